What follows belongs to an exercise in optimizing a design on an open flow for small area, a short achievable clock period and few clock cycles per item; a production flow would make more cautious choices. RTL that was checked went through simulation tests only; none was proved equivalent to the original. The runs stand in the order in which they began. Some may have run side by side, so a run need not build on the results above it, and the first need not be the original design. Not every run is shown, and edits may drop behaviour that the tests do not exercise. Function not checked in runs 2 and 3: the RTL went through the layout flow alone. No activity file was given, so power comes from the tool's default toggle rates.

==> flow/design.v <==
`default_nettype none
package datapathPkg;
    typedef logic [32-1:0]       word_t;    
    typedef logic [2*32-1:0]     dword_t;   
    typedef logic [$clog2(16)-1:0] regSel_t;
    typedef enum logic [4:0] {
        opAdd = 5'b00011,
        opSub = 5'b00100,
        opAnd = 5'b00101,
        opOr  = 5'b00110,
        opMul = 5'b01110,
        opShl = 5'b11000,
        opShr = 5'b11001
    } aluOp_t;
    typedef struct packed {
        logic rf;
        logic pc;
        logic ir;
        logic ry;
        logic mdr;
        logic rzLo;
        logic rzHi;
        logic mar;
        logic hi;
        logic lo;
    } busSource_t;
    typedef struct packed {
        logic rf;
        logic pc;
        logic ir;
        logic ry;
        logic rz;
        logic mar;
        logic mdr;
        logic hi;
        logic lo;
        logic incPc;
        logic read;    
    } regLoad_t;
endpackage
`default_nettype wire
`timescale 1ns/1ps
`default_nettype none
module registerFile (
    input  logic               Clock,
    input  logic               rstN,
    input  datapathPkg::regSel_t regSel,
    input  logic               write,
    input  datapathPkg::word_t dataIn,
    output datapathPkg::word_t dataOut
);
    datapathPkg::word_t regs [16];
    always_ff @(posedge Clock or negedge rstN) begin
        if (!rstN) begin
            for (int i = 0; i < 16; i++) begin
                regs[i] <= '0;
            end
        end else if (write) begin
            regs[regSel] <= dataIn;    
        end
    end
    assign dataOut = regs[regSel];
endmodule
`default_nettype wire
`timescale 1ns/1ps
`default_nettype none
module specialRegisters (
    input  logic                  Clock,
    input  logic                  rstN,
    input  datapathPkg::regLoad_t loadSel,
    input  datapathPkg::word_t    bus,
    input  datapathPkg::word_t    mdataIn,
    input  datapathPkg::dword_t   aluResult,
    output datapathPkg::word_t    pc,
    output datapathPkg::word_t    ir,
    output datapathPkg::word_t    mar,
    output datapathPkg::word_t    mdr,
    output datapathPkg::word_t    hi,
    output datapathPkg::word_t    lo,
    output datapathPkg::word_t    ry,
    output datapathPkg::word_t    rzLo,
    output datapathPkg::word_t    rzHi
);
    datapathPkg::word_t mdrNext;
    assign mdrNext = loadSel.read ? mdataIn : bus;
    always_ff @(posedge Clock or negedge rstN) begin
        if (!rstN) begin
            pc   <= '0;
            ir   <= '0;
            mar  <= '0;
            mdr  <= '0;
            hi   <= '0;
            lo   <= '0;
            ry   <= '0;
            rzLo <= '0;
            rzHi <= '0;
        end else begin
            if (loadSel.pc) begin
                pc <= bus;               
            end else if (loadSel.incPc) begin
                pc <= pc + datapathPkg::word_t'(1);
            end
            if (loadSel.ir) begin
                ir <= bus;
            end
            if (loadSel.mar) begin
                mar <= bus;
            end
            if (loadSel.mdr) begin
                mdr <= mdrNext;
            end
            if (loadSel.hi) begin
                hi <= bus;
            end
            if (loadSel.lo) begin
                lo <= bus;
            end
            if (loadSel.ry) begin
                ry <= bus;               
            end
            if (loadSel.rz) begin
                {rzHi, rzLo} <= aluResult;
            end
        end
    end
endmodule
`default_nettype wire
`timescale 1ns/1ps
`default_nettype none
module busMux (
    input  logic                    Clock,    
    input  datapathPkg::busSource_t outSel,
    input  datapathPkg::word_t      rf,
    input  datapathPkg::word_t      pc,
    input  datapathPkg::word_t      ir,
    input  datapathPkg::word_t      ry,
    input  datapathPkg::word_t      mdr,
    input  datapathPkg::word_t      rzLo,
    input  datapathPkg::word_t      rzHi,
    input  datapathPkg::word_t      mar,
    input  datapathPkg::word_t      hi,
    input  datapathPkg::word_t      lo,
    output datapathPkg::word_t      bus
);
    always_comb begin
        bus = '0;
        if (outSel.rf) begin
            bus = rf;
        end else if (outSel.pc) begin
            bus = pc;
        end else if (outSel.ir) begin
            bus = ir;
        end else if (outSel.ry) begin
            bus = ry;
        end else if (outSel.mdr) begin
            bus = mdr;
        end else if (outSel.rzLo) begin
            bus = rzLo;
        end else if (outSel.rzHi) begin
            bus = rzHi;
        end else if (outSel.mar) begin
            bus = mar;
        end else if (outSel.hi) begin
            bus = hi;
        end else if (outSel.lo) begin
            bus = lo;
        end
    end
endmodule
`default_nettype wire
`timescale 1ns/1ps
`default_nettype none
module alu (
    input  logic                Clock,
    input  logic                rstN,
    input  datapathPkg::aluOp_t opSelect,
    input  logic                start,
    input  datapathPkg::word_t  a,
    input  datapathPkg::word_t  b,
    output datapathPkg::dword_t result,
    output logic                finished
);
    localparam int wordWidth  = 32;
    localparam int countWidth = $clog2(32);    
    typedef enum logic [1:0] {
        idle,
        shifting,
        multiplying
    } aluState_t;
    aluState_t             state;
    logic [countWidth-1:0] stepCount;       
    logic [countWidth-1:0] shiftAmount;
    datapathPkg::word_t                 mcand;           
    logic                  shiftLeft;       
    logic                  leftDir;
    datapathPkg::word_t                 shiftSrc;
    datapathPkg::word_t                 shifted;
    datapathPkg::word_t                 simpleResult;
    function automatic datapathPkg::dword_t mulStep(datapathPkg::dword_t prod, datapathPkg::word_t m);
        logic [wordWidth:0] sum;
        if (prod[0]) begin
            sum = {1'b0, prod[2*wordWidth-1:wordWidth]} + {1'b0, m};
        end else begin
            sum = {1'b0, prod[2*wordWidth-1:wordWidth]};
        end
        mulStep = {sum, prod[wordWidth-1:1]};
    endfunction
    assign shiftAmount = b[countWidth-1:0];
    assign shiftSrc = (state == idle) ? a : result[wordWidth-1:0];
    assign leftDir  = (state == idle) ? (opSelect == datapathPkg::opShl) : shiftLeft;
    assign shifted  = leftDir ? (shiftSrc << 1) : (shiftSrc >> 1);
    always_comb begin
        case (opSelect)
            datapathPkg::opAdd:   simpleResult = a + b;    
            datapathPkg::opSub:   simpleResult = a - b;
            datapathPkg::opAnd:   simpleResult = a & b;
            datapathPkg::opOr:    simpleResult = a | b;
            default: simpleResult = '0;
        endcase
    end
    always_ff @(posedge Clock or negedge rstN) begin
        if (!rstN) begin
            state     <= idle;
            stepCount <= '0;
            mcand     <= '0;
            shiftLeft <= 1'b0;
            result    <= '0;
            finished  <= 1'b0;
        end else begin
            finished <= 1'b0;
            case (state)
                idle: begin
                    if (start) begin
                        mcand     <= a;
                        shiftLeft <= (opSelect == datapathPkg::opShl);
                        if (opSelect == datapathPkg::opMul) begin
                            result    <= mulStep({{wordWidth{1'b0}}, b}, a);
                            stepCount <= countWidth'(32 - 1);
                            state     <= multiplying;
                        end else if (opSelect == datapathPkg::opShl || opSelect == datapathPkg::opShr) begin
                            if (shiftAmount == '0) begin
                                result   <= {{wordWidth{1'b0}}, a};
                                finished <= 1'b1;
                            end else if (shiftAmount == countWidth'(1)) begin
                                result   <= {{wordWidth{1'b0}}, shifted};
                                finished <= 1'b1;
                            end else begin
                                result    <= {{wordWidth{1'b0}}, shifted};
                                stepCount <= shiftAmount - 1'b1;
                                state     <= shifting;
                            end
                        end else begin
                            result   <= {{wordWidth{1'b0}}, simpleResult};
                            finished <= 1'b1;
                        end
                    end
                end
                shifting: begin
                    result    <= {{wordWidth{1'b0}}, shifted};
                    stepCount <= stepCount - 1'b1;
                    if (stepCount == countWidth'(1)) begin
                        finished <= 1'b1;
                        state    <= idle;
                    end
                end
                multiplying: begin
                    result    <= mulStep(result, mcand);
                    stepCount <= stepCount - 1'b1;
                    if (stepCount == countWidth'(1)) begin
                        finished <= 1'b1;    
                        state    <= idle;
                    end
                end
                default: state <= idle;
            endcase
        end
    end
endmodule
`default_nettype wire
`timescale 1ns/1ps
`default_nettype none
module dataPath (
    input  logic        Clock,
    input  logic        rstN,
    input  logic [9:0]  outSel,      
    input  logic [10:0] loadSel,     
    input  logic [3:0]  regSel,
    input  logic [4:0]  opSelect,
    input  logic        start,
    input  logic [31:0] mdataIn,
    output logic [31:0] busOut,
    output logic        finished
);
    datapathPkg::busSource_t outSelS;
    datapathPkg::regLoad_t   loadSelS;
    datapathPkg::aluOp_t     opSelectS;
    assign outSelS   = datapathPkg::busSource_t'(outSel);
    assign loadSelS  = datapathPkg::regLoad_t'(loadSel);
    assign opSelectS = datapathPkg::aluOp_t'(opSelect);
    datapathPkg::word_t  rfOut;
    datapathPkg::word_t  pc;
    datapathPkg::word_t  ir;
    datapathPkg::word_t  mar;
    datapathPkg::word_t  mdr;
    datapathPkg::word_t  hi;
    datapathPkg::word_t  lo;
    datapathPkg::word_t  ry;
    datapathPkg::word_t  rzLo;
    datapathPkg::word_t  rzHi;
    datapathPkg::dword_t aluResult;
    registerFile u_registerFile (
        .Clock   (Clock),
        .rstN    (rstN),
        .regSel  (regSel),
        .write   (loadSelS.rf),
        .dataIn  (busOut),
        .dataOut (rfOut)
    );
    specialRegisters u_specialRegisters (
        .Clock     (Clock),
        .rstN      (rstN),
        .loadSel   (loadSelS),
        .bus       (busOut),
        .mdataIn   (mdataIn),
        .aluResult (aluResult),
        .pc        (pc),
        .ir        (ir),
        .mar       (mar),
        .mdr       (mdr),
        .hi        (hi),
        .lo        (lo),
        .ry        (ry),
        .rzLo      (rzLo),
        .rzHi      (rzHi)
    );
    busMux u_busMux (
        .Clock  (Clock),
        .outSel (outSelS),
        .rf     (rfOut),
        .pc     (pc),
        .ir     (ir),
        .ry     (ry),
        .mdr    (mdr),
        .rzLo   (rzLo),
        .rzHi   (rzHi),
        .mar    (mar),
        .hi     (hi),
        .lo     (lo),
        .bus    (busOut)
    );
    alu u_alu (
        .Clock    (Clock),
        .rstN     (rstN),
        .opSelect (opSelectS),
        .start    (start),
        .a        (ry),
        .b        (busOut),
        .result   (aluResult),
        .finished (finished)
    );
endmodule
`default_nettype wire
==> flow/run.sh <==
#!/bin/bash
# synth_recipe.tcl (not shown) runs the flow's synth.tcl, then flattens the netlist and writes it again
# the make line also repeats each setting of config.mk as NAME=value (left out here)
make -C /OpenROAD-flow-scripts/flow DESIGN_CONFIG=/design/flow/config.mk WORK_HOME=/design/flow/orfs CLKGATE_MAP_FILE= SYNTH_SCRIPT=/design/flow/synth_recipe.tcl finish
==> flow/config.mk <==
export PLATFORM = sky130hd
export DESIGN_NAME = dataPath
export DESIGN_NICKNAME = dataPath
export VERILOG_FILES = /design/flow/design.v
export SDC_FILE = /design/flow/constraint.sdc
export NUM_CORES = 4
export LEC_CHECK = 0
export CAP_MARGIN = 20
export CORE_MARGIN = 2
export CORE_UTILIZATION = 40
export SLEW_MARGIN = 20
==> flow/constraint.sdc <==
create_clock -name core_clock -period 7.0 [get_ports {Clock}]
set_input_delay 1.4000 -clock core_clock [delete_from_list [all_inputs] [get_ports {Clock}]]
set_output_delay 1.4000 -clock core_clock [all_outputs]
set_load 0.01 [all_outputs]
==> qor.csv, run 1 <==
stage;metric;value;unit
outcome;status;complete, no violations;
die;initial cell density of the core;40.3;%
die;row cnt;126;
routing;wire per inst;27.7;µm
synth;top-area cell type share of the netlist area;47.6;%
hold_path;Hold Crit Start;u_registerFile.regs[10][29];
synth;top cell type by total area after synthesis;dfrtp_1;
cts;Clock transition at path regs;0.06;ns
placed_design;Final Wtd Congestion;0.982;
worst_setup_path;crit-path cells;clkdlybuf4s50_1 > or2_1 > buf_4 > a221oi_1 > o31ai_1 > a221oi_1 > o32a_1 > and3_1 > and4bb_1 > and2_1 > a21oi_1 > xnor2_1 > ha_1 > buf_4 > a21o_1 > a21oi_1 > o21ai_0 > and2_1 > a2111oi_1 > buf_4 > nor3_1 > o31ai_1 > a2111oi_0 > o22a_1;
hold_path;HP Class;register to register;
synth;post-synthesis async set-or-reset flop share;100;%
worst_setup_path;CP Launch Type;primary input;
worst_setup_path;critical path depth;24;
worst_setup_path;critical path fanouts, max;8;
sta;worst-margin pin slew;1.21;ns
cts;CTS resizes;0;
synth;part of the Yosys area used for sequential elements;47.6;%
synth;EDFF count, synth;0;
routing;Routed Antenna Nets;0;
worst_setup_path;crit-path most repeated cell;buf_4;
power;total power;18.8;mW
worst_setup_path;Critical Path Max Stage Delay;0.69;ns
cts;post-CTS setup buffer count;0;
sta;Worst Skew;0.0412;ns
hold_path;Cells on Worst Hold Path;2;
routing;drt first pass iters;6;
die;# IOs;98;
placed_design;placed instance count;6816;
worst_setup_path;Buf+Inv Stages, Crit Path;4;
cells_and_area;share of cells above drive strength 1;15.6;%
die;Die X;349;µm
sta;final setup fails;0;
synth;synth warn;5;
global_route;GR Util All Layers;31.4;%
cts;H-Tree Depth;3;
power;Leak;24.4;nW
sta;Tmin final;6.52;ns
sta;max-slew violation count;0;
die;Die ar.;122000;µm²
worst_setup_path;Setup Crit Path Kind;primary input to register;
global_route;largest net degree at the start of global routing;161;
routing;DR vias/cell;6.20;
synth;synth top area cells;dfrtp_1 48%, o21ai_0 8.2%, nand2_1 5.8%;
cts;CTS tree;done;
cts;Max Root-Sink Buffers;3;
synth;synthesized area;47600;µm²
cts;cts bufs inserted;98;
worst_setup_path;R2R depth;22;
synth;Syn Area/Cell;9.10;µm²
sta;Tcrit/Tclk final;93.1;%
sta;final hold violation count;0;
routing;DRC Markers;0;
worst_setup_path;Worst path slowest cell;clkdlybuf4s50_1;
cells_and_area;growth of design area from synthesis to finish;16.9;%
cells_and_area;Final #Nets;5523;
worst_setup_path;Worst Path Arrival;7.10;ns
synth;Main synth FF type;dfrtp_1;
placed_design;port bufs;97;
cts;Worst-Skew Late Latency;0.73;ns
power;Pwr Density;338;nW/µm²
global_route;vias in the first global route;41000;
sta;RSZ-0062 raised after global routing;false;
global_route;global route overflow;0;
job;Max-cap violations;0;
routing;initial drt markers;5400;
sta;fmax;153;MHz
worst_setup_path;Required @ worst endpoint;7.59;ns
die;height of the die;349;µm
sta;Max transition margin;19.2;%
routing;drt total wl;194000;µm
synth;Mapped Cells;5230;
synth;Mapped Nets;5373;
synth;Synth cell types;99;
worst_setup_path;crit path capture type;register;
worst_setup_path;family with the most delay on the worst path;compound AO/OA/AOI/OAI gates;
die;Core ar.;118000;µm²
global_route;initial antenna violation count;12;
cells_and_area;final non-filler cell total;6997;
synth;Yosys reg bits;905;
worst_setup_path;Worst Setup SP;outSel[3];
worst_setup_path;Reg2Reg Launch Point;u_registerFile.regs[6][9];
placed_design;Detailed Place HPWL;134000;µm
power;peak supply drop;0.245;mV
cts;cts hold-fix bufs;0;
cts;Sink Count;905;
global_route;first-pass GRT wire length;283000;µm
cts;clk root buf;clkbuf_16;
routing;routed via count;43400;
## registers in the layout, indices dropped and copies added (netlist names), 2 cells and up
name	cells
u_specialRegisters.pc	32
u_specialRegisters.ry	32
u_alu.mcand	32
u_specialRegisters.rzLo	32
u_specialRegisters.mar	32
u_alu.result	64
u_alu.state	2
u_specialRegisters.lo	32
u_alu.stepCount	5
u_registerFile.regs	512
u_specialRegisters.hi	32
u_specialRegisters.mdr	32
u_specialRegisters.rzHi	32
u_specialRegisters.ir	32
## cell families after synthesis
family | count (synthesis) | synth area share (%)
flops | 905 | 47.6
fa+ha+maj | 78 | 2.08
simple gates | 1430 | 13.0
compound gates | 1870 | 23.9
xor+xnor | 105 | 1.93
buf+inv | 563 | 5.04
mux | 279 | 6.55
## where the power goes
group          internal [mW]  switching [mW]  total, mW
combinational           2.24            3.35       5.58
clock                   3.38            2.35       5.73
sequential              6.45            1.07       7.52
## metal layers
metal  routed length (µm)  track usage, %  part of all wire, %
met5                   65               0                0.034
met4                13200            18.1                  6.8
met3                20000            7.65                   10
met2                83300            46.9                   43
met1                77100            41.5                   40
## layout make-up
class | instances | area [µm²]
fill | 11100 | 62400
multi-input combinational | 3762 | 22800
sequential | 905 | 22600
timing repair buffer | 528 | 4440
clock buffer | 140 | 2900
tap | 1536 | 1920
clock inverter | 39 | 659
inverter | 85 | 320
antenna | 2 | 5.00
## synthesized netlist by cell type, types with 49 or more instances
library cell / number
nor2b_1: 49
nand3_1: 75
nor2_1: 378
ha_1: 76
clkbuf_1: 356
o21ai_0: 783
o22ai_1: 71
buf_2: 70
inv_1: 72
a221oi_1: 82
xnor2_1: 80
dfrtp_1: 905
a21oi_1: 422
a22oi_1: 92
mux2_2: 153
mux2i_1: 105
nand2_1: 739
## tightest hold or removal path: stages, from the launching register on
cell and delay [ns]:
dfrtp_1 0.33, nand2_1 0.04, o21ai_0 0.06
## metrics by stage
step           setup slack (ns)  instance area [µm²]  utilization [%]  hold WS (ns)  TNS (ns)
6_report                  0.482                55700             47.1         0.473         0
5_1_grt                   0.238                55600             47.1         0.490         0
4_1_cts                   0.571                55600             47.1         0.477         0
3_5_place_dp            -0.0478                52100             44.1         0.464   -0.0913
3_3_place_gp            -0.0329                52100             44.1         0.455   -0.0571
2_1_floorplan             0.254                47600                -         0.441         0
## cells in the final DEF (no fill, tap or decap), types with 20 or more instances in the layout
master / n
o21a_1: 20
a21oi_1: 420
buf_12: 24
a221o_1: 26
xnor2_1: 80
buf_4: 412
mux2_2: 153
ha_1: 74
inv_1: 72
clkbuf_16: 100
nand3_1: 60
clkdlybuf4s50_1: 79
a31oi_1: 45
a22oi_1: 92
dfrtp_1: 904
o221ai_1: 25
o22ai_1: 71
a221oi_1: 82
clkbuf_8: 25
mux2i_1: 103
nor3_1: 28
nor2b_1: 46
a21o_1: 30
o21ai_0: 783
nand2b_1: 22
a211oi_1: 37
nand2_1: 737
xor2_1: 25
nor2_1: 375
and3_1: 32
o31ai_1: 23
## path summary, 6_finish.rpt
path / to / slack [ns]
max in group asynchronous: u_registerFile.regs[9][30] / 4.85
hold reg to reg: u_registerFile.regs[10][29] / 0.47
hold / removal: u_registerFile.regs[10][29] / 0.47
setup reg to reg: u_alu.result[28] / 1.19
min in group asynchronous: u_registerFile.regs[2][1] / 0.70
setup / recovery: u_alu.result[28] / 0.48
Testbench counts, summed over its fixed seeds: cycles 88,037, ops 6,400.
==> run 2: changes to the inputs <==
==> flow/design.v (replaced) <==
`default_nettype none
package datapathPkg;
    typedef logic [32-1:0]       word_t;    
    typedef logic [2*32-1:0]     dword_t;   
    typedef logic [$clog2(16)-1:0] regSel_t;
    typedef enum logic [4:0] {
        opAdd = 5'b00011,
        opSub = 5'b00100,
        opAnd = 5'b00101,
        opOr  = 5'b00110,
        opMul = 5'b01110,
        opShl = 5'b11000,
        opShr = 5'b11001
    } aluOp_t;
    typedef struct packed {
        logic rf;
        logic pc;
        logic ir;
        logic ry;
        logic mdr;
        logic rzLo;
        logic rzHi;
        logic mar;
        logic hi;
        logic lo;
    } busSource_t;
    typedef struct packed {
        logic rf;
        logic pc;
        logic ir;
        logic ry;
        logic rz;
        logic mar;
        logic mdr;
        logic hi;
        logic lo;
        logic incPc;
        logic read;    
    } regLoad_t;
endpackage
`default_nettype wire
`timescale 1ns/1ps
`default_nettype none
module registerFile (
    input  logic                 Clock,
    input  logic                 rstN,
    input  datapathPkg::regSel_t regSel,
    input  logic                 write,
    input  logic                 read,       
    input  datapathPkg::word_t   dataIn,
    output datapathPkg::word_t   dataOut     
);
    datapathPkg::word_t          regs [16];
    logic [16-1:0]    valid;
    logic [16-1:0]    hit;
    always_comb begin
        for (int i = 0; i < 16; i++) begin
            hit[i] = (regSel == datapathPkg::regSel_t'(i));
        end
    end
    always_ff @(posedge Clock or negedge rstN) begin
        if (!rstN) begin
            valid <= '0;
        end else if (write) begin
            valid <= valid | hit;
        end
    end
    always_ff @(posedge Clock) begin
        for (int i = 0; i < 16; i++) begin
            if (write && hit[i]) begin
                regs[i] <= dataIn;
            end
        end
    end
    always_comb begin
        dataOut = '0;
        for (int i = 0; i < 16; i++) begin
            dataOut = dataOut | ({32{read & hit[i] & valid[i]}} & regs[i]);
        end
    end
endmodule
`default_nettype wire
`timescale 1ns/1ps
`default_nettype none
module specialRegisters (
    input  logic                  Clock,
    input  logic                  rstN,
    input  datapathPkg::regLoad_t loadSel,
    input  datapathPkg::word_t    bus,
    input  datapathPkg::word_t    mdataIn,
    input  datapathPkg::dword_t   aluResult,
    output datapathPkg::word_t    pc,
    output datapathPkg::word_t    ir,
    output datapathPkg::word_t    mar,
    output datapathPkg::word_t    mdr,
    output datapathPkg::word_t    hi,
    output datapathPkg::word_t    lo,
    output datapathPkg::word_t    ry,
    output datapathPkg::word_t    rzLo,
    output datapathPkg::word_t    rzHi,
    output logic                  irValid,
    output logic                  marValid,
    output logic                  mdrValid,
    output logic                  hiValid,
    output logic                  loValid,
    output logic                  rzValid
);
    always_ff @(posedge Clock or negedge rstN) begin
        if (!rstN) begin
            pc <= '0;
            ry <= '0;
        end else begin
            if (loadSel.pc) begin
                pc <= bus;               
            end else if (loadSel.incPc) begin
                pc <= pc + datapathPkg::word_t'(1);
            end
            if (loadSel.ry) begin
                ry <= bus;               
            end
        end
    end
    always_ff @(posedge Clock or negedge rstN) begin
        if (!rstN) begin
            irValid  <= 1'b0;
            marValid <= 1'b0;
            mdrValid <= 1'b0;
            hiValid  <= 1'b0;
            loValid  <= 1'b0;
            rzValid  <= 1'b0;
        end else begin
            if (loadSel.ir)  irValid  <= 1'b1;
            if (loadSel.mar) marValid <= 1'b1;
            if (loadSel.mdr) mdrValid <= 1'b1;
            if (loadSel.hi)  hiValid  <= 1'b1;
            if (loadSel.lo)  loValid  <= 1'b1;
            if (loadSel.rz)  rzValid  <= 1'b1;
        end
    end
    always_ff @(posedge Clock) begin
        if (loadSel.ir) begin
            ir <= bus;
        end
        if (loadSel.mar) begin
            mar <= bus;
        end
        if (loadSel.mdr) begin
            mdr <= loadSel.read ? mdataIn : bus;
        end
        if (loadSel.hi) begin
            hi <= bus;
        end
        if (loadSel.lo) begin
            lo <= bus;
        end
        if (loadSel.rz) begin
            {rzHi, rzLo} <= aluResult;
        end
    end
endmodule
`default_nettype wire
`timescale 1ns/1ps
`default_nettype none
module busMux (
    input  datapathPkg::busSource_t outSel,
    input  datapathPkg::word_t      rf,       
    input  datapathPkg::word_t      pc,
    input  datapathPkg::word_t      ir,
    input  datapathPkg::word_t      ry,
    input  datapathPkg::word_t      mdr,
    input  datapathPkg::word_t      rzLo,
    input  datapathPkg::word_t      rzHi,
    input  datapathPkg::word_t      mar,
    input  datapathPkg::word_t      hi,
    input  datapathPkg::word_t      lo,
    input  logic                    irValid,
    input  logic                    marValid,
    input  logic                    mdrValid,
    input  logic                    hiValid,
    input  logic                    loValid,
    input  logic                    rzValid,
    output datapathPkg::word_t      bus
);
    localparam int W = 32;
    assign bus = rf
               | ({W{outSel.pc}}               & pc)
               | ({W{outSel.ir   & irValid}}   & ir)
               | ({W{outSel.ry}}               & ry)
               | ({W{outSel.mdr  & mdrValid}}  & mdr)
               | ({W{outSel.rzLo & rzValid}}   & rzLo)
               | ({W{outSel.rzHi & rzValid}}   & rzHi)
               | ({W{outSel.mar  & marValid}}  & mar)
               | ({W{outSel.hi   & hiValid}}   & hi)
               | ({W{outSel.lo   & loValid}}   & lo);
endmodule
`default_nettype wire
`timescale 1ns/1ps
`default_nettype none
module alu (
    input  logic                Clock,
    input  logic                rstN,
    input  datapathPkg::aluOp_t opSelect,
    input  logic                start,
    input  datapathPkg::word_t  a,
    input  datapathPkg::word_t  b,
    output datapathPkg::dword_t result,
    output logic                finished
);
    localparam int W  = 32;
    localparam int K  = 8;         
    localparam int L  = W / K;                 
    localparam int CW = (L > 2) ? $clog2(L) : 1;
    typedef struct packed {
        logic add;
        logic sub;
        logic andOp;
        logic orOp;
        logic mul;
        logic shl;
        logic shr;
    } kind_t;
    kind_t               kind;
    kind_t               kindNext;
    logic [CW-1:0]       stepsLeft;             
    datapathPkg::word_t  aReg;                  
    datapathPkg::word_t  bReg;                  
    datapathPkg::word_t  acc;                   
    logic [W+K-1:0]      stepSum;
    datapathPkg::word_t  addSub;
    datapathPkg::word_t  lowResult;
    always_comb begin
        kindNext       = '0;
        kindNext.add   = (opSelect == datapathPkg::opAdd);
        kindNext.sub   = (opSelect == datapathPkg::opSub);
        kindNext.andOp = (opSelect == datapathPkg::opAnd);
        kindNext.orOp  = (opSelect == datapathPkg::opOr);
        kindNext.mul   = (opSelect == datapathPkg::opMul);
        kindNext.shl   = (opSelect == datapathPkg::opShl);
        kindNext.shr   = (opSelect == datapathPkg::opShr);
    end
    assign stepSum = {{K{1'b0}}, acc} + (W+K)'(aReg * bReg[K-1:0]);
    always_ff @(posedge Clock or negedge rstN) begin
        if (!rstN) begin
            kind      <= '0;
            stepsLeft <= '0;
            finished  <= 1'b0;
        end else begin
            finished <= 1'b0;
            if (start) begin
                kind <= kindNext;
                if (kindNext.mul && L > 1) begin
                    stepsLeft <= CW'(L - 1);
                end else begin
                    finished <= 1'b1;
                end
            end else if (stepsLeft != '0) begin
                stepsLeft <= stepsLeft - 1'b1;
                if (stepsLeft == CW'(1)) begin
                    finished <= 1'b1;
                end
            end
        end
    end
    always_ff @(posedge Clock) begin
        if (start) begin
            aReg <= a;
            bReg <= b;
            acc  <= '0;
        end else if (stepsLeft != '0) begin
            acc  <= stepSum[W+K-1:K];
            bReg <= {stepSum[K-1:0], bReg[W-1:K]};
        end
    end
    assign addSub = aReg + (bReg ^ {W{kind.sub}}) + W'(kind.sub);
    assign lowResult = ({W{kind.add | kind.sub}} & addSub)
                     | ({W{kind.andOp}}          & (aReg & bReg))
                     | ({W{kind.orOp}}           & (aReg | bReg))
                     | ({W{kind.shl}}            & (aReg << bReg[4:0]))
                     | ({W{kind.shr}}            & (aReg >> bReg[4:0]));
    always_comb begin
        if (kind.mul) begin
            result = {stepSum, bReg[W-1:K]};
        end else begin
            result = {{W{1'b0}}, lowResult};
        end
    end
endmodule
`default_nettype wire
`timescale 1ns/1ps
`default_nettype none
module dataPath (
    input  logic        Clock,
    input  logic        rstN,
    input  logic [9:0]  outSel,      
    input  logic [10:0] loadSel,     
    input  logic [3:0]  regSel,
    input  logic [4:0]  opSelect,
    input  logic        start,
    input  logic [31:0] mdataIn,
    output logic [31:0] busOut,
    output logic        finished
);
    datapathPkg::busSource_t outSelS;
    datapathPkg::regLoad_t   loadSelS;
    datapathPkg::aluOp_t     opSelectS;
    assign outSelS   = datapathPkg::busSource_t'(outSel);
    assign loadSelS  = datapathPkg::regLoad_t'(loadSel);
    assign opSelectS = datapathPkg::aluOp_t'(opSelect);
    datapathPkg::word_t  rfOut;
    datapathPkg::word_t  pc;
    datapathPkg::word_t  ir;
    datapathPkg::word_t  mar;
    datapathPkg::word_t  mdr;
    datapathPkg::word_t  hi;
    datapathPkg::word_t  lo;
    datapathPkg::word_t  ry;
    datapathPkg::word_t  rzLo;
    datapathPkg::word_t  rzHi;
    datapathPkg::dword_t aluResult;
    logic irValid, marValid, mdrValid, hiValid, loValid, rzValid;
    registerFile u_registerFile (
        .Clock   (Clock),
        .rstN    (rstN),
        .regSel  (regSel),
        .write   (loadSelS.rf),
        .read    (outSelS.rf),
        .dataIn  (busOut),
        .dataOut (rfOut)
    );
    specialRegisters u_specialRegisters (
        .Clock     (Clock),
        .rstN      (rstN),
        .loadSel   (loadSelS),
        .bus       (busOut),
        .mdataIn   (mdataIn),
        .aluResult (aluResult),
        .pc        (pc),
        .ir        (ir),
        .mar       (mar),
        .mdr       (mdr),
        .hi        (hi),
        .lo        (lo),
        .ry        (ry),
        .rzLo      (rzLo),
        .rzHi      (rzHi),
        .irValid   (irValid),
        .marValid  (marValid),
        .mdrValid  (mdrValid),
        .hiValid   (hiValid),
        .loValid   (loValid),
        .rzValid   (rzValid)
    );
    busMux u_busMux (
        .outSel (outSelS),
        .rf     (rfOut),
        .pc     (pc),
        .ir     (ir),
        .ry     (ry),
        .mdr    (mdr),
        .rzLo   (rzLo),
        .rzHi   (rzHi),
        .mar    (mar),
        .hi     (hi),
        .lo     (lo),
        .irValid  (irValid),
        .marValid (marValid),
        .mdrValid (mdrValid),
        .hiValid  (hiValid),
        .loValid  (loValid),
        .rzValid  (rzValid),
        .bus    (busOut)
    );
    alu u_alu (
        .Clock    (Clock),
        .rstN     (rstN),
        .opSelect (opSelectS),
        .start    (start),
        .a        (ry),
        .b        (busOut),
        .result   (aluResult),
        .finished (finished)
    );
endmodule
`default_nettype wire
==> run 2 against run 1 <==
  * Still clean
  * Cell count fell by 18%
  * Non-clock buffer count decreased by 257
  * Via count down 19%
  * Synthesized cell count down 24%
  * Sequential share of layout area rose by 7.7 points
  * Flip-flop and latch count grew 23
  * Critical path depth is 15 lower
  * First-iteration DRC count shrank 13%
  * Area after synthesis rose by 3.5%
  * Die area is 3.5% higher
  * Design area increased by 0.43%
  * Worst hold slack got worse by 0.015 ns
==> qor.csv, run 2 <==
stage;metric;value;unit;change
synth;synth top area cells;edfxtp_1 49%, fa_1 8.7%, dfrtp_1 4.9%;;was dfrtp_1 48%, o21ai_0 8.2%, nand2_1 5.8%
global_route;first-pass GRT wire length;239000;µm;was 283,000 µm
global_route;met1 Usage GRT;37.2;%;was 41.5%
synth;largest family of logic cells by synthesized area;compound AO/OA/AOI/OAI gates;;unchanged
job;Max-cap violations;0;;unchanged
cts;CTS resizes;0;;unchanged
global_route;global route overflow;0;;unchanged
routing;Routed Antenna Nets;0;;unchanged
cells_and_area;growth of design area from synthesis to finish;13.4;%;was 16.9%
synth;Yosys reg bits;928;;was 905
die;# IOs;98;;unchanged
global_route;gr busiest metal;met2;;unchanged
sta;RSZ-0062 raised after global routing;false;;unchanged
synth;post-synthesis adder-cell area fraction;11.0;%;was 2.08%
cells_and_area;share of cells above drive strength 1;11.8;%;was 15.6%
worst_setup_path;Critical Path Max Stage Delay;0.66;ns;was 0.69 ns
sta;Tcrit/Tclk final;93.5;%;was 93.1%
synth;post-synthesis mux area share;4.84;%;was 6.55%
synth;top cell type by total area after synthesis;edfxtp_1;;was dfrtp_1
outcome;status;complete, no violations;;unchanged
cts;Sink Count;928;;was 905
cts;cts hold-fix bufs;0;;unchanged
cts;Max Root-Sink Buffers;3;;unchanged
die;height of the die;355;µm;was 349 µm
synth;compound-gate portion of the synthesized area;13.5;%;was 23.9%
sta;fmax;153;MHz;about the same
synth;Synth cell types;82;;was 99
worst_setup_path;Setup Crit Path Kind;primary input to primary output;;was primary input to register
die;initial cell density of the core;40.4;%;was 40.3%
global_route;routing usage on met3;6.15;%;was 7.65%
worst_setup_path;CP Launch Type;primary input;;unchanged
synth;most frequent cells after synthesis;800 x edfxtp_1, 332 x nand2_1, 284 x inv_1;;was 905 x dfrtp_1, 783 x o21ai_0, 739 x nand2_1
cts;post-CTS setup buffer count;0;;unchanged
cells_and_area;most frequent cells in the layout;800 x edfxtp_1, 332 x nand2_1, 283 x inv_1;;was 904 x dfrtp_1, 783 x o21ai_0, 737 x nand2_1
cts;H-Tree Depth;3;;unchanged
cells_and_area;final non-filler cell total;5771;;was 6,997
synth;Mapped Nets;4339;;was 5,373
cells_and_area;Layout Utilization;45.8;%;was 47.1%
cts;CTS tree;done;;unchanged
worst_setup_path;critical path fanouts, max;21;;was 8
synth;xor/xnor cell area share of the yosys netlist;1.74;%;was 1.93%
synth;Mapped Cells;3968;;was 5,230
synth;part of the Yosys area used for sequential elements;54.9;%;was 47.6%
sta;worst-margin pin slew;1.18;ns;was 1.21 ns
routing;routed via count;35000;;was 43,400
synth;synth warn;4;;was 5
cells_and_area;commonest non-fill, non-tap cell in the layout;edfxtp_1;;was dfrtp_1
sta;final hold violation count;0;;unchanged
die;row cnt;128;;was 126
worst_setup_path;crit path capture type;primary output;;was register
global_route;initial antenna violation count;4;;was 12
synth;top-count cell post-synth;edfxtp_1;;was dfrtp_1
cts;Clock transition at path regs;0.06;ns;about the same
synth;post-synthesis async set-or-reset flop share;10.3;%;was 100%
placed_design;port bufs;97;;unchanged
sta;Worst Skew;0.0440;ns;was 0.0412 ns
global_route;largest net degree at the start of global routing;74;;was 161
sta;max-slew violation count;0;;unchanged
global_route;vias in the first global route;33700;;was 41,000
global_route;grt met2 use;39.0;%;was 46.9%
worst_setup_path;Worst Path Arrival;5.15;ns;was 7.10 ns
synth;Simple-Gate Fraction of Synth Area;9.67;%;was 13.0%
routing;DRC Markers;0;;unchanged
synth;EDFF count, synth;800;;was 0
global_route;GR Util All Layers;26.1;%;was 31.4%
routing;drt first pass iters;9;;was 6
routing;wire per inst;28.7;µm;was 27.7 µm
cells_and_area;fillcell total;11000;;was 11,100
placed_design;placed instance count;5596;;was 6,816
worst_setup_path;Required @ worst endpoint;5.60;ns;was 7.59 ns
hold_path;HP Class;register to register;;unchanged
cts;clk root buf;clkbuf_16;;unchanged
sta;Tmin final;6.55;ns;was 6.52 ns
routing;drt total wl;166000;µm;was 194,000 µm
die;Core ar.;122000;µm²;was 118,000 µm²
cts;Worst-Skew Late Latency;0.70;ns;was 0.73 ns
worst_setup_path;Buf+Inv Stages, Crit Path;2;;was 4
placed_design;Final Wtd Congestion;0.982;;about the same
sta;final setup fails;0;;unchanged
worst_setup_path;crit-path cells;clkdlybuf4s50_1 > nand2b_1 > nor2_1 > and3_2 > a22oi_1 > nand4_1 > a221oi_1 > nand4_1 > clkdlybuf4s50_1;;was clkdlybuf4s50_1 > or2_1 > buf_4 > a221oi_1 > o31ai_1 > a221oi_1 > o32a_1 > and3_1 > and4bb_1 > and2_1 > a21oi_1 > xnor2_1 > ha_1 > buf_4 > a21o_1 > a21oi_1 > o21ai_0 > and2_1 > a2111oi_1 > buf_4 > nor3_1 > o31ai_1 > a2111oi_0 > o22a_1
synth;synthesized area;49300;µm²;was 47,600 µm²
synth;top-area cell type share of the netlist area;48.7;%;was 47.6%
die;Die ar.;126000;µm²;was 122,000 µm²
worst_setup_path;family with the most delay on the worst path;simple AND/OR/NAND/NOR gates;;was compound AO/OA/AOI/OAI gates
synth;Main synth FF type;edfxtp_1;;was dfrtp_1
sta;Final TNS setup;0;ns;unchanged
placed_design;Detailed Place HPWL;113000;µm;was 134,000 µm
cells_and_area;Largest register FFs;512;;unchanged
worst_setup_path;Worst path slowest cell;clkdlybuf4s50_1;;unchanged
synth;Syn Area/Cell;12.4;µm²;was 9.10 µm²
cells_and_area;register with the most flip-flops;u_registerFile.regs;;unchanged
sta;Max transition margin;20.5;%;was 19.2%
routing;DR vias/cell;6.07;;was 6.20
cts;cts bufs inserted;95;;was 98
die;Die X;355;µm;was 349 µm
routing;initial drt markers;4692;;was 5,400
cells_and_area;Final #Nets;4439;;was 5,523
==> run 2: worst paths after layout <==
check	startpoint	end	slack, ns	cells after the start
max	regSel[1]	busOut[16]	0.45	9
min	u_specialRegisters.marValid	u_specialRegisters.marValid	0.46	1
max reg2reg	u_alu.bReg[1]	u_specialRegisters.rzHi[30]	0.59	18
min reg2reg	u_specialRegisters.marValid	u_specialRegisters.marValid	0.46	1
max in group asynchronous	rstN	u_alu.kind[3]	5.08	2
min in group asynchronous	rstN	u_specialRegisters.ry[5]	0.72	1
==> run 2: logic make-up after synthesis <==
| logic type | after synthesis |
|---|---|
| and+or+nand+nor | 972 |
| DFF | 928 |
| AOI/OAI and AO/OA | 918 |
| buffers and inverters | 555 |
| adders and majority gates | 306 |
| muxes | 191 |
| xor gates and xnor gates | 98 |
==> run 2: routing by layer <==
metal | up-vias | part of all wire, % | wire, µm
li1 | 15000 | - | -
met1 | 17800 | 42 | 69100
met2 | 1931 | 44 | 72900
met3 | 317 | 10 | 17300
met4 | 2 | 3.9 | 6530
met5 | - | 0.0066 | 11
==> run 2: stage by stage <==
stage	area (µm²)	setup slack [ns]	hold WS, ns
floorplan	49300	0.216	0.430
global placement	52700	0.441	0.444
detailed placement	52700	0.385	0.445
CTS	55900	0.389	0.464
global route	55900	0.198	0.474
finish	55900	0.454	0.458
==> run 2: final cells by class <==
| cell class | count | area [µm²] | share of cell area (%) |
|---|---|---|---|
| Inverter | 287 | 1080 | 1.93 |
| Multi-Input combinational cell | 2485 | 20200 | 36.2 |
| Sequential cell | 928 | 27100 | 48.4 |
| Antenna cell | 1 | 2.50 | 0.00448 |
| Clock inverter | 47 | 492 | 0.880 |
| Timing Repair Buffer | 271 | 2310 | 4.14 |
| Clock buffer | 127 | 2660 | 4.76 |
| Tap cell | 1625 | 2030 | 3.64 |
Power of run 2 is not shown: the default activity estimate is doubtful for this run.
==> run 3: changes to the inputs <==
--- a/flow/design.v
+++ b/flow/design.v
@@ -211,34 +211,55 @@
     localparam int L  = W / K;                 
     localparam int CW = (L > 2) ? $clog2(L) : 1;
     typedef struct packed {
-        logic add;
-        logic sub;
+        logic arith;     
         logic andOp;
         logic orOp;
         logic mul;
-        logic shl;
-        logic shr;
     } kind_t;
+    logic                isAdd, isSub, isAnd, isOr, isMul, isShl, isShr;
     kind_t               kind;
-    kind_t               kindNext;
+    logic                subReg;                
+    logic [2:0]          winSel;                
     logic [CW-1:0]       stepsLeft;             
     datapathPkg::word_t  aReg;                  
     datapathPkg::word_t  bReg;                  
     datapathPkg::word_t  acc;                   
-    logic [W+K-1:0]      stepSum;
-    datapathPkg::word_t  addSub;
+    logic [W+K-1:0]      engSum;
+    logic [4:0]          shAmt;
+    logic [5:0]          shrLeft;               
+    logic [2:0]          chunkBit;
+    logic [K-1:0]        chunkNext;
+    logic [2:0]          winNext;
+    datapathPkg::word_t  window;
     datapathPkg::word_t  lowResult;
+    assign isAdd = (opSelect == datapathPkg::opAdd);
+    assign isSub = (opSelect == datapathPkg::opSub);
+    assign isAnd = (opSelect == datapathPkg::opAnd);
+    assign isOr  = (opSelect == datapathPkg::opOr);
+    assign isMul = (opSelect == datapathPkg::opMul);
+    assign isShl = (opSelect == datapathPkg::opShl);
+    assign isShr = (opSelect == datapathPkg::opShr);
+    assign shAmt    = b[4:0];
+    assign shrLeft  = 6'd32 - {1'b0, shAmt};
+    assign chunkBit = isShr ? shrLeft[2:0] : shAmt[2:0];
     always_comb begin
-        kindNext       = '0;
-        kindNext.add   = (opSelect == datapathPkg::opAdd);
-        kindNext.sub   = (opSelect == datapathPkg::opSub);
-        kindNext.andOp = (opSelect == datapathPkg::opAnd);
-        kindNext.orOp  = (opSelect == datapathPkg::opOr);
-        kindNext.mul   = (opSelect == datapathPkg::opMul);
-        kindNext.shl   = (opSelect == datapathPkg::opShl);
-        kindNext.shr   = (opSelect == datapathPkg::opShr);
+        chunkNext = b[K-1:0];
+        if (isShl || isShr) begin
+            chunkNext = K'(1) << chunkBit;
+        end else if (isAdd || isSub) begin
+            chunkNext = K'(1);
+        end
+    end
+    always_comb begin
+        if (isShl) begin
+            winNext = 3'd3 - {1'b0, shAmt[4:3]};
+        end else if (isShr) begin
+            winNext = 3'd7 - shrLeft[5:3];
+        end else begin
+            winNext = 3'd3;
+        end
     end
-    assign stepSum = {{K{1'b0}}, acc} + (W+K)'(aReg * bReg[K-1:0]);
+    assign engSum = {{K{1'b0}}, acc} + (W+K)'(aReg * bReg[K-1:0]) + (W+K)'(subReg);
     always_ff @(posedge Clock or negedge rstN) begin
         if (!rstN) begin
             kind      <= '0;
@@ -247,8 +268,11 @@
         end else begin
             finished <= 1'b0;
             if (start) begin
-                kind <= kindNext;
-                if (kindNext.mul && L > 1) begin
+                kind.arith <= isAdd | isSub | isShl | isShr;
+                kind.andOp <= isAnd;
+                kind.orOp  <= isOr;
+                kind.mul   <= isMul;
+                if (isMul && L > 1) begin
                     stepsLeft <= CW'(L - 1);
                 end else begin
                     finished <= 1'b1;
@@ -263,23 +287,23 @@
     end
     always_ff @(posedge Clock) begin
         if (start) begin
-            aReg <= a;
-            bReg <= b;
-            acc  <= '0;
+            aReg   <= a;
+            bReg   <= {b[W-1:K], chunkNext};
+            acc    <= (b ^ {W{isSub}}) & {W{isAdd | isSub}};
+            subReg <= isSub;
+            winSel <= winNext;
         end else if (stepsLeft != '0) begin
-            acc  <= stepSum[W+K-1:K];
-            bReg <= {stepSum[K-1:0], bReg[W-1:K]};
+            acc  <= engSum[W+K-1:K];
+            bReg <= {engSum[K-1:0], bReg[W-1:K]};
         end
     end
-    assign addSub = aReg + (bReg ^ {W{kind.sub}}) + W'(kind.sub);
-    assign lowResult = ({W{kind.add | kind.sub}} & addSub)
-                     | ({W{kind.andOp}}          & (aReg & bReg))
-                     | ({W{kind.orOp}}           & (aReg | bReg))
-                     | ({W{kind.shl}}            & (aReg << bReg[4:0]))
-                     | ({W{kind.shr}}            & (aReg >> bReg[4:0]));
+    assign window = W'({24'b0, engSum, 24'b0} >> {winSel, 3'b000});
+    assign lowResult = ({W{kind.arith}} & window)
+                     | ({W{kind.andOp}} & (aReg & bReg))
+                     | ({W{kind.orOp}}  & (aReg | bReg));
     always_comb begin
         if (kind.mul) begin
-            result = {stepSum, bReg[W-1:K]};
+            result = {engSum, bReg[W-1:K]};
         end else begin
             result = {{W{1'b0}}, lowResult};
         end
--- a/flow/config.mk
+++ b/flow/config.mk
@@ -5,7 +5,9 @@
 export SDC_FILE = /design/flow/constraint.sdc
 export NUM_CORES = 4
 export LEC_CHECK = 0
+export ABC_CLOCK_PERIOD_IN_PS = 4500
 export CAP_MARGIN = 20
 export CORE_MARGIN = 2
 export CORE_UTILIZATION = 40
+export SETUP_SLACK_MARGIN = 2.0
 export SLEW_MARGIN = 20
==> run 3 against run 2 <==
  * Still clean on timing, DRC and antenna
  * Via count is 3.8% lower
  * Flip-flop and latch count increased by 1
  * Utilization increased by 4.5 points
  * Critical endpoint is now u_specialRegisters.rzLo[25]
  * Largest cell class unchanged
==> qor.csv, run 3 <==
stage;metric;value;unit;change
synth;EDFF count, synth;836;;was 800
die;height of the die;345;µm;was 355 µm
worst_setup_path;Setup Crit Path Kind;register to register;;was primary input to primary output
placed_design;port bufs;97;;unchanged
global_route;grt met2 use;42.3;%;was 39.0%
cells_and_area;most frequent cells in the layout;836 x edfxtp_1, 323 x nand2_1, 310 x buf_4;;was 800 x edfxtp_1, 332 x nand2_1, 283 x inv_1
global_route;GR Util All Layers;26.3;%;was 26.1%
cells_and_area;Layout Utilization;50.3;%;was 45.8%
sta;Max transition margin;26.0;%;was 20.5%
global_route;global route overflow;0;;unchanged
synth;Mapped Cells;3612;;was 3,968
global_route;gr busiest metal;met2;;unchanged
cts;Worst-Skew Late Latency;0.67;ns;was 0.70 ns
die;initial cell density of the core;40.2;%;was 40.4%
routing;drt total wl;162000;µm;was 166,000 µm
placed_design;Detailed Place HPWL;101000;µm;was 113,000 µm
cts;Sink Count;929;;was 928
die;# IOs;98;;unchanged
routing;initial drt markers;4576;;was 4,692
cells_and_area;growth of design area from synthesis to finish;25.1;%;was 13.4%
worst_setup_path;Required @ worst endpoint;7.37;ns;was 5.60 ns
routing;routed via count;33700;;was 35,000
synth;Synth cell types;76;;was 82
routing;drt first pass iters;9;;unchanged
synth;post-synthesis async set-or-reset flop share;10.0;%;was 10.3%
die;Core ar.;116000;µm²;was 122,000 µm²
synth;synth top area cells;edfxtp_1 54%, fa_1 9.2%, dfrtp_1 5.0%;;was edfxtp_1 49%, fa_1 8.7%, dfrtp_1 4.9%
cts;Max Root-Sink Buffers;3;;unchanged
sta;Tcrit/Tclk final;82.8;%;was 93.5%
cells_and_area;Largest register FFs;512;;unchanged
cells_and_area;share of cells above drive strength 1;27.0;%;was 11.8%
routing;Routed Antenna Nets;0;;unchanged
global_route;met1 Usage GRT;35.8;%;was 37.2%
sta;Worst Skew;0.0436;ns;was 0.0440 ns
cells_and_area;fillcell total;9766;;was 11,000
cts;Clock transition at path regs;0.06;ns;about the same
sta;RSZ-0062 raised after global routing;true;;was false
worst_setup_path;crit path capture type;register;;was primary output
sta;worst-margin pin slew;1.11;ns;was 1.18 ns
synth;Main synth FF type;edfxtp_1;;unchanged
die;row cnt;125;;was 128
outcome;status;complete, no violations;;unchanged
cells_and_area;register with the most flip-flops;u_registerFile.regs;;unchanged
routing;DRC Markers;0;;unchanged
global_route;routing usage on met3;4.16;%;was 6.15%
die;Die X;345;µm;was 355 µm
sta;fmax;173;MHz;was 153 MHz
die;Die ar.;119000;µm²;was 126,000 µm²
cts;cts bufs inserted;93;;was 95
synth;Yosys reg bits;929;;was 928
synth;synth warn;4;;unchanged
worst_setup_path;CP Launch Type;register;;was primary input
placed_design;Final Wtd Congestion;0.941;;was 0.982
global_route;largest net degree at the start of global routing;71;;was 74
synth;top-area cell type share of the netlist area;53.9;%;was 48.7%
routing;wire per inst;28.9;µm;was 28.7 µm
synth;most frequent cells after synthesis;836 x edfxtp_1, 334 x nand2_1, 313 x inv_1;;was 800 x edfxtp_1, 332 x nand2_1, 284 x inv_1
global_route;vias in the first global route;33200;;was 33,700
synth;top cell type by total area after synthesis;edfxtp_1;;unchanged
sta;max-slew violation count;0;;unchanged
cells_and_area;Final #Nets;4339;;was 4,439
synth;top-count cell post-synth;edfxtp_1;;unchanged
cts;clk root buf;clkbuf_16;;unchanged
hold_path;HP Class;register to register;;unchanged
synth;synthesized area;46600;µm²;was 49,300 µm²
worst_setup_path;critical path fanouts, max;8;;was 21
cells_and_area;commonest non-fill, non-tap cell in the layout;edfxtp_1;;unchanged
sta;final hold violation count;0;;unchanged
sta;Final TNS setup;0;ns;unchanged
synth;part of the Yosys area used for sequential elements;58.9;%;was 54.9%
cts;CTS tree;done;;unchanged
job;Max-cap violations;0;;unchanged
worst_setup_path;Worst Path Arrival;6.17;ns;was 5.15 ns
synth;Syn Area/Cell;12.9;µm²;was 12.4 µm²
routing;DR vias/cell;6.02;;was 6.07
cts;H-Tree Depth;3;;unchanged
global_route;first-pass GRT wire length;231000;µm;was 239,000 µm
global_route;initial antenna violation count;9;;was 4
synth;Mapped Nets;3953;;was 4,339
sta;final setup fails;0;;unchanged
sta;Tmin final;5.80;ns;was 6.55 ns
[run 3: changes by cell type after synthesis, moves of 29 or more]
| cell | before | now |
|---|---|---|
| mux2i_1 | 96 | 10 |
| a21o_1 | 55 | 9 |
| nor2_1 | 183 | 141 |
| a21oi_1 | 127 | 88 |
| xnor2_1 | 36 | 74 |
| edfxtp_1 | 800 | 836 |
| o21ai_0 | 135 | 101 |
| dfxtp_1 | 32 | 0 |
| mux4_2 | 31 | 0 |
| ha_1 | 93 | 63 |
| o22ai_1 | 8 | 38 |
| inv_1 | 284 | 313 |
| xor2_1 | 62 | 33 |
[run 3: kinds of logic (layout without fill, tap and decap cells)]
family	after synthesis	after routing	share of synthesized area, %
compound gates	764	764	12.1
xor+xnor	107	107	2.01
fa+ha+maj	276	276	10.9
buf+inv	544	1006	4.42
flops	929	929	58.9
mux	94	94	2.25
other cells	0	3	0
simple gates	898	899	9.46
[run 3: worst max-delay path, cell delays in order (launching register included)]
cell and delay [ns]:
edfxtp_1 0.42, buf_6 0.17, buf_12 0.13, buf_12 0.12, and2_4 0.13, fa_2 0.52
inv_2 0.04, fa_2 0.53, inv_2 0.04, fa_1 0.49, inv_2 0.04, fa_1 0.49
inv_2 0.05, ha_4 0.31, nand2_4 0.07, o21ai_2 0.13, nand3_2 0.10, a311oi_2 0.44
a211oi_2 0.15, xnor2_1 0.16, buf_4 0.16, buf_6 0.11, buf_6 0.10, buf_6 0.10
buf_6 0.10, buf_6 0.13, a21oi_1 0.16, a21oi_2 0.10
[run 3: cell type report]
type / instances / area (µm²) / share of cell area [%]
inverter: 316 / 1200 / 2.07
multi-input combinational: 2140 / 19600 / 33.7
timing repair buffer: 518 / 4910 / 8.44
clock buffer: 119 / 2470 / 4.25
tap: 1524 / 1910 / 3.27
antenna: 3 / 7.51 / 0.0129
clock inverter: 53 / 669 / 1.15
sequential: 929 / 27400 / 47.1
[run 3: final timing paths]
check	startpoint	end	slack, ns	cells after the start
worst min register to register	u_specialRegisters.marValid	u_specialRegisters.marValid	0.47	1
worst max-delay path	u_alu.bReg[2]	u_specialRegisters.rzLo[25]	1.20	27
worst min-delay path	u_specialRegisters.marValid	u_specialRegisters.marValid	0.47	1
worst max register to register	u_alu.bReg[2]	u_specialRegisters.rzLo[25]	1.20	27
min in group asynchronous	rstN	u_registerFile.valid[4]	0.75	1
max in group asynchronous	rstN	u_specialRegisters.pc[13]	4.95	2
[run 3: per-layer routing]
| layer | vias to the layer above | part of all wire [%] |
|---|---|---|
| met4 | 4 | 4.4 |
| met1 | 17400 | 39 |
| met3 | 358 | 9.1 |
| met2 | 1829 | 47 |
| met5 | - | 0.017 |
| li1 | 14100 | - |
[run 3: timing repair]
item | in CTS | in global routing
gates resized for setup | 521 | 174
hold buffers | 0 | 0
pin swaps | 195 | 115
endpoints found under the setup margin | 136 | 121
setup buffers | 189 | 58
gates cloned | 4 | 5
[run 3: per-stage QoR]
step / cells / setup WS [ns] / area (µm²) / hold slack (ns)
6_report: 5602 / 1.20 / 58200 / 0.467
3_5_place_dp: 5171 / 0.396 / 50200 / 0.444
2_1_floorplan: 3612 / 1.79 / 46800 / 0.430
3_3_place_gp: 5171 / 0.511 / 50200 / 0.442
5_1_grt: 5599 / 1.04 / 58200 / 0.482
4_1_cts: 5536 / 1.41 / 56900 / 0.463
Power of run 3 is not shown: default switching activity piles up to over one toggle a cycle in this logic, so the estimate is an artifact.
==> run 4: changes to the inputs <==
--- a/flow/design.v
+++ b/flow/design.v
@@ -211,7 +211,8 @@
     localparam int L  = W / K;                 
     localparam int CW = (L > 2) ? $clog2(L) : 1;
     typedef struct packed {
-        logic arith;     
+        logic engLo;     
+        logic engHi;     
         logic andOp;
         logic orOp;
         logic mul;
@@ -219,18 +220,17 @@
     logic                isAdd, isSub, isAnd, isOr, isMul, isShl, isShr;
     kind_t               kind;
     logic                subReg;                
-    logic [2:0]          winSel;                
     logic [CW-1:0]       stepsLeft;             
     datapathPkg::word_t  aReg;                  
     datapathPkg::word_t  bReg;                  
     datapathPkg::word_t  acc;                   
     logic [W+K-1:0]      engSum;
     logic [4:0]          shAmt;
-    logic [5:0]          shrLeft;               
-    logic [2:0]          chunkBit;
+    logic                shrBits;               
     logic [K-1:0]        chunkNext;
-    logic [2:0]          winNext;
-    datapathPkg::word_t  window;
+    datapathPkg::word_t  aShl;
+    datapathPkg::word_t  aShr;
+    datapathPkg::word_t  aNext;
     datapathPkg::word_t  lowResult;
     assign isAdd = (opSelect == datapathPkg::opAdd);
     assign isSub = (opSelect == datapathPkg::opSub);
@@ -239,24 +239,26 @@
     assign isMul = (opSelect == datapathPkg::opMul);
     assign isShl = (opSelect == datapathPkg::opShl);
     assign isShr = (opSelect == datapathPkg::opShr);
-    assign shAmt    = b[4:0];
-    assign shrLeft  = 6'd32 - {1'b0, shAmt};
-    assign chunkBit = isShr ? shrLeft[2:0] : shAmt[2:0];
+    assign shAmt   = b[4:0];
+    assign shrBits = (shAmt[2:0] != 3'd0);
+    assign aShl    = a << {shAmt[4:3], 3'b000};
+    assign aShr    = a >> {shAmt[4:3], 3'b000};
     always_comb begin
-        chunkNext = b[K-1:0];
-        if (isShl || isShr) begin
-            chunkNext = K'(1) << chunkBit;
-        end else if (isAdd || isSub) begin
-            chunkNext = K'(1);
+        aNext = a;
+        if (isShl) begin
+            aNext = aShl;
+        end else if (isShr) begin
+            aNext = aShr;
         end
     end
     always_comb begin
+        chunkNext = b[K-1:0];
         if (isShl) begin
-            winNext = 3'd3 - {1'b0, shAmt[4:3]};
+            chunkNext = K'(1) << shAmt[2:0];
         end else if (isShr) begin
-            winNext = 3'd7 - shrLeft[5:3];
-        end else begin
-            winNext = 3'd3;
+            chunkNext = shrBits ? K'(1) << (4'd8 - {1'b0, shAmt[2:0]}) : K'(1);
+        end else if (isAdd || isSub) begin
+            chunkNext = K'(1);
         end
     end
     assign engSum = {{K{1'b0}}, acc} + (W+K)'(aReg * bReg[K-1:0]) + (W+K)'(subReg);
@@ -268,7 +270,8 @@
         end else begin
             finished <= 1'b0;
             if (start) begin
-                kind.arith <= isAdd | isSub | isShl | isShr;
+                kind.engLo <= isAdd | isSub | isShl | (isShr & ~shrBits);
+                kind.engHi <= isShr & shrBits;
                 kind.andOp <= isAnd;
                 kind.orOp  <= isOr;
                 kind.mul   <= isMul;
@@ -287,18 +290,17 @@
     end
     always_ff @(posedge Clock) begin
         if (start) begin
-            aReg   <= a;
+            aReg   <= aNext;
             bReg   <= {b[W-1:K], chunkNext};
             acc    <= (b ^ {W{isSub}}) & {W{isAdd | isSub}};
             subReg <= isSub;
-            winSel <= winNext;
         end else if (stepsLeft != '0) begin
             acc  <= engSum[W+K-1:K];
             bReg <= {engSum[K-1:0], bReg[W-1:K]};
         end
     end
-    assign window = W'({24'b0, engSum, 24'b0} >> {winSel, 3'b000});
-    assign lowResult = ({W{kind.arith}} & window)
+    assign lowResult = ({W{kind.engLo}} & engSum[W-1:0])
+                     | ({W{kind.engHi}} & engSum[W+K-1:K])
                      | ({W{kind.andOp}} & (aReg & bReg))
                      | ({W{kind.orOp}}  & (aReg | bReg));
     always_comb begin
==> run 4 against run 3 <==
  * Critical endpoint is now u_alu.acc[19]
  * Routed wire length is 4.3% lower
  * Flip-flop and latch count is 2 lower
  * Via count is 2.5% lower
  * Highest routed layer unchanged
  * Register-to-register slack better by 0.02 ns
  * Design area is 4.1% lower
  * Cell count is 3.5% lower
==> qor.csv, run 4 <==
stage;metric;value;unit;change
sta;Final TNS setup;0;ns;unchanged
global_route;initial antenna violation count;11;;was 9
worst_setup_path;Worst Setup SP;u_alu.bReg[3];;was u_alu.bReg[2]
sta;final hold violation count;0;;unchanged
worst_setup_path;Critical Path Max Stage Delay;0.54;ns;was 0.53 ns
sta;max-slew violation count;0;;unchanged
cts;cts hold-fix bufs;0;;unchanged
routing;DR vias/cell;6.07;;was 6.02
hold_path;HP Class;register to register;;unchanged
cells_and_area;Largest register FFs;512;;unchanged
synth;top cell type by total area after synthesis;edfxtp_1;;unchanged
synth;synth top area cells;edfxtp_1 54%, fa_1 9.2%, dfrtp_1 5.1%;;was edfxtp_1 54%, fa_1 9.2%, dfrtp_1 5.0%
die;Die X;344;µm;was 345 µm
cts;Worst-Skew Late Latency;0.67;ns;about the same
cells_and_area;Final #Nets;4158;;was 4,339
worst_setup_path;Setup Crit Path Kind;register to register;;unchanged
routing;DRC Markers;0;;unchanged
worst_setup_path;crit path capture type;register;;unchanged
cells_and_area;register with the most flip-flops;u_registerFile.regs;;unchanged
cells_and_area;growth of design area from synthesis to finish;21.0;%;was 25.1%
cells_and_area;share of cells above drive strength 1;22.1;%;was 27.0%
routing;wire per inst;28.6;µm;was 28.9 µm
sta;Max transition margin;27.4;%;was 26.0%
synth;Main synth FF type;edfxtp_1;;unchanged
synth;Yosys reg bits;927;;was 929
cts;CTS tree;done;;unchanged
die;height of the die;344;µm;was 345 µm
synth;Synth cell types;77;;was 76
worst_setup_path;R2R depth;22;;was 27
worst_setup_path;worst r2r dst;u_alu.acc[19];;was u_specialRegisters.rzLo[25]
outcome;status;complete, no violations;;unchanged
synth;post-synthesis async set-or-reset flop share;10.1;%;was 10.0%
worst_setup_path;Reg2Reg Launch Point;u_alu.bReg[3];;was u_alu.bReg[2]
global_route;global route overflow;0;;unchanged
synth;EDFF count, synth;833;;was 836
synth;part of the Yosys area used for sequential elements;59.3;%;was 58.9%
cts;H-Tree Depth;3;;unchanged
die;initial cell density of the core;40.4;%;was 40.2%
worst_setup_path;critical path fanouts, max;8;;unchanged
global_route;vias in the first global route;31800;;was 33,200
routing;drt first pass iters;10;;was 9
sta;final setup fails;0;;unchanged
die;# IOs;98;;unchanged
cts;Clock transition at path regs;0.06;ns;about the same
synth;synthesized area;46200;µm²;was 46,600 µm²
worst_setup_path;crit-path cells;buf_6 > buf_12 > and2_4 > fa_2 > inv_2 > fa_2 > fa_1 > inv_1 > fa_1 > ha_4 > a21oi_4 > a211oi_4 > nor4b_4 > buf_4 > a21oi_1 > o21ai_1 > nand2b_1 > a221o_1 > a21oi_1 > xor2_1 > buf_4 > o22ai_1;;
cts;Max Root-Sink Buffers;3;;unchanged
worst_setup_path;R2R setup slack;1.23;ns;was 1.20 ns
cts;clk root buf;clkbuf_16;;unchanged
sta;Tmin final;5.77;ns;was 5.80 ns
routing;drt total wl;155000;µm;was 162,000 µm
synth;Mapped Nets;3915;;was 3,953
hold_path;Hold Path End;u_specialRegisters.irValid;;was u_specialRegisters.marValid
sta;RSZ-0062 raised after global routing;true;;unchanged
sta;worst-margin pin slew;1.09;ns;was 1.11 ns
worst_setup_path;Worst Path Arrival;6.13;ns;was 6.17 ns
synth;top-area cell type share of the netlist area;54.2;%;was 53.9%
job;Max-cap violations;0;;unchanged
synth;most frequent cells after synthesis;833 x edfxtp_1, 331 x inv_1, 310 x nand2_1;;was 836 x edfxtp_1, 334 x nand2_1, 313 x inv_1
sta;Worst Skew;0.0340;ns;was 0.0436 ns
worst_setup_path;Worst path slowest cell;fa_1;;was fa_2
synth;Syn Area/Cell;12.9;µm²;about the same
global_route;largest net degree at the start of global routing;78;;was 71
synth;Mapped Cells;3571;;was 3,612
global_route;first-pass GRT wire length;223000;µm;was 231,000 µm
routing;initial drt markers;4503;;was 4,576
hold_path;Hold Crit Start;u_specialRegisters.irValid;;was u_specialRegisters.marValid
placed_design;Final Wtd Congestion;0.903;;was 0.941
routing;routed via count;32800;;was 33,700
synth;top-count cell post-synth;edfxtp_1;;unchanged
routing;Routed Antenna Nets;0;;unchanged
cts;Sink Count;927;;was 929
placed_design;Detailed Place HPWL;94600;µm;was 101,000 µm
worst_setup_path;CP Launch Type;register;;unchanged
cells_and_area;commonest non-fill, non-tap cell in the layout;edfxtp_1;;unchanged
cells_and_area;most frequent cells in the layout;833 x edfxtp_1, 313 x inv_1, 303 x nand2_1;;was 836 x edfxtp_1, 323 x nand2_1, 310 x buf_4
sta;Tcrit/Tclk final;82.5;%;was 82.8%
hold_path;Cells on Worst Hold Path;1;;unchanged
synth;synth warn;4;;unchanged
placed_design;port bufs;97;;unchanged
sta;fmax;173;MHz;about the same
cts;cts bufs inserted;93;;unchanged
die;Die ar.;118000;µm²;was 119,000 µm²
die;Core ar.;114000;µm²;was 116,000 µm²
die;row cnt;124;;was 125
worst_setup_path;Required @ worst endpoint;7.36;ns;was 7.37 ns
global_route;GR Util All Layers;25.9;%;was 26.3%
run 4: cell types whose count changed after synthesis, moves of 19 or more:
cell      delta
nand2_1     -24
and2_1      -42
a21oi_1     +28
mux2_2      -23
a22o_1      -20
o21ai_1     +24
o221ai_1    +19
a22oi_1     +41
o21ai_0     -32
and3_1      -20
run 4: area by class of cell:
| cell class | instances | area [µm²] |
|---|---|---|
| fillers | 9839 | 58500 |
| clock buffers | 119 | 2500 |
| repair buffers | 378 | 3720 |
| multi-input cells | 2080 | 18700 |
| flip-flops and latches | 927 | 27400 |
| well taps | 1512 | 1890 |
| inverters | 334 | 1260 |
| clock inverters | 55 | 409 |
| diodes | 1 | 2.50 |
run 4: what timing repair did:
item                                    4_1_cts  5_1_grt
endpoints found under the setup margin      145      116
setup buffers                               116       23
pin swaps                                   142       90
gates cloned                                 13        4
gates resized for setup                     427      107
run 4: worst max-delay path by stage:
stage	endpoint	slack (ns)	cells past startpoint
after detailed placement	u_specialRegisters.rzLo[29]	0.69	21
after global placement	u_alu.acc[31]	0.81	21
after global routing	u_specialRegisters.rzLo[17]	1.05	21
after floorplan	u_specialRegisters.rzLo[29]	1.71	20
final	u_alu.acc[19]	1.23	22
after CTS	u_alu.acc[31]	1.40	20
run 4: cell families after synthesis:
kind of cell | count (synthesis) | synth area share [%]
xor gates and xnor gates | 96 | 1.82
and+or+nand+nor | 820 | 8.61
adders and majority gates | 279 | 11.0
AOI/OAI and AO/OA | 803 | 12.7
DFF | 927 | 59.3
muxes | 79 | 1.88
buffers and inverters | 567 | 4.68
run 4: metal layers:
| metal | vias up | GRT usage (%) | wire length, µm |
|---|---|---|---|
| li1 | 13700 | - | - |
| met1 | 16800 | 38.2 | 63200 |
| met2 | 2050 | 39.3 | 69100 |
| met5 | - | 0 | 23 |
| met3 | 255 | 5.91 | 19000 |
| met4 | 4 | 5.41 | 3570 |
run 4: worst max-delay path: cells and delay by family, from the launching register on:
family | cells | cell delay, ns
flops | 1 | 0.42
simple gates | 3 | 0.65
fa+ha+maj | 5 | 2.18
buf+inv | 6 | 0.74
compound gates | 7 | 1.29
xor+xnor | 1 | 0.19
run 4: stage by stage:
step | hold WS (ns) | instances | cell area [µm²] | worst slack (ns) | utilization, %
after floorplan | 0.430 | 3571 | 46500 | 1.71 | -
final | 0.466 | 5406 | 55900 | 1.23 | 48.9
after global placement | 0.443 | 5075 | 49600 | 0.815 | 43.4
after detailed placement | 0.447 | 5075 | 49600 | 0.686 | 43.4
after global routing | 0.487 | 5405 | 55900 | 1.05 | 48.9
after CTS | 0.466 | 5378 | 55200 | 1.40 | 48.2
Testbench counts for the RTL of run 4, summed over its fixed seeds: cycles 30,800, ops 6,400.
Power of run 4 is left out for the same reason.
==> run 5: changes to the inputs <==
--- a/flow/config.mk
+++ b/flow/config.mk
@@ -5,7 +5,6 @@
 export SDC_FILE = /design/flow/constraint.sdc
 export NUM_CORES = 4
 export LEC_CHECK = 0
-export ABC_CLOCK_PERIOD_IN_PS = 4500
 export CAP_MARGIN = 20
 export CORE_MARGIN = 2
 export CORE_UTILIZATION = 40
==> run 5 against run 4 <==
  * Die area did not move
  * Utilization did not move
  * Non-clock buffer count did not move
  * Critical endpoint unchanged
  * Largest cell class unchanged
  * Highest routed layer unchanged
==> qor.csv, run 5 <==
stage;metric;value;unit;change
outcome;status;complete, no violations;;unchanged
synth;Synth cell types;77;;unchanged
global_route;largest net degree at the start of global routing;78;;unchanged
sta;Worst Skew;0.0340;ns;unchanged
cts;Clock transition at path regs;0.06;ns;about the same
cts;clk root buf;clkbuf_16;;unchanged
synth;most frequent cells after synthesis;833 x edfxtp_1, 331 x inv_1, 310 x nand2_1;;unchanged
synth;largest family of logic cells by synthesized area;compound AO/OA/AOI/OAI gates;;unchanged
cells_and_area;Final #Nets;4158;;unchanged
cells_and_area;most frequent cells in the layout;833 x edfxtp_1, 313 x inv_1, 303 x nand2_1;;unchanged
die;Die ar.;118000;µm²;unchanged
job;Max-cap violations;0;;unchanged
synth;post-synthesis async set-or-reset flop share;10.1;%;unchanged
routing;drt first pass iters;10;;unchanged
cts;H-Tree Depth;3;;unchanged
synth;Yosys reg bits;927;;unchanged
worst_setup_path;Required @ worst endpoint;7.36;ns;about the same
routing;drt total wl;155000;µm;unchanged
worst_setup_path;critical path fanouts, max;8;;unchanged
sta;Tcrit/Tclk final;82.5;%;unchanged
cts;Sink Count;927;;unchanged
global_route;initial antenna violation count;11;;unchanged
worst_setup_path;crit path capture type;register;;unchanged
synth;compound-gate portion of the synthesized area;12.7;%;unchanged
die;height of the die;344;µm;unchanged
die;initial cell density of the core;40.4;%;unchanged
worst_setup_path;worst r2r dst;u_alu.acc[19];;unchanged
global_route;global route overflow;0;;unchanged
worst_setup_path;Worst Setup SP;u_alu.bReg[3];;unchanged
worst_setup_path;Worst path slowest cell;fa_1;;unchanged
cts;Worst-Skew Late Latency;0.67;ns;about the same
global_route;GR Util All Layers;25.9;%;unchanged
cells_and_area;commonest non-fill, non-tap cell in the layout;edfxtp_1;;unchanged
cells_and_area;FF/Latch Area;27400;µm²;unchanged
placed_design;Final Wtd Congestion;0.903;;unchanged
sta;final hold violation count;0;;unchanged
synth;EDFF count, synth;833;;unchanged
placed_design;port bufs;97;;unchanged
cells_and_area;register with the most flip-flops;u_registerFile.regs;;unchanged
sta;max-slew violation count;0;;unchanged
die;Core ar.;114000;µm²;unchanged
synth;Mapped Nets;3915;;unchanged
global_route;first-pass GRT wire length;223000;µm;unchanged
worst_setup_path;Critical Path Max Stage Delay;0.54;ns;about the same
cts;Max Root-Sink Buffers;3;;unchanged
synth;top-count cell post-synth;edfxtp_1;;unchanged
die;row cnt;124;;unchanged
synth;Simple-Gate Fraction of Synth Area;8.61;%;unchanged
routing;DR vias/cell;6.07;;unchanged
worst_setup_path;R2R depth;22;;unchanged
synth;top cell type by total area after synthesis;edfxtp_1;;unchanged
sta;fmax;173;MHz;unchanged
synth;Main synth FF type;edfxtp_1;;unchanged
routing;initial drt markers;4503;;unchanged
worst_setup_path;family with the most delay on the worst path;adder cells;;unchanged
worst_setup_path;Critical path destination;u_alu.acc[19];;unchanged
worst_setup_path;R2R setup slack;1.23;ns;about the same
synth;top-area cell type share of the netlist area;54.2;%;unchanged
synth;post-synthesis mux area share;1.88;%;unchanged
synth;xor/xnor cell area share of the yosys netlist;1.82;%;unchanged
hold_path;HP Class;register to register;;unchanged
worst_setup_path;critical path depth;22;;unchanged
synth;synth warn;4;;unchanged
sta;Final TNS setup;0;ns;unchanged
sta;RSZ-0062 raised after global routing;true;;unchanged
cts;CTS tree;done;;unchanged
cts;cts bufs inserted;93;;unchanged
die;Die X;344;µm;unchanged
worst_setup_path;Worst Path Arrival;6.13;ns;about the same
synth;synth top area cells;edfxtp_1 54%, fa_1 9.2%, dfrtp_1 5.1%;;unchanged
global_route;vias in the first global route;31800;;unchanged
cells_and_area;area occupied by multi-input gates;18700;µm²;unchanged
routing;DRC Markers;0;;unchanged
worst_setup_path;crit-path cells;buf_6 > buf_12 > and2_4 > fa_2 > inv_2 > fa_2 > fa_1 > inv_1 > fa_1 > ha_4 > a21oi_4 > a211oi_4 > nor4b_4 > buf_4 > a21oi_1 > o21ai_1 > nand2b_1 > a221o_1 > a21oi_1 > xor2_1 > buf_4 > o22ai_1;;unchanged
worst_setup_path;Setup Crit Path Kind;register to register;;unchanged
synth;Mapped Cells;3571;;unchanged
die;# IOs;98;;unchanged
worst_setup_path;Reg2Reg Launch Point;u_alu.bReg[3];;unchanged
routing;routed via count;32800;;unchanged
worst_setup_path;CP Launch Type;register;;unchanged
sta;Tmin final;5.77;ns;unchanged
worst_setup_path;Buf+Inv Stages, Crit Path;6;;unchanged
routing;wire per inst;28.6;µm;unchanged
cells_and_area;Largest register FFs;512;;unchanged
synth;Syn Area/Cell;12.9;µm²;unchanged
cells_and_area;growth of design area from synthesis to finish;21.0;%;unchanged
sta;final setup fails;0;;unchanged
cells_and_area;fillcell total;9839;;unchanged
routing;Routed Antenna Nets;0;;unchanged
sta;worst-margin pin slew;1.09;ns;unchanged
synth;synthesized area;46200;µm²;unchanged
sta;Max transition margin;27.4;%;unchanged
synth;post-synthesis adder-cell area fraction;11.0;%;unchanged
synth;part of the Yosys area used for sequential elements;59.3;%;unchanged
placed_design;Detailed Place HPWL;94600;µm;unchanged
cells_and_area;share of cells above drive strength 1;22.1;%;unchanged
## run 5: worst min-delay path by stage
stage	start	to	cells after the start
after floorplan	u_specialRegisters.irValid	u_specialRegisters.irValid	1
after global placement	u_specialRegisters.irValid	u_specialRegisters.irValid	1
after detailed placement	u_specialRegisters.mdrValid	u_specialRegisters.mdrValid	1
after CTS	u_registerFile.valid[15]	u_registerFile.valid[15]	1
after global routing	u_registerFile.valid[11]	u_registerFile.valid[11]	1
final	u_specialRegisters.irValid	u_specialRegisters.irValid	1
## run 5: cells by family after synthesis
| family | count (synthesis) |
|---|---|
| muxes | 79 |
| xor gates and xnor gates | 96 |
| DFF | 927 |
| buffers and inverters | 567 |
| AOI/OAI and AO/OA | 803 |
| adders and majority gates | 279 |
| and+or+nand+nor | 820 |
## run 5: what timing repair did
item,CTS,global route
hold buffers,0,0
endpoints found under the setup margin,145,116
gates cloned,13,4
setup buffers,116,23
pin swaps,142,90
resized for setup,427,107
## run 5: layout make-up
| type | count | area share, % |
|---|---|---|
| sequential | 927 | 49.0 |
| antenna | 1 | 0.00448 |
| clock buffer | 119 | 4.47 |
| tap | 1512 | 3.39 |
| multi-input combinational | 2080 | 33.5 |
| inverter | 334 | 2.25 |
| clock inverter | 55 | 0.732 |
| timing repair buffer | 378 | 6.67 |
## run 5: metal layers
metal	global-route usage, %	wire length [µm]	share of wire (%)	vias up
met5	0	23	0.015	-
met4	5.41	3570	2.3	4
met3	5.91	19000	12	255
met2	39.3	69100	45	2050
met1	38.2	63200	41	16800
li1	-	-	-	13700
## run 5: stage by stage
step / cells / util (%) / hold WS [ns] / worst slack [ns] / cell area (µm²)
2_1_floorplan: 3571 / - / 0.430 / 1.71 / 46500
3_3_place_gp: 5075 / 43.4 / 0.443 / 0.815 / 49600
4_1_cts: 5378 / 48.2 / 0.466 / 1.40 / 55200
3_5_place_dp: 5075 / 43.4 / 0.447 / 0.686 / 49600
5_1_grt: 5405 / 48.9 / 0.487 / 1.05 / 55900
6_report: 5406 / 48.9 / 0.466 / 1.23 / 55900
Power of run 5 is left out for the same reason.
==> run 6: changes to the inputs <==
--- a/flow/config.mk
+++ b/flow/config.mk
@@ -8,5 +8,5 @@
 export CAP_MARGIN = 20
 export CORE_MARGIN = 2
 export CORE_UTILIZATION = 40
-export SETUP_SLACK_MARGIN = 2.0
+export SETUP_SLACK_MARGIN = 1.5
 export SLEW_MARGIN = 20
==> run 6 against run 5 <==
  * Critical path depth grew 1
  * Synthesized cell count did not move
  * Clock skew is 0.020 ns higher
  * First-iteration DRC count is 0.47% lower
  * Clock-buffer cell count is 10 higher
  * Routed wire length is 3.1% lower
  * Utilization decreased by 0.40 points
  * Flip-flop and latch count did not move
  * Critical path type unchanged
==> qor.csv, run 6 <==
stage;metric;value;unit;change
outcome;status;complete, no violations;;unchanged
cells_and_area;post-route design area;55400;µm²;was 55,900 µm²
cts;cts bufs inserted;93;;unchanged
sta;Tmin final;5.70;ns;was 5.77 ns
worst_setup_path;Setup Crit Path Kind;register to register;;unchanged
worst_setup_path;R2R setup slack;1.30;ns;was 1.23 ns
routing;drt total wl;150000;µm;was 155,000 µm
synth;Synth cell types;77;;unchanged
die;row cnt;124;;unchanged
cells_and_area;register with the most flip-flops;u_registerFile.regs;;unchanged
die;initial cell density of the core;40.4;%;unchanged
die;Core ar.;114000;µm²;unchanged
worst_setup_path;CP Launch Type;register;;unchanged
placed_design;Detailed Place HPWL;95200;µm;was 94,600 µm
cts;clk root buf;clkbuf_16;;unchanged
global_route;first-pass GRT wire length;217000;µm;was 223,000 µm
synth;synthesized area;46200;µm²;unchanged
sta;final hold violation count;0;;unchanged
worst_setup_path;crit path capture type;register;;unchanged
cells_and_area;fillcell total;9908;;was 9,839
routing;DR WL met3;14700;µm;was 19,000 µm
global_route;global route overflow;0;;unchanged
die;Die ar.;118000;µm²;unchanged
sta;WHS;0.457;ns;was 0.466 ns
routing;WL met1;61600;µm;was 63,200 µm
sta;final setup fails;0;;unchanged
synth;synth top area cells;edfxtp_1 54%, fa_1 9.2%, dfrtp_1 5.1%;;unchanged
routing;DRC Markers;0;;unchanged
cells_and_area;most frequent cells in the layout;833 x edfxtp_1, 309 x inv_1, 300 x nand2_1;;was 833 x edfxtp_1, 313 x inv_1, 303 x nand2_1
synth;EDFF count, synth;833;;unchanged
routing;Max Used Layer;met5;;unchanged
worst_setup_path;critical path fanouts, max;6;;was 8
synth;Syn Area/Cell;12.9;µm²;unchanged
synth;Yosys reg bits;927;;unchanged
synth;top-area cell type share of the netlist area;54.2;%;unchanged
routing;initial drt markers;4482;;was 4,503
global_route;GR Util All Layers;25.0;%;was 25.9%
synth;part of the Yosys area used for sequential elements;59.3;%;unchanged
sta;Max transition margin;24.6;%;was 27.4%
synth;most frequent cells after synthesis;833 x edfxtp_1, 331 x inv_1, 310 x nand2_1;;unchanged
worst_setup_path;Worst path slowest cell;fa_2;;was fa_1
die;height of the die;344;µm;unchanged
synth;top-count cell post-synth;edfxtp_1;;unchanged
cts;Worst-Skew Late Latency;0.67;ns;about the same
hold_path;HP Class;register to register;;unchanged
routing;met2 wire length;69500;µm;was 69,100 µm
cts;H-Tree Depth;3;;unchanged
synth;Mapped Cells;3571;;unchanged
synth;post-synthesis async set-or-reset flop share;10.1;%;unchanged
worst_setup_path;Worst Path Arrival;6.10;ns;was 6.13 ns
sta;Tcrit/Tclk final;81.5;%;was 82.5%
worst_setup_path;Required @ worst endpoint;7.40;ns;was 7.36 ns
die;Die X;344;µm;unchanged
sta;RSZ-0062 raised after global routing;true;;unchanged
cells_and_area;share of cells above drive strength 1;20.0;%;was 22.1%
cells_and_area;commonest non-fill, non-tap cell in the layout;edfxtp_1;;unchanged
routing;routed via count;32400;;was 32,800
worst_setup_path;crit-path cells;buf_6 > buf_12 > and2_4 > fa_2 > inv_2 > fa_1 > fa_1 > inv_2 > fa_1 > ha_4 > nand2_4 > or3_1 > o22a_2 > a211oi_2 > buf_4 > a21bo_1 > a41o_1 > buf_4 > nor2_2 > xnor2_2 > buf_4 > nand3_2 > o211ai_1;;was buf_6 > buf_12 > and2_4 > fa_2 > inv_2 > fa_2 > fa_1 > inv_1 > fa_1 > ha_4 > a21oi_4 > a211oi_4 > nor4b_4 > buf_4 > a21oi_1 > o21ai_1 > nand2b_1 > a221o_1 > a21oi_1 > xor2_1 > buf_4 > o22ai_1
global_route;initial antenna violation count;10;;was 11
cts;Clock transition at path regs;0.06;ns;about the same
placed_design;dpl cell area;49300;µm²;was 49,600 µm²
sta;Worst Skew;0.0541;ns;was 0.0340 ns
placed_design;port bufs;97;;unchanged
routing;DR vias/cell;6.01;;was 6.07
placed_design;Final Wtd Congestion;0.919;;was 0.903
sta;Final TNS setup;0;ns;unchanged
global_route;largest net degree at the start of global routing;72;;was 78
cells_and_area;Final #Nets;4138;;was 4,158
routing;drt first pass iters;8;;was 10
routing;wire per inst;27.9;µm;was 28.6 µm
sta;max-slew violation count;0;;unchanged
global_route;vias in the first global route;31100;;was 31,800
cells_and_area;Largest register FFs;512;;unchanged
synth;synth warn;4;;unchanged
synth;Mapped Nets;3915;;unchanged
sta;fmax;175;MHz;was 173 MHz
die;# IOs;98;;unchanged
routing;Routed Antenna Nets;0;;unchanged
job;Max-cap violations;0;;unchanged
synth;top cell type by total area after synthesis;edfxtp_1;;unchanged
cts;Max Root-Sink Buffers;3;;unchanged
worst_setup_path;Critical Path Max Stage Delay;0.57;ns;was 0.54 ns
sta;worst-margin pin slew;1.13;ns;was 1.09 ns
cts;Sink Count;927;;unchanged
synth;Main synth FF type;edfxtp_1;;unchanged
cells_and_area;growth of design area from synthesis to finish;20.0;%;was 21.0%
cts;CTS tree;done;;unchanged
[run 6: area by class of cell]
| type | count | area [µm²] | share of cell area [%] |
|---|---|---|---|
| Multi-Input combinational cell | 2078 | 18300 | 33.1 |
| Inverter | 334 | 1260 | 2.27 |
| Clock inverter | 44 | 536 | 0.967 |
| Timing Repair Buffer | 360 | 3370 | 6.08 |
| Clock buffer | 129 | 2630 | 4.74 |
| Sequential cell | 927 | 27400 | 49.4 |
| Tap cell | 1512 | 1890 | 3.41 |
| Antenna cell | 2 | 5.00 | 0.00903 |
[run 6: cells by family after synthesis]
| logic type | synth area share, % |
|---|---|
| flip-flops | 59.3 |
| AND/OR/NAND/NOR | 8.61 |
| AO/OA/AOI/OAI | 12.7 |
| buffers and inverters | 4.68 |
| adder cells (fa/ha/maj) | 11.0 |
| XOR/XNOR | 1.82 |
| multiplexers | 1.88 |
[run 6: per-layer routing]
metal  GRT usage [%]  up-vias
li1                -    13600
met2            39.0     1741
met4            6.83        4
met3            4.62      259
met1            36.0    16700
met5               0        -
[run 6: worst max-delay path, delay by kind of cell (launching register included)]
family,cells,cell delay [ns]
AO/OA/AOI/OAI,5,0.95
XOR/XNOR,1,0.16
adder cells (fa/ha/maj),5,2.36
buffers and inverters,7,0.85
flip-flops,1,0.42
AND/OR/NAND/NOR,5,0.69
[run 6: final timing paths]
| kind | from | to | depth (start not counted) |
|---|---|---|---|
| min in group asynchronous | rstN | u_alu.finished | 1 |
| setup reg to reg | u_alu.bReg[2] | u_specialRegisters.rzLo[27] | 23 |
| hold / removal | u_specialRegisters.loValid | u_specialRegisters.loValid | 1 |
| hold reg to reg | u_specialRegisters.loValid | u_specialRegisters.loValid | 1 |
| max in group asynchronous | rstN | u_specialRegisters.ry[19] | 2 |
| setup / recovery | u_alu.bReg[2] | u_specialRegisters.rzLo[27] | 23 |
[run 6: timing repair]
action                                  4_1_cts  5_1_grt
gates resized for setup                     207      173
hold buffers                                  0        0
setup buffers                                99       32
gates cloned                                  3        0
endpoints found under the setup margin      106       81
pin swaps                                    81      100
[run 6: metrics by stage]
step / utilization, % / worst slack, ns / std cells
6_report: 48.4 / 1.30 / 5386
5_1_grt: 48.4 / 1.14 / 5386
4_1_cts: 47.6 / 1.33 / 5352
2_1_floorplan: - / 1.53 / 3571
3_3_place_gp: 43.1 / 0.829 / 5077
3_5_place_dp: 43.1 / 0.742 / 5077
Power of run 6 is left out for the same reason.
==> run 7: changes to the inputs <==
--- a/flow/design.v
+++ b/flow/design.v
@@ -261,7 +261,13 @@
             chunkNext = K'(1);
         end
     end
-    assign engSum = {{K{1'b0}}, acc} + (W+K)'(aReg * bReg[K-1:0]) + (W+K)'(subReg);
+    mulEngine u_engine (
+        .a     (aReg),
+        .chunk (bReg[K-1:0]),
+        .acc   (acc),
+        .cin   (subReg),
+        .sum   (engSum)
+    );
     always_ff @(posedge Clock or negedge rstN) begin
         if (!rstN) begin
             kind      <= '0;
@@ -311,6 +317,453 @@
         end
     end
 endmodule
+module mulEngine (
+    input  wire [31:0] a,
+    input  wire [7:0] chunk,
+    input  wire [31:0] acc,
+    input  wire        cin,
+    output wire [39:0] sum
+);
+    wire hs1 = (a[5] & chunk[0]) ^ (a[4] & chunk[1]);
+    wire hc2 = (a[5] & chunk[0]) & (a[4] & chunk[1]);
+    wire fs3 = (a[6] & chunk[0]) ^ (a[5] & chunk[1]) ^ (a[4] & chunk[2]);
+    wire fc4 = ((a[6] & chunk[0]) & (a[5] & chunk[1])) | ((a[4] & chunk[2]) & ((a[6] & chunk[0]) ^ (a[5] & chunk[1])));
+    wire hs5 = (a[3] & chunk[3]) ^ (a[2] & chunk[4]);
+    wire hc6 = (a[3] & chunk[3]) & (a[2] & chunk[4]);
+    wire fs7 = (a[7] & chunk[0]) ^ (a[6] & chunk[1]) ^ (a[5] & chunk[2]);
+    wire fc8 = ((a[7] & chunk[0]) & (a[6] & chunk[1])) | ((a[5] & chunk[2]) & ((a[7] & chunk[0]) ^ (a[6] & chunk[1])));
+    wire fs9 = (a[4] & chunk[3]) ^ (a[3] & chunk[4]) ^ (a[2] & chunk[5]);
+    wire fc10 = ((a[4] & chunk[3]) & (a[3] & chunk[4])) | ((a[2] & chunk[5]) & ((a[4] & chunk[3]) ^ (a[3] & chunk[4])));
+    wire hs11 = (a[1] & chunk[6]) ^ (a[0] & chunk[7]);
+    wire hc12 = (a[1] & chunk[6]) & (a[0] & chunk[7]);
+    wire fs13 = (a[8] & chunk[0]) ^ (a[7] & chunk[1]) ^ (a[6] & chunk[2]);
+    wire fc14 = ((a[8] & chunk[0]) & (a[7] & chunk[1])) | ((a[6] & chunk[2]) & ((a[8] & chunk[0]) ^ (a[7] & chunk[1])));
+    wire fs15 = (a[5] & chunk[3]) ^ (a[4] & chunk[4]) ^ (a[3] & chunk[5]);
+    wire fc16 = ((a[5] & chunk[3]) & (a[4] & chunk[4])) | ((a[3] & chunk[5]) & ((a[5] & chunk[3]) ^ (a[4] & chunk[4])));
+    wire fs17 = (a[2] & chunk[6]) ^ (a[1] & chunk[7]) ^ acc[8];
+    wire fc18 = ((a[2] & chunk[6]) & (a[1] & chunk[7])) | (acc[8] & ((a[2] & chunk[6]) ^ (a[1] & chunk[7])));
+    wire fs19 = (a[9] & chunk[0]) ^ (a[8] & chunk[1]) ^ (a[7] & chunk[2]);
+    wire fc20 = ((a[9] & chunk[0]) & (a[8] & chunk[1])) | ((a[7] & chunk[2]) & ((a[9] & chunk[0]) ^ (a[8] & chunk[1])));
+    wire fs21 = (a[6] & chunk[3]) ^ (a[5] & chunk[4]) ^ (a[4] & chunk[5]);
+    wire fc22 = ((a[6] & chunk[3]) & (a[5] & chunk[4])) | ((a[4] & chunk[5]) & ((a[6] & chunk[3]) ^ (a[5] & chunk[4])));
+    wire fs23 = (a[3] & chunk[6]) ^ (a[2] & chunk[7]) ^ acc[9];
+    wire fc24 = ((a[3] & chunk[6]) & (a[2] & chunk[7])) | (acc[9] & ((a[3] & chunk[6]) ^ (a[2] & chunk[7])));
+    wire fs25 = (a[10] & chunk[0]) ^ (a[9] & chunk[1]) ^ (a[8] & chunk[2]);
+    wire fc26 = ((a[10] & chunk[0]) & (a[9] & chunk[1])) | ((a[8] & chunk[2]) & ((a[10] & chunk[0]) ^ (a[9] & chunk[1])));
+    wire fs27 = (a[7] & chunk[3]) ^ (a[6] & chunk[4]) ^ (a[5] & chunk[5]);
+    wire fc28 = ((a[7] & chunk[3]) & (a[6] & chunk[4])) | ((a[5] & chunk[5]) & ((a[7] & chunk[3]) ^ (a[6] & chunk[4])));
+    wire fs29 = (a[4] & chunk[6]) ^ (a[3] & chunk[7]) ^ acc[10];
+    wire fc30 = ((a[4] & chunk[6]) & (a[3] & chunk[7])) | (acc[10] & ((a[4] & chunk[6]) ^ (a[3] & chunk[7])));
+    wire fs31 = (a[11] & chunk[0]) ^ (a[10] & chunk[1]) ^ (a[9] & chunk[2]);
+    wire fc32 = ((a[11] & chunk[0]) & (a[10] & chunk[1])) | ((a[9] & chunk[2]) & ((a[11] & chunk[0]) ^ (a[10] & chunk[1])));
+    wire fs33 = (a[8] & chunk[3]) ^ (a[7] & chunk[4]) ^ (a[6] & chunk[5]);
+    wire fc34 = ((a[8] & chunk[3]) & (a[7] & chunk[4])) | ((a[6] & chunk[5]) & ((a[8] & chunk[3]) ^ (a[7] & chunk[4])));
+    wire fs35 = (a[5] & chunk[6]) ^ (a[4] & chunk[7]) ^ acc[11];
+    wire fc36 = ((a[5] & chunk[6]) & (a[4] & chunk[7])) | (acc[11] & ((a[5] & chunk[6]) ^ (a[4] & chunk[7])));
+    wire fs37 = (a[12] & chunk[0]) ^ (a[11] & chunk[1]) ^ (a[10] & chunk[2]);
+    wire fc38 = ((a[12] & chunk[0]) & (a[11] & chunk[1])) | ((a[10] & chunk[2]) & ((a[12] & chunk[0]) ^ (a[11] & chunk[1])));
+    wire fs39 = (a[9] & chunk[3]) ^ (a[8] & chunk[4]) ^ (a[7] & chunk[5]);
+    wire fc40 = ((a[9] & chunk[3]) & (a[8] & chunk[4])) | ((a[7] & chunk[5]) & ((a[9] & chunk[3]) ^ (a[8] & chunk[4])));
+    wire fs41 = (a[6] & chunk[6]) ^ (a[5] & chunk[7]) ^ acc[12];
+    wire fc42 = ((a[6] & chunk[6]) & (a[5] & chunk[7])) | (acc[12] & ((a[6] & chunk[6]) ^ (a[5] & chunk[7])));
+    wire fs43 = (a[13] & chunk[0]) ^ (a[12] & chunk[1]) ^ (a[11] & chunk[2]);
+    wire fc44 = ((a[13] & chunk[0]) & (a[12] & chunk[1])) | ((a[11] & chunk[2]) & ((a[13] & chunk[0]) ^ (a[12] & chunk[1])));
+    wire fs45 = (a[10] & chunk[3]) ^ (a[9] & chunk[4]) ^ (a[8] & chunk[5]);
+    wire fc46 = ((a[10] & chunk[3]) & (a[9] & chunk[4])) | ((a[8] & chunk[5]) & ((a[10] & chunk[3]) ^ (a[9] & chunk[4])));
+    wire fs47 = (a[7] & chunk[6]) ^ (a[6] & chunk[7]) ^ acc[13];
+    wire fc48 = ((a[7] & chunk[6]) & (a[6] & chunk[7])) | (acc[13] & ((a[7] & chunk[6]) ^ (a[6] & chunk[7])));
+    wire fs49 = (a[14] & chunk[0]) ^ (a[13] & chunk[1]) ^ (a[12] & chunk[2]);
+    wire fc50 = ((a[14] & chunk[0]) & (a[13] & chunk[1])) | ((a[12] & chunk[2]) & ((a[14] & chunk[0]) ^ (a[13] & chunk[1])));
+    wire fs51 = (a[11] & chunk[3]) ^ (a[10] & chunk[4]) ^ (a[9] & chunk[5]);
+    wire fc52 = ((a[11] & chunk[3]) & (a[10] & chunk[4])) | ((a[9] & chunk[5]) & ((a[11] & chunk[3]) ^ (a[10] & chunk[4])));
+    wire fs53 = (a[8] & chunk[6]) ^ (a[7] & chunk[7]) ^ acc[14];
+    wire fc54 = ((a[8] & chunk[6]) & (a[7] & chunk[7])) | (acc[14] & ((a[8] & chunk[6]) ^ (a[7] & chunk[7])));
+    wire fs55 = (a[15] & chunk[0]) ^ (a[14] & chunk[1]) ^ (a[13] & chunk[2]);
+    wire fc56 = ((a[15] & chunk[0]) & (a[14] & chunk[1])) | ((a[13] & chunk[2]) & ((a[15] & chunk[0]) ^ (a[14] & chunk[1])));
+    wire fs57 = (a[12] & chunk[3]) ^ (a[11] & chunk[4]) ^ (a[10] & chunk[5]);
+    wire fc58 = ((a[12] & chunk[3]) & (a[11] & chunk[4])) | ((a[10] & chunk[5]) & ((a[12] & chunk[3]) ^ (a[11] & chunk[4])));
+    wire fs59 = (a[9] & chunk[6]) ^ (a[8] & chunk[7]) ^ acc[15];
+    wire fc60 = ((a[9] & chunk[6]) & (a[8] & chunk[7])) | (acc[15] & ((a[9] & chunk[6]) ^ (a[8] & chunk[7])));
+    wire fs61 = (a[16] & chunk[0]) ^ (a[15] & chunk[1]) ^ (a[14] & chunk[2]);
+    wire fc62 = ((a[16] & chunk[0]) & (a[15] & chunk[1])) | ((a[14] & chunk[2]) & ((a[16] & chunk[0]) ^ (a[15] & chunk[1])));
+    wire fs63 = (a[13] & chunk[3]) ^ (a[12] & chunk[4]) ^ (a[11] & chunk[5]);
+    wire fc64 = ((a[13] & chunk[3]) & (a[12] & chunk[4])) | ((a[11] & chunk[5]) & ((a[13] & chunk[3]) ^ (a[12] & chunk[4])));
+    wire fs65 = (a[10] & chunk[6]) ^ (a[9] & chunk[7]) ^ acc[16];
+    wire fc66 = ((a[10] & chunk[6]) & (a[9] & chunk[7])) | (acc[16] & ((a[10] & chunk[6]) ^ (a[9] & chunk[7])));
+    wire fs67 = (a[17] & chunk[0]) ^ (a[16] & chunk[1]) ^ (a[15] & chunk[2]);
+    wire fc68 = ((a[17] & chunk[0]) & (a[16] & chunk[1])) | ((a[15] & chunk[2]) & ((a[17] & chunk[0]) ^ (a[16] & chunk[1])));
+    wire fs69 = (a[14] & chunk[3]) ^ (a[13] & chunk[4]) ^ (a[12] & chunk[5]);
+    wire fc70 = ((a[14] & chunk[3]) & (a[13] & chunk[4])) | ((a[12] & chunk[5]) & ((a[14] & chunk[3]) ^ (a[13] & chunk[4])));
+    wire fs71 = (a[11] & chunk[6]) ^ (a[10] & chunk[7]) ^ acc[17];
+    wire fc72 = ((a[11] & chunk[6]) & (a[10] & chunk[7])) | (acc[17] & ((a[11] & chunk[6]) ^ (a[10] & chunk[7])));
+    wire fs73 = (a[18] & chunk[0]) ^ (a[17] & chunk[1]) ^ (a[16] & chunk[2]);
+    wire fc74 = ((a[18] & chunk[0]) & (a[17] & chunk[1])) | ((a[16] & chunk[2]) & ((a[18] & chunk[0]) ^ (a[17] & chunk[1])));
+    wire fs75 = (a[15] & chunk[3]) ^ (a[14] & chunk[4]) ^ (a[13] & chunk[5]);
+    wire fc76 = ((a[15] & chunk[3]) & (a[14] & chunk[4])) | ((a[13] & chunk[5]) & ((a[15] & chunk[3]) ^ (a[14] & chunk[4])));
+    wire fs77 = (a[12] & chunk[6]) ^ (a[11] & chunk[7]) ^ acc[18];
+    wire fc78 = ((a[12] & chunk[6]) & (a[11] & chunk[7])) | (acc[18] & ((a[12] & chunk[6]) ^ (a[11] & chunk[7])));
+    wire fs79 = (a[19] & chunk[0]) ^ (a[18] & chunk[1]) ^ (a[17] & chunk[2]);
+    wire fc80 = ((a[19] & chunk[0]) & (a[18] & chunk[1])) | ((a[17] & chunk[2]) & ((a[19] & chunk[0]) ^ (a[18] & chunk[1])));
+    wire fs81 = (a[16] & chunk[3]) ^ (a[15] & chunk[4]) ^ (a[14] & chunk[5]);
+    wire fc82 = ((a[16] & chunk[3]) & (a[15] & chunk[4])) | ((a[14] & chunk[5]) & ((a[16] & chunk[3]) ^ (a[15] & chunk[4])));
+    wire fs83 = (a[13] & chunk[6]) ^ (a[12] & chunk[7]) ^ acc[19];
+    wire fc84 = ((a[13] & chunk[6]) & (a[12] & chunk[7])) | (acc[19] & ((a[13] & chunk[6]) ^ (a[12] & chunk[7])));
+    wire fs85 = (a[20] & chunk[0]) ^ (a[19] & chunk[1]) ^ (a[18] & chunk[2]);
+    wire fc86 = ((a[20] & chunk[0]) & (a[19] & chunk[1])) | ((a[18] & chunk[2]) & ((a[20] & chunk[0]) ^ (a[19] & chunk[1])));
+    wire fs87 = (a[17] & chunk[3]) ^ (a[16] & chunk[4]) ^ (a[15] & chunk[5]);
+    wire fc88 = ((a[17] & chunk[3]) & (a[16] & chunk[4])) | ((a[15] & chunk[5]) & ((a[17] & chunk[3]) ^ (a[16] & chunk[4])));
+    wire fs89 = (a[14] & chunk[6]) ^ (a[13] & chunk[7]) ^ acc[20];
+    wire fc90 = ((a[14] & chunk[6]) & (a[13] & chunk[7])) | (acc[20] & ((a[14] & chunk[6]) ^ (a[13] & chunk[7])));
+    wire fs91 = (a[21] & chunk[0]) ^ (a[20] & chunk[1]) ^ (a[19] & chunk[2]);
+    wire fc92 = ((a[21] & chunk[0]) & (a[20] & chunk[1])) | ((a[19] & chunk[2]) & ((a[21] & chunk[0]) ^ (a[20] & chunk[1])));
+    wire fs93 = (a[18] & chunk[3]) ^ (a[17] & chunk[4]) ^ (a[16] & chunk[5]);
+    wire fc94 = ((a[18] & chunk[3]) & (a[17] & chunk[4])) | ((a[16] & chunk[5]) & ((a[18] & chunk[3]) ^ (a[17] & chunk[4])));
+    wire fs95 = (a[15] & chunk[6]) ^ (a[14] & chunk[7]) ^ acc[21];
+    wire fc96 = ((a[15] & chunk[6]) & (a[14] & chunk[7])) | (acc[21] & ((a[15] & chunk[6]) ^ (a[14] & chunk[7])));
+    wire fs97 = (a[22] & chunk[0]) ^ (a[21] & chunk[1]) ^ (a[20] & chunk[2]);
+    wire fc98 = ((a[22] & chunk[0]) & (a[21] & chunk[1])) | ((a[20] & chunk[2]) & ((a[22] & chunk[0]) ^ (a[21] & chunk[1])));
+    wire fs99 = (a[19] & chunk[3]) ^ (a[18] & chunk[4]) ^ (a[17] & chunk[5]);
+    wire fc100 = ((a[19] & chunk[3]) & (a[18] & chunk[4])) | ((a[17] & chunk[5]) & ((a[19] & chunk[3]) ^ (a[18] & chunk[4])));
+    wire fs101 = (a[16] & chunk[6]) ^ (a[15] & chunk[7]) ^ acc[22];
+    wire fc102 = ((a[16] & chunk[6]) & (a[15] & chunk[7])) | (acc[22] & ((a[16] & chunk[6]) ^ (a[15] & chunk[7])));
+    wire fs103 = (a[23] & chunk[0]) ^ (a[22] & chunk[1]) ^ (a[21] & chunk[2]);
+    wire fc104 = ((a[23] & chunk[0]) & (a[22] & chunk[1])) | ((a[21] & chunk[2]) & ((a[23] & chunk[0]) ^ (a[22] & chunk[1])));
+    wire fs105 = (a[20] & chunk[3]) ^ (a[19] & chunk[4]) ^ (a[18] & chunk[5]);
+    wire fc106 = ((a[20] & chunk[3]) & (a[19] & chunk[4])) | ((a[18] & chunk[5]) & ((a[20] & chunk[3]) ^ (a[19] & chunk[4])));
+    wire fs107 = (a[17] & chunk[6]) ^ (a[16] & chunk[7]) ^ acc[23];
+    wire fc108 = ((a[17] & chunk[6]) & (a[16] & chunk[7])) | (acc[23] & ((a[17] & chunk[6]) ^ (a[16] & chunk[7])));
+    wire fs109 = (a[24] & chunk[0]) ^ (a[23] & chunk[1]) ^ (a[22] & chunk[2]);
+    wire fc110 = ((a[24] & chunk[0]) & (a[23] & chunk[1])) | ((a[22] & chunk[2]) & ((a[24] & chunk[0]) ^ (a[23] & chunk[1])));
+    wire fs111 = (a[21] & chunk[3]) ^ (a[20] & chunk[4]) ^ (a[19] & chunk[5]);
+    wire fc112 = ((a[21] & chunk[3]) & (a[20] & chunk[4])) | ((a[19] & chunk[5]) & ((a[21] & chunk[3]) ^ (a[20] & chunk[4])));
+    wire fs113 = (a[18] & chunk[6]) ^ (a[17] & chunk[7]) ^ acc[24];
+    wire fc114 = ((a[18] & chunk[6]) & (a[17] & chunk[7])) | (acc[24] & ((a[18] & chunk[6]) ^ (a[17] & chunk[7])));
+    wire fs115 = (a[25] & chunk[0]) ^ (a[24] & chunk[1]) ^ (a[23] & chunk[2]);
+    wire fc116 = ((a[25] & chunk[0]) & (a[24] & chunk[1])) | ((a[23] & chunk[2]) & ((a[25] & chunk[0]) ^ (a[24] & chunk[1])));
+    wire fs117 = (a[22] & chunk[3]) ^ (a[21] & chunk[4]) ^ (a[20] & chunk[5]);
+    wire fc118 = ((a[22] & chunk[3]) & (a[21] & chunk[4])) | ((a[20] & chunk[5]) & ((a[22] & chunk[3]) ^ (a[21] & chunk[4])));
+    wire fs119 = (a[19] & chunk[6]) ^ (a[18] & chunk[7]) ^ acc[25];
+    wire fc120 = ((a[19] & chunk[6]) & (a[18] & chunk[7])) | (acc[25] & ((a[19] & chunk[6]) ^ (a[18] & chunk[7])));
+    wire fs121 = (a[26] & chunk[0]) ^ (a[25] & chunk[1]) ^ (a[24] & chunk[2]);
+    wire fc122 = ((a[26] & chunk[0]) & (a[25] & chunk[1])) | ((a[24] & chunk[2]) & ((a[26] & chunk[0]) ^ (a[25] & chunk[1])));
+    wire fs123 = (a[23] & chunk[3]) ^ (a[22] & chunk[4]) ^ (a[21] & chunk[5]);
+    wire fc124 = ((a[23] & chunk[3]) & (a[22] & chunk[4])) | ((a[21] & chunk[5]) & ((a[23] & chunk[3]) ^ (a[22] & chunk[4])));
+    wire fs125 = (a[20] & chunk[6]) ^ (a[19] & chunk[7]) ^ acc[26];
+    wire fc126 = ((a[20] & chunk[6]) & (a[19] & chunk[7])) | (acc[26] & ((a[20] & chunk[6]) ^ (a[19] & chunk[7])));
+    wire fs127 = (a[27] & chunk[0]) ^ (a[26] & chunk[1]) ^ (a[25] & chunk[2]);
+    wire fc128 = ((a[27] & chunk[0]) & (a[26] & chunk[1])) | ((a[25] & chunk[2]) & ((a[27] & chunk[0]) ^ (a[26] & chunk[1])));
+    wire fs129 = (a[24] & chunk[3]) ^ (a[23] & chunk[4]) ^ (a[22] & chunk[5]);
+    wire fc130 = ((a[24] & chunk[3]) & (a[23] & chunk[4])) | ((a[22] & chunk[5]) & ((a[24] & chunk[3]) ^ (a[23] & chunk[4])));
+    wire fs131 = (a[21] & chunk[6]) ^ (a[20] & chunk[7]) ^ acc[27];
+    wire fc132 = ((a[21] & chunk[6]) & (a[20] & chunk[7])) | (acc[27] & ((a[21] & chunk[6]) ^ (a[20] & chunk[7])));
+    wire fs133 = (a[28] & chunk[0]) ^ (a[27] & chunk[1]) ^ (a[26] & chunk[2]);
+    wire fc134 = ((a[28] & chunk[0]) & (a[27] & chunk[1])) | ((a[26] & chunk[2]) & ((a[28] & chunk[0]) ^ (a[27] & chunk[1])));
+    wire fs135 = (a[25] & chunk[3]) ^ (a[24] & chunk[4]) ^ (a[23] & chunk[5]);
+    wire fc136 = ((a[25] & chunk[3]) & (a[24] & chunk[4])) | ((a[23] & chunk[5]) & ((a[25] & chunk[3]) ^ (a[24] & chunk[4])));
+    wire fs137 = (a[22] & chunk[6]) ^ (a[21] & chunk[7]) ^ acc[28];
+    wire fc138 = ((a[22] & chunk[6]) & (a[21] & chunk[7])) | (acc[28] & ((a[22] & chunk[6]) ^ (a[21] & chunk[7])));
+    wire fs139 = (a[29] & chunk[0]) ^ (a[28] & chunk[1]) ^ (a[27] & chunk[2]);
+    wire fc140 = ((a[29] & chunk[0]) & (a[28] & chunk[1])) | ((a[27] & chunk[2]) & ((a[29] & chunk[0]) ^ (a[28] & chunk[1])));
+    wire fs141 = (a[26] & chunk[3]) ^ (a[25] & chunk[4]) ^ (a[24] & chunk[5]);
+    wire fc142 = ((a[26] & chunk[3]) & (a[25] & chunk[4])) | ((a[24] & chunk[5]) & ((a[26] & chunk[3]) ^ (a[25] & chunk[4])));
+    wire fs143 = (a[23] & chunk[6]) ^ (a[22] & chunk[7]) ^ acc[29];
+    wire fc144 = ((a[23] & chunk[6]) & (a[22] & chunk[7])) | (acc[29] & ((a[23] & chunk[6]) ^ (a[22] & chunk[7])));
+    wire fs145 = (a[30] & chunk[0]) ^ (a[29] & chunk[1]) ^ (a[28] & chunk[2]);
+    wire fc146 = ((a[30] & chunk[0]) & (a[29] & chunk[1])) | ((a[28] & chunk[2]) & ((a[30] & chunk[0]) ^ (a[29] & chunk[1])));
+    wire fs147 = (a[27] & chunk[3]) ^ (a[26] & chunk[4]) ^ (a[25] & chunk[5]);
+    wire fc148 = ((a[27] & chunk[3]) & (a[26] & chunk[4])) | ((a[25] & chunk[5]) & ((a[27] & chunk[3]) ^ (a[26] & chunk[4])));
+    wire fs149 = (a[24] & chunk[6]) ^ (a[23] & chunk[7]) ^ acc[30];
+    wire fc150 = ((a[24] & chunk[6]) & (a[23] & chunk[7])) | (acc[30] & ((a[24] & chunk[6]) ^ (a[23] & chunk[7])));
+    wire fs151 = (a[31] & chunk[0]) ^ (a[30] & chunk[1]) ^ (a[29] & chunk[2]);
+    wire fc152 = ((a[31] & chunk[0]) & (a[30] & chunk[1])) | ((a[29] & chunk[2]) & ((a[31] & chunk[0]) ^ (a[30] & chunk[1])));
+    wire fs153 = (a[28] & chunk[3]) ^ (a[27] & chunk[4]) ^ (a[26] & chunk[5]);
+    wire fc154 = ((a[28] & chunk[3]) & (a[27] & chunk[4])) | ((a[26] & chunk[5]) & ((a[28] & chunk[3]) ^ (a[27] & chunk[4])));
+    wire fs155 = (a[25] & chunk[6]) ^ (a[24] & chunk[7]) ^ acc[31];
+    wire fc156 = ((a[25] & chunk[6]) & (a[24] & chunk[7])) | (acc[31] & ((a[25] & chunk[6]) ^ (a[24] & chunk[7])));
+    wire fs157 = (a[31] & chunk[1]) ^ (a[30] & chunk[2]) ^ (a[29] & chunk[3]);
+    wire fc158 = ((a[31] & chunk[1]) & (a[30] & chunk[2])) | ((a[29] & chunk[3]) & ((a[31] & chunk[1]) ^ (a[30] & chunk[2])));
+    wire fs159 = (a[28] & chunk[4]) ^ (a[27] & chunk[5]) ^ (a[26] & chunk[6]);
+    wire fc160 = ((a[28] & chunk[4]) & (a[27] & chunk[5])) | ((a[26] & chunk[6]) & ((a[28] & chunk[4]) ^ (a[27] & chunk[5])));
+    wire fs161 = (a[31] & chunk[2]) ^ (a[30] & chunk[3]) ^ (a[29] & chunk[4]);
+    wire fc162 = ((a[31] & chunk[2]) & (a[30] & chunk[3])) | ((a[29] & chunk[4]) & ((a[31] & chunk[2]) ^ (a[30] & chunk[3])));
+    wire hs163 = (a[3] & chunk[0]) ^ (a[2] & chunk[1]);
+    wire hc164 = (a[3] & chunk[0]) & (a[2] & chunk[1]);
+    wire fs165 = (a[4] & chunk[0]) ^ (a[3] & chunk[1]) ^ (a[2] & chunk[2]);
+    wire fc166 = ((a[4] & chunk[0]) & (a[3] & chunk[1])) | ((a[2] & chunk[2]) & ((a[4] & chunk[0]) ^ (a[3] & chunk[1])));
+    wire hs167 = (a[1] & chunk[3]) ^ (a[0] & chunk[4]);
+    wire hc168 = (a[1] & chunk[3]) & (a[0] & chunk[4]);
+    wire fs169 = (a[3] & chunk[2]) ^ (a[2] & chunk[3]) ^ (a[1] & chunk[4]);
+    wire fc170 = ((a[3] & chunk[2]) & (a[2] & chunk[3])) | ((a[1] & chunk[4]) & ((a[3] & chunk[2]) ^ (a[2] & chunk[3])));
+    wire fs171 = (a[0] & chunk[5]) ^ acc[5] ^ hs1;
+    wire fc172 = ((a[0] & chunk[5]) & acc[5]) | (hs1 & ((a[0] & chunk[5]) ^ acc[5]));
+    wire fs173 = (a[1] & chunk[5]) ^ (a[0] & chunk[6]) ^ acc[6];
+    wire fc174 = ((a[1] & chunk[5]) & (a[0] & chunk[6])) | (acc[6] & ((a[1] & chunk[5]) ^ (a[0] & chunk[6])));
+    wire fs175 = fs3 ^ hs5 ^ hc2;
+    wire fc176 = (fs3 & hs5) | (hc2 & (fs3 ^ hs5));
+    wire fs177 = acc[7] ^ fs7 ^ fs9;
+    wire fc178 = (acc[7] & fs7) | (fs9 & (acc[7] ^ fs7));
+    wire fs179 = hs11 ^ fc4 ^ hc6;
+    wire fc180 = (hs11 & fc4) | (hc6 & (hs11 ^ fc4));
+    wire fs181 = fs13 ^ fs15 ^ fs17;
+    wire fc182 = (fs13 & fs15) | (fs17 & (fs13 ^ fs15));
+    wire fs183 = fc8 ^ fc10 ^ hc12;
+    wire fc184 = (fc8 & fc10) | (hc12 & (fc8 ^ fc10));
+    wire fs185 = fs19 ^ fs21 ^ fs23;
+    wire fc186 = (fs19 & fs21) | (fs23 & (fs19 ^ fs21));
+    wire fs187 = fc14 ^ fc16 ^ fc18;
+    wire fc188 = (fc14 & fc16) | (fc18 & (fc14 ^ fc16));
+    wire fs189 = fs25 ^ fs27 ^ fs29;
+    wire fc190 = (fs25 & fs27) | (fs29 & (fs25 ^ fs27));
+    wire fs191 = fc20 ^ fc22 ^ fc24;
+    wire fc192 = (fc20 & fc22) | (fc24 & (fc20 ^ fc22));
+    wire fs193 = fs31 ^ fs33 ^ fs35;
+    wire fc194 = (fs31 & fs33) | (fs35 & (fs31 ^ fs33));
+    wire fs195 = fc26 ^ fc28 ^ fc30;
+    wire fc196 = (fc26 & fc28) | (fc30 & (fc26 ^ fc28));
+    wire fs197 = fs37 ^ fs39 ^ fs41;
+    wire fc198 = (fs37 & fs39) | (fs41 & (fs37 ^ fs39));
+    wire fs199 = fc32 ^ fc34 ^ fc36;
+    wire fc200 = (fc32 & fc34) | (fc36 & (fc32 ^ fc34));
+    wire fs201 = fs43 ^ fs45 ^ fs47;
+    wire fc202 = (fs43 & fs45) | (fs47 & (fs43 ^ fs45));
+    wire fs203 = fc38 ^ fc40 ^ fc42;
+    wire fc204 = (fc38 & fc40) | (fc42 & (fc38 ^ fc40));
+    wire fs205 = fs49 ^ fs51 ^ fs53;
+    wire fc206 = (fs49 & fs51) | (fs53 & (fs49 ^ fs51));
+    wire fs207 = fc44 ^ fc46 ^ fc48;
+    wire fc208 = (fc44 & fc46) | (fc48 & (fc44 ^ fc46));
+    wire fs209 = fs55 ^ fs57 ^ fs59;
+    wire fc210 = (fs55 & fs57) | (fs59 & (fs55 ^ fs57));
+    wire fs211 = fc50 ^ fc52 ^ fc54;
+    wire fc212 = (fc50 & fc52) | (fc54 & (fc50 ^ fc52));
+    wire fs213 = fs61 ^ fs63 ^ fs65;
+    wire fc214 = (fs61 & fs63) | (fs65 & (fs61 ^ fs63));
+    wire fs215 = fc56 ^ fc58 ^ fc60;
+    wire fc216 = (fc56 & fc58) | (fc60 & (fc56 ^ fc58));
+    wire fs217 = fs67 ^ fs69 ^ fs71;
+    wire fc218 = (fs67 & fs69) | (fs71 & (fs67 ^ fs69));
+    wire fs219 = fc62 ^ fc64 ^ fc66;
+    wire fc220 = (fc62 & fc64) | (fc66 & (fc62 ^ fc64));
+    wire fs221 = fs73 ^ fs75 ^ fs77;
+    wire fc222 = (fs73 & fs75) | (fs77 & (fs73 ^ fs75));
+    wire fs223 = fc68 ^ fc70 ^ fc72;
+    wire fc224 = (fc68 & fc70) | (fc72 & (fc68 ^ fc70));
+    wire fs225 = fs79 ^ fs81 ^ fs83;
+    wire fc226 = (fs79 & fs81) | (fs83 & (fs79 ^ fs81));
+    wire fs227 = fc74 ^ fc76 ^ fc78;
+    wire fc228 = (fc74 & fc76) | (fc78 & (fc74 ^ fc76));
+    wire fs229 = fs85 ^ fs87 ^ fs89;
+    wire fc230 = (fs85 & fs87) | (fs89 & (fs85 ^ fs87));
+    wire fs231 = fc80 ^ fc82 ^ fc84;
+    wire fc232 = (fc80 & fc82) | (fc84 & (fc80 ^ fc82));
+    wire fs233 = fs91 ^ fs93 ^ fs95;
+    wire fc234 = (fs91 & fs93) | (fs95 & (fs91 ^ fs93));
+    wire fs235 = fc86 ^ fc88 ^ fc90;
+    wire fc236 = (fc86 & fc88) | (fc90 & (fc86 ^ fc88));
+    wire fs237 = fs97 ^ fs99 ^ fs101;
+    wire fc238 = (fs97 & fs99) | (fs101 & (fs97 ^ fs99));
+    wire fs239 = fc92 ^ fc94 ^ fc96;
+    wire fc240 = (fc92 & fc94) | (fc96 & (fc92 ^ fc94));
+    wire fs241 = fs103 ^ fs105 ^ fs107;
+    wire fc242 = (fs103 & fs105) | (fs107 & (fs103 ^ fs105));
+    wire fs243 = fc98 ^ fc100 ^ fc102;
+    wire fc244 = (fc98 & fc100) | (fc102 & (fc98 ^ fc100));
+    wire fs245 = fs109 ^ fs111 ^ fs113;
+    wire fc246 = (fs109 & fs111) | (fs113 & (fs109 ^ fs111));
+    wire fs247 = fc104 ^ fc106 ^ fc108;
+    wire fc248 = (fc104 & fc106) | (fc108 & (fc104 ^ fc106));
+    wire fs249 = fs115 ^ fs117 ^ fs119;
+    wire fc250 = (fs115 & fs117) | (fs119 & (fs115 ^ fs117));
+    wire fs251 = fc110 ^ fc112 ^ fc114;
+    wire fc252 = (fc110 & fc112) | (fc114 & (fc110 ^ fc112));
+    wire fs253 = fs121 ^ fs123 ^ fs125;
+    wire fc254 = (fs121 & fs123) | (fs125 & (fs121 ^ fs123));
+    wire fs255 = fc116 ^ fc118 ^ fc120;
+    wire fc256 = (fc116 & fc118) | (fc120 & (fc116 ^ fc118));
+    wire fs257 = fs127 ^ fs129 ^ fs131;
+    wire fc258 = (fs127 & fs129) | (fs131 & (fs127 ^ fs129));
+    wire fs259 = fc122 ^ fc124 ^ fc126;
+    wire fc260 = (fc122 & fc124) | (fc126 & (fc122 ^ fc124));
+    wire fs261 = fs133 ^ fs135 ^ fs137;
+    wire fc262 = (fs133 & fs135) | (fs137 & (fs133 ^ fs135));
+    wire fs263 = fc128 ^ fc130 ^ fc132;
+    wire fc264 = (fc128 & fc130) | (fc132 & (fc128 ^ fc130));
+    wire fs265 = fs139 ^ fs141 ^ fs143;
+    wire fc266 = (fs139 & fs141) | (fs143 & (fs139 ^ fs141));
+    wire fs267 = fc134 ^ fc136 ^ fc138;
+    wire fc268 = (fc134 & fc136) | (fc138 & (fc134 ^ fc136));
+    wire fs269 = fs145 ^ fs147 ^ fs149;
+    wire fc270 = (fs145 & fs147) | (fs149 & (fs145 ^ fs147));
+    wire fs271 = fc140 ^ fc142 ^ fc144;
+    wire fc272 = (fc140 & fc142) | (fc144 & (fc140 ^ fc142));
+    wire fs273 = fs151 ^ fs153 ^ fs155;
+    wire fc274 = (fs151 & fs153) | (fs155 & (fs151 ^ fs153));
+    wire fs275 = fc146 ^ fc148 ^ fc150;
+    wire fc276 = (fc146 & fc148) | (fc150 & (fc146 ^ fc148));
+    wire fs277 = (a[25] & chunk[7]) ^ fs157 ^ fs159;
+    wire fc278 = ((a[25] & chunk[7]) & fs157) | (fs159 & ((a[25] & chunk[7]) ^ fs157));
+    wire fs279 = fc152 ^ fc154 ^ fc156;
+    wire fc280 = (fc152 & fc154) | (fc156 & (fc152 ^ fc154));
+    wire fs281 = (a[28] & chunk[5]) ^ (a[27] & chunk[6]) ^ (a[26] & chunk[7]);
+    wire fc282 = ((a[28] & chunk[5]) & (a[27] & chunk[6])) | ((a[26] & chunk[7]) & ((a[28] & chunk[5]) ^ (a[27] & chunk[6])));
+    wire fs283 = fs161 ^ fc158 ^ fc160;
+    wire fc284 = (fs161 & fc158) | (fc160 & (fs161 ^ fc158));
+    wire fs285 = (a[31] & chunk[3]) ^ (a[30] & chunk[4]) ^ (a[29] & chunk[5]);
+    wire fc286 = ((a[31] & chunk[3]) & (a[30] & chunk[4])) | ((a[29] & chunk[5]) & ((a[31] & chunk[3]) ^ (a[30] & chunk[4])));
+    wire fs287 = (a[28] & chunk[6]) ^ (a[27] & chunk[7]) ^ fc162;
+    wire fc288 = ((a[28] & chunk[6]) & (a[27] & chunk[7])) | (fc162 & ((a[28] & chunk[6]) ^ (a[27] & chunk[7])));
+    wire fs289 = (a[31] & chunk[4]) ^ (a[30] & chunk[5]) ^ (a[29] & chunk[6]);
+    wire fc290 = ((a[31] & chunk[4]) & (a[30] & chunk[5])) | ((a[29] & chunk[6]) & ((a[31] & chunk[4]) ^ (a[30] & chunk[5])));
+    wire hs291 = (a[2] & chunk[0]) ^ (a[1] & chunk[1]);
+    wire hc292 = (a[2] & chunk[0]) & (a[1] & chunk[1]);
+    wire fs293 = (a[1] & chunk[2]) ^ (a[0] & chunk[3]) ^ acc[3];
+    wire fc294 = ((a[1] & chunk[2]) & (a[0] & chunk[3])) | (acc[3] & ((a[1] & chunk[2]) ^ (a[0] & chunk[3])));
+    wire fs295 = acc[4] ^ fs165 ^ hs167;
+    wire fc296 = (acc[4] & fs165) | (hs167 & (acc[4] ^ fs165));
+    wire fs297 = fs169 ^ fs171 ^ fc166;
+    wire fc298 = (fs169 & fs171) | (fc166 & (fs169 ^ fs171));
+    wire fs299 = fs173 ^ fs175 ^ fc170;
+    wire fc300 = (fs173 & fs175) | (fc170 & (fs173 ^ fs175));
+    wire fs301 = fs177 ^ fs179 ^ fc174;
+    wire fc302 = (fs177 & fs179) | (fc174 & (fs177 ^ fs179));
+    wire fs303 = fs181 ^ fs183 ^ fc178;
+    wire fc304 = (fs181 & fs183) | (fc178 & (fs181 ^ fs183));
+    wire fs305 = fs185 ^ fs187 ^ fc182;
+    wire fc306 = (fs185 & fs187) | (fc182 & (fs185 ^ fs187));
+    wire fs307 = fs189 ^ fs191 ^ fc186;
+    wire fc308 = (fs189 & fs191) | (fc186 & (fs189 ^ fs191));
+    wire fs309 = fs193 ^ fs195 ^ fc190;
+    wire fc310 = (fs193 & fs195) | (fc190 & (fs193 ^ fs195));
+    wire fs311 = fs197 ^ fs199 ^ fc194;
+    wire fc312 = (fs197 & fs199) | (fc194 & (fs197 ^ fs199));
+    wire fs313 = fs201 ^ fs203 ^ fc198;
+    wire fc314 = (fs201 & fs203) | (fc198 & (fs201 ^ fs203));
+    wire fs315 = fs205 ^ fs207 ^ fc202;
+    wire fc316 = (fs205 & fs207) | (fc202 & (fs205 ^ fs207));
+    wire fs317 = fs209 ^ fs211 ^ fc206;
+    wire fc318 = (fs209 & fs211) | (fc206 & (fs209 ^ fs211));
+    wire fs319 = fs213 ^ fs215 ^ fc210;
+    wire fc320 = (fs213 & fs215) | (fc210 & (fs213 ^ fs215));
+    wire fs321 = fs217 ^ fs219 ^ fc214;
+    wire fc322 = (fs217 & fs219) | (fc214 & (fs217 ^ fs219));
+    wire fs323 = fs221 ^ fs223 ^ fc218;
+    wire fc324 = (fs221 & fs223) | (fc218 & (fs221 ^ fs223));
+    wire fs325 = fs225 ^ fs227 ^ fc222;
+    wire fc326 = (fs225 & fs227) | (fc222 & (fs225 ^ fs227));
+    wire fs327 = fs229 ^ fs231 ^ fc226;
+    wire fc328 = (fs229 & fs231) | (fc226 & (fs229 ^ fs231));
+    wire fs329 = fs233 ^ fs235 ^ fc230;
+    wire fc330 = (fs233 & fs235) | (fc230 & (fs233 ^ fs235));
+    wire fs331 = fs237 ^ fs239 ^ fc234;
+    wire fc332 = (fs237 & fs239) | (fc234 & (fs237 ^ fs239));
+    wire fs333 = fs241 ^ fs243 ^ fc238;
+    wire fc334 = (fs241 & fs243) | (fc238 & (fs241 ^ fs243));
+    wire fs335 = fs245 ^ fs247 ^ fc242;
+    wire fc336 = (fs245 & fs247) | (fc242 & (fs245 ^ fs247));
+    wire fs337 = fs249 ^ fs251 ^ fc246;
+    wire fc338 = (fs249 & fs251) | (fc246 & (fs249 ^ fs251));
+    wire fs339 = fs253 ^ fs255 ^ fc250;
+    wire fc340 = (fs253 & fs255) | (fc250 & (fs253 ^ fs255));
+    wire fs341 = fs257 ^ fs259 ^ fc254;
+    wire fc342 = (fs257 & fs259) | (fc254 & (fs257 ^ fs259));
+    wire fs343 = fs261 ^ fs263 ^ fc258;
+    wire fc344 = (fs261 & fs263) | (fc258 & (fs261 ^ fs263));
+    wire fs345 = fs265 ^ fs267 ^ fc262;
+    wire fc346 = (fs265 & fs267) | (fc262 & (fs265 ^ fs267));
+    wire fs347 = fs269 ^ fs271 ^ fc266;
+    wire fc348 = (fs269 & fs271) | (fc266 & (fs269 ^ fs271));
+    wire fs349 = fs273 ^ fs275 ^ fc270;
+    wire fc350 = (fs273 & fs275) | (fc270 & (fs273 ^ fs275));
+    wire fs351 = fs277 ^ fs279 ^ fc274;
+    wire fc352 = (fs277 & fs279) | (fc274 & (fs277 ^ fs279));
+    wire fs353 = fs281 ^ fs283 ^ fc278;
+    wire fc354 = (fs281 & fs283) | (fc278 & (fs281 ^ fs283));
+    wire fs355 = fs285 ^ fs287 ^ fc282;
+    wire fc356 = (fs285 & fs287) | (fc282 & (fs285 ^ fs287));
+    wire fs357 = (a[28] & chunk[7]) ^ fs289 ^ fc286;
+    wire fc358 = ((a[28] & chunk[7]) & fs289) | (fc286 & ((a[28] & chunk[7]) ^ fs289));
+    wire fs359 = (a[31] & chunk[5]) ^ (a[30] & chunk[6]) ^ (a[29] & chunk[7]);
+    wire fc360 = ((a[31] & chunk[5]) & (a[30] & chunk[6])) | ((a[29] & chunk[7]) & ((a[31] & chunk[5]) ^ (a[30] & chunk[6])));
+    wire hs361 = (a[0] & chunk[0]) ^ acc[0];
+    wire hc362 = (a[0] & chunk[0]) & acc[0];
+    wire fs363 = (a[1] & chunk[0]) ^ (a[0] & chunk[1]) ^ acc[1];
+    wire fc364 = ((a[1] & chunk[0]) & (a[0] & chunk[1])) | (acc[1] & ((a[1] & chunk[0]) ^ (a[0] & chunk[1])));
+    wire fs365 = (a[0] & chunk[2]) ^ acc[2] ^ hs291;
+    wire fc366 = ((a[0] & chunk[2]) & acc[2]) | (hs291 & ((a[0] & chunk[2]) ^ acc[2]));
+    wire fs367 = hs163 ^ fs293 ^ hc292;
+    wire fc368 = (hs163 & fs293) | (hc292 & (hs163 ^ fs293));
+    wire fs369 = hc164 ^ fs295 ^ fc294;
+    wire fc370 = (hc164 & fs295) | (fc294 & (hc164 ^ fs295));
+    wire fs371 = hc168 ^ fs297 ^ fc296;
+    wire fc372 = (hc168 & fs297) | (fc296 & (hc168 ^ fs297));
+    wire fs373 = fc172 ^ fs299 ^ fc298;
+    wire fc374 = (fc172 & fs299) | (fc298 & (fc172 ^ fs299));
+    wire fs375 = fc176 ^ fs301 ^ fc300;
+    wire fc376 = (fc176 & fs301) | (fc300 & (fc176 ^ fs301));
+    wire fs377 = fc180 ^ fs303 ^ fc302;
+    wire fc378 = (fc180 & fs303) | (fc302 & (fc180 ^ fs303));
+    wire fs379 = fc184 ^ fs305 ^ fc304;
+    wire fc380 = (fc184 & fs305) | (fc304 & (fc184 ^ fs305));
+    wire fs381 = fc188 ^ fs307 ^ fc306;
+    wire fc382 = (fc188 & fs307) | (fc306 & (fc188 ^ fs307));
+    wire fs383 = fc192 ^ fs309 ^ fc308;
+    wire fc384 = (fc192 & fs309) | (fc308 & (fc192 ^ fs309));
+    wire fs385 = fc196 ^ fs311 ^ fc310;
+    wire fc386 = (fc196 & fs311) | (fc310 & (fc196 ^ fs311));
+    wire fs387 = fc200 ^ fs313 ^ fc312;
+    wire fc388 = (fc200 & fs313) | (fc312 & (fc200 ^ fs313));
+    wire fs389 = fc204 ^ fs315 ^ fc314;
+    wire fc390 = (fc204 & fs315) | (fc314 & (fc204 ^ fs315));
+    wire fs391 = fc208 ^ fs317 ^ fc316;
+    wire fc392 = (fc208 & fs317) | (fc316 & (fc208 ^ fs317));
+    wire fs393 = fc212 ^ fs319 ^ fc318;
+    wire fc394 = (fc212 & fs319) | (fc318 & (fc212 ^ fs319));
+    wire fs395 = fc216 ^ fs321 ^ fc320;
+    wire fc396 = (fc216 & fs321) | (fc320 & (fc216 ^ fs321));
+    wire fs397 = fc220 ^ fs323 ^ fc322;
+    wire fc398 = (fc220 & fs323) | (fc322 & (fc220 ^ fs323));
+    wire fs399 = fc224 ^ fs325 ^ fc324;
+    wire fc400 = (fc224 & fs325) | (fc324 & (fc224 ^ fs325));
+    wire fs401 = fc228 ^ fs327 ^ fc326;
+    wire fc402 = (fc228 & fs327) | (fc326 & (fc228 ^ fs327));
+    wire fs403 = fc232 ^ fs329 ^ fc328;
+    wire fc404 = (fc232 & fs329) | (fc328 & (fc232 ^ fs329));
+    wire fs405 = fc236 ^ fs331 ^ fc330;
+    wire fc406 = (fc236 & fs331) | (fc330 & (fc236 ^ fs331));
+    wire fs407 = fc240 ^ fs333 ^ fc332;
+    wire fc408 = (fc240 & fs333) | (fc332 & (fc240 ^ fs333));
+    wire fs409 = fc244 ^ fs335 ^ fc334;
+    wire fc410 = (fc244 & fs335) | (fc334 & (fc244 ^ fs335));
+    wire fs411 = fc248 ^ fs337 ^ fc336;
+    wire fc412 = (fc248 & fs337) | (fc336 & (fc248 ^ fs337));
+    wire fs413 = fc252 ^ fs339 ^ fc338;
+    wire fc414 = (fc252 & fs339) | (fc338 & (fc252 ^ fs339));
+    wire fs415 = fc256 ^ fs341 ^ fc340;
+    wire fc416 = (fc256 & fs341) | (fc340 & (fc256 ^ fs341));
+    wire fs417 = fc260 ^ fs343 ^ fc342;
+    wire fc418 = (fc260 & fs343) | (fc342 & (fc260 ^ fs343));
+    wire fs419 = fc264 ^ fs345 ^ fc344;
+    wire fc420 = (fc264 & fs345) | (fc344 & (fc264 ^ fs345));
+    wire fs421 = fc268 ^ fs347 ^ fc346;
+    wire fc422 = (fc268 & fs347) | (fc346 & (fc268 ^ fs347));
+    wire fs423 = fc272 ^ fs349 ^ fc348;
+    wire fc424 = (fc272 & fs349) | (fc348 & (fc272 ^ fs349));
+    wire fs425 = fc276 ^ fs351 ^ fc350;
+    wire fc426 = (fc276 & fs351) | (fc350 & (fc276 ^ fs351));
+    wire fs427 = fc280 ^ fs353 ^ fc352;
+    wire fc428 = (fc280 & fs353) | (fc352 & (fc280 ^ fs353));
+    wire fs429 = fc284 ^ fs355 ^ fc354;
+    wire fc430 = (fc284 & fs355) | (fc354 & (fc284 ^ fs355));
+    wire fs431 = fc288 ^ fs357 ^ fc356;
+    wire fc432 = (fc288 & fs357) | (fc356 & (fc288 ^ fs357));
+    wire fs433 = fc290 ^ fs359 ^ fc358;
+    wire fc434 = (fc290 & fs359) | (fc358 & (fc290 ^ fs359));
+    wire fs435 = (a[31] & chunk[6]) ^ (a[30] & chunk[7]) ^ fc360;
+    wire fc436 = ((a[31] & chunk[6]) & (a[30] & chunk[7])) | (fc360 & ((a[31] & chunk[6]) ^ (a[30] & chunk[7])));
+    wire [39:0] rowA = {1'b0, (a[31] & chunk[7]), fs435, fs433, fs431, fs429, fs427, fs425, fs423, fs421, fs419, fs417, fs415, fs413, fs411, fs409, fs407, fs405, fs403, fs401, fs399, fs397, fs395, fs393, fs391, fs389, fs387, fs385, fs383, fs381, fs379, fs377, fs375, fs373, fs371, fs369, fs367, fs365, fs363, cin};
+    wire [39:0] rowB = {1'b0, fc436, fc434, fc432, fc430, fc428, fc426, fc424, fc422, fc420, fc418, fc416, fc414, fc412, fc410, fc408, fc406, fc404, fc402, fc400, fc398, fc396, fc394, fc392, fc390, fc388, fc386, fc384, fc382, fc380, fc378, fc376, fc374, fc372, fc370, fc368, fc366, fc364, hc362, hs361};
+    assign sum = rowA + rowB;
+endmodule
 `default_nettype wire
 `timescale 1ns/1ps
 `default_nettype none
==> run 7 against run 6 <==
  * Still clean on timing, DRC and antenna
  * Clock skew down 0.034 ns
  * Utilization is 0.34 points lower
  * First-iteration DRC count rose by 2.8%
  * Sequential share of layout area fell by 0.25 points
  * Synthesized cell count increased by 0.42%
  * Fmax increased by 2.7%
  * Global-route usage is 0.59 points higher
  * Non-clock buffer count increased by 9
  * Via count grew 1.8%
  * Area after synthesis is 0.69% higher
  * Cell count increased by 0.82%
  * Largest cell class unchanged
==> qor.csv, run 7 <==
stage;metric;value;unit;change
synth;top-area cell type share of the netlist area;53.8;%;was 54.2%
cts;Clock transition at path regs;0.06;ns;about the same
routing;drt total wl;156000;µm;was 150,000 µm
global_route;initial antenna violation count;16;;was 10
placed_design;Detailed Place HPWL;96800;µm;was 95,200 µm
die;# IOs;98;;unchanged
synth;synth top area cells;edfxtp_1 54%, fa_1 9.1%, dfrtp_1 5.1%;;was edfxtp_1 54%, fa_1 9.2%, dfrtp_1 5.1%
cells_and_area;fillcell total;10100;;was 9,908
die;Die ar.;119000;µm²;was 118,000 µm²
sta;final setup fails;0;;unchanged
sta;Max transition margin;22.2;%;was 24.6%
die;height of the die;345;µm;was 344 µm
cts;CTS tree;done;;unchanged
die;Core ar.;116000;µm²;was 114,000 µm²
synth;Syn Area/Cell;13.0;µm²;was 12.9 µm²
synth;synth warn;4;;unchanged
sta;Tmin final;5.55;ns;was 5.70 ns
cts;clk root buf;clkbuf_16;;unchanged
cells_and_area;commonest non-fill, non-tap cell in the layout;edfxtp_1;;unchanged
cts;H-Tree Depth;3;;unchanged
synth;top-count cell post-synth;edfxtp_1;;unchanged
routing;initial drt markers;4609;;was 4,482
global_route;first-pass GRT wire length;221000;µm;was 217,000 µm
global_route;global route overflow;0;;unchanged
cells_and_area;most frequent cells in the layout;833 x edfxtp_1, 356 x inv_1, 252 x nand2_1;;was 833 x edfxtp_1, 309 x inv_1, 300 x nand2_1
synth;top cell type by total area after synthesis;edfxtp_1;;unchanged
cells_and_area;Largest register FFs;512;;unchanged
global_route;largest net degree at the start of global routing;66;;was 72
sta;Tcrit/Tclk final;79.3;%;was 81.5%
synth;synthesized area;46500;µm²;was 46,200 µm²
routing;Routed Antenna Nets;0;;unchanged
routing;drt first pass iters;10;;was 8
sta;Final TNS setup;0;ns;unchanged
sta;Worst Skew;0.0206;ns;was 0.0541 ns
synth;Mapped Cells;3586;;was 3,571
routing;wire per inst;28.7;µm;was 27.9 µm
worst_setup_path;crit path capture type;register;;unchanged
synth;post-synthesis async set-or-reset flop share;10.1;%;unchanged
synth;Yosys reg bits;927;;unchanged
cells_and_area;Layout Utilization;48.1;%;was 48.4%
outcome;status;complete, no violations;;unchanged
cells_and_area;growth of design area from synthesis to finish;19.8;%;was 20.0%
global_route;vias in the first global route;31300;;was 31,100
sta;RSZ-0062 raised after global routing;true;;unchanged
worst_setup_path;CP Launch Type;register;;unchanged
sta;fmax;180;MHz;was 175 MHz
cts;Max Root-Sink Buffers;3;;unchanged
worst_setup_path;critical path fanouts, max;4;;was 6
synth;part of the Yosys area used for sequential elements;58.9;%;was 59.3%
routing;routed via count;33000;;was 32,400
synth;Mapped Nets;3916;;was 3,915
cells_and_area;Final #Nets;4155;;was 4,138
synth;Main synth FF type;edfxtp_1;;unchanged
die;initial cell density of the core;40.2;%;was 40.4%
routing;DRC Markers;0;;unchanged
worst_setup_path;Setup Crit Path Kind;register to register;;unchanged
sta;WHS;0.472;ns;was 0.457 ns
job;Max-cap violations;0;;unchanged
cts;Worst-Skew Late Latency;0.67;ns;about the same
synth;EDFF count, synth;833;;unchanged
placed_design;Final Wtd Congestion;0.908;;was 0.919
cells_and_area;register with the most flip-flops;u_registerFile.regs;;unchanged
cells_and_area;share of cells above drive strength 1;18.9;%;was 20.0%
global_route;GR Util All Layers;25.6;%;was 25.0%
sta;worst-margin pin slew;1.16;ns;was 1.13 ns
synth;most frequent cells after synthesis;833 x edfxtp_1, 362 x inv_1, 258 x nand2_1;;was 833 x edfxtp_1, 331 x inv_1, 310 x nand2_1
synth;Synth cell types;85;;was 77
cts;cts bufs inserted;96;;was 93
cts;Sink Count;927;;unchanged
sta;max-slew violation count;0;;unchanged
placed_design;port bufs;97;;unchanged
routing;DR vias/cell;6.07;;was 6.01
worst_setup_path;Required @ worst endpoint;7.37;ns;was 7.40 ns
hold_path;HP Class;register to register;;unchanged
sta;final hold violation count;0;;unchanged
worst_setup_path;Worst Path Arrival;5.93;ns;was 6.10 ns
die;row cnt;125;;was 124
die;Die X;345;µm;was 344 µm
## run 7: kinds of logic (layout without fill, tap and decap cells)
kind of cell               Yosys count  count (layout)  synth area share [%]
DFF                                927             927                  58.9
AOI/OAI and AO/OA                  847             847                  13.5
and+or+nand+nor                    769             775                  8.24
buffers and inverters              598             910                  5.04
adders and majority gates          265             265                  10.6
xor gates and xnor gates            96              96                  1.81
muxes                               84              84                  1.98
other                                0               2                     0
## run 7: metrics by stage
stage | setup WS (ns) | std cells | instance area (µm²)
floorplan | 1.69 | 3586 | 46500
detailed placement | 0.773 | 5098 | 49500
global placement | 0.774 | 5098 | 49500
global route | 1.34 | 5428 | 55700
CTS | 1.41 | 5372 | 54400
finish | 1.45 | 5430 | 55700
## run 7: repair_timing
action / CTS / global route
hold buffers: 0 / 0
gates cloned: 6 / 6
pin swaps: 39 / 104
endpoints found under the setup margin: 106 / 91
setup buffers: 91 / 50
resized for setup: 170 / 172
## run 7: critical path, cell delays in order, from the launching register on
cell and delay (ns):
edfxtp_1 0.48, buf_6 0.17, and2_4 0.13, fa_1 0.53
fa_1 0.51, fa_1 0.51, inv_2 0.04, fa_1 0.49
inv_2 0.05, ha_4 0.16, a2111o_1 0.45, o211ai_1 0.31
a211oi_2 0.12, buf_6 0.16, a211oi_4 0.29, buf_6 0.16
o31ai_4 0.09, xor2_2 0.23, a221oi_2 0.31, a21oi_2 0.07
## run 7: worst paths after layout
check | cells past startpoint | slack [ns] | start | endpoint
setup / recovery | 19 | 1.45 | u_alu.bReg[1] | u_specialRegisters.rzLo[22]
hold / removal | 1 | 0.47 | u_specialRegisters.hiValid | u_specialRegisters.hiValid
setup reg to reg | 19 | 1.45 | u_alu.bReg[1] | u_specialRegisters.rzLo[22]
hold reg to reg | 1 | 0.47 | u_specialRegisters.hiValid | u_specialRegisters.hiValid
max in group asynchronous | 2 | 4.97 | rstN | u_specialRegisters.ry[20]
min in group asynchronous | 1 | 0.72 | rstN | u_alu.stepsLeft[1]
## run 7: per-layer routing
metal / wire (µm) / up-vias / global-route usage, %
met2: 70300 / 2022 / 39.3
met5: 106 / - / 0
met1: 63500 / 17000 / 37.0
li1: - / 13700 / -
met4: 3740 / 20 / 5.94
met3: 18300 / 234 / 5.83
## run 7: area by class of cell
cell class	count	area, µm²	area share (%)
clock buffer	129	2610	4.68
inverter	364	1370	2.45
timing repair buffer	369	3530	6.33
antenna	2	5.00	0.00899
clock inverter	48	684	1.23
multi-input combinational	2067	18200	32.7
sequential	927	27400	49.2
tap	1524	1910	3.42
Testbench counts for the RTL of run 7, summed over its fixed seeds: cycles 30,800, ops 6,400.
Power of run 7 is left out for the same reason.
==> run 8: changes to the inputs <==
--- a/flow/design.v
+++ b/flow/design.v
@@ -294,15 +294,31 @@
             end
         end
     end
+    logic               chunkLoad;
+    logic [K-1:0]       chunkIn;
+    assign chunkLoad = start | (stepsLeft != '0);
+    assign chunkIn   = start ? chunkNext : bReg[2*K-1:K];
+    always_ff @(posedge Clock or negedge rstN) begin
+        if (!rstN) begin
+            aReg        <= '0;
+            bReg[K-1:0] <= '0;
+        end else begin
+            if (start) begin
+                aReg <= aNext;
+            end
+            if (chunkLoad) begin
+                bReg[K-1:0] <= chunkIn;
+            end
+        end
+    end
     always_ff @(posedge Clock) begin
         if (start) begin
-            aReg   <= aNext;
-            bReg   <= {b[W-1:K], chunkNext};
-            acc    <= (b ^ {W{isSub}}) & {W{isAdd | isSub}};
-            subReg <= isSub;
+            bReg[W-1:K] <= b[W-1:K];
+            acc         <= (b ^ {W{isSub}}) & {W{isAdd | isSub}};
+            subReg      <= isSub;
         end else if (stepsLeft != '0) begin
-            acc  <= engSum[W+K-1:K];
-            bReg <= {engSum[K-1:0], bReg[W-1:K]};
+            acc         <= engSum[W+K-1:K];
+            bReg[W-1:K] <= {engSum[K-1:0], bReg[W-1:2*K]};
         end
     end
     assign lowResult = ({W{kind.engLo}} & engSum[W-1:0])
==> run 8 against run 7 <==
  * Critical endpoint is now u_alu.acc[20]
  * Utilization fell by 0.10 points
  * Area after synthesis rose by 0.37%
  * Cell count rose by 0.63%
  * Clock-buffer cell count fell by 3
  * Synthesized cell count rose by 2.0%
  * Fmax rose by 1.4%
  * Flip-flop and latch count did not move
  * Via count rose by 0.52%
  * Still clean on timing, DRC and antenna
  * Design area barely moved
==> qor.csv, run 8 <==
stage;metric;value;unit;change
die;Die X;346;µm;was 345 µm
die;row cnt;125;;unchanged
job;Max-cap violations;0;;unchanged
synth;top-area cell type share of the netlist area;51.0;%;was 53.8%
sta;final hold violation count;0;;unchanged
synth;Mapped Nets;3989;;was 3,916
routing;wire per inst;28.7;µm;about the same
placed_design;Final Wtd Congestion;0.911;;was 0.908
worst_setup_path;R2R depth;19;;unchanged
placed_design;Worst Setup Slack post-DPL;0.455;ns;was 0.773 ns
worst_setup_path;Setup Crit Path Kind;register to register;;unchanged
global_route;vias in the first global route;32000;;was 31,300
cts;H-Tree Depth;3;;unchanged
worst_setup_path;CP Launch Type;register;;unchanged
synth;compound-gate portion of the synthesized area;13.5;%;about the same
cts;cts hold-fix bufs;0;;unchanged
cells_and_area;FF/Latch Area;27200;µm²;was 27,400 µm²
synth;part of the Yosys area used for sequential elements;58.2;%;was 58.9%
placed_design;port bufs;97;;unchanged
sta;Worst Skew;0.0258;ns;was 0.0206 ns
sta;fmax;183;MHz;was 180 MHz
sta;worst-margin pin slew;1.14;ns;was 1.16 ns
die;height of the die;346;µm;was 345 µm
cells_and_area;register with the most flip-flops;u_registerFile.regs;;unchanged
placed_design;Detailed Place HPWL;97500;µm;was 96,800 µm
hold_path;Hold Path End;u_registerFile.valid[10];;was u_specialRegisters.hiValid
synth;post-synthesis adder-cell area fraction;10.5;%;was 10.6%
cts;Worst-Skew Late Latency;0.66;ns;was 0.67 ns
synth;synth top area cells;edfxtp_1 51%, fa_1 9.1%, dfrtp_1 7.2%;;was edfxtp_1 54%, fa_1 9.1%, dfrtp_1 5.1%
synth;Mapped Cells;3659;;was 3,586
sta;RSZ-0062 raised after global routing;true;;unchanged
cts;Sink Count;927;;unchanged
cells_and_area;Final #Nets;4189;;was 4,155
worst_setup_path;Worst Path Arrival;5.89;ns;was 5.93 ns
cells_and_area;commonest non-fill, non-tap cell in the layout;edfxtp_1;;unchanged
cells_and_area;Layout Utilization;48.0;%;was 48.1%
sta;setup slack after layout;1.52;ns;was 1.45 ns
sta;Tcrit/Tclk final;78.2;%;was 79.3%
synth;synth warn;4;;unchanged
synth;Yosys reg bits;927;;unchanged
synth;Simple-Gate Fraction of Synth Area;8.84;%;was 8.24%
worst_setup_path;worst r2r dst;u_alu.acc[20];;was u_specialRegisters.rzLo[22]
synth;synthesized area;46700;µm²;was 46,500 µm²
sta;max-slew violation count;0;;unchanged
worst_setup_path;R2R setup slack;1.52;ns;was 1.45 ns
routing;Routed Antenna Nets;0;;unchanged
cts;CTS tree;done;;unchanged
cells_and_area;area occupied by multi-input gates;18800;µm²;was 18,200 µm²
synth;most frequent cells after synthesis;793 x edfxtp_1, 357 x inv_1, 312 x nand2_1;;was 833 x edfxtp_1, 362 x inv_1, 258 x nand2_1
sta;final setup fails;0;;unchanged
die;Core ar.;116000;µm²;about the same
synth;largest family of logic cells by synthesized area;compound AO/OA/AOI/OAI gates;;unchanged
routing;drt total wl;157000;µm;was 156,000 µm
cells_and_area;fillcell total;10100;;about the same
synth;post-synthesis mux area share;2.09;%;was 1.98%
cts;Max Root-Sink Buffers;3;;unchanged
worst_setup_path;critical path fanouts, max;12;;was 4
synth;EDFF count, synth;793;;was 833
global_route;initial antenna violation count;8;;was 16
cts;clk root buf;clkbuf_16;;unchanged
hold_path;HP Class;register to register;;unchanged
die;Die ar.;119000;µm²;about the same
cells_and_area;most frequent cells in the layout;793 x edfxtp_1, 344 x inv_1, 300 x nand2_1;;was 833 x edfxtp_1, 356 x inv_1, 252 x nand2_1
sta;Max transition margin;23.5;%;was 22.2%
outcome;status;complete, no violations;;unchanged
cells_and_area;share of cells above drive strength 1;19.6;%;was 18.9%
worst_setup_path;crit path capture type;register;;unchanged
cells_and_area;Largest register FFs;512;;unchanged
synth;post-synthesis async set-or-reset flop share;14.5;%;was 10.1%
routing;DRC Markers;0;;unchanged
synth;xor/xnor cell area share of the yosys netlist;1.84;%;was 1.81%
synth;Syn Area/Cell;12.8;µm²;was 13.0 µm²
routing;routed via count;33100;;was 33,000
synth;Main synth FF type;edfxtp_1;;unchanged
routing;DR vias/cell;6.06;;was 6.07
die;initial cell density of the core;40.3;%;was 40.2%
synth;top cell type by total area after synthesis;edfxtp_1;;unchanged
routing;initial drt markers;4190;;was 4,609
worst_setup_path;Reg2Reg Launch Point;u_alu.bReg[3];;was u_alu.bReg[1]
sta;Final TNS setup;0;ns;unchanged
hold_path;Hold Crit Start;u_registerFile.valid[10];;was u_specialRegisters.hiValid
global_route;largest net degree at the start of global routing;84;;was 66
sta;Tmin final;5.48;ns;was 5.55 ns
global_route;first-pass GRT wire length;223000;µm;was 221,000 µm
cells_and_area;growth of design area from synthesis to finish;19.2;%;was 19.8%
synth;top-count cell post-synth;edfxtp_1;;unchanged
synth;Synth cell types;79;;was 85
global_route;GR Util All Layers;25.2;%;was 25.6%
routing;drt first pass iters;8;;was 10
hold_path;Cells on Worst Hold Path;1;;unchanged
die;# IOs;98;;unchanged
global_route;global route overflow;0;;unchanged
worst_setup_path;Required @ worst endpoint;7.41;ns;was 7.37 ns
cts;cts bufs inserted;94;;was 96
cts;Clock transition at path regs;0.06;ns;about the same
run 8: changes by cell type in the layout (fill, tap and decap cells not counted), sizes merged, moves of 12 or more:
cell	before	now
nand2	258	312
dfrtp	94	134
edfxtp	833	793
buf	277	250
a22oi	183	161
a21oi	113	94
and3	58	76
and2	121	134
o22ai	32	45
a22o	87	99
xor2	20	32
run 8: worst max-delay path by stage:
stage                  start                           to  cells after the start
6_report       u_alu.bReg[3]                u_alu.acc[20]                     19
5_1_grt        u_alu.bReg[0]  u_specialRegisters.rzLo[23]                     20
4_1_cts            outSel[9]                    busOut[2]                     10
3_5_place_dp   u_alu.bReg[3]  u_specialRegisters.rzLo[27]                     19
3_3_place_gp   u_alu.bReg[3]  u_specialRegisters.rzLo[27]                     19
2_1_floorplan  u_alu.bReg[3]  u_specialRegisters.rzLo[29]                     20
run 8: per-layer routing:
| metal | routed length [µm] | share of wire (%) | vias up | global-route usage (%) |
|---|---|---|---|---|
| li1 | - | - | 13900 | - |
| met1 | 63400 | 40 | 17200 | 34.7 |
| met2 | 74700 | 48 | 1758 | 41.4 |
| met3 | 12700 | 8.1 | 317 | 2.88 |
| met4 | 6270 | 4.0 | 2 | 9.09 |
| met5 | 13 | 0.0083 | - | 0 |
run 8: critical path, stage by stage, from the launching register on:
cell and delay, ns:
dfrtp_2 0.46, buf_12 0.16, buf_12 0.13, clkbuf_16 0.16
and2_4 0.16, fa_1 0.52, inv_1 0.05, fa_1 0.52
fa_1 0.44, fa_1 0.51, inv_1 0.07, ha_4 0.29
nand4_1 0.16, nor3_4 0.25, o311ai_2 0.15, o211ai_1 0.15
nor2_2 0.10, xnor2_1 0.49, inv_1 0.13, o22ai_1 0.30
run 8: stage by stage:
stage          hold WS (ns)  std cells  instance area (µm²)
6_report              0.459       5464                55600
5_1_grt               0.477       5462                55600
4_1_cts               0.459       5390                54100
3_5_place_dp          0.446       5161                49700
3_3_place_gp          0.444       5161                49700
2_1_floorplan         0.430       3659                46700
run 8: timing repair:
item,in CTS,in global routing
endpoints found under the setup margin,116,93
resized for setup,224,176
setup buffers,49,64
cloned,5,8
pin swaps,53,131
run 8: area by class of cell:
| cell class | instances | area share, % |
|---|---|---|
| Antenna cell | 2 | 0.00899 |
| Clock buffer | 126 | 4.65 |
| Clock inverter | 49 | 0.888 |
| Inverter | 358 | 2.42 |
| Multi-Input combinational cell | 2132 | 33.8 |
| Sequential cell | 927 | 48.9 |
| Tap cell | 1524 | 3.43 |
| Timing Repair Buffer | 346 | 5.90 |
run 8: cells by family after synthesis:
kind of cell | after synthesis
XOR/XNOR | 98
flip-flops | 927
multiplexers | 87
adder cells (fa/ha/maj) | 265
AND/OR/NAND/NOR | 835
AO/OA/AOI/OAI | 843
buffers and inverters | 604
Testbench counts for the RTL of run 8, summed over its fixed seeds: cycles 30,800, ops 6,400.
Power of run 8 is left out for the same reason.

[afterwards: timing with drivers on the ports]
In the flow no input, the clock included, has a driving cell. The finished layouts below were timed again as built, in two steps. Step 1: set_driving_cell puts a clkbuf_16 on Clock and a buf_2 on each other input, an assumption about the parent block. Step 2 moves the port delays by t, midway between the first and last clock arrival at a register: inputs arrive t later, outputs are due t later. That takes back most of the time a late clock gives input paths. Slacks: ideal / step 1 / step 2; pairs: ideal / step 1.
run	t, ns	setup WS [ns]	worst register clock-pin slew, ns	cell pins on the clock port's net
run 1	0.782	0.482 / 0.501 / -0.251	0.07 / 0.07	1
run 2	0.757	0.454 / 0.430 / 0.430	0.07 / 0.07	1
run 3	0.714	1.204 / 1.204 / 1.204	0.07 / 0.07	1
run 4	0.725	1.228 / 1.228 / 1.228	0.06 / 0.06	1
run 5	0.725	1.228 / 1.228 / 1.228	0.06 / 0.06	1
run 6	0.714	1.298 / 1.298 / 1.186	0.07 / 0.07	1
run 7	0.726	1.447 / 1.447 / 1.447	0.07 / 0.07	1
run 8	0.718	1.524 / 1.513 / 1.472	0.07 / 0.07	1
With both steps, setup timing fails in run 1, where it was met with ideal ports. For run 1, which loses most, drivers alone change the setup slack by +0.019 ns; drivers and shift together by -0.733 ns.
